This is an optimization exercise on Yosys and OpenROAD, whose aim is small area, a short achievable clock period and few clock cycles per item, not a production implementation. Function was checked by simulation only, so behaviour that the tests miss may differ from the original. Runs are listed by start time; runs that overlapped did not see each other's results, and the first one shown may already differ from the original design. Some runs may be left out. An edit can pass the tests and still lose a function that they never use. Power and IR drop assume default switching activity.

### flow/run.sh
#!/bin/bash
# synth_recipe.tcl (not shown) runs the flow's synth.tcl, then flattens the netlist and writes it again
# the make line also repeats each setting of config.mk as NAME=value (left out here)
make -C /OpenROAD-flow-scripts/flow DESIGN_CONFIG=/design/flow/config.mk WORK_HOME=/design/flow/orfs CLKGATE_MAP_FILE= SYNTH_SCRIPT=/design/flow/synth_recipe.tcl finish
### flow/config.mk
export PLATFORM = sky130hd
export DESIGN_NAME = arima_serial_core
export DESIGN_NICKNAME = arima_serial_core
export VERILOG_FILES = /design/flow/design.v
export SDC_FILE = /design/flow/constraint.sdc
export NUM_CORES = 4
export LEC_CHECK = 0
export CAP_MARGIN = 20
export CORE_MARGIN = 2
export CORE_UTILIZATION = 40
export SETUP_SLACK_MARGIN = 0.4
export SLEW_MARGIN = 20
### flow/constraint.sdc
create_clock -name core_clock -period 14.0 [get_ports {clk}]
set_input_delay 2.8000 -clock core_clock [delete_from_list [all_inputs] [get_ports {clk}]]
set_output_delay 2.8000 -clock core_clock [all_outputs]
set_load 0.01 [all_outputs]
### flow/design.v
package arima_pkg;
    localparam int RW = 128;
    localparam int Q_DEFAULT = 15;
    localparam logic [31:0] ONE_Q = 32'd1 << Q_DEFAULT;
    typedef enum logic [2:0] {
        S_IDLE,
        S_DIFF,
        S_MAC,
        S_SCALE,
        S_INTEG,
        S_OUT
    } state_t;
endpackage
import arima_pkg::*;
module qmult
#(
    parameter int N = 32,
    parameter int Q = 15
) (
    input  logic signed [N-1:0] a,
    input  logic signed [N-1:0] b,
    output logic signed [N-1:0] p,
    output logic                ovf
);
    function automatic logic ovf_n(input logic signed [arima_pkg::RW-1:0] v, input int n);
        logic signed [arima_pkg::RW-1:0] hi;
        logic signed [arima_pkg::RW-1:0] lo;
        logic signed [arima_pkg::RW-1:0] one;
        one    = '0;
        one[0] = 1'b1;
        hi     = (one <<< (n - 1)) - one;
        lo     = -hi - one;
        ovf_n  = (v > hi) || (v < lo);
    endfunction
    logic signed [2*N-1:0] prod;
    logic signed [RW-1:0]  wide;
    always_comb begin
        prod = (2*N)'(a) * (2*N)'(b);
        wide = RW'(prod >>> Q);
        p    = N'(wide);
        ovf  = ovf_n(wide, N);
    end
endmodule
import arima_pkg::*;
module arima_serial_core
#(
    parameter int N     = 32,
    parameter int Q     = 15,
    parameter int P_MAX = 8,
    parameter int Q_MAX = 8,
    parameter int D_MAX = 2
) (
    input  logic                         clk,
    input  logic                         rst_n,
    input  logic                         clr,
    input  logic [$clog2(P_MAX+1)-1:0]   cfg_p,
    input  logic [$clog2(Q_MAX+1)-1:0]   cfg_q,
    input  logic [$clog2(D_MAX+1)-1:0]   cfg_d,
    input  logic [P_MAX*N-1:0]           ar_coef,
    input  logic [Q_MAX*N-1:0]           ma_coef,
    input  logic signed [N-1:0]          cont,
    input  logic signed [N-1:0]          kalman_beta,
    output logic                         overflow,
    output logic                         busy,
    input  logic                         in_valid,
    output logic                         in_ready,
    input  logic signed [N-1:0]          in_data,
    output logic                         out_valid,
    input  logic                         out_ready,
    output logic signed [N-1:0]          out_data
);
    localparam int PW = $clog2(P_MAX + 1);
    localparam int QW = $clog2(Q_MAX + 1);
    localparam int DW = $clog2(D_MAX + 1);
    localparam int CW = $clog2(P_MAX + Q_MAX + 1);
    localparam int AW = N + CW;
    localparam int PI = (P_MAX > 1) ? $clog2(P_MAX) : 1;
    localparam int QI = (Q_MAX > 1) ? $clog2(Q_MAX) : 1;
    function automatic logic ovf_n(input logic signed [arima_pkg::RW-1:0] v, input int n);
        logic signed [arima_pkg::RW-1:0] hi;
        logic signed [arima_pkg::RW-1:0] lo;
        logic signed [arima_pkg::RW-1:0] one;
        one    = '0;
        one[0] = 1'b1;
        hi     = (one <<< (n - 1)) - one;
        lo     = -hi - one;
        ovf_n  = (v > hi) || (v < lo);
    endfunction
    arima_pkg::state_t state, next_state;
    logic [PW-1:0]        p_r;
    logic [QW-1:0]        q_r;
    logic [DW-1:0]        d_r;
    logic signed [N-1:0]  x_r;
    logic signed [N-1:0]  level   [0:D_MAX-1];
    logic signed [N-1:0]  ar_hist [0:P_MAX-1];
    logic signed [N-1:0]  ma_hist [0:Q_MAX-1];
    logic signed [N-1:0]  w_hat;
    logic signed [AW-1:0] acc;
    logic [CW-1:0]        idx;
    logic signed [N-1:0]  out_r;
    logic signed [N-1:0]  dk [0:D_MAX];
    logic signed [N-1:0]  w_t, e_t, acc_n, integ;
    logic signed [N-1:0]  qa, qb, qp;
    logic signed [RW-1:0] integ_sum;
    logic                 diff_ovf, e_ovf, acc_ovf, integ_ovf, qm_ovf, ov_tmp;
    logic [CW-1:0]        pq_total;
    logic [PI-1:0]        ar_sel;
    logic [QI-1:0]        ma_sel;
    assign pq_total    = CW'(p_r) + CW'(q_r);
    assign ar_sel      = idx[PI-1:0];
    assign ma_sel      = QI'(idx - CW'(p_r));
    assign in_ready  = (state == S_IDLE) && !clr;
    assign out_valid = (state == S_OUT);
    assign out_data   = out_r;
    assign busy        = (state != S_IDLE);
    qmult #(.N(N), .Q(Q)) u_qmult (
        .a   (qa),
        .b   (qb),
        .p   (qp),
        .ovf (qm_ovf)
    );
    always_comb begin
        diff_ovf = 1'b0;
        ov_tmp   = 1'b0;
        dk[0]    = x_r;
        for (int k = 1; k <= D_MAX; k++) begin
            dk[k] = dk[k-1];
            if (k <= int'(d_r)) begin
                dk[k]    = N'(RW'(dk[k-1]) - RW'(level[k-1]));
                ov_tmp   = ovf_n(RW'(dk[k-1]) - RW'(level[k-1]), N);
                diff_ovf = diff_ovf | ov_tmp;
            end
        end
        w_t       = dk[D_MAX];
        e_t       = N'(RW'(w_t) - RW'(w_hat));
        e_ovf     = ovf_n(RW'(w_t) - RW'(w_hat), N);
        acc_n     = N'(RW'(acc));
        acc_ovf   = ovf_n(RW'(acc), N);
        integ_sum = RW'(w_hat);
        for (int k = 0; k < D_MAX; k++) begin
            if (k < int'(d_r)) integ_sum = integ_sum + RW'(level[k]);
        end
        integ     = N'(integ_sum);
        integ_ovf = ovf_n(integ_sum, N);
    end
    always_comb begin
        if (state == S_SCALE) begin
            qa = kalman_beta;
            qb = acc_n;
        end else if (idx < CW'(p_r)) begin
            qa = ar_coef[ar_sel*N +: N];
            qb = ar_hist[ar_sel];
        end else begin
            qa = ma_coef[ma_sel*N +: N];
            qb = ma_hist[ma_sel];
        end
    end
    always_ff @(posedge clk or negedge rst_n) begin
        if (!rst_n) state <= S_IDLE;
        else        state <= next_state;
    end
    always_comb begin
        next_state = state;
        case (state)
            S_IDLE:  if (in_valid) next_state = S_DIFF;
            S_DIFF:  next_state = (pq_total == '0) ? S_SCALE : S_MAC;
            S_MAC:   if (idx == pq_total - CW'(1)) next_state = S_SCALE;
            S_SCALE: next_state = S_INTEG;
            S_INTEG: next_state = S_OUT;
            S_OUT:   if (out_ready) next_state = S_IDLE;
            default: next_state = S_IDLE;
        endcase
        if (clr) next_state = S_IDLE;
    end
    always_ff @(posedge clk or negedge rst_n) begin
        if (!rst_n) begin
            p_r      <= '0;
            q_r      <= '0;
            d_r      <= '0;
            x_r      <= '0;
            w_hat    <= '0;
            acc      <= '0;
            idx      <= '0;
            out_r    <= '0;
            overflow <= 1'b0;
            for (int k = 0; k < D_MAX; k++) level[k]   <= '0;
            for (int i = 0; i < P_MAX; i++) ar_hist[i] <= '0;
            for (int j = 0; j < Q_MAX; j++) ma_hist[j] <= '0;
        end else if (clr) begin
            w_hat    <= '0;
            acc      <= '0;
            idx      <= '0;
            overflow <= 1'b0;
            for (int k = 0; k < D_MAX; k++) level[k]   <= '0;
            for (int i = 0; i < P_MAX; i++) ar_hist[i] <= '0;
            for (int j = 0; j < Q_MAX; j++) ma_hist[j] <= '0;
        end else begin
            case (state)
                S_IDLE: if (in_valid) begin
                    p_r <= (cfg_p > PW'(P_MAX)) ? PW'(P_MAX) : cfg_p;
                    q_r <= (cfg_q > QW'(Q_MAX)) ? QW'(Q_MAX) : cfg_q;
                    d_r <= (cfg_d > DW'(D_MAX)) ? DW'(D_MAX) : cfg_d;
                    x_r <= in_data;
                end
                S_DIFF: begin
                    for (int k = 0; k < D_MAX; k++) begin
                        if (k < int'(d_r)) level[k] <= dk[k];
                    end
                    ar_hist[0] <= w_t;
                    for (int i = 1; i < P_MAX; i++) ar_hist[i] <= ar_hist[i-1];
                    ma_hist[0] <= e_t;
                    for (int j = 1; j < Q_MAX; j++) ma_hist[j] <= ma_hist[j-1];
                    acc      <= AW'(cont);
                    idx      <= '0;
                    overflow <= overflow | diff_ovf | e_ovf;
                end
                S_MAC: begin
                    acc      <= acc + AW'(qp);
                    idx      <= idx + CW'(1);
                    overflow <= overflow | qm_ovf;
                end
                S_SCALE: begin
                    w_hat    <= qp;
                    overflow <= overflow | acc_ovf | qm_ovf;
                end
                S_INTEG: begin
                    out_r    <= integ;
                    overflow <= overflow | integ_ovf;
                end
                default: ;
            endcase
        end
    end
endmodule
==> impl_metrics.py, run 1 <==
metrics = {
    "run_status": {
        "status": "complete, no violations",
    },
    "synthesis": {
        "syn_inst": 9887,
        "syn_nets": 12030,
        "yosysWarnings": 6,
        "synthMuxAreaShare_pct": 5.53,
        "yosysTopAreaCell": "fa_1",
        "synth_area_sq_mm": 0.0847,
        "synth_area_leaders": "fa_1, dfrtp_1, nand2_1",
        "yosysSeqAreaShare_pct": 21.5,
        "yosysTopAreaCellShare_pct": 26.7,
        "synthAdderAreaFrac_pct": 32.5,
        "synthArstFlopShare_pct": 100,
        "synth_compound_area_share_pct": 12.8,
        "synth_comb_area_leader": "adder cells",
        "ys.flop_type": "dfrtp_1",
        "ys_types": 102,
        "synth-simple-area-share_pct": 16.7,
        "yosys.area_share.xor_xnor_pct": 2.36,
        "synth-seq-cells": 728,
        "synth_edf_count": 0,
        "synth.avg_cell_area_sq_um": 8.57,
    },
    "grt": {
        "grt_start_max_net_pins": 231,
        "grt_usage_pct": 31.1,
        "grt_pass1_vias": 77163,
        "antenna_found_initial": 47,
        "grt-ovfl-total": 0,
        "grt_first_pass_wirelength_microns": 505000,
    },
    "setup_path": {
        "cp.required_ps": 14520,
        "crit_type": "input port to register",
        "crit_arrival_ps": 13830,
        "worst_setup_path_end_kind": "register",
        "r2r-start": "idx[0]$_DFFE_PN0P_",
        "crit_top_cell": "fa_1",
        "reg2reg_to": "acc[35]$_DFFE_PN0P_",
        "cp-startpoint": "ar_coef[83]",
        "reg2regPathDepth": 54,
        "rrSetupSlack_ps": 750,
        "slowest_stage": "clkdlybuf4s50_1",
        "crit_end": "acc[35]$_DFFE_PN0P_",
        "startpoint_type": "input port",
        "cpPeakStageDelay_ps": 560,
        "critPathMaxFanout": 4,
    },
    "clock_tree": {
        "insertion_delay_ps": 700,
        "cts_buffers": 78,
        "postCtsHoldBufs": 0,
        "tritoncts": "built",
        "cts_sinks": 728,
        "clockBufferDepth": 3,
        "cts_htree_levels": 3,
        "clk_pin_slew_ps": 60,
        "cts-root-buf": "clkbuf_16",
    },
    "timing": {
        "hold_violations": 0,
        "max_freq_ghz": 0.0752,
        "rsz0062_at_grt": "no",
        "fin_skew_ps": 28.6,
        "drv_slew": 0,
        "worst_pin_slew_ps": 1180,
        "finalCritPeriodShare_pct": 95.0,
        "finalSetupViolations": 0,
        "period_needed_ps": 13310,
        "maxSlewHeadroom_pct": 21.0,
    },
    "die": {
        "io_pins": 659,
        "initial_core_util_pct": 40.3,
        "core_sq_mm": 0.210,
        "die_x_microns": 464,
        "die_h_microns": 464,
        "dieArea_sq_mm": 0.215,
        "core.rowCount": 168,
    },
    "routing": {
        "drc": 0,
        "antenna_left": 0,
        "drt_iter0_drc": 7291,
        "via_per_inst": 5.50,
        "first_pass_iters": 8,
        "post_drt_wl_per_cell_microns": 24.6,
        "drt-total-wl_microns": 336000,
        "vias": 75203,
    },
    "finish": {
        "final_area_sq_mm": 0.103,
        "fill_cells": 19811,
        "layout-drive-gt1-share_pct": 12.6,
        "syn_to_final_growth_pct": 21.2,
        "layout.nets": 12925,
    },
    "worst_hold_path": {
        "min_path_type": "register to register",
    },
    "place": {
        "dp_hpwl_microns": 272000,
        "routabilityCongestion": 0.997,
        "dpl_cell_area_sq_mm": 0.0989,
        "io_buffers": 658,
    },
    "run": {
        "cap_violations": 0,
    },
}
## stage by stage
step / hold slack [ps] / setup TNS [ps] / std cells / util (%) / setup slack, ps
global route: 512 / 0 / 13653 / 48.9 / 367
floorplan: 454 / 0 / 9887 / - / 422
CTS: 482 / 0 / 13620 / 48.3 / 385
finish: 476 / 0 / 13661 / 48.9 / 694
detailed placement: 464 / -13850 / 13484 / 47.1 / -1190
global placement: 457 / -14680 / 13482 / 47.1 / -1210
## routing by layer
| layer | part of all wire, % | GRT usage [%] | up-vias |
|---|---|---|---|
| met4 | 4.3 | 11.7 | 12 |
| met1 | 41 | 41.7 | 38062 |
| li1 | - | - | 33597 |
| met5 | 0.019 | 0 | - |
| met2 | 46 | 49.9 | 3048 |
| met3 | 7.8 | 5.96 | 484 |
## worst min-delay path by stage
stage                          start                     to  slack, ps  cells after the start
6_report        out_r[7]$_DFFE_PN0P_   out_r[7]$_DFFE_PN0P_        480                      2
5_1_grt         out_r[7]$_DFFE_PN0P_   out_r[7]$_DFFE_PN0P_        510                      2
4_1_cts         out_r[7]$_DFFE_PN0P_   out_r[7]$_DFFE_PN0P_        480                      2
3_5_place_dp    out_r[7]$_DFFE_PN0P_   out_r[7]$_DFFE_PN0P_        460                      2
3_3_place_gp   out_r[15]$_DFFE_PN0P_  out_r[15]$_DFFE_PN0P_        460                      2
2_1_floorplan     q_r[0]$_DFFE_PN0P_     q_r[0]$_DFFE_PN0P_        450                      2
## sequential cells by signal (all words and copies together), names as in the netlist, 4 cells and up
register	flops
ma_hist	256
ar_hist	256
w_hat	32
idx	5
x_r	32
p_r	4
out_r	32
acc	37
q_r	4
level	64
## cell usage after synthesis, types with 26 or more instances
| master | number |
|---|---|
| a22o_1 | 44 |
| mux2i_1 | 62 |
| fa_1 | 1129 |
| and2_1 | 71 |
| inv_1 | 1343 |
| ha_1 | 391 |
| clkbuf_1 | 503 |
| o21bai_1 | 39 |
| nor3_1 | 66 |
| nand4_1 | 39 |
| xor2_1 | 74 |
| nand3_1 | 125 |
| o21ai_0 | 324 |
| or3_1 | 26 |
| nor2_1 | 790 |
| nand2_1 | 2033 |
| mux4_2 | 144 |
| xnor2_1 | 152 |
| o211ai_1 | 28 |
| a21oi_1 | 859 |
| nand2b_1 | 81 |
| a211oi_1 | 49 |
| a21o_1 | 83 |
| and3_1 | 36 |
| a222oi_1 | 31 |
| buf_1 | 65 |
| dfrtp_1 | 728 |
| mux2_2 | 73 |
| o21a_1 | 41 |
| a31oi_1 | 32 |
| a311oi_1 | 46 |
| nor2b_1 | 43 |
## what timing repair did
action,4_1_cts,5_1_grt
pin swaps,6,106
gates resized for setup,36,254
setup buffers,1,21
endpoints found under the hold margin,0,0
endpoints found under the setup margin,16,13
## final cells by class
cell class | instances | area, sq um | share of cell area, %
Timing Repair Buffer | 1405 | 13000 | 12.7
Inverter | 1352 | 5070 | 4.94
Clock inverter | 30 | 317 | 0.308
Tap cell | 2805 | 3510 | 3.42
Multi-Input combinational cell | 7217 | 60300 | 58.7
Sequential cell | 728 | 18200 | 17.8
Clock buffer | 105 | 2200 | 2.15
Antenna cell | 19 | 47.5 | 0.0463
## critical path: cells and delay by family
family,cells,cell delay (ps)
fa+ha+maj,10,4760
buf+inv,10,1360
simple gates,8,910
compound gates,17,3380
xor+xnor,2,330
mux,1,260
## cell usage in the layout (no fill, tap or decap), types with 296 or more instances in the layout
master / netlist / routed
nand2_1: 2033 / 2016
inv_1: 1343 / 1329
fa_1: 1129 / 1093
a21oi_1: 859 / 834
nor2_1: 790 / 776
dfrtp_1: 728 / 723
buf_4: 6 / 666
clkdlybuf4s50_1: 0 / 640
ha_1: 391 / 377
o21ai_0: 324 / 296
## kinds of logic (layout without fill, tap and decap cells)
family / count (synthesis) / count (layout)
flip-flops: 728 / 728
AO/OA/AOI/OAI: 1783 / 1783
AND/OR/NAND/NOR: 3408 / 3408
buffers and inverters: 1942 / 2892
multiplexers: 279 / 279
XOR/XNOR: 227 / 227
adder cells (fa/ha/maj): 1520 / 1520
other: 0 / 19
Testbench counts, summed over its fixed seeds: cycles 32,460, items 2,560.
Power of run 1 is left out: the tool's default activity adds up to more than one toggle a clock period on the data nets, which glitch-free logic cannot reach.
==> run 2, diff against run 1 <==
==> flow/design.v (replaced) <==
package arima_pkg;
    localparam int Q_DEFAULT = 15;
    localparam logic [2:0] T_OAR  = 3'd0;   
    localparam logic [2:0] T_OMA  = 3'd1;   
    localparam logic [2:0] T_AR0  = 3'd2;   
    localparam logic [2:0] T_MA0  = 3'd3;   
    localparam logic [2:0] T_ZERO = 3'd4;   
endpackage
module booth_enc (
    input  logic [31:0] b,
    output logic [15:0] neg,
    output logic [15:0] one,
    output logic [15:0] two
);
    always_comb begin
        for (int i = 0; i < 16; i++) begin
            logic b2, b1, b0;
            b2 = b[2*i+1];
            b1 = b[2*i];
            b0 = (i == 0) ? 1'b0 : b[2*i-1];
            neg[i] = b2 & ~(b1 & b0);
            one[i] = b1 ^ b0;
            two[i] = (b2 & ~b1 & ~b0) | (~b2 & b1 & b0);
        end
    end
endmodule
module booth_tree (
    input  logic [31:0] a,
    input  logic [15:0] neg,
    input  logic [15:0] one,
    input  logic [15:0] two,
    output logic [63:0] s,
    output logic [63:0] c
);
    logic [63:0] r [0:17];
    logic [63:0] l1 [0:11];
    logic [63:0] l2 [0:7];
    logic [63:0] l3 [0:5];
    logic [63:0] l4 [0:3];
    logic [63:0] l5 [0:2];
    function automatic logic [127:0] csa(input logic [63:0] x, input logic [63:0] y, input logic [63:0] z);
        logic [63:0] sm, cy;
        sm = x ^ y ^ z;
        cy = ((x & y) | (x & z) | (y & z)) << 1;
        csa = {cy, sm};
    endfunction
    always_comb begin
        logic [32:0] xa;
        logic [32:0] pp;
        logic [63:0] nrow;
        xa = {a[31], a};
        nrow = '0;
        for (int i = 0; i < 16; i++) begin
            pp[0] = (one[i] & xa[0]) ^ neg[i];
            for (int j = 1; j < 33; j++)
                pp[j] = ((one[i] & xa[j]) | (two[i] & xa[j-1])) ^ neg[i];
            r[i] = 64'({~pp[32], pp[31:0]}) << (2*i);
            nrow[2*i] = neg[i];
        end
        r[16] = nrow;
        r[17] = 64'hAAAAAAAB_00000000;
        for (int g = 0; g < 6; g++) {l1[2*g+1], l1[2*g]} = csa(r[3*g], r[3*g+1], r[3*g+2]);
        for (int g = 0; g < 4; g++) {l2[2*g+1], l2[2*g]} = csa(l1[3*g], l1[3*g+1], l1[3*g+2]);
        for (int g = 0; g < 2; g++) {l3[2*g+1], l3[2*g]} = csa(l2[3*g], l2[3*g+1], l2[3*g+2]);
        l3[4] = l2[6];
        l3[5] = l2[7];
        for (int g = 0; g < 2; g++) {l4[2*g+1], l4[2*g]} = csa(l3[3*g], l3[3*g+1], l3[3*g+2]);
        {l5[1], l5[0]} = csa(l4[0], l4[1], l4[2]);
        l5[2] = l4[3];
        {c, s} = csa(l5[0], l5[1], l5[2]);
    end
endmodule
import arima_pkg::*;
module arima_serial_core
#(
    parameter int N     = 32,
    parameter int Q     = 15,
    parameter int P_MAX = 8,
    parameter int Q_MAX = 8,
    parameter int D_MAX = 2
) (
    input  logic                         clk,
    input  logic                         rst_n,
    input  logic                         clr,
    input  logic [$clog2(P_MAX+1)-1:0]   cfg_p,
    input  logic [$clog2(Q_MAX+1)-1:0]   cfg_q,
    input  logic [$clog2(D_MAX+1)-1:0]   cfg_d,
    input  logic [P_MAX*N-1:0]           ar_coef,
    input  logic [Q_MAX*N-1:0]           ma_coef,
    input  logic signed [N-1:0]          cont,
    input  logic signed [N-1:0]          kalman_beta,
    output logic                         overflow,
    output logic                         busy,
    input  logic                         in_valid,
    output logic                         in_ready,
    input  logic signed [N-1:0]          in_data,
    output logic                         out_valid,
    input  logic                         out_ready,
    output logic signed [N-1:0]          out_data
);
    logic [3:0]  p_r, q_r;
    logic [1:0]  d_r;
    logic [31:0] cont_r;
    always_ff @(posedge clk) begin
        p_r    <= (cfg_p > 4'd8) ? 4'd8 : cfg_p;
        q_r    <= (cfg_q > 4'd8) ? 4'd8 : cfg_q;
        d_r    <= (cfg_d > 2'd2) ? 2'd2 : cfg_d;
        cont_r <= cont;
    end
    logic [31:0] x_r;                  
    logic        xv;                   
    logic [31:0] lvl0, lvl1;           
    logic [31:0] ar_h [0:7];           
    logic [31:0] ma_h [0:7];           
    logic [3:0]  ar_cnt, ma_cnt;       
    logic [31:0] w_hat;
    logic [36:0] acc;                  
    logic [4:0]  corr;                 
    logic [31:0] out_r;
    logic        out_v;
    logic        ovf;
    logic [2:0]  nfl;                  
    logic        busy_r;
    logic        cur_act;              
    logic        cur_sh;               
    logic        e_pend;               
    logic [3:0]  k;                    
    logic        bp;                   
    logic        gap;                  
    logic        v1, b1, f1;           
    logic [31:0] a1;
    logic [15:0] neg1, one1, two1;
    logic        v2, b2, f2, aovf2;    
    logic [63:15] s2, c2;
    logic        c15_2;
    logic [3:0] nar, nma, nterm;
    logic [2:0] ttype;
    logic       tdep, tlast;
    logic [3:0] ma_off;
    logic       esh;
    always_comb begin
        nar   = (p_r == 4'd0) ? 4'd0 : p_r - 4'd1;
        nma   = (q_r == 4'd0) ? 4'd0 : q_r - 4'd1;
        nterm = (p_r == 4'd0 && q_r == 4'd0) ? 4'd1 : p_r + q_r;
        ma_off = k - nar;
        if (k < nar)                               ttype = T_OAR;
        else if (k < nar + nma)                    ttype = T_OMA;
        else if (p_r == 4'd0 && q_r == 4'd0)       ttype = T_ZERO;
        else if (k == nar + nma && p_r != 4'd0)    ttype = T_AR0;
        else                                       ttype = T_MA0;
        tdep  = (ttype == T_AR0) || (ttype == T_MA0) || (ttype == T_ZERO);
        tlast = (k == nterm - 4'd1);
        esh   = cur_sh && !e_pend;
    end
    logic beta_go, term_go, last_go, shift_go, acc_ok, take;
    always_comb begin
        beta_go  = bp && !gap && !out_v;
        term_go  = cur_act && !beta_go && (!tdep || cur_sh) &&
                   (!bp || (gap && !out_v && !tdep));
        last_go  = term_go && tlast;
        shift_go = cur_act && !cur_sh && xv && !bp && !(v1 && b1);
        acc_ok   = in_valid && !xv && !clr;
        take     = out_v && out_ready && !clr;
    end
    logic [31:0] l0m, l1m, dk1, w_new, e_c;
    logic        dovf, eovf;
    always_comb begin
        logic [32:0] t1, t2, te;
        l0m   = (d_r >= 2'd1) ? lvl0 : 32'd0;
        l1m   = (d_r >= 2'd2) ? lvl1 : 32'd0;
        t1    = {x_r[31], x_r} - {l0m[31], l0m};
        dk1   = t1[31:0];
        w_new = x_r - l0m - l1m;
        t2    = {dk1[31], dk1} - {l1m[31], l1m};
        dovf  = ((d_r >= 2'd1) && (t1[32] != t1[31])) || ((d_r >= 2'd2) && (t2[32] != t2[31]));
        te    = {ar_h[0][31], ar_h[0]} - {w_hat[31], w_hat};
        e_c   = te[31:0];
        eovf  = te[32] != te[31];
    end
    logic [2:0]  ar_i, ma_i, ar_hi, ma_hi;
    logic [31:0] opa_n, opb_n, ar_v, ma_v;
    logic        ar_ok, ma_ok;
    logic [15:0] neg_n, one_n, two_n;
    always_comb begin
        logic [3:0] ahi, mhi;
        ar_i  = (ttype == T_OAR) ? 3'(k + 4'd1) : 3'd0;
        ma_i  = (ttype == T_OMA) ? 3'(ma_off + 4'd1) : 3'd0;
        ahi   = k + {3'd0, cur_sh};
        mhi   = ma_off + {3'd0, esh};
        ar_hi = ahi[2:0];
        ma_hi = mhi[2:0];
        ar_ok = ahi < ar_cnt;
        ma_ok = mhi < ma_cnt;
        ar_v  = ar_h[ar_hi];
        ma_v  = ma_h[ma_hi];
        if (ttype == T_OMA || ttype == T_MA0) opa_n = ma_coef[ma_i*32 +: 32];
        else                                  opa_n = ar_coef[ar_i*32 +: 32];
        if (beta_go)                 opb_n = kalman_beta;
        else case (ttype)
            T_OAR:   opb_n = ar_ok ? ar_v : 32'd0;
            T_OMA:   opb_n = ma_ok ? ma_v : 32'd0;
            T_AR0:   opb_n = ar_h[0];
            T_MA0:   opb_n = e_c;
            default: opb_n = 32'd0;
        endcase
    end
    booth_enc u_enc (.b(opb_n), .neg(neg_n), .one(one_n), .two(two_n));
    logic [31:0] ma1;
    logic [63:0] s1, c1;
    logic [15:0] lo1;
    logic [4:0]  acc_hi_x;
    assign ma1 = b1 ? acc[31:0] : a1;
    booth_tree u_tree (.a(ma1), .neg(neg1), .one(one1), .two(two1), .s(s1), .c(c1));
    assign lo1      = {1'b0, s1[14:0]} + {1'b0, c1[14:0]};
    assign acc_hi_x = acc[36:32] - corr;
    logic [63:15] p2;
    logic [31:0]  y2;
    logic         povf2, c32_2;
    logic [1:0]   kx2;
    logic [36:0]  acc_n;
    logic [35:0]  zo;
    logic [3:0]   zo_hi;
    logic         oovf2;
    always_comb begin
        logic [36:0] base;
        p2    = s2 + c2 + {48'd0, c15_2};
        y2    = p2[46:15];
        povf2 = !((&p2[63:46]) || !(|p2[63:46]));
        c32_2 = p2[47] ^ s2[47] ^ c2[47];
        kx2   = {1'b0, c32_2} + {1'b0, p2[46]};
        base  = f2 ? {{5{cont_r[31]}}, cont_r} : acc;
        acc_n = base + {5'd0, s2[46:15]} + {5'd0, c2[46:15]} + {36'd0, c15_2};
        zo    = {4'd0, s2[46:15]} + {4'd0, c2[46:15]} + {35'd0, c15_2}
              + {{4{l0m[31]}}, l0m} + {{4{l1m[31]}}, l1m};
        zo_hi = zo[35:32] - {2'd0, kx2};
        oovf2 = !((&{zo_hi, zo[31]}) || !(|{zo_hi, zo[31]}));
    end
    always_ff @(posedge clk) begin
        if (!xv) x_r <= in_data;
        a1   <= opa_n;
        neg1 <= neg_n;
        one1 <= one_n;
        two1 <= two_n;
        s2    <= s1[63:15];
        c2    <= c1[63:15];
        c15_2 <= lo1[15];
        aovf2 <= !((&{acc_hi_x, acc[31]}) || !(|{acc_hi_x, acc[31]}));
        if (shift_go) begin
            ar_h[0] <= w_new;
            for (int i = 1; i < 8; i++) ar_h[i] <= ar_h[i-1];
        end
        if (e_pend) begin
            ma_h[0] <= e_c;
            for (int j = 1; j < 8; j++) ma_h[j] <= ma_h[j-1];
        end
        if (v2 && !b2) begin
            acc  <= acc_n;
            corr <= (f2 ? 5'd0 : corr) + {3'd0, kx2};
        end
        if (v2 && b2) out_r <= zo[31:0];
    end
    always_ff @(posedge clk or negedge rst_n) begin
        if (!rst_n) begin
            xv      <= 1'b0;
            lvl0    <= '0;
            lvl1    <= '0;
            ar_cnt  <= '0;
            ma_cnt  <= '0;
            w_hat   <= '0;
            out_v   <= 1'b0;
            ovf     <= 1'b0;
            nfl     <= '0;
            busy_r  <= 1'b0;
            cur_act <= 1'b0;
            cur_sh  <= 1'b0;
            e_pend  <= 1'b0;
            k       <= '0;
            bp      <= 1'b0;
            gap     <= 1'b0;
            v1      <= 1'b0;
            b1      <= 1'b0;
            f1      <= 1'b0;
            v2      <= 1'b0;
            b2      <= 1'b0;
            f2      <= 1'b0;
        end else if (clr) begin
            xv      <= 1'b0;
            lvl0    <= '0;
            lvl1    <= '0;
            ar_cnt  <= '0;
            ma_cnt  <= '0;
            w_hat   <= '0;
            out_v   <= 1'b0;
            ovf     <= 1'b0;
            nfl     <= '0;
            busy_r  <= 1'b0;
            cur_act <= 1'b0;
            cur_sh  <= 1'b0;
            e_pend  <= 1'b0;
            k       <= '0;
            bp      <= 1'b0;
            gap     <= 1'b0;
            v1      <= 1'b0;
            b1      <= 1'b0;
            f1      <= 1'b0;
            v2      <= 1'b0;
            b2      <= 1'b0;
            f2      <= 1'b0;
        end else begin
            logic [2:0] nfl_n;
            v1 <= beta_go || term_go;
            b1 <= beta_go;
            f1 <= term_go && (k == 4'd0);
            v2 <= v1;
            b2 <= b1;
            f2 <= f1;
            if (acc_ok)        xv <= 1'b1;
            else if (shift_go) xv <= 1'b0;
            if (shift_go) begin
                if (d_r >= 2'd1) lvl0 <= x_r;
                if (d_r >= 2'd2) lvl1 <= dk1;
                if (ar_cnt != 4'd8) ar_cnt <= ar_cnt + 4'd1;
            end
            if (e_pend && ma_cnt != 4'd8) ma_cnt <= ma_cnt + 4'd1;
            e_pend <= shift_go;
            gap <= last_go;
            if (beta_go) bp <= 1'b0;
            if (last_go) bp <= 1'b1;
            if (last_go) begin
                k       <= '0;
                cur_sh  <= 1'b0;
                cur_act <= xv || acc_ok;
            end else begin
                if (term_go)  k <= k + 4'd1;
                if (shift_go) cur_sh <= 1'b1;
                if (acc_ok)   cur_act <= 1'b1;
            end
            if (v2 && b2) begin
                w_hat <= y2;
                out_v <= 1'b1;
            end else if (take) begin
                out_v <= 1'b0;
            end
            if ((shift_go && dovf) || (e_pend && eovf) || (v2 && povf2) ||
                (v2 && b2 && (aovf2 || oovf2)))
                ovf <= 1'b1;
            nfl_n  = nfl + {2'd0, acc_ok} - {2'd0, take};
            nfl    <= nfl_n;
            busy_r <= (nfl_n != 3'd0);
        end
    end
    assign in_ready  = !xv;
    assign out_valid = out_v;
    assign out_data  = out_r;
    assign overflow  = ovf;
    assign busy      = busy_r;
endmodule
==> run 2 against run 1 <==
Compared with the run above:
- final cell count shrank 25%
- still clean on timing, DRC and antenna
- clock skew increased by 11 ps
- sequential share of layout area up 12 points
- synthesized cell count down 26%
- critical path depth decreased by 18
- core utilization down 1.8 points
- highest routed layer unchanged
- die area down 10%
- register-to-register slack better by 5500 ps
- design area down 14%
- global-route usage decreased by 2.5 points
- non-clock buffer count fell by 639
==> impl_metrics.py, run 2 <==
metrics = {
    "run_status": {
        "status": "complete, no violations",
    },
    "clock_tree": {
        "insertion_delay_ps": 790,
        "post_cts_buffers": 0,
        "cts-root-buf": "clkbuf_16",
        "cts_htree_levels": 3,
        "tritoncts": "built",
        "cts_sinks": 966,
        "cts_resized": 0,
        "clk_pin_slew_ps": 60,
        "cts_buffers": 108,
        "clockBufferDepth": 3,
        "postCtsHoldBufs": 0,
    },
    "setup_path": {
        "worst_setup_path_end_kind": "register",
        "rrSetupSlack_ps": 6260,
        "crit_arrival_ps": 8380,
        "slowest_stage": "a2111oi_0",
        "cp.required_ps": 14640,
        "crit_type": "register to register",
        "crit_top_cell": "fa_1",
        "cp-startpoint": "s2[15]$_DFF_P_",
        "reg2reg_to": "ovf$_DFFE_PN0P_",
        "reg2regPathDepth": 30,
        "r2r-start": "s2[15]$_DFF_P_",
        "startpoint_type": "register",
        "critPathMaxFanout": 4,
        "cpPeakStageDelay_ps": 590,
    },
    "synthesis": {
        "yosysWarnings": 11,
        "synth_area_leaders": "edfxtp_1, fa_1, ha_1",
        "synth.avg_cell_area_sq_um": 10.4,
        "synth_edf_count": 618,
        "syn_inst": 7312,
        "ys_types": 82,
        "synth_area_sq_mm": 0.0758,
        "synthTopCellsByCount": "inv_1, edfxtp_1, nand2_1",
        "yosysMostFrequentCell": "inv_1",
        "syn_nets": 8934,
        "synth-seq-cells": 966,
        "yosysSeqAreaShare_pct": 34.5,
        "ys.flop_type": "edfxtp_1",
        "yosysTopAreaCellShare_pct": 24.5,
        "synthArstFlopShare_pct": 13.0,
        "yosysTopAreaCell": "edfxtp_1",
    },
    "die": {
        "dieArea_sq_mm": 0.193,
        "die_h_microns": 439,
        "core_sq_mm": 0.188,
        "initial_core_util_pct": 40.3,
        "die_x_microns": 439,
        "io_pins": 659,
        "core.rowCount": 159,
    },
    "worst_hold_path": {
        "min_path_type": "register to register",
        "hold_start": "ma_h[1][3]$_DFFE_PP_",
        "whs_path_depth": 0,
        "min_to": "ma_h[2][3]$_DFFE_PP_",
    },
    "routing": {
        "drt-total-wl_microns": 281000,
        "vias": 59965,
        "post_drt_wl_per_cell_microns": 27.3,
        "antenna_left": 0,
        "first_pass_iters": 6,
        "via_per_inst": 5.82,
        "drt_iter0_drc": 6636,
        "drc": 0,
    },
    "grt": {
        "grt_first_pass_wirelength_microns": 409000,
        "grt_start_max_net_pins": 93,
        "grt_usage_pct": 28.6,
        "grt_pass1_vias": 59791,
        "antenna_found_initial": 30,
        "grt-ovfl-total": 0,
    },
    "finish": {
        "layout.nets": 9298,
        "finalNonFillerCells": 10295,
        "final_common_cell": "inv_1",
        "largestRegisters": "ar_h: 256 flops, ma_h: 256 flops",
        "layout-drive-gt1-share_pct": 7.22,
        "most-common-layout-cells": "inv_1, clkdlybuf4s50_1, edfxtp_1",
        "final_util_pct": 47.1,
        "syn_to_final_growth_pct": 16.7,
    },
    "timing": {
        "tns_ps": 0,
        "finalCritPeriodShare_pct": 55.3,
        "drv_slew": 0,
        "hold_violations": 0,
        "fin_skew_ps": 39.2,
        "period_needed_ps": 7740,
        "rsz0062_at_grt": "no",
        "worst_pin_slew_ps": 1280,
        "max_freq_ghz": 0.129,
        "maxSlewHeadroom_pct": 13.3,
        "finalSetupViolations": 0,
    },
    "place": {
        "io_buffers": 658,
        "dp_hpwl_microns": 212000,
        "routabilityCongestion": 0.958,
        "dp.cells": 10061,
    },
    "run": {
        "cap_violations": 0,
    },
}
[run 2: changes by cell type in the layout (fill, tap and decap cells not counted), sizes merged, moves of 85 or more]
cell,previous run,this run
a22oi,15,506
o211ai,29,114
xor2,75,275
inv,1350,682
buf,749,110
xnor2,152,480
nor2,791,267
nand2,2033,592
a21oi,862,388
dfrtp,728,126
dfxtp,0,222
edfxtp,0,618
fa,1129,547
[run 2: worst max path at each step]
| stage | endpoint | slack (ps) |
|---|---|---|
| floorplan | ar_cnt[0]$_DFFE_PN0P_ | 3520 |
| global placement | ovf$_DFFE_PN0P_ | 6350 |
| detailed placement | ovf$_DFFE_PN0P_ | 6360 |
| CTS | ovf$_DFFE_PN0P_ | 6330 |
| global route | ovf$_DFFE_PN0P_ | 5660 |
| finish | ovf$_DFFE_PN0P_ | 6260 |
[run 2: area by class of cell]
class                           instances  area (sq um)
Tap cell                             2495          3120
Fill cell                           17388         99500
Inverter                              680          2550
Clock inverter                         53           674
Multi-Input combinational cell       5154         45300
Antenna cell                           30          75.1
Sequential cell                       966         26200
Timing Repair Buffer                  766          7410
Clock buffer                          151          3150
[run 2: kinds of logic after synthesis]
kind of cell | count (synthesis) | synth area share [%]
AND/OR/NAND/NOR | 1329 | 7.95
XOR/XNOR | 755 | 8.72
AO/OA/AOI/OAI | 1837 | 16.2
buffers and inverters | 1192 | 5.92
adder cells (fa/ha/maj) | 999 | 21.9
multiplexers | 234 | 4.84
flip-flops | 966 | 34.5
[run 2: per-stage QoR]
stage,worst slack (ps),cell area (sq um),hold slack [ps]
global route,5660,88500,448
CTS,6330,88400,444
floorplan,3520,75800,417
global placement,6350,84600,423
finish,6260,88500,443
detailed placement,6360,84600,430
[run 2: critical path, delay by kind of cell, from the launching register on]
| family | cells | cell delay (ps) |
|---|---|---|
| compound gates | 13 | 3570 |
| xor+xnor | 4 | 720 |
| fa+ha+maj | 6 | 2330 |
| buf+inv | 1 | 60 |
| flops | 1 | 340 |
| mux | 1 | 110 |
| simple gates | 5 | 500 |
[run 2: metal layers]
metal  track usage (%)  wire, microns  up-vias
met5                 0             41        -
met4              15.0          16200        6
met3              5.11          22900      459
met2              44.7         129000     2893
met1              37.9         113000    30024
li1                  -              -    26583
Testbench counts for the RTL of run 2, summed over its fixed seeds: cycles 23,839, items 2,560.
Power of run 2 is left out for the same reason.
## Run 3: large edit since run 2, in outline
flow/design.v: 357 -> 2058 lines; modules unchanged: 1
  booth_tree: edited, 46 -> 1708 lines, shown in part
  arima_serial_core: edited, 284 -> 323 lines
==> module booth_tree, changes in run 3, first 45 of 1739 lines <==
@@ -7,40 +7,1702 @@
     output logic [63:0] c
 );
-    logic [63:0] r [0:17];
-    logic [63:0] l1 [0:11];
-    logic [63:0] l2 [0:7];
-    logic [63:0] l3 [0:5];
-    logic [63:0] l4 [0:3];
-    logic [63:0] l5 [0:2];
-    function automatic logic [127:0] csa(input logic [63:0] x, input logic [63:0] y, input logic [63:0] z);
-        logic [63:0] sm, cy;
-        sm = x ^ y ^ z;
-        cy = ((x & y) | (x & z) | (y & z)) << 1;
-        csa = {cy, sm};
-    endfunction
-    always_comb begin
-        logic [32:0] xa;
-        logic [32:0] pp;
-        logic [63:0] nrow;
-        xa = {a[31], a};
-        nrow = '0;
-        for (int i = 0; i < 16; i++) begin
-            pp[0] = (one[i] & xa[0]) ^ neg[i];
-            for (int j = 1; j < 33; j++)
-                pp[j] = ((one[i] & xa[j]) | (two[i] & xa[j-1])) ^ neg[i];
-            r[i] = 64'({~pp[32], pp[31:0]}) << (2*i);
-            nrow[2*i] = neg[i];
-        end
-        r[16] = nrow;
-        r[17] = 64'hAAAAAAAB_00000000;
-        for (int g = 0; g < 6; g++) {l1[2*g+1], l1[2*g]} = csa(r[3*g], r[3*g+1], r[3*g+2]);
-        for (int g = 0; g < 4; g++) {l2[2*g+1], l2[2*g]} = csa(l1[3*g], l1[3*g+1], l1[3*g+2]);
-        for (int g = 0; g < 2; g++) {l3[2*g+1], l3[2*g]} = csa(l2[3*g], l2[3*g+1], l2[3*g+2]);
-        l3[4] = l2[6];
-        l3[5] = l2[7];
-        for (int g = 0; g < 2; g++) {l4[2*g+1], l4[2*g]} = csa(l3[3*g], l3[3*g+1], l3[3*g+2]);
-        {l5[1], l5[0]} = csa(l4[0], l4[1], l4[2]);
-        l5[2] = l4[3];
-        {c, s} = csa(l5[0], l5[1], l5[2]);
+    logic [32:0] xa;
+    assign xa = {a[31], a};
+    logic [32:0] pr0;
+    assign pr0[0] = (one[0] & xa[0]) ^ neg[0];
+    for (genvar j = 1; j < 33; j++) begin : g_pp0
+        assign pr0[j] = ((one[0] & xa[j]) | (two[0] & xa[j-1])) ^ neg[0];
==> module arima_serial_core as of run 3 <==
module arima_serial_core
#(
    parameter int N     = 32,
    parameter int Q     = 15,
    parameter int P_MAX = 8,
    parameter int Q_MAX = 8,
    parameter int D_MAX = 2
) (
    input  logic                         clk,
    input  logic                         rst_n,
    input  logic                         clr,
    input  logic [$clog2(P_MAX+1)-1:0]   cfg_p,
    input  logic [$clog2(Q_MAX+1)-1:0]   cfg_q,
    input  logic [$clog2(D_MAX+1)-1:0]   cfg_d,
    input  logic [P_MAX*N-1:0]           ar_coef,
    input  logic [Q_MAX*N-1:0]           ma_coef,
    input  logic signed [N-1:0]          cont,
    input  logic signed [N-1:0]          kalman_beta,
    output logic                         overflow,
    output logic                         busy,
    input  logic                         in_valid,
    output logic                         in_ready,
    input  logic signed [N-1:0]          in_data,
    output logic                         out_valid,
    input  logic                         out_ready,
    output logic signed [N-1:0]          out_data
);
    logic [3:0]  p_r, q_r, nar_r, nold_r, nlast_r;
    logic [1:0]  d_r;
    logic        zero_r, har0_r;
    logic [31:0] cont_r;
    always_ff @(posedge clk) begin
        logic [3:0] pc, qc, na, nm;
        pc = (cfg_p > 4'd8) ? 4'd8 : cfg_p;
        qc = (cfg_q > 4'd8) ? 4'd8 : cfg_q;
        na = (pc == 4'd0) ? 4'd0 : pc - 4'd1;
        nm = (qc == 4'd0) ? 4'd0 : qc - 4'd1;
        p_r     <= pc;
        q_r     <= qc;
        d_r     <= (cfg_d > 2'd2) ? 2'd2 : cfg_d;
        nar_r   <= na;
        nold_r  <= na + nm;
        nlast_r <= (pc == 4'd0 && qc == 4'd0) ? 4'd0 : 4'({1'b0, pc} + {1'b0, qc} - 5'd1);
        zero_r  <= (pc == 4'd0 && qc == 4'd0);
        har0_r  <= (pc != 4'd0);
        cont_r  <= cont;
    end
    logic [31:0] x_r;                  
    logic        xv;                   
    logic        rdy;                  
    logic        acc_d;                
    logic [31:0] lvl0, lvl1;           
    logic [31:0] ar_h [0:7];           
    logic [31:0] ma_h [0:7];           
    logic [3:0]  ar_cnt, ma_cnt;       
    logic [31:0] w_hat;
    logic [36:0] acc;                  
    logic [4:0]  corr;                 
    logic [32:0] lsum;                 
    logic [31:0] out_r;
    logic        out_v;
    logic        m3p;                  
    logic        ovf;
    logic        dovf_r;
    logic [2:0]  nfl;                  
    logic        busy_r;
    logic        cur_act;              
    logic        cur_sh;               
    logic        e_pend;               
    logic [3:0]  k;                    
    logic        bp;                   
    logic        gap;                  
    logic [2:0]  dt;                   
    logic        ddep, dlast, dfirst, dar_ok, dma_ok;
    logic [2:0]  dar_hi, dma_hi, dca, dcm;
    logic        v1, b1, f1;           
    logic [31:0] a1;
    logic [15:0] neg1, one1, two1;
    logic        v2, b2, f2, aovf2;    
    logic [63:15] s2, c2;
    logic        c15_2;
    logic        v3, povf3;            
    logic        aovf3;
    logic beta_go, term_go, last_go, shift_go, acc_ok, take, m3_go, esh;
    always_comb begin
        beta_go  = bp && !gap && !m3p;
        term_go  = cur_act && !(acc_d && !cur_sh) && !beta_go && (!ddep || cur_sh) &&
                   (!bp || (gap && !m3p && !ddep));
        last_go  = term_go && dlast;
        shift_go = cur_act && !cur_sh && xv && !bp && !(v1 && b1);
        acc_ok   = in_valid && rdy && !clr;
        take     = out_v && out_ready && !clr;
        m3_go    = m3p && (!out_v || out_ready) && !clr;
        esh      = cur_sh && !e_pend;
    end
    logic [3:0] k_n, arc_n, mac_n;
    logic       sh_n, esh_n;
    always_comb begin
        if (last_go)      k_n = 4'd0;
        else if (term_go) k_n = k + 4'd1;
        else              k_n = k;
        if (last_go)       sh_n = 1'b0;
        else if (shift_go) sh_n = 1'b1;
        else               sh_n = cur_sh;
        esh_n = sh_n && !shift_go;
        arc_n = (shift_go && ar_cnt != 4'd8) ? ar_cnt + 4'd1 : ar_cnt;
        mac_n = (e_pend && ma_cnt != 4'd8) ? ma_cnt + 4'd1 : ma_cnt;
    end
    logic [2:0] nt;
    logic [3:0] n_mo, n_ahi, n_mhi;
    always_comb begin
        n_mo = k_n - nar_r;
        if (k_n < nar_r)                      nt = T_OAR;
        else if (k_n < nold_r)                nt = T_OMA;
        else if (zero_r)                      nt = T_ZERO;
        else if (k_n == nold_r && har0_r)     nt = T_AR0;
        else                                  nt = T_MA0;
        n_ahi = k_n + {3'd0, sh_n};
        n_mhi = n_mo + {3'd0, esh_n};
    end
    logic [31:0] l0m, l1m, dk1, w_new, e_c;
    logic        dovf, eovf;
    always_comb begin
        logic [32:0] t1, t2, te;
        l0m   = (d_r >= 2'd1) ? lvl0 : 32'd0;
        l1m   = (d_r >= 2'd2) ? lvl1 : 32'd0;
        t1    = {x_r[31], x_r} - {l0m[31], l0m};
        dk1   = t1[31:0];
        w_new = x_r - l0m - l1m;
        t2    = {dk1[31], dk1} - {l1m[31], l1m};
        dovf  = ((d_r >= 2'd1) && (t1[32] != t1[31])) || ((d_r >= 2'd2) && (t2[32] != t2[31]));
        te    = {ar_h[0][31], ar_h[0]} - {w_hat[31], w_hat};
        e_c   = te[31:0];
        eovf  = te[32] != te[31];
    end
    logic [31:0] opa_n, opb_n;
    logic [15:0] neg_n, one_n, two_n;
    always_comb begin
        if (dt == T_OMA || dt == T_MA0) opa_n = ma_coef[dcm*32 +: 32];
        else                            opa_n = ar_coef[dca*32 +: 32];
        if (beta_go)                 opb_n = kalman_beta;
        else case (dt)
            T_OAR:   opb_n = dar_ok ? ar_h[dar_hi] : 32'd0;
            T_OMA:   opb_n = dma_ok ? ma_h[dma_hi] : 32'd0;
            T_AR0:   opb_n = ar_h[0];
            T_MA0:   opb_n = e_c;
            default: opb_n = 32'd0;
        endcase
    end
    booth_enc u_enc (.b(opb_n), .neg(neg_n), .one(one_n), .two(two_n));
    logic [31:0] ma1;
    logic [63:0] s1, c1;
    logic [15:0] lo1;
    logic [4:0]  acc_hi_x;
    assign ma1 = b1 ? acc[31:0] : a1;
    booth_tree u_tree (.a(ma1), .neg(neg1), .one(one1), .two(two1), .s(s1), .c(c1));
    assign lo1      = {1'b0, s1[14:0]} + {1'b0, c1[14:0]};
    assign acc_hi_x = acc[36:32] - corr;
    logic [63:15] p2;
    logic [31:0]  y2;
    logic         povf2, c32_2;
    logic [1:0]   kx2;
    logic [36:0]  acc_n;
    logic [33:0]  of3;
    logic         oovf3;
    always_comb begin
        logic [36:0] base;
        p2    = s2 + c2 + {48'd0, c15_2};
        y2    = p2[46:15];
        povf2 = !((&p2[63:46]) || !(|p2[63:46]));
        c32_2 = p2[47] ^ s2[47] ^ c2[47];
        kx2   = {1'b0, c32_2} + {1'b0, p2[46]};
        base  = f2 ? {{5{cont_r[31]}}, cont_r} : acc;
        acc_n = base + {5'd0, s2[46:15]} + {5'd0, c2[46:15]} + {36'd0, c15_2};
        of3   = {{2{w_hat[31]}}, w_hat} + {lsum[32], lsum};
        oovf3 = !((&of3[33:31]) || !(|of3[33:31]));
    end
    always_ff @(posedge clk) begin
        if (!xv) x_r <= in_data;
        a1   <= opa_n;
        neg1 <= neg_n;
        one1 <= one_n;
        two1 <= two_n;
        s2    <= s1[63:15];
        c2    <= c1[63:15];
        c15_2 <= lo1[15];
        aovf2 <= !((&{acc_hi_x, acc[31]}) || !(|{acc_hi_x, acc[31]}));
        povf3 <= povf2;
        if (shift_go) begin
            ar_h[0] <= w_new;
            for (int i = 1; i < 8; i++) ar_h[i] <= ar_h[i-1];
        end
        if (e_pend) begin
            ma_h[0] <= e_c;
            for (int j = 1; j < 8; j++) ma_h[j] <= ma_h[j-1];
        end
        if (v2 && !b2) begin
            acc  <= acc_n;
            corr <= (f2 ? 5'd0 : corr) + {3'd0, kx2};
        end
        if (v2 && b2) lsum <= {l0m[31], l0m} + {l1m[31], l1m};
        if (m3_go) out_r <= of3[31:0];
        dt     <= nt;
        ddep   <= (nt == T_AR0) || (nt == T_MA0) || (nt == T_ZERO);
        dlast  <= (k_n == nlast_r);
        dfirst <= (k_n == 4'd0);
        dar_hi <= n_ahi[2:0];
        dma_hi <= n_mhi[2:0];
        dar_ok <= n_ahi < arc_n;
        dma_ok <= n_mhi < mac_n;
        dca    <= (nt == T_OAR) ? 3'(k_n + 4'd1) : 3'd0;
        dcm    <= (nt == T_OMA) ? 3'(n_mo + 4'd1) : 3'd0;
    end
    always_ff @(posedge clk or negedge rst_n) begin
        if (!rst_n) begin
            xv      <= 1'b0;
            rdy     <= 1'b1;
            acc_d   <= 1'b0;
            lvl0    <= '0;
            lvl1    <= '0;
            ar_cnt  <= '0;
            ma_cnt  <= '0;
            w_hat   <= '0;
            out_v   <= 1'b0;
            m3p     <= 1'b0;
            ovf     <= 1'b0;
            nfl     <= '0;
            busy_r  <= 1'b0;
            cur_act <= 1'b0;
            cur_sh  <= 1'b0;
            e_pend  <= 1'b0;
            k       <= '0;
            bp      <= 1'b0;
            gap     <= 1'b0;
            v1      <= 1'b0;
            b1      <= 1'b0;
            f1      <= 1'b0;
            v2      <= 1'b0;
            b2      <= 1'b0;
            f2      <= 1'b0;
            v3      <= 1'b0;
            dovf_r  <= 1'b0;
            aovf3   <= 1'b0;
        end else if (clr) begin
            xv      <= 1'b0;
            rdy     <= 1'b1;
            acc_d   <= 1'b0;
            lvl0    <= '0;
            lvl1    <= '0;
            ar_cnt  <= '0;
            ma_cnt  <= '0;
            w_hat   <= '0;
            out_v   <= 1'b0;
            m3p     <= 1'b0;
            ovf     <= 1'b0;
            nfl     <= '0;
            busy_r  <= 1'b0;
            cur_act <= 1'b0;
            cur_sh  <= 1'b0;
            e_pend  <= 1'b0;
            k       <= '0;
            bp      <= 1'b0;
            gap     <= 1'b0;
            v1      <= 1'b0;
            b1      <= 1'b0;
            f1      <= 1'b0;
            v2      <= 1'b0;
            b2      <= 1'b0;
            f2      <= 1'b0;
            v3      <= 1'b0;
            dovf_r  <= 1'b0;
            aovf3   <= 1'b0;
        end else begin
            logic [2:0] nfl_n;
            logic       xv_n;
            v1 <= beta_go || term_go;
            b1 <= beta_go;
            f1 <= term_go && dfirst;
            v2 <= v1;
            b2 <= b1;
            f2 <= f1;
            v3 <= v2;
            dovf_r <= shift_go && dovf;
            aovf3  <= aovf2 && b2;
            xv_n  = acc_ok || (xv && !shift_go);
            xv    <= xv_n;
            rdy   <= !xv_n;
            acc_d <= acc_ok;
            if (shift_go) begin
                if (d_r >= 2'd1) lvl0 <= x_r;
                if (d_r >= 2'd2) lvl1 <= dk1;
            end
            ar_cnt <= arc_n;
            ma_cnt <= mac_n;
            e_pend <= shift_go;
            k      <= k_n;
            cur_sh <= sh_n;
            gap    <= last_go;
            if (beta_go) bp <= 1'b0;
            if (last_go) bp <= 1'b1;
            if (last_go)     cur_act <= xv || acc_ok;
            else if (acc_ok) cur_act <= 1'b1;
            if (v2 && b2) begin
                w_hat <= y2;
                m3p   <= 1'b1;
            end else if (m3_go) begin
                m3p   <= 1'b0;
            end
            if (m3_go)     out_v <= 1'b1;
            else if (take) out_v <= 1'b0;
            if (dovf_r || (e_pend && eovf) || (v3 && povf3) || aovf3 || (m3_go && oovf3))
                ovf <= 1'b1;
            nfl_n  = nfl + {2'd0, acc_ok} - {2'd0, take};
            nfl    <= nfl_n;
            busy_r <= (nfl_n != 3'd0);
        end
    end
    assign in_ready  = rdy;
    assign out_valid = out_v;
    assign out_data  = out_r;
    assign overflow  = ovf;
    assign busy      = busy_r;
endmodule
--- a/flow/config.mk
+++ b/flow/config.mk
@@ -6,4 +6,5 @@
 export NUM_CORES = 4
 export LEC_CHECK = 0
+export ABC_CLOCK_PERIOD_IN_PS = 3500
 export CAP_MARGIN = 20
 export CORE_MARGIN = 2
==> run 3 against run 2 <==
Compared with the run above:
- register-to-register slack gained 690 ps
- highest routed layer unchanged
- setup slack gained 690 ps
- flip-flop and latch count grew 64
- still clean
- critical endpoint is now dovf_r$_DFF_PN0_
- critical path depth shrank 5
==> impl_metrics.py, run 3 <==
metrics = {
    "clock_tree": {
        "insertion_delay_ps": 810,
        "post_cts_buffers": 0,
        "cts-root-buf": "clkbuf_16",
        "clockBufferDepth": 3,
        "cts_htree_levels": 3,
        "postCtsHoldBufs": 0,
        "cts_resized": 0,
        "clk_pin_slew_ps": 60,
        "cts_buffers": 113,
        "cts_sinks": 1030,
        "tritoncts": "built",
    },
    "die": {
        "die_h_microns": 442,
        "io_pins": 659,
        "die_x_microns": 442,
        "core_sq_mm": 0.190,
        "dieArea_sq_mm": 0.195,
        "initial_core_util_pct": 40.3,
        "core.rowCount": 160,
    },
    "synthesis": {
        "syn_nets": 8608,
        "synth_edf_count": 651,
        "yosysTopAreaCell": "edfxtp_1",
        "synth_area_sq_mm": 0.0766,
        "yosysTopAreaCellShare_pct": 25.5,
        "synth_area_leaders": "edfxtp_1, fa_1, ha_1",
        "synthArstFlopShare_pct": 12.8,
        "ys.flop_type": "edfxtp_1",
        "ys_types": 96,
        "synthTopCellsByCount": "inv_1, edfxtp_1, a22oi_1",
        "synth.avg_cell_area_sq_um": 10.8,
        "yosysSeqAreaShare_pct": 36.3,
        "yosysWarnings": 4,
        "yosysMostFrequentCell": "inv_1",
        "synth-seq-cells": 1030,
        "syn_inst": 7064,
    },
    "routing": {
        "vias": 60002,
        "first_pass_iters": 8,
        "drt-total-wl_microns": 303000,
        "post_drt_wl_per_cell_microns": 29.8,
        "antenna_left": 0,
        "drt_iter0_drc": 6873,
        "drc": 0,
        "via_per_inst": 5.90,
    },
    "timing": {
        "tns_ps": 0,
        "layout_setup_ws_ps": 6950,
        "max_freq_ghz": 0.142,
        "finalSetupViolations": 0,
        "drv_slew": 0,
        "maxSlewHeadroom_pct": 23.0,
        "finalCritPeriodShare_pct": 50.4,
        "fin_skew_ps": 73.7,
        "hold_violations": 0,
        "period_needed_ps": 7050,
        "rsz0062_at_grt": "no",
        "worst_pin_slew_ps": 1150,
    },
    "place": {
        "dpl_cell_area_sq_mm": 0.0857,
        "routabilityCongestion": 0.980,
        "io_buffers": 658,
        "pre_cts_ws_ps": 6980,
        "dp.cells": 9891,
        "dp_hpwl_microns": 224000,
    },
    "finish": {
        "finalNonFillerCells": 10174,
        "layout-drive-gt1-share_pct": 8.35,
        "final_common_cell": "inv_1",
        "syn_to_final_growth_pct": 17.2,
        "most-common-layout-cells": "inv_1, clkdlybuf4s50_1, edfxtp_1",
        "largestRegisters": "ar_h: 256 flops, ma_h: 256 flops",
        "final_area_sq_mm": 0.0898,
        "layout.nets": 9040,
    },
    "worst_hold_path": {
        "min_to": "ma_h[1][31]$_DFFE_PP_",
        "min_path_type": "register to register",
        "whs_path_depth": 0,
        "hold_start": "ma_h[0][31]$_DFFE_PP_",
    },
    "setup_path": {
        "reg2reg_to": "dovf_r$_DFF_PN0_",
        "crit_type": "register to register",
        "startpoint_type": "register",
        "cp.required_ps": 14660,
        "crit_arrival_ps": 7710,
        "worst_setup_path_end_kind": "register",
        "critPathMaxFanout": 37,
        "r2r-start": "d_r[1]$_SDFF_PN1_",
        "reg2regPathDepth": 25,
        "rrSetupSlack_ps": 6950,
    },
    "grt": {
        "grt_usage_pct": 30.6,
        "antenna_found_initial": 72,
        "grt_start_max_net_pins": 164,
        "grt-ovfl-total": 0,
        "grt_pass1_vias": 59923,
        "grt_first_pass_wirelength_microns": 436000,
    },
    "run_status": {
        "status": "complete, no violations",
    },
    "run": {
        "cap_violations": 0,
    },
}
run 3: cell count changes in the layout (fill, tap and decap cells not counted), sizes merged, moves of 47 or more:
| cell | change |
|---|---|
| o211ai | -83 |
| nor2b | +48 |
| or3 | -62 |
| mux2i | +53 |
| a22o | +47 |
| nand2 | -211 |
| xor2 | +51 |
run 3: worst max-delay path, cell delays in order (launching register included):
cell and delay, ps:
dfxtp_2 900, or2_2 820, and2_1 330, ha_1 200
inv_1 60, fa_1 440, a211o_1 360, a21o_1 220
a31oi_2 410, o41ai_2 180, o311a_1 330, a221oi_2 320
a221o_1 250, nor2b_1 140, o21bai_1 110, xor2_1 190
ha_1 240, a21o_1 180, a211oi_1 290, and3_1 200
o21ai_0 70, a21oi_1 130, a21oi_1 90, xor2_1 200
nand2_1 80, a41oi_1 180
run 3: cell type report:
cell class | instances | area [sq um]
inverters | 689 | 2590
flip-flops and latches | 1030 | 27900
multi-input cells | 4876 | 44500
diodes | 68 | 170
clock buffers | 146 | 3140
fillers | 17567 | 100000
well taps | 2511 | 3140
clock inverters | 68 | 840
repair buffers | 786 | 7570
run 3: cell families after synthesis:
kind of cell	synth area share (%)
AO/OA/AOI/OAI	16.1
buffers and inverters	5.69
AND/OR/NAND/NOR	6.36
flip-flops	36.3
adder cells (fa/ha/maj)	20.0
XOR/XNOR	8.80
multiplexers	6.82
other	0.00489
run 3: per-stage QoR:
step | util (%) | hold slack [ps]
3_5_place_dp | 45.0 | 428
3_3_place_gp | 45.0 | 423
6_report | 47.2 | 427
4_1_cts | 47.1 | 431
5_1_grt | 47.2 | 444
2_1_floorplan | - | 397
run 3: worst max-delay path by stage:
stage	from	depth (start not counted)	end
after floorplan	xv$_DFF_PN0_	9	dar_ok$_DFF_P_
after global placement	d_r[1]$_SDFF_PN1_	25	dovf_r$_DFF_PN0_
after detailed placement	d_r[1]$_SDFF_PN1_	25	dovf_r$_DFF_PN0_
after CTS	d_r[1]$_SDFF_PN1_	25	dovf_r$_DFF_PN0_
after global routing	d_r[1]$_SDFF_PN1_	25	dovf_r$_DFF_PN0_
final	d_r[1]$_SDFF_PN1_	25	dovf_r$_DFF_PN0_
run 3: metal layers:
layer / share of wire, % / wire, microns / track usage [%] / up-vias
met5: 0.017 / 53 / 0 / -
met4: 6.1 / 18400 / 14.4 / 8
met3: 8.2 / 24800 / 5.46 / 514
met2: 44 / 134000 / 47.1 / 3004
met1: 42 / 126000 / 41.8 / 30436
li1: - / - / - / 26040
Testbench counts for the RTL of run 3, summed over its fixed seeds: cycles 24,123, items 2,560.
Power of run 3 is left out for the same reason.
==> run 4, diff against run 3 <==
--- a/flow/config.mk
+++ b/flow/config.mk
@@ -6,5 +6,4 @@
 export NUM_CORES = 4
 export LEC_CHECK = 0
-export ABC_CLOCK_PERIOD_IN_PS = 3500
 export CAP_MARGIN = 20
 export CORE_MARGIN = 2
==> run 4 against run 3 <==
Compared with the run above:
- worst hold slack did not move
- critical path depth unchanged
- routed wire length did not move
- synthesized cell count stayed put
- register-to-register slack about the same
- setup slack unchanged
- synthesized area is the same
- design area unchanged
- sequential share of layout area unchanged
- clock skew unchanged
- still clean
==> impl_metrics.py, run 4 <==
metrics = {
    "run_status": {
        "status": "complete, no violations",
    },
    "clock_tree": {
        "clockBufferDepth": 3,
        "clk_pin_slew_ps": 60,
        "cts_sinks": 1030,
        "insertion_delay_ps": 810,
        "postCtsHoldBufs": 0,
        "cts_resized": 0,
        "tritoncts": "built",
        "cts_buffers": 113,
        "cts_htree_levels": 3,
        "post_cts_buffers": 0,
        "cts-root-buf": "clkbuf_16",
    },
    "grt": {
        "antenna_found_initial": 72,
        "grt_first_pass_wirelength_microns": 436000,
        "grt-ovfl-total": 0,
        "grt_pass1_vias": 59923,
        "grt_start_max_net_pins": 164,
        "grt_usage_pct": 30.6,
    },
    "synthesis": {
        "synth.avg_cell_area_sq_um": 10.8,
        "synth_edf_count": 651,
        "ys.flop_type": "edfxtp_1",
        "yosysTopAreaCellShare_pct": 25.5,
        "synth-seq-cells": 1030,
        "synth_area_sq_mm": 0.0766,
        "yosysWarnings": 4,
        "ys_types": 96,
        "syn_inst": 7064,
        "yosysTopAreaCell": "edfxtp_1",
        "synthTopCellsByCount": "inv_1, edfxtp_1, a22oi_1",
        "yosysSeqAreaShare_pct": 36.3,
        "synthArstFlopShare_pct": 12.8,
        "synth_area_leaders": "edfxtp_1, fa_1, ha_1",
        "yosysMostFrequentCell": "inv_1",
        "syn_nets": 8608,
    },
    "die": {
        "core.rowCount": 160,
        "core_sq_mm": 0.190,
        "io_pins": 659,
        "die_x_microns": 442,
        "dieArea_sq_mm": 0.195,
        "initial_core_util_pct": 40.3,
        "die_h_microns": 442,
    },
    "timing": {
        "finalSetupViolations": 0,
        "finalCritPeriodShare_pct": 50.4,
        "drv_slew": 0,
        "max_freq_ghz": 0.142,
        "fin_skew_ps": 73.7,
        "tns_ps": 0,
        "rsz0062_at_grt": "no",
        "maxSlewHeadroom_pct": 23.0,
        "worst_pin_slew_ps": 1150,
        "period_needed_ps": 7050,
        "hold_violations": 0,
    },
    "setup_path": {
        "startpoint_type": "register",
        "rrSetupSlack_ps": 6950,
        "reg2reg_to": "dovf_r$_DFF_PN0_",
        "worst_setup_path_end_kind": "register",
        "cp-startpoint": "d_r[1]$_SDFF_PN1_",
        "crit_end": "dovf_r$_DFF_PN0_",
        "r2r-start": "d_r[1]$_SDFF_PN1_",
        "critPathMaxFanout": 37,
        "crit_arrival_ps": 7710,
        "reg2regPathDepth": 25,
        "crit_type": "register to register",
        "cp.required_ps": 14660,
    },
    "finish": {
        "multi_input_area_sq_mm": 0.0445,
        "syn_to_final_growth_pct": 17.2,
        "layout-drive-gt1-share_pct": 8.35,
        "fill_cells": 17567,
        "layout.nets": 9040,
        "final_common_cell": "inv_1",
        "largestRegisters": "ar_h: 256 flops, ma_h: 256 flops",
        "regArea_sq_mm": 0.0279,
        "most-common-layout-cells": "inv_1, clkdlybuf4s50_1, edfxtp_1",
    },
    "routing": {
        "post_drt_wl_per_cell_microns": 29.8,
        "first_pass_iters": 8,
        "antenna_left": 0,
        "drt_iter0_drc": 6873,
        "vias": 60002,
        "drc": 0,
        "drt-total-wl_microns": 303000,
        "via_per_inst": 5.90,
    },
    "run": {
        "cap_violations": 0,
    },
    "worst_hold_path": {
        "min_path_type": "register to register",
    },
    "place": {
        "routabilityCongestion": 0.980,
        "dp_hpwl_microns": 224000,
        "io_buffers": 658,
    },
}
[run 4: worst min path at each step]
stage / depth (start not counted) / from / endpoint
2_1_floorplan: 2 / aovf2$_DFF_P_ / aovf3$_DFF_PN0_
3_3_place_gp: 0 / ma_h[1][3]$_DFFE_PP_ / ma_h[2][3]$_DFFE_PP_
3_5_place_dp: 0 / ma_h[6][19]$_DFFE_PP_ / ma_h[7][19]$_DFFE_PP_
4_1_cts: 0 / ma_h[0][31]$_DFFE_PP_ / ma_h[1][31]$_DFFE_PP_
5_1_grt: 0 / ma_h[0][31]$_DFFE_PP_ / ma_h[1][31]$_DFFE_PP_
6_report: 0 / ma_h[0][31]$_DFFE_PP_ / ma_h[1][31]$_DFFE_PP_
[run 4: area by class of cell]
class,count,area share (%)
multi-input cells,4876,49.6
flip-flops and latches,1030,31.0
repair buffers,786,8.43
well taps,2511,3.50
clock buffers,146,3.49
inverters,689,2.88
clock inverters,68,0.935
diodes,68,0.189
[run 4: metal layers]
layer	global-route usage [%]	vias up	share of wire (%)
met5	0	-	0.017
met4	14.4	8	6.1
met3	5.46	514	8.2
met2	47.1	3004	44
met1	41.8	30436	42
li1	-	26040	-
[run 4: cell families after synthesis]
family / after synthesis / share of synthesized area, %
AO/OA/AOI/OAI: 1800 / 16.1
XOR/XNOR: 770 / 8.80
adder cells (fa/ha/maj): 921 / 20.0
buffers and inverters: 1158 / 5.69
flip-flops: 1030 / 36.3
multiplexers: 333 / 6.82
other: 1 / 0.00489
AND/OR/NAND/NOR: 1051 / 6.36
[run 4: through the flow]
stage               hold WS, ps  std cells  util (%)  area [sq um]  setup slack (ps)
finish                      427      10174      47.2         89800              6950
global route                444      10163      47.2         89800              6440
CTS                         431      10105      47.1         89600              6940
detailed placement          428       9891      45.0         85700              6980
global placement            423       9891      45.0         85700              6920
floorplan                   397       7064         -         76600              1440
[run 4: critical path, stage by stage, from the launching register on]
cell,delay [ps]
dfxtp_2,900
or2_2,820
and2_1,330
ha_1,200
inv_1,60
fa_1,440
a211o_1,360
a21o_1,220
a31oi_2,410
o41ai_2,180
o311a_1,330
a221oi_2,320
a221o_1,250
nor2b_1,140
o21bai_1,110
xor2_1,190
ha_1,240
a21o_1,180
a211oi_1,290
and3_1,200
o21ai_0,70
a21oi_1,130
a21oi_1,90
xor2_1,200
nand2_1,80
a41oi_1,180
Power of run 4 is left out for the same reason.
==> run 5, diff against run 4 <==
--- a/flow/design.v
+++ b/flow/design.v
@@ -1761,20 +1761,20 @@
     output logic signed [N-1:0]          out_data
 );
-    logic [3:0]  p_r, q_r, nar_r, nold_r, nlast_r;
-    logic [1:0]  d_r;
+    logic [3:0]  nar_r, nold_r;
+    logic [4:0]  psum_r;
+    logic        dge1, dge2;
     logic        zero_r, har0_r;
     logic [31:0] cont_r;
     always_ff @(posedge clk) begin
         logic [3:0] pc, qc, na, nm;
-        pc = (cfg_p > 4'd8) ? 4'd8 : cfg_p;
-        qc = (cfg_q > 4'd8) ? 4'd8 : cfg_q;
+        pc = cfg_p[3] ? 4'd8 : cfg_p;
+        qc = cfg_q[3] ? 4'd8 : cfg_q;
         na = (pc == 4'd0) ? 4'd0 : pc - 4'd1;
         nm = (qc == 4'd0) ? 4'd0 : qc - 4'd1;
-        p_r     <= pc;
-        q_r     <= qc;
-        d_r     <= (cfg_d > 2'd2) ? 2'd2 : cfg_d;
+        dge1    <= (cfg_d != 2'd0);
+        dge2    <= cfg_d[1];
         nar_r   <= na;
         nold_r  <= na + nm;
-        nlast_r <= (pc == 4'd0 && qc == 4'd0) ? 4'd0 : 4'({1'b0, pc} + {1'b0, qc} - 5'd1);
+        psum_r  <= {1'b0, pc} + {1'b0, qc};
         zero_r  <= (pc == 4'd0 && qc == 4'd0);
         har0_r  <= (pc != 4'd0);
@@ -1798,4 +1798,6 @@
     logic        ovf;
     logic        dovf_r;
+    logic        sh_d;                 
+    logic [4:0]  dsg;                  
     logic [2:0]  nfl;                  
     logic        busy_r;
@@ -1858,11 +1860,10 @@
     always_comb begin
         logic [32:0] t1, t2, te;
-        l0m   = (d_r >= 2'd1) ? lvl0 : 32'd0;
-        l1m   = (d_r >= 2'd2) ? lvl1 : 32'd0;
-        t1    = {x_r[31], x_r} - {l0m[31], l0m};
-        dk1   = t1[31:0];
+        l0m   = dge1 ? lvl0 : 32'd0;
+        l1m   = dge2 ? lvl1 : 32'd0;
+        dk1   = x_r - l0m;
         w_new = x_r - l0m - l1m;
-        t2    = {dk1[31], dk1} - {l1m[31], l1m};
-        dovf  = ((d_r >= 2'd1) && (t1[32] != t1[31])) || ((d_r >= 2'd2) && (t2[32] != t2[31]));
+        dovf  = ((dsg[4] != dsg[3]) && (dsg[2] == dsg[3])) ||
+                ((dsg[2] != dsg[1]) && (dsg[0] == dsg[1]));
         te    = {ar_h[0][31], ar_h[0]} - {w_hat[31], w_hat};
         e_c   = te[31:0];
@@ -1888,5 +1889,5 @@
     logic [15:0] lo1;
     logic [4:0]  acc_hi_x;
-    assign ma1 = b1 ? acc[31:0] : a1;
+    assign ma1 = a1;
     booth_tree u_tree (.a(ma1), .neg(neg1), .one(one1), .two(two1), .s(s1), .c(c1));
     assign lo1      = {1'b0, s1[14:0]} + {1'b0, c1[14:0]};
@@ -1913,5 +1914,8 @@
     always_ff @(posedge clk) begin
         if (!xv) x_r <= in_data;
-        a1   <= opa_n;
+        if (!beta_go)        a1 <= opa_n;
+        else if (v2 && !b2)  a1 <= acc_n[31:0];
+        else                 a1 <= acc[31:0];
+        if (shift_go) dsg <= {x_r[31], l0m[31], dk1[31], l1m[31], w_new[31]};
         neg1 <= neg_n;
         one1 <= one_n;
@@ -1938,5 +1942,5 @@
         dt     <= nt;
         ddep   <= (nt == T_AR0) || (nt == T_MA0) || (nt == T_ZERO);
-        dlast  <= (k_n == nlast_r);
+        dlast  <= zero_r ? (k_n == 4'd0) : ({1'b0, k_n} + 5'd1 == psum_r);
         dfirst <= (k_n == 4'd0);
         dar_hi <= n_ahi[2:0];
@@ -1950,5 +1954,5 @@
         if (!rst_n) begin
             xv      <= 1'b0;
-            rdy     <= 1'b1;
+            rdy     <= 1'b0;
             acc_d   <= 1'b0;
             lvl0    <= '0;
@@ -1975,5 +1979,5 @@
             f2      <= 1'b0;
             v3      <= 1'b0;
-            dovf_r  <= 1'b0;
+            sh_d    <= 1'b0;
             aovf3   <= 1'b0;
         end else if (clr) begin
@@ -2004,5 +2008,5 @@
             f2      <= 1'b0;
             v3      <= 1'b0;
-            dovf_r  <= 1'b0;
+            sh_d    <= 1'b0;
             aovf3   <= 1'b0;
         end else begin
@@ -2016,5 +2020,5 @@
             f2 <= f1;
             v3 <= v2;
-            dovf_r <= shift_go && dovf;
+            sh_d   <= shift_go;
             aovf3  <= aovf2 && b2;
             xv_n  = acc_ok || (xv && !shift_go);
@@ -2023,6 +2027,6 @@
             acc_d <= acc_ok;
             if (shift_go) begin
-                if (d_r >= 2'd1) lvl0 <= x_r;
-                if (d_r >= 2'd2) lvl1 <= dk1;
+                if (dge1) lvl0 <= x_r;
+                if (dge2) lvl1 <= dk1;
             end
             ar_cnt <= arc_n;
@@ -2044,9 +2048,9 @@
             if (m3_go)     out_v <= 1'b1;
             else if (take) out_v <= 1'b0;
-            if (dovf_r || (e_pend && eovf) || (v3 && povf3) || aovf3 || (m3_go && oovf3))
+            if ((sh_d && dovf) || (e_pend && eovf) || (v3 && povf3) || aovf3 || (m3_go && oovf3))
                 ovf <= 1'b1;
             nfl_n  = nfl + {2'd0, acc_ok} - {2'd0, take};
             nfl    <= nfl_n;
-            busy_r <= (nfl_n != 3'd0);
+            busy_r <= acc_ok || (nfl > 3'd1) || (nfl == 3'd1 && !take);
         end
     end
==> flow/flow/run.sh (new file) <==
#!/bin/bash
# Own flow: the standard layout, with two changes to how it is made:
#  - the port buffers are the smallest buffer (sky130_fd_sc_hd__buf_1) instead of
#    buffer_ports' default choice;
#  - timing repair aims for 9.9 ns of setup slack (a 4.1 ns period) (it stops at what it can reach), so it
#    works on the design's slowest paths even though the 14 ns clock is met.
# Synthesis, floorplan, power grid, tap cells, the clock and the SDC are the standard flow's.
set -euo pipefail
export BUFFER_PORTS_ARGS="-buffer_cell sky130_fd_sc_hd__buf_1"
export SETUP_SLACK_MARGIN=9.9
bash standard.sh > standard_flow.log 2>&1
==> flow/standard.sh (new file) <==
#!/bin/bash
# synth_recipe.tcl (not shown) runs the flow's synth.tcl, then flattens the netlist and writes it again
# the make line also repeats each setting of config.mk as NAME=value (left out here)
make -C /OpenROAD-flow-scripts/flow DESIGN_CONFIG=/design/flow/config.mk WORK_HOME=/design/flow/orfs CLKGATE_MAP_FILE= SYNTH_SCRIPT=/design/flow/synth_recipe.tcl "${@:-finish}"
--- a/flow/config.mk
+++ b/flow/config.mk
@@ -9,4 +9,3 @@
 export CORE_MARGIN = 2
 export CORE_UTILIZATION = 40
-export SETUP_SLACK_MARGIN = 0.4
 export SLEW_MARGIN = 20
removed: flow/run.sh
==> run 5 against run 4 <==
Compared with the run above:
- still clean
- setup slack better by 2100 ps
- core utilization is 1.2 points higher
- synthesized cell count is 1.3% higher
- die area is 1.1% lower
- worst hold slack better by 6.0 ps
- global-route usage is 1.8 points higher
- non-clock buffer count is 260 higher
- via count is 5.8% higher
- routed wire length is 7.8% higher
- critical path type unchanged
==> impl_metrics.py, run 5 <==
metrics = {
    "clock_tree": {
        "clockBufferDepth": 3,
        "cts_htree_levels": 3,
        "cts-root-buf": "clkbuf_16",
        "tritoncts": "built",
        "postCtsHoldBufs": 0,
        "clk_pin_slew_ps": 60,
        "cts_sinks": 1034,
        "cts_buffers": 119,
        "insertion_delay_ps": 830,
    },
    "setup_path": {
        "cpPeakStageDelay_ps": 470,
        "cp-startpoint": "dge1$_DFF_P_",
        "rrSetupSlack_ps": 9070,
        "reg2regPathDepth": 23,
        "r2r-start": "dge1$_DFF_P_",
        "cp.required_ps": 14630,
        "startpoint_type": "register",
        "crit_type": "register to register",
        "critPathMaxFanout": 5,
        "path_cells": "buf_12 -> and2_4 -> ha_4 -> fa_2 -> nor2b_2 -> o21ai_2 -> a21boi_2 -> o21ai_2 -> a311oi_2 -> or2_4 -> nand4_1 -> a21boi_2 -> o21ai_1 -> a221oi_2 -> ha_2 -> o21a_1 -> nor2_2 -> a21o_1 -> nor3_4 -> o32a_1 -> buf_6 -> or4b_4 -> nand3_2",
        "reg2reg_to": "ar_h[0][27]$_DFFE_PP_",
        "crit_arrival_ps": 5560,
        "worst_setup_path_end_kind": "register",
        "slowest_stage": "or4b_4",
        "crit_end": "ar_h[0][27]$_DFFE_PP_",
    },
    "finish": {
        "layout.nets": 9303,
        "finalNonFillerCells": 10491,
        "final_common_cell": "inv_1",
        "layout-drive-gt1-share_pct": 15.9,
        "largest_reg_flops": 256,
        "largestRegisters": "ma_h: 256 flops, ar_h: 255 flops",
        "final_util_pct": 48.4,
        "largest_register": "ma_h",
        "regArea_sq_mm": 0.0282,
        "most-common-layout-cells": "inv_1, edfxtp_1, buf_1",
        "syn_to_final_growth_pct": 20.1,
        "multi_input_area_sq_mm": 0.0452,
        "fill_cells": 17165,
    },
    "die": {
        "core_sq_mm": 0.188,
        "die_x_microns": 439,
        "initial_core_util_pct": 40.3,
        "io_pins": 659,
        "die_h_microns": 439,
        "dieArea_sq_mm": 0.193,
        "core.rowCount": 159,
    },
    "routing": {
        "drt_iter0_drc": 7726,
        "drt-total-wl_microns": 327000,
        "drc": 0,
        "vias": 63495,
        "post_drt_wl_per_cell_microns": 31.2,
        "via_per_inst": 6.05,
        "first_pass_iters": 11,
        "antenna_left": 0,
    },
    "timing": {
        "max_freq_ghz": 0.203,
        "finalSetupViolations": 0,
        "tns_ps": 0,
        "rsz0062_at_grt": "yes",
        "period_needed_ps": 4930,
        "maxSlewHeadroom_pct": 23.7,
        "layout_setup_ws_ps": 9070,
        "finalCritPeriodShare_pct": 35.2,
        "worst_pin_slew_ps": 1130,
        "drv_slew": 0,
        "fin_skew_ps": 105,
        "hold_violations": 0,
    },
    "grt": {
        "grt-ovfl-total": 0,
        "grt_start_max_net_pins": 146,
        "antenna_found_initial": 40,
        "grt_usage_pct": 32.4,
        "grt_pass1_vias": 62406,
        "grt_first_pass_wirelength_microns": 450000,
    },
    "synthesis": {
        "synth-simple-area-share_pct": 7.37,
        "yosysWarnings": 4,
        "synthTopCellsByCount": "inv_1, edfxtp_1, a22oi_1",
        "yosysSeqAreaShare_pct": 36.8,
        "syn_nets": 8608,
        "synth_area_sq_mm": 0.0758,
        "synth_area_leaders": "edfxtp_1, fa_1, dfxtp_1",
        "yosysMostFrequentCell": "inv_1",
        "synthMuxAreaShare_pct": 6.91,
        "synth.avg_cell_area_sq_um": 10.6,
        "synth_edf_count": 655,
        "yosysTopAreaCellShare_pct": 26.0,
        "ys_types": 92,
        "synthArstFlopShare_pct": 12.7,
        "yosys.area_share.xor_xnor_pct": 8.75,
        "yosysTopAreaCell": "edfxtp_1",
        "syn_inst": 7153,
        "synthAdderAreaFrac_pct": 18.4,
        "ys.flop_type": "edfxtp_1",
        "synth_comb_area_leader": "adder cells",
        "synth_compound_area_share_pct": 15.7,
        "synth-seq-cells": 1034,
    },
    "place": {
        "dp.cells": 9965,
        "dp_hpwl_microns": 221000,
        "routabilityCongestion": 1.05,
        "io_buffers": 658,
        "pre_cts_ws_ps": 8830,
    },
    "worst_hold_path": {
        "whs_path_depth": 0,
        "min_path_type": "register to register",
    },
    "run_status": {
        "status": "complete, no violations",
    },
    "run": {
        "cap_violations": 0,
    },
}
## run 5: cell types whose count changed after synthesis, sizes merged, moves of 30 or more
cell	change
nand2	+87
nor2	+63
ha	-59
xor2	-48
inv	+37
mux2i	+34
xnor2	+32
fa	-30
## run 5: cell families (layout without fill, tap and decap cells)
family,Yosys count,after routing
adders and majority gates,832,832
DFF,1034,1034
other,1,43
and+or+nand+nor,1221,1221
buffers and inverters,1197,1998
AOI/OAI and AO/OA,1774,1774
muxes,339,339
xor gates and xnor gates,755,755
## run 5: worst min path at each step
stage,startpoint,end,slack (ps)
3_5_place_dp,ma_h[0][1]$_DFFE_PP_,ma_h[1][1]$_DFFE_PP_,430
5_1_grt,ma_h[2][21]$_DFFE_PP_,ma_h[3][21]$_DFFE_PP_,440
2_1_floorplan,ma_h[2][4]$_DFFE_PP_,ma_h[3][4]$_DFFE_PP_,420
6_report,ar_h[4][21]$_DFFE_PP_,ar_h[5][21]$_DFFE_PP_,430
3_3_place_gp,ma_h[0][24]$_DFFE_PP_,ma_h[1][24]$_DFFE_PP_,420
4_1_cts,ar_h[4][21]$_DFFE_PP_,ar_h[5][21]$_DFFE_PP_,430
## run 5: metal layers
metal  share of wire (%)  global-route usage, %  up-vias
met4                  11                   26.7       26
met3                  12                   10.1     1251
li1                    -                      -    26718
met1                  36                   39.2    31373
met5                0.13                      0        -
met2                  42                   47.2     4127
## run 5: critical path, delay by kind of cell, from the launching register on
kind / cells / cell delay, ps
buffers and inverters: 2 / 270
adder cells (fa/ha/maj): 3 / 850
AND/OR/NAND/NOR: 8 / 1370
flip-flops: 1 / 350
AO/OA/AOI/OAI: 10 / 1910
## run 5: cell type report
| type | instances | area share, % |
|---|---|---|
| Inverter | 725 | 3.01 |
| Tap cell | 2495 | 3.43 |
| Multi-Input combinational cell | 4922 | 49.7 |
| Clock inverter | 71 | 0.811 |
| Timing Repair Buffer | 1046 | 8.44 |
| Sequential cell | 1034 | 31.0 |
| Antenna cell | 42 | 0.116 |
| Clock buffer | 156 | 3.55 |
## run 5: per-stage QoR
| stage | cell area (sq um) | hold slack [ps] |
|---|---|---|
| finish | 91000 | 433 |
| global route | 91000 | 437 |
| CTS | 88100 | 431 |
| detailed placement | 80800 | 428 |
| global placement | 80800 | 423 |
| floorplan | 76000 | 420 |
## run 5: what timing repair did
item	CTS	global route
resized for setup	385	321
endpoints found under the hold margin	0	0
pin swaps	56	138
setup endpoints to repair	192	171
setup buffers	96	114
gates cloned	27	19
Testbench counts for the RTL of run 5, summed over its fixed seeds: cycles 24,131, items 2,560.
Power of run 5 is left out for the same reason.
==> run 6, diff against run 5 <==
==> flow/run.sh (new file) <==
#!/bin/bash
# synth_recipe.tcl (not shown) runs the flow's synth.tcl, then flattens the netlist and writes it again
# the make line also repeats each setting of config.mk as NAME=value (left out here)
make -C /OpenROAD-flow-scripts/flow DESIGN_CONFIG=/design/flow/config.mk WORK_HOME=/design/flow/orfs CLKGATE_MAP_FILE= SYNTH_SCRIPT=/design/flow/synth_recipe.tcl finish
--- a/flow/config.mk
+++ b/flow/config.mk
@@ -9,3 +9,4 @@
 export CORE_MARGIN = 2
 export CORE_UTILIZATION = 40
+export SETUP_SLACK_MARGIN = 0.4
 export SLEW_MARGIN = 20
removed: flow/flow/run.sh
removed: flow/standard.sh
==> run 6 against run 5 <==
Compared with the run above:
- fmax shrank 18%
- worst hold slack lost 11 ps
- global-route usage shrank 1.6 points
- register-to-register slack lost 1000 ps
- final cell count shrank 2.5%
- non-clock buffer count shrank 249
- critical path type unchanged
- first-iteration DRC count shrank 12%
- critical path depth shrank 2
- routed wire length shrank 7.7%
- sequential share of layout area grew 0.54 points
- largest cell class unchanged
- still clean on timing, DRC and antenna
==> impl_metrics.py, run 6 <==
metrics = {
    "timing": {
        "max_freq_ghz": 0.167,
        "maxSlewHeadroom_pct": 13.5,
        "rsz0062_at_grt": "no",
        "fin_skew_ps": 53.5,
        "finalSetupViolations": 0,
        "worst_pin_slew_ps": 1290,
        "drv_slew": 0,
        "tns_ps": 0,
        "period_needed_ps": 5980,
        "hold_violations": 0,
        "finalCritPeriodShare_pct": 42.7,
    },
    "worst_hold_path": {
        "min_path_type": "register to register",
    },
    "clock_tree": {
        "tritoncts": "built",
        "clockBufferDepth": 3,
        "post_cts_buffers": 0,
        "postCtsHoldBufs": 0,
        "clk_pin_slew_ps": 60,
        "cts_buffers": 116,
        "cts_htree_levels": 3,
        "insertion_delay_ps": 780,
        "cts-root-buf": "clkbuf_16",
        "cts_resized": 0,
        "cts_sinks": 1034,
    },
    "place": {
        "routabilityCongestion": 1.01,
        "dp_hpwl_microns": 221000,
        "io_buffers": 658,
    },
    "die": {
        "io_pins": 659,
        "dieArea_sq_mm": 0.193,
        "core.rowCount": 159,
        "initial_core_util_pct": 40.3,
        "die_h_microns": 439,
        "core_sq_mm": 0.188,
        "die_x_microns": 439,
    },
    "synthesis": {
        "ys_types": 92,
        "yosysWarnings": 4,
        "yosysSeqAreaShare_pct": 36.8,
        "yosysTopAreaCell": "edfxtp_1",
        "yosysMostFrequentCell": "inv_1",
        "synth.avg_cell_area_sq_um": 10.6,
        "ys.flop_type": "edfxtp_1",
        "synth-seq-cells": 1034,
        "synthArstFlopShare_pct": 12.7,
        "synth_edf_count": 655,
        "yosysTopAreaCellShare_pct": 26.0,
        "syn_inst": 7153,
        "synth_area_sq_mm": 0.0758,
        "synthTopCellsByCount": "inv_1, edfxtp_1, a22oi_1",
        "syn_nets": 8608,
        "synth_area_leaders": "edfxtp_1, fa_1, dfxtp_1",
    },
    "finish": {
        "final_common_cell": "inv_1",
        "largest_reg_flops": 256,
        "largestRegisters": "ma_h: 256 flops, ar_h: 255 flops",
        "fill_cells": 17315,
        "layout-drive-gt1-share_pct": 7.92,
        "syn_to_final_growth_pct": 17.2,
        "largest_register": "ma_h",
        "most-common-layout-cells": "inv_1, clkdlybuf4s50_1, edfxtp_1",
        "layout.nets": 9051,
    },
    "grt": {
        "antenna_found_initial": 56,
        "grt_usage_pct": 30.7,
        "grt_start_max_net_pins": 86,
        "grt_pass1_vias": 61038,
        "grt_first_pass_wirelength_microns": 431000,
        "grt-ovfl-total": 0,
    },
    "routing": {
        "post_drt_wl_per_cell_microns": 29.5,
        "antenna_left": 0,
        "drt_iter0_drc": 6780,
        "via_per_inst": 5.92,
        "first_pass_iters": 6,
        "vias": 60606,
        "drc": 0,
        "drt-total-wl_microns": 302000,
    },
    "setup_path": {
        "worst_setup_path_end_kind": "register",
        "crit_arrival_ps": 6610,
        "critPathMaxFanout": 34,
        "cp.required_ps": 14620,
        "crit_type": "register to register",
        "startpoint_type": "register",
    },
    "run": {
        "cap_violations": 0,
    },
    "run_status": {
        "status": "complete, no violations",
    },
}
## run 6: cell count changes in the layout (fill, tap and decap cells not counted), moves of 32 or more
cell | before | now
ha_1 | 328 | 361
buf_12 | 74 | 0
dfxtp_4 | 54 | 5
clkbuf_2 | 32 | 0
a22oi_1 | 462 | 514
clkdlybuf4s50_1 | 0 | 656
dfxtp_1 | 149 | 203
a21oi_1 | 372 | 409
a22oi_2 | 52 | 0
buf_4 | 224 | 139
buf_1 | 622 | 0
## run 6: stage by stage
step | hold WS, ps | cells | area [sq um] | utilization [%] | setup slack [ps]
after global placement | 423 | 9972 | 84800 | 45.1 | 8300
after floorplan | 420 | 7153 | 75800 | - | 1680
after global routing | 444 | 10220 | 88800 | 47.2 | 7620
after detailed placement | 431 | 9973 | 84800 | 45.1 | 8240
after CTS | 432 | 10189 | 88700 | 47.2 | 8200
final | 423 | 10229 | 88800 | 47.3 | 8020
## run 6: worst paths after layout
check | from | to | slack (ps) | depth (start not counted)
max | dge1$_DFF_P_ | ar_h[0][27]$_DFFE_PP_ | 8020 | 21
min | ar_h[6][19]$_DFFE_PP_ | ar_h[7][19]$_DFFE_PP_ | 420 | 0
max reg2reg | dge1$_DFF_P_ | ar_h[0][27]$_DFFE_PP_ | 8020 | 21
min reg2reg | ar_h[6][19]$_DFFE_PP_ | ar_h[7][19]$_DFFE_PP_ | 420 | 0
max in group asynchronous | rst_n | e_pend$_DFF_PN0_ | 10480 | 2
min in group asynchronous | rst_n | lvl0[12]$_DFFE_PN0P_ | 2100 | 1
## run 6: layout make-up
type	count	area [sq um]	area share (%)
clock buffer	158	3180	3.58
timing repair buffer	797	7640	8.60
tap	2495	3120	3.51
clock inverter	58	714	0.804
multi-input combinational	4922	43400	48.8
inverter	725	2720	3.06
antenna	40	100	0.113
sequential	1034	28000	31.5
## run 6: critical path, stage by stage (launching register included)
cell	delay (ps)
dfxtp_1	290
buf_4	240
and2_1	210
ha_1	210
fa_1	440
nor2b_1	140
o21ai_0	110
a21boi_0	260
o21ai_0	230
a311oi_1	430
or2_2	240
nand4_1	120
a21boi_0	280
nor2b_1	120
ha_1	390
a211oi_1	340
nand3b_1	110
a21oi_1	290
nor3_1	150
o32a_1	450
or4b_2	630
nand3_1	120
## run 6: logic make-up after synthesis
logic type	count (synthesis)	share of synthesized area [%]
flops	1034	36.8
fa+ha+maj	832	18.4
compound gates	1774	15.7
buf+inv	1197	5.99
xor+xnor	755	8.75
simple gates	1221	7.37
mux	339	6.91
other cells	1	0.00495
## run 6: routing by layer
layer  vias up  wire, microns  part of all wire (%)  global-route usage [%]
li1      26179              -                     -                       -
met1     30135         112000                    37                    37.7
met2      3443         136000                    45                    47.1
met3       839          28000                   9.3                    7.17
met4        10          25500                   8.5                    22.9
met5         -             61                 0.020                       0
Power of run 6 is not shown: the default activity estimate is doubtful for this run.
==> run 7, diff against run 6 <==
--- a/flow/design.v
+++ b/flow/design.v
@@ -1800,4 +1800,5 @@
     logic        sh_d;                 
     logic [4:0]  dsg;                  
+    logic [31:0] w_r;                  
     logic [2:0]  nfl;                  
     logic        busy_r;
@@ -1808,11 +1809,15 @@
     logic        bp;                   
     logic        gap;                  
+    logic        shift_q;              
+    logic        acc_init;             
+    logic [5:0]  fin_hi;               
+    logic [4:0]  fin_corr;             
     logic [2:0]  dt;                   
-    logic        ddep, dlast, dfirst, dar_ok, dma_ok;
+    logic        ddep, dlast, dar_ok, dma_ok;
     logic [2:0]  dar_hi, dma_hi, dca, dcm;
-    logic        v1, b1, f1;           
+    logic        v1, b1;               
     logic [31:0] a1;
     logic [15:0] neg1, one1, two1;
-    logic        v2, b2, f2, aovf2;    
+    logic        v2, b2, aovf2;        
     logic [63:15] s2, c2;
     logic        c15_2;
@@ -1825,9 +1830,10 @@
                    (!bp || (gap && !m3p && !ddep));
         last_go  = term_go && dlast;
-        shift_go = cur_act && !cur_sh && xv && !bp && !(v1 && b1);
+        shift_go = shift_q;
         acc_ok   = in_valid && rdy && !clr;
         take     = out_v && out_ready && !clr;
         m3_go    = m3p && (!out_v || out_ready) && !clr;
         esh      = cur_sh && !e_pend;
+        acc_init = beta_go || (!bp && k == 4'd0);
     end
     logic [3:0] k_n, arc_n, mac_n;
@@ -1856,5 +1862,5 @@
         n_mhi = n_mo + {3'd0, esh_n};
     end
-    logic [31:0] l0m, l1m, dk1, w_new, e_c;
+    logic [31:0] l0m, l1m, dk1, w_new, w_s, w_c, e_c;
     logic        dovf, eovf;
     always_comb begin
@@ -1863,5 +1869,7 @@
         l1m   = dge2 ? lvl1 : 32'd0;
         dk1   = x_r - l0m;
-        w_new = x_r - l0m - l1m;
+        w_s   = x_r ^ ~l0m ^ ~l1m;
+        w_c   = ((x_r & ~l0m) | (x_r & ~l1m) | (~l0m & ~l1m)) << 1;
+        w_new = w_s + w_c + 32'd2;
         dovf  = ((dsg[4] != dsg[3]) && (dsg[2] == dsg[3])) ||
                 ((dsg[2] != dsg[1]) && (dsg[0] == dsg[1]));
@@ -1892,5 +1900,5 @@
     booth_tree u_tree (.a(ma1), .neg(neg1), .one(one1), .two(two1), .s(s1), .c(c1));
     assign lo1      = {1'b0, s1[14:0]} + {1'b0, c1[14:0]};
-    assign acc_hi_x = acc[36:32] - corr;
+    assign acc_hi_x = fin_hi[5:1] - fin_corr;
     logic [63:15] p2;
     logic [31:0]  y2;
@@ -1901,5 +1909,4 @@
     logic         oovf3;
     always_comb begin
-        logic [36:0] base;
         p2    = s2 + c2 + {48'd0, c15_2};
         y2    = p2[46:15];
@@ -1907,6 +1914,5 @@
         c32_2 = p2[47] ^ s2[47] ^ c2[47];
         kx2   = {1'b0, c32_2} + {1'b0, p2[46]};
-        base  = f2 ? {{5{cont_r[31]}}, cont_r} : acc;
-        acc_n = base + {5'd0, s2[46:15]} + {5'd0, c2[46:15]} + {36'd0, c15_2};
+        acc_n = acc + {5'd0, s2[46:15]} + {5'd0, c2[46:15]} + {36'd0, c15_2};
         of3   = {{2{w_hat[31]}}, w_hat} + {lsum[32], lsum};
         oovf3 = !((&of3[33:31]) || !(|of3[33:31]));
@@ -1917,5 +1923,6 @@
         else if (v2 && !b2)  a1 <= acc_n[31:0];
         else                 a1 <= acc[31:0];
-        if (shift_go) dsg <= {x_r[31], l0m[31], dk1[31], l1m[31], w_new[31]};
+        if (shift_go) dsg <= {x_r[31], l0m[31], dk1[31], l1m[31], w_r[31]};
+        w_r <= w_new;
         neg1 <= neg_n;
         one1 <= one_n;
@@ -1924,8 +1931,8 @@
         c2    <= c1[63:15];
         c15_2 <= lo1[15];
-        aovf2 <= !((&{acc_hi_x, acc[31]}) || !(|{acc_hi_x, acc[31]}));
+        aovf2 <= !((&{acc_hi_x, fin_hi[0]}) || !(|{acc_hi_x, fin_hi[0]}));
         povf3 <= povf2;
         if (shift_go) begin
-            ar_h[0] <= w_new;
+            ar_h[0] <= w_r;
             for (int i = 1; i < 8; i++) ar_h[i] <= ar_h[i-1];
         end
@@ -1934,7 +1941,14 @@
             for (int j = 1; j < 8; j++) ma_h[j] <= ma_h[j-1];
         end
-        if (v2 && !b2) begin
+        if (acc_init) begin
+            acc  <= {{5{cont_r[31]}}, cont_r};
+            corr <= 5'd0;
+        end else if (v2 && !b2) begin
             acc  <= acc_n;
-            corr <= (f2 ? 5'd0 : corr) + {3'd0, kx2};
+            corr <= corr + {3'd0, kx2};
+        end
+        if (beta_go) begin
+            fin_hi   <= (v2 && !b2) ? acc_n[36:31] : acc[36:31];
+            fin_corr <= (v2 && !b2) ? corr + {3'd0, kx2} : corr;
         end
         if (v2 && b2) lsum <= {l0m[31], l0m} + {l1m[31], l1m};
@@ -1943,5 +1957,4 @@
         ddep   <= (nt == T_AR0) || (nt == T_MA0) || (nt == T_ZERO);
         dlast  <= zero_r ? (k_n == 4'd0) : ({1'b0, k_n} + 5'd1 == psum_r);
-        dfirst <= (k_n == 4'd0);
         dar_hi <= n_ahi[2:0];
         dma_hi <= n_mhi[2:0];
@@ -1974,11 +1987,10 @@
             v1      <= 1'b0;
             b1      <= 1'b0;
-            f1      <= 1'b0;
             v2      <= 1'b0;
             b2      <= 1'b0;
-            f2      <= 1'b0;
             v3      <= 1'b0;
             sh_d    <= 1'b0;
             aovf3   <= 1'b0;
+            shift_q <= 1'b0;
         end else if (clr) begin
             xv      <= 1'b0;
@@ -2003,11 +2015,10 @@
             v1      <= 1'b0;
             b1      <= 1'b0;
-            f1      <= 1'b0;
             v2      <= 1'b0;
             b2      <= 1'b0;
-            f2      <= 1'b0;
             v3      <= 1'b0;
             sh_d    <= 1'b0;
             aovf3   <= 1'b0;
+            shift_q <= 1'b0;
         end else begin
             logic [2:0] nfl_n;
@@ -2015,8 +2026,6 @@
             v1 <= beta_go || term_go;
             b1 <= beta_go;
-            f1 <= term_go && dfirst;
             v2 <= v1;
             b2 <= b1;
-            f2 <= f1;
             v3 <= v2;
             sh_d   <= shift_go;
@@ -2033,4 +2042,7 @@
             ma_cnt <= mac_n;
             e_pend <= shift_go;
+            shift_q <= ((last_go ? (xv || acc_ok) : (cur_act || acc_ok)) && !sh_n &&
+                        (acc_ok || (xv && !shift_go)) &&
+                        !(last_go || (bp && !beta_go)) && !beta_go && !acc_ok);
             k      <= k_n;
             cur_sh <= sh_n;
==> flow/flow/run.sh (new file) <==
#!/bin/bash
# Own flow: the standard layout, with two changes to how it is made:
#  - the port buffers are the smallest buffer (sky130_fd_sc_hd__buf_1) instead of
#    buffer_ports' default choice;
#  - timing repair aims for 9.9 ns of setup slack (a 4.1 ns period) (it stops at what it can reach), so it
#    works on the design's slowest paths even though the 14 ns clock is met.
# Synthesis, floorplan, power grid, tap cells, the clock and the SDC are the standard flow's.
set -euo pipefail
export BUFFER_PORTS_ARGS="-buffer_cell sky130_fd_sc_hd__buf_1"
export SETUP_SLACK_MARGIN=9.9
bash standard.sh > standard_flow.log 2>&1
==> flow/standard.sh (new file) <==
#!/bin/bash
# synth_recipe.tcl (not shown) runs the flow's synth.tcl, then flattens the netlist and writes it again
# the make line also repeats each setting of config.mk as NAME=value (left out here)
make -C /OpenROAD-flow-scripts/flow DESIGN_CONFIG=/design/flow/config.mk WORK_HOME=/design/flow/orfs CLKGATE_MAP_FILE= SYNTH_SCRIPT=/design/flow/synth_recipe.tcl "${@:-finish}"
--- a/flow/config.mk
+++ b/flow/config.mk
@@ -9,4 +9,3 @@
 export CORE_MARGIN = 2
 export CORE_UTILIZATION = 40
-export SETUP_SLACK_MARGIN = 0.4
 export SLEW_MARGIN = 20
removed: flow/run.sh
==> run 7 against run 6 <==
Compared with the run above:
- clock-buffer cell count grew 3
- sequential share of layout area up 0.40 points
- global-route usage shrank 2.2 points
- final cell count rose by 1.5%
- flip-flop and latch count up 41
- still clean
- highest routed layer unchanged
- largest cell class unchanged
- clock skew increased by 49 ps
- synthesized area grew 1.9%
==> impl_metrics.py, run 7 <==
metrics = {
    "setup_path": {
        "cp.depth": 1,
        "slowest_stage": "edfxtp_1",
        "critPathMaxFanout": 1,
        "startpoint_type": "register",
        "critPathTopFamily": "flip-flops",
        "cpPeakStageDelay_ps": 500,
        "cp-startpoint": "out_r[30]$_DFFE_PP_",
        "crit_end": "out_data[30]",
        "path_cells": "buf_1",
        "cp.buffers_inverters": 1,
        "reg2reg_to": "c2[20]$_DFF_P_",
        "r2r-start": "a1[21]$_DFF_P_",
        "cp.required_ps": 11200,
        "reg2regPathDepth": 12,
        "crit_type": "register to primary output",
        "rrSetupSlack_ps": 9780,
        "worst_setup_path_end_kind": "primary output",
        "crit_arrival_ps": 1460,
    },
    "timing": {
        "worst_pin_slew_ps": 1060,
        "max_freq_ghz": 0.235,
        "fin_skew_ps": 102,
        "layout_setup_ws_ps": 9740,
        "finalCritPeriodShare_pct": 30.4,
        "maxSlewHeadroom_pct": 29.5,
        "rsz0062_at_grt": "yes",
        "finalSetupViolations": 0,
        "period_needed_ps": 4260,
        "tns_ps": 0,
        "hold_violations": 0,
        "drv_slew": 0,
    },
    "die": {
        "io_pins": 659,
        "die_h_microns": 443,
        "die_x_microns": 443,
        "core.rowCount": 161,
        "initial_core_util_pct": 40.2,
        "core_sq_mm": 0.192,
        "dieArea_sq_mm": 0.197,
    },
    "synthesis": {
        "yosysMostFrequentCell": "inv_1",
        "yosysSeqAreaShare_pct": 37.3,
        "syn_inst": 7132,
        "synthArstFlopShare_pct": 12.1,
        "synth.avg_cell_area_sq_um": 10.8,
        "yosysWarnings": 4,
        "yosysTopAreaCell": "edfxtp_1",
        "ys.flop_type": "edfxtp_1",
        "synth_area_sq_mm": 0.0772,
        "synth-seq-cells": 1075,
        "synthTopCellsByCount": "inv_1, edfxtp_1, a22oi_1",
        "ys_types": 93,
        "yosysTopAreaCellShare_pct": 25.7,
        "syn_nets": 8674,
        "synth_edf_count": 661,
        "synth_area_leaders": "edfxtp_1, fa_1, dfxtp_1",
    },
    "routing": {
        "drc": 0,
        "vias": 60456,
        "first_pass_iters": 9,
        "drt-total-wl_microns": 288000,
        "antenna_left": 0,
        "via_per_inst": 5.82,
        "drt_iter0_drc": 6867,
        "post_drt_wl_per_cell_microns": 27.7,
    },
    "clock_tree": {
        "insertion_delay_ps": 830,
        "cts-root-buf": "clkbuf_16",
        "cts_buffers": 120,
        "tritoncts": "built",
        "cts_htree_levels": 3,
        "postCtsHoldBufs": 0,
        "clockBufferDepth": 3,
        "clk_pin_slew_ps": 60,
        "cts_sinks": 1075,
    },
    "place": {
        "dp_hpwl_microns": 201000,
        "routabilityCongestion": 0.972,
        "dpl_cell_area_sq_mm": 0.0822,
        "pre_cts_ws_ps": 8730,
        "io_buffers": 658,
    },
    "finish": {
        "layout-drive-gt1-share_pct": 13.8,
        "fill_cells": 17753,
        "final_util_pct": 47.3,
        "largest_reg_flops": 256,
        "syn_to_final_growth_pct": 17.6,
        "final_area_sq_mm": 0.0909,
        "multi_input_area_sq_mm": 0.0454,
        "largest_register": "ma_h",
        "largestRegisters": "ma_h: 256 flops, ar_h: 255 flops",
        "final_common_cell": "inv_1",
        "regArea_sq_mm": 0.0290,
        "layout.nets": 9260,
        "most-common-layout-cells": "inv_1, edfxtp_1, buf_1",
    },
    "worst_hold_path": {
        "min_path_type": "register to register",
        "hold_start": "w_r[5]$_DFF_P_",
    },
    "run": {
        "cap_violations": 0,
    },
    "grt": {
        "grt-ovfl-total": 0,
        "grt_first_pass_wirelength_microns": 414000,
        "grt_start_max_net_pins": 168,
        "grt_pass1_vias": 60501,
        "antenna_found_initial": 58,
        "grt_usage_pct": 28.5,
    },
    "run_status": {
        "status": "complete, no violations",
    },
}
## run 7: cell count changes after synthesis, moves of 38 or more
cell	delta
xor2_1	+59
ha_1	+56
nor2_1	-45
nand2_1	+39
a21oi_1	-38
## run 7: per-stage QoR
stage,cells,hold WS [ps]
final,10380,403
after global routing,10374,408
after CTS,10293,403
after detailed placement,9972,389
after global placement,9972,389
after floorplan,7132,386
## run 7: how the worst min path moves through the flow
stage                            end  depth (start not counted)  slack [ps]
3_5_place_dp    ar_h[0][2]$_DFFE_PP_                          0         390
3_3_place_gp   ar_h[0][14]$_DFFE_PP_                          0         390
5_1_grt         ar_h[0][0]$_DFFE_PP_                          0         410
6_report        ar_h[0][5]$_DFFE_PP_                          0         400
2_1_floorplan   ar_h[0][0]$_DFFE_PP_                          0         390
4_1_cts         ar_h[0][6]$_DFFE_PP_                          0         400
## run 7: layer usage
| layer | GRT usage, % | wire [microns] | vias to the layer above |
|---|---|---|---|
| met3 | 7.15 | 28900 | 729 |
| li1 | - | - | 26268 |
| met1 | 37.5 | 113000 | 30164 |
| met2 | 43.1 | 129000 | 3285 |
| met4 | 15.2 | 17200 | 10 |
| met5 | 0 | 57 | - |
## run 7: cells by family after synthesis
family | Yosys count | share of synthesized area, %
flops | 1075 | 37.3
buf+inv | 1174 | 5.73
other cells | 1 | 0.00486
simple gates | 1174 | 6.87
fa+ha+maj | 919 | 19.8
xor+xnor | 779 | 8.83
mux | 312 | 6.87
compound gates | 1698 | 14.6
## run 7: repair_timing
action	in CTS	in global routing
gates cloned	25	7
endpoints found under the setup margin	155	152
setup buffers	69	49
gates resized for setup	331	282
pin swaps	43	114
## run 7: area by class of cell
| cell class | instances | share of cell area [%] |
|---|---|---|
| clock buffer | 161 | 3.67 |
| clock inverter | 66 | 0.975 |
| tap | 2526 | 3.48 |
| sequential | 1075 | 31.9 |
| timing repair buffer | 931 | 6.97 |
| antenna | 31 | 0.0854 |
| inverter | 707 | 2.93 |
| multi-input combinational | 4883 | 50.0 |
Testbench counts for the RTL of run 7, summed over its fixed seeds: cycles 24,139, items 2,560.
Power of run 7 is left out: the tool's default activity adds up to more than one toggle a clock period on the data nets, which glitch-free logic cannot reach.
==> run 8, diff against run 7 <==
--- a/flow/config.mk
+++ b/flow/config.mk
@@ -8,4 +8,7 @@
 export CAP_MARGIN = 20
 export CORE_MARGIN = 2
-export CORE_UTILIZATION = 40
+export CORE_UTILIZATION = 55
+export CTS_CLUSTER_DIAMETER = 80
+export CTS_CLUSTER_SIZE = 30
+export PLACE_DENSITY = 0.7
 export SLEW_MARGIN = 20
==> run 8 against run 7 <==
Compared with the run above:
- worst hold slack better by 8.4 ps
- first-iteration DRC count up 29%
- register-to-register slack worse by 70 ps
- non-clock buffer count up 19
- still clean on timing, DRC and antenna
- flip-flop and latch count unchanged
==> impl_metrics.py, run 8 <==
metrics = {
    "run_status": {
        "status": "complete, no violations",
    },
    "synthesis": {
        "yosysSeqAreaShare_pct": 37.3,
        "syn_inst": 7132,
        "yosysTopAreaCell": "edfxtp_1",
        "synth_area_sq_mm": 0.0772,
        "synthAdderAreaFrac_pct": 19.8,
        "yosysMostFrequentCell": "inv_1",
        "synth_compound_area_share_pct": 14.6,
        "yosys.area_share.xor_xnor_pct": 8.83,
        "synth_area_leaders": "edfxtp_1, fa_1, dfxtp_1",
        "synth.avg_cell_area_sq_um": 10.8,
        "synth-seq-cells": 1075,
        "synth_edf_count": 661,
        "synthTopCellsByCount": "inv_1, edfxtp_1, a22oi_1",
        "ys_types": 93,
        "ys.flop_type": "edfxtp_1",
        "synth-simple-area-share_pct": 6.87,
        "yosysWarnings": 4,
        "synth_comb_area_leader": "adder cells",
        "yosysTopAreaCellShare_pct": 25.7,
        "synthMuxAreaShare_pct": 6.87,
        "synthArstFlopShare_pct": 12.1,
        "syn_nets": 8674,
    },
    "grt": {
        "grt-ovfl-total": 0,
        "grt_first_pass_wirelength_microns": 414000,
        "grt_pass1_vias": 59972,
        "grt_usage_pct": 40.2,
        "grt_start_max_net_pins": 90,
        "antenna_found_initial": 82,
    },
    "place": {
        "routabilityCongestion": 1.01,
        "io_buffers": 658,
        "dp_hpwl_microns": 210000,
        "dp.cells": 9310,
    },
    "setup_path": {
        "startpoint_type": "register",
        "worst_setup_path_end_kind": "primary output",
        "critPathMaxFanout": 1,
        "path_cells": "clkbuf_2",
        "cp.required_ps": 11200,
        "cp.depth": 1,
        "crit_arrival_ps": 1530,
        "r2r-start": "dge1$_DFF_P_",
        "slowest_stage": "edfxtp_1",
        "reg2regPathDepth": 26,
        "cpPeakStageDelay_ps": 580,
        "rrSetupSlack_ps": 9710,
        "reg2reg_to": "w_r[8]$_DFF_P_",
        "critPathTopFamily": "flip-flops",
        "crit_type": "register to primary output",
        "cp.buffers_inverters": 1,
    },
    "run": {
        "cap_violations": 0,
    },
    "finish": {
        "final_common_cell": "inv_1",
        "layout.nets": 9226,
        "largest_reg_flops": 256,
        "final_util_pct": 63.3,
        "most-common-layout-cells": "inv_1, edfxtp_1, buf_1",
        "layout-drive-gt1-share_pct": 12.5,
        "syn_to_final_growth_pct": 14.3,
        "largestRegisters": "ma_h: 256 flops, ar_h: 255 flops",
        "finalNonFillerCells": 9686,
        "largest_register": "ma_h",
    },
    "die": {
        "io_pins": 659,
        "die_h_microns": 379,
        "core.rowCount": 137,
        "dieArea_sq_mm": 0.143,
        "die_x_microns": 379,
        "core_sq_mm": 0.139,
        "initial_core_util_pct": 55.4,
    },
    "timing": {
        "tns_ps": 0,
        "max_freq_ghz": 0.231,
        "fin_skew_ps": 43.5,
        "worst_pin_slew_ps": 1170,
        "maxSlewHeadroom_pct": 21.9,
        "finalCritPeriodShare_pct": 30.9,
        "rsz0062_at_grt": "yes",
        "period_needed_ps": 4330,
        "hold_violations": 0,
        "finalSetupViolations": 0,
        "drv_slew": 0,
    },
    "clock_tree": {
        "tritoncts": "built",
        "cts_htree_levels": 3,
        "cts-root-buf": "clkbuf_16",
        "clk_pin_slew_ps": 110,
        "cts_buffers": 67,
        "clockBufferDepth": 3,
        "insertion_delay_ps": 740,
        "cts_sinks": 1075,
    },
    "routing": {
        "drt_iter0_drc": 8826,
        "via_per_inst": 6.47,
        "post_drt_wl_per_cell_microns": 31.2,
        "drt-total-wl_microns": 302000,
        "first_pass_iters": 7,
        "drc": 0,
        "antenna_left": 0,
        "vias": 62654,
    },
    "worst_hold_path": {
        "min_to": "dsg[0]$_DFFE_PP_",
        "min_path_type": "register to register",
        "hold_start": "w_r[31]$_DFF_P_",
        "whs_path_depth": 0,
    },
}
-- run 8: changes by cell type in the layout (fill, tap and decap cells not counted), sizes merged, moves of 15 or more --
cell | previous run | this run
clkbuf | 196 | 112
diode | 31 | 72
buf | 873 | 902
clkinv | 42 | 16
inv | 712 | 736
bufbuf | 23 | 8
-- run 8: per-layer routing --
metal  global-route usage [%]  part of all wire, %  vias to the layer above
met1                     51.2                   36                    30795
met4                     26.9                  8.5                       38
li1                         -                    -                    26229
met2                     58.3                   43                     4505
met5                    0.720                0.095                        -
met3                     13.1                   13                     1087
-- run 8: worst max path at each step --
stage / from / endpoint / slack [ps]
final: out_r[10]$_DFFE_PP_ / out_data[10] / 9670
after global routing: dge2$_DFF_P_ / w_r[8]$_DFF_P_ / 9620
after CTS: out_r[8]$_DFFE_PP_ / out_data[8] / 9690
after detailed placement: clr / lvl1[30]$_DFFE_PN0P_ / 9170
after global placement: clr / lvl1[30]$_DFFE_PN0P_ / 9200
after floorplan: clr / ovf$_DFFE_PN0P_ / 9720
-- run 8: cells by family (layout without fill, tap and decap cells) --
kind of cell    count (synthesis)  in the layout
buf+inv                      1174           1780
mux                           312            312
compound gates               1698           1698
simple gates                 1174           1174
other cells                     1             73
fa+ha+maj                     919            919
flops                        1075           1075
xor+xnor                      779            779
-- run 8: through the flow --
stage | setup WS (ps) | cell area, sq um | hold slack [ps]
after global placement | 9200 | 81300 | 386
after global routing | 9620 | 88200 | 418
after detailed placement | 9170 | 81300 | 389
after floorplan | 9720 | 77400 | 386
after CTS | 9690 | 85500 | 412
final | 9670 | 88300 | 412
-- run 8: final cells by class --
class / instances / area [sq um]
clock inverters: 51 / 766
diodes: 72 / 180
inverters: 707 / 2660
flip-flops and latches: 1075 / 29100
well taps: 1876 / 2350
multi-input cells: 4883 / 45100
fillers: 11164 / 51100
clock buffers: 72 / 1740
repair buffers: 950 / 6380
-- run 8: what timing repair did --
action / in CTS / in global routing
gates resized for setup: 223 / 287
endpoints found under the setup margin: 139 / 188
pin swaps: 24 / 81
hold buffers: 0 / 0
gates cloned: 8 / 21
setup buffers: 44 / 108
Power of run 8 is left out for the same reason.
==> run 9, diff against run 8 <==
--- a/flow/design.v
+++ b/flow/design.v
@@ -1764,5 +1764,5 @@
     logic [4:0]  psum_r;
     logic        dge1, dge2;
-    logic        zero_r, har0_r;
+    logic        zero_r, har0_r, hma0_r;
     logic [31:0] cont_r;
     always_ff @(posedge clk) begin
@@ -1779,4 +1779,5 @@
         zero_r  <= (pc == 4'd0 && qc == 4'd0);
         har0_r  <= (pc != 4'd0);
+        hma0_r  <= (qc != 4'd0);
         cont_r  <= cont;
     end
@@ -1887,5 +1888,5 @@
             T_OAR:   opb_n = dar_ok ? ar_h[dar_hi] : 32'd0;
             T_OMA:   opb_n = dma_ok ? ma_h[dma_hi] : 32'd0;
-            T_AR0:   opb_n = ar_h[0];
+            T_AR0:   opb_n = cur_sh ? ar_h[0] : w_r;
             T_MA0:   opb_n = e_c;
             default: opb_n = 32'd0;
@@ -1955,5 +1956,5 @@
         if (m3_go) out_r <= of3[31:0];
         dt     <= nt;
-        ddep   <= (nt == T_AR0) || (nt == T_MA0) || (nt == T_ZERO);
+        ddep   <= (nt == T_AR0 && !hma0_r) || (nt == T_MA0) || (nt == T_ZERO);
         dlast  <= zero_r ? (k_n == 4'd0) : ({1'b0, k_n} + 5'd1 == psum_r);
         dar_hi <= n_ahi[2:0];
--- a/flow/config.mk
+++ b/flow/config.mk
@@ -6,9 +6,9 @@
 export NUM_CORES = 4
 export LEC_CHECK = 0
+export ABC_AREA = 1
 export CAP_MARGIN = 20
 export CORE_MARGIN = 2
-export CORE_UTILIZATION = 55
+export CORE_UTILIZATION = 40
 export CTS_CLUSTER_DIAMETER = 80
 export CTS_CLUSTER_SIZE = 30
-export PLACE_DENSITY = 0.7
 export SLEW_MARGIN = 20
==> run 9 against run 8 <==
Compared with the run above:
- sequential share of layout area is 1.9 points lower
- design area is 5.8% higher
- synthesized area is 4.5% higher
- flip-flop and latch count is 1 higher
- via count is 18% higher
- register-to-register slack better by 60 ps
- core utilization is 17 points lower
- fmax is 1.7% lower
- clock skew is 10 ps higher
- clock-buffer cell count is 16 higher
- final cell count is 31% higher
- routed wire length is 25% higher
- critical path type is now input port to register
- critical endpoint is now a1[10]$_DFF_P_
- largest cell class unchanged
==> impl_metrics.py, run 9 <==
metrics = {
    "grt": {
        "grt_first_pass_wirelength_microns": 522000,
        "grt_usage_pct": 35.4,
        "antenna_found_initial": 62,
        "grt_start_max_net_pins": 217,
        "grt-ovfl-total": 0,
        "grt_pass1_vias": 71509,
    },
    "finish": {
        "layout.nets": 11482,
        "largest_register": "ma_h",
        "syn_to_final_growth_pct": 15.7,
        "finalNonFillerCells": 12700,
        "final_common_cell": "nand2_1",
        "most-common-layout-cells": "nand2_1, inv_1, nor2_1",
        "layout-drive-gt1-share_pct": 8.64,
        "largestRegisters": "ma_h: 256 flops, ar_h: 255 flops",
        "largest_reg_flops": 256,
        "fill_cells": 19487,
    },
    "routing": {
        "post_drt_wl_per_cell_microns": 29.8,
        "vias": 74201,
        "drt-total-wl_microns": 379000,
        "antenna_left": 0,
        "via_per_inst": 5.84,
        "first_pass_iters": 9,
        "drc": 0,
        "drt_iter0_drc": 9159,
    },
    "place": {
        "dp.cells": 12360,
        "routabilityCongestion": 1.07,
        "dp_hpwl_microns": 280000,
        "io_buffers": 658,
    },
    "clock_tree": {
        "clk_pin_slew_ps": 100,
        "tritoncts": "built",
        "insertion_delay_ps": 780,
        "clockBufferDepth": 3,
        "cts_htree_levels": 3,
        "cts_sinks": 1076,
        "cts_buffers": 80,
        "cts-root-buf": "clkbuf_16",
    },
    "timing": {
        "worst_pin_slew_ps": 1270,
        "finalSetupViolations": 0,
        "rsz0062_at_grt": "yes",
        "maxSlewHeadroom_pct": 15.1,
        "drv_slew": 0,
        "max_freq_ghz": 0.227,
        "period_needed_ps": 4400,
        "finalCritPeriodShare_pct": 31.4,
        "fin_skew_ps": 53.7,
        "tns_ps": 0,
        "hold_violations": 0,
    },
    "synthesis": {
        "synth_area_leaders": "edfxtp_1, fa_1, nand2_1",
        "syn_inst": 9378,
        "yosysWarnings": 4,
        "yosysMostFrequentCell": "nand2_1",
        "synthArstFlopShare_pct": 12.1,
        "yosysSeqAreaShare_pct": 35.7,
        "synth_edf_count": 661,
        "synth_area_sq_mm": 0.0807,
        "yosysTopAreaCellShare_pct": 24.6,
        "synthTopCellsByCount": "nand2_1, inv_1, nor2_1",
        "ys.flop_type": "edfxtp_1",
        "synth-seq-cells": 1076,
        "ys_types": 65,
        "synth.avg_cell_area_sq_um": 8.61,
        "yosysTopAreaCell": "edfxtp_1",
        "syn_nets": 10920,
    },
    "die": {
        "core_sq_mm": 0.200,
        "die_h_microns": 453,
        "dieArea_sq_mm": 0.205,
        "io_pins": 659,
        "core.rowCount": 164,
        "die_x_microns": 453,
        "initial_core_util_pct": 40.3,
    },
    "setup_path": {
        "cp.depth": 6,
        "crit_arrival_ps": 4980,
        "reg2reg_to": "c2[13]$_DFF_P_",
        "startpoint_type": "input port",
        "cp.required_ps": 14580,
        "r2r-start": "two1[3]$_DFF_P_",
        "crit_type": "input port to register",
        "cp-startpoint": "ma_coef[138]",
        "crit_end": "a1[10]$_DFF_P_",
        "worst_setup_path_end_kind": "register",
        "critPathTopFamily": "compound AO/OA/AOI/OAI gates",
        "slowest_stage": "o21ai_0",
        "reg2regPathDepth": 14,
        "path_cells": "buf_1 -> nor2_1 -> o22ai_1 -> o21ai_0 -> o21bai_1 -> a32oi_1",
        "cpPeakStageDelay_ps": 980,
        "critPathMaxFanout": 1,
        "cp.buffers_inverters": 1,
        "rrSetupSlack_ps": 9770,
    },
    "worst_hold_path": {
        "min_path_type": "register to register",
        "hold_start": "ma_h[2][24]$_DFFE_PP_",
    },
    "run": {
        "cap_violations": 0,
    },
    "run_status": {
        "status": "complete, no violations",
    },
}
==> run 9: changes by cell type after synthesis, moves of 172 or more <==
cell and delta:
nand2_1 +1237, o22ai_1 +551, a22oi_1 -500, inv_1 +476, nor2_1 +450, xnor2_1 -378, xor2_1 +291, o21ai_0 +289
nand3_1 +249, mux4_2 -172
==> run 9: worst register-to-register path: stages (launching register included) <==
cell	delay (ps)
dfxtp_4	390
clkinvlp_4	110
buf_12	190
o22ai_4	240
xor2_2	270
ha_1	290
inv_1	80
fa_1	450
fa_2	690
inv_2	60
fa_2	350
inv_2	60
fa_1	420
inv_2	70
fa_1	420
==> run 9: worst min-delay path by stage <==
stage | to | cells past startpoint
after CTS | aovf3$_DFF_PN0_ | 2
after floorplan | aovf3$_DFF_PN0_ | 2
after global routing | dsg[0]$_DFFE_PP_ | 0
after detailed placement | aovf3$_DFF_PN0_ | 2
after global placement | dsg[0]$_DFFE_PP_ | 0
final | ma_h[3][24]$_DFFE_PP_ | 0
==> run 9: timing repair <==
item | CTS | global route
endpoints found under the setup margin | 153 | 171
resized for setup | 288 | 349
pin swaps | 13 | 96
cloned | 21 | 14
hold buffers | 0 | 0
setup buffers | 63 | 53
==> run 9: metrics by stage <==
stage	hold WS, ps	utilization [%]	cell area [sq um]	setup WS [ps]
floorplan	397	-	80800	9780
global placement	413	42.9	85800	8130
detailed placement	414	42.9	85900	8620
CTS	423	45.5	91100	9700
global route	433	46.7	93300	9700
finish	419	46.7	93400	9600
==> run 9: area by class of cell <==
class | count | area [sq um] | area share, %
well taps | 2656 | 3320 | 3.56
multi-input cells | 6612 | 46700 | 50.0
clock buffers | 88 | 2110 | 2.26
inverters | 1213 | 4750 | 5.08
flip-flops and latches | 1076 | 29000 | 31.0
clock inverters | 62 | 926 | 0.992
repair inverters | 1 | 5.00 | 0.00536
diodes | 36 | 90.1 | 0.0965
repair buffers | 956 | 6510 | 6.97
==> run 9: routing by layer <==
| metal | GRT usage (%) | share of wire [%] | up-vias |
|---|---|---|---|
| met5 | 0.676 | 0.092 | - |
| met4 | 22.8 | 8.2 | 20 |
| met3 | 10.1 | 11 | 1123 |
| met2 | 54.4 | 44 | 4477 |
| met1 | 43.4 | 37 | 36072 |
| li1 | - | - | 32509 |
==> run 9: logic make-up (layout without fill, tap and decap cells) <==
kind of cell | Yosys count | in the layout | share of synthesized area [%]
AND/OR/NAND/NOR | 3045 | 3046 | 15.4
other | 1 | 37 | 0.00465
adder cells (fa/ha/maj) | 919 | 919 | 18.9
AO/OA/AOI/OAI | 1954 | 1954 | 14.5
flip-flops | 1076 | 1076 | 35.7
XOR/XNOR | 692 | 692 | 7.51
buffers and inverters | 1691 | 2320 | 7.95
Testbench counts for the RTL of run 9, summed over its fixed seeds: cycles 23,903, items 2,560.
Power of run 9 is left out for the same reason.
==> run 10, diff against run 9 <==
--- a/flow/design.v
+++ b/flow/design.v
@@ -1761,24 +1761,23 @@
     output logic signed [N-1:0]          out_data
 );
-    logic [3:0]  nar_r, nold_r;
-    logic [4:0]  psum_r;
+    logic [3:0]  nar_c, nold_c;
+    logic [4:0]  psum_c;
     logic        dge1, dge2;
-    logic        zero_r, har0_r, hma0_r;
-    logic [31:0] cont_r;
+    logic        zero_c, har0_c, hma0_c;
+    always_comb begin
+        logic [3:0] pc, qc, nm;
+        pc     = cfg_p[3] ? 4'd8 : cfg_p;
+        qc     = cfg_q[3] ? 4'd8 : cfg_q;
+        nar_c  = (pc == 4'd0) ? 4'd0 : pc - 4'd1;
+        nm     = (qc == 4'd0) ? 4'd0 : qc - 4'd1;
+        nold_c = nar_c + nm;
+        psum_c = {1'b0, pc} + {1'b0, qc};
+        zero_c = (pc == 4'd0 && qc == 4'd0);
+        har0_c = (pc != 4'd0);
+        hma0_c = (qc != 4'd0);
+    end
     always_ff @(posedge clk) begin
-        logic [3:0] pc, qc, na, nm;
-        pc = cfg_p[3] ? 4'd8 : cfg_p;
-        qc = cfg_q[3] ? 4'd8 : cfg_q;
-        na = (pc == 4'd0) ? 4'd0 : pc - 4'd1;
-        nm = (qc == 4'd0) ? 4'd0 : qc - 4'd1;
-        dge1    <= (cfg_d != 2'd0);
-        dge2    <= cfg_d[1];
-        nar_r   <= na;
-        nold_r  <= na + nm;
-        psum_r  <= {1'b0, pc} + {1'b0, qc};
-        zero_r  <= (pc == 4'd0 && qc == 4'd0);
-        har0_r  <= (pc != 4'd0);
-        hma0_r  <= (qc != 4'd0);
-        cont_r  <= cont;
+        dge1 <= (cfg_d != 2'd0);
+        dge2 <= cfg_d[1];
     end
     logic [31:0] x_r;                  
@@ -1828,5 +1827,5 @@
     always_comb begin
         beta_go  = bp && !gap && !m3p;
-        term_go  = cur_act && !(acc_d && !cur_sh) && !beta_go && (!ddep || cur_sh) &&
+        term_go  = cur_act && !(acc_d && !cur_sh && dt == T_AR0) && !beta_go && (!ddep || cur_sh) &&
                    (!bp || (gap && !m3p && !ddep));
         last_go  = term_go && dlast;
@@ -1854,9 +1853,9 @@
     logic [3:0] n_mo, n_ahi, n_mhi;
     always_comb begin
-        n_mo = k_n - nar_r;
-        if (k_n < nar_r)                      nt = T_OAR;
-        else if (k_n < nold_r)                nt = T_OMA;
-        else if (zero_r)                      nt = T_ZERO;
-        else if (k_n == nold_r && har0_r)     nt = T_AR0;
+        n_mo = k_n - nar_c;
+        if (k_n < nar_c)                      nt = T_OAR;
+        else if (k_n < nold_c)                nt = T_OMA;
+        else if (zero_c)                      nt = T_ZERO;
+        else if (k_n == nold_c && har0_c)     nt = T_AR0;
         else                                  nt = T_MA0;
         n_ahi = k_n + {3'd0, sh_n};
@@ -1943,5 +1942,5 @@
         end
         if (acc_init) begin
-            acc  <= {{5{cont_r[31]}}, cont_r};
+            acc  <= {{5{cont[31]}}, cont};
             corr <= 5'd0;
         end else if (v2 && !b2) begin
@@ -1956,6 +1955,6 @@
         if (m3_go) out_r <= of3[31:0];
         dt     <= nt;
-        ddep   <= (nt == T_AR0 && !hma0_r) || (nt == T_MA0) || (nt == T_ZERO);
-        dlast  <= zero_r ? (k_n == 4'd0) : ({1'b0, k_n} + 5'd1 == psum_r);
+        ddep   <= (nt == T_AR0 && !hma0_c) || (nt == T_MA0) || (nt == T_ZERO);
+        dlast  <= zero_c ? (k_n == 4'd0) : ({1'b0, k_n} + 5'd1 == psum_c);
         dar_hi <= n_ahi[2:0];
         dma_hi <= n_mhi[2:0];
--- a/flow/config.mk
+++ b/flow/config.mk
@@ -6,5 +6,4 @@
 export NUM_CORES = 4
 export LEC_CHECK = 0
-export ABC_AREA = 1
 export CAP_MARGIN = 20
 export CORE_MARGIN = 2
==> run 10 against run 9 <==
Compared with the run above:
- synthesized cell count down 23%
- sequential share of layout area grew 0.43 points
- global-route usage down 6.1 points
- final cell count down 19%
- flip-flop and latch count down 48
- critical path depth rose by 6
- worst hold slack better by 19 ps
- design area shrank 4.4%
- clock-buffer cell count shrank 13
- setup slack worse by 60 ps
- routed wire length down 21%
- critical path type unchanged
- largest cell class unchanged
==> impl_metrics.py, run 10 <==
metrics = {
    "run_status": {
        "status": "complete, no violations",
    },
    "finish": {
        "most-common-layout-cells": "inv_1, edfxtp_1, buf_1",
        "fill_cells": 17627,
        "layout-drive-gt1-share_pct": 13.9,
        "largest_register": "ma_h",
        "largestRegisters": "ma_h: 256 flops, ar_h: 255 flops",
        "largest_reg_flops": 256,
        "layout.nets": 9283,
        "final_common_cell": "inv_1",
        "regArea_sq_mm": 0.0281,
        "multi_input_area_sq_mm": 0.0461,
        "syn_to_final_growth_pct": 16.1,
    },
    "die": {
        "die_x_microns": 442,
        "io_pins": 659,
        "dieArea_sq_mm": 0.196,
        "die_h_microns": 442,
        "core.rowCount": 160,
        "initial_core_util_pct": 40.3,
        "core_sq_mm": 0.191,
    },
    "grt": {
        "grt_usage_pct": 29.3,
        "grt_start_max_net_pins": 199,
        "grt-ovfl-total": 0,
        "antenna_found_initial": 40,
        "grt_first_pass_wirelength_microns": 424000,
        "grt_pass1_vias": 60606,
    },
    "timing": {
        "maxSlewHeadroom_pct": 19.9,
        "finalCritPeriodShare_pct": 31.9,
        "finalSetupViolations": 0,
        "worst_pin_slew_ps": 1200,
        "hold_violations": 0,
        "tns_ps": 0,
        "rsz0062_at_grt": "yes",
        "fin_skew_ps": 58.1,
        "drv_slew": 0,
        "max_freq_ghz": 0.224,
        "period_needed_ps": 4460,
    },
    "setup_path": {
        "cpPeakStageDelay_ps": 410,
        "worst_setup_path_end_kind": "register",
        "crit_type": "input port to register",
        "path_cells": "buf_8 -> or2_4 -> nor3_4 -> nor2_4 -> ha_2 -> fa_2 -> xor2_4 -> nor3b_2 -> xor2_1 -> xnor2_1 -> ha_1 -> a21oi_1",
        "cp-startpoint": "cfg_p[1]",
        "reg2regPathDepth": 19,
        "slowest_stage": "fa_2",
        "crit_arrival_ps": 5160,
        "startpoint_type": "input port",
        "reg2reg_to": "w_r[30]$_DFF_P_",
        "rrSetupSlack_ps": 9640,
        "crit_end": "dma_ok$_DFF_P_",
        "r2r-start": "dge1$_DFF_P_",
        "cp.required_ps": 14700,
        "critPathMaxFanout": 2,
    },
    "routing": {
        "first_pass_iters": 7,
        "post_drt_wl_per_cell_microns": 28.9,
        "drc": 0,
        "drt-total-wl_microns": 298000,
        "vias": 61211,
        "antenna_left": 0,
        "via_per_inst": 5.93,
        "drt_iter0_drc": 7074,
    },
    "clock_tree": {
        "cts_htree_levels": 3,
        "tritoncts": "built",
        "insertion_delay_ps": 760,
        "clockBufferDepth": 3,
        "cts-root-buf": "clkbuf_16",
        "cts_buffers": 73,
        "clk_pin_slew_ps": 110,
        "cts_sinks": 1028,
        "postCtsHoldBufs": 0,
    },
    "synthesis": {
        "synth.avg_cell_area_sq_um": 10.7,
        "yosysTopAreaCell": "edfxtp_1",
        "yosysTopAreaCellShare_pct": 25.8,
        "synth_edf_count": 661,
        "syn_nets": 8728,
        "syn_inst": 7186,
        "synth_comb_area_leader": "adder cells",
        "synth_area_leaders": "edfxtp_1, fa_1, ha_1",
        "synthAdderAreaFrac_pct": 19.9,
        "synth_area_sq_mm": 0.0768,
        "synthArstFlopShare_pct": 12.6,
        "ys_types": 95,
        "yosysWarnings": 4,
        "synthTopCellsByCount": "inv_1, edfxtp_1, a22oi_1, nand2_1, fa_1",
        "synthMuxAreaShare_pct": 6.76,
        "ys.flop_type": "edfxtp_1",
        "yosys.area_share.xor_xnor_pct": 8.84,
        "synth_compound_area_share_pct": 15.5,
        "synth-seq-cells": 1028,
        "yosysMostFrequentCell": "inv_1",
        "synth-simple-area-share_pct": 6.96,
        "yosysSeqAreaShare_pct": 36.2,
    },
    "run": {
        "cap_violations": 0,
    },
    "place": {
        "dp_hpwl_microns": 207000,
        "routabilityCongestion": 0.963,
        "io_buffers": 658,
    },
    "worst_hold_path": {
        "min_path_type": "register to register",
    },
}
-- run 10: cell types whose count changed after synthesis, sizes merged, moves of 295 or more --
cell | previous run | this run
o22ai | 567 | 36
xnor2 | 64 | 442
a22oi | 12 | 507
o21ai | 573 | 277
nor2 | 744 | 307
xor2 | 628 | 333
inv | 1208 | 699
nand2 | 1746 | 508
-- run 10: worst max-delay path, delay by kind of cell --
kind	cells	cell delay [ps]
adder cells (fa/ha/maj)	3	920
AND/OR/NAND/NOR	4	730
XOR/XNOR	3	450
AO/OA/AOI/OAI	1	150
buffers and inverters	1	90
-- run 10: logic make-up after synthesis --
| kind of cell | after synthesis |
|---|---|
| AO/OA/AOI/OAI | 1762 |
| XOR/XNOR | 775 |
| adder cells (fa/ha/maj) | 919 |
| buffers and inverters | 1186 |
| flip-flops | 1028 |
| multiplexers | 325 |
| other | 1 |
| AND/OR/NAND/NOR | 1190 |
-- run 10: what timing repair did --
action | 4_1_cts | 5_1_grt
setup endpoints to repair | 196 | 160
gates cloned | 17 | 14
pin swaps | 72 | 144
gates resized for setup | 313 | 306
setup buffers | 90 | 56
-- run 10: cell type report --
class | instances | area share [%]
multi-input cells | 4972 | 51.6
well taps | 2511 | 3.52
clock inverters | 59 | 1.07
diodes | 10 | 0.0280
repair buffers | 965 | 7.24
inverters | 701 | 2.97
flip-flops and latches | 1028 | 31.4
clock buffers | 75 | 2.08
-- run 10: through the flow --
step / hold WS (ps) / utilization [%] / std cells / setup WS [ps] / instance area (sq um)
2_1_floorplan: 404 / - / 7186 / 8950 / 77100
3_3_place_gp: 422 / 43.0 / 10000 / 8520 / 81900
3_5_place_dp: 426 / 43.0 / 10000 / 8540 / 81900
4_1_cts: 434 / 45.8 / 10241 / 9580 / 87200
5_1_grt: 453 / 46.8 / 10316 / 9410 / 89200
6_report: 438 / 46.8 / 10321 / 9540 / 89200
-- run 10: worst min-delay path by stage --
stage                                startpoint               endpoint  cells after the start
after CTS                  ar_h[5][2]$_DFFE_PP_   ar_h[6][2]$_DFFE_PP_                      0
after floorplan                  w_r[8]$_DFF_P_   ar_h[0][8]$_DFFE_PP_                      0
after global placement    ma_h[2][26]$_DFFE_PP_  ma_h[3][26]$_DFFE_PP_                      0
final                      ma_h[2][4]$_DFFE_PP_   ma_h[3][4]$_DFFE_PP_                      0
after detailed placement  ar_h[1][15]$_DFFE_PP_  ar_h[2][15]$_DFFE_PP_                      0
after global routing      ar_h[1][14]$_DFFE_PP_  ar_h[2][14]$_DFFE_PP_                      0
-- run 10: routing by layer --
layer  part of all wire (%)  wire length, microns  global-route usage (%)  up-vias
li1                       -                     -                       -    26445
met1                     40                120000                    39.5    30717
met2                     44                132000                    45.2     3368
met3                     10                 29800                    6.66      669
met4                    5.5                 16500                    12.5       12
met5                  0.025                    75                       0        -
Testbench counts for the RTL of run 10, summed over its fixed seeds: cycles 23,697, items 2,560.
Power of run 10 is not shown: the default activity estimate is doubtful for this run.
==> run 11, diff against run 10 <==
--- a/flow/design.v
+++ b/flow/design.v
@@ -1761,23 +1761,22 @@
     output logic signed [N-1:0]          out_data
 );
-    logic [3:0]  nar_c, nold_c;
-    logic [4:0]  psum_c;
+    logic [3:0]  nar_r, nold_r;
+    logic [4:0]  psum_r;
     logic        dge1, dge2;
-    logic        zero_c, har0_c, hma0_c;
-    always_comb begin
-        logic [3:0] pc, qc, nm;
-        pc     = cfg_p[3] ? 4'd8 : cfg_p;
-        qc     = cfg_q[3] ? 4'd8 : cfg_q;
-        nar_c  = (pc == 4'd0) ? 4'd0 : pc - 4'd1;
-        nm     = (qc == 4'd0) ? 4'd0 : qc - 4'd1;
-        nold_c = nar_c + nm;
-        psum_c = {1'b0, pc} + {1'b0, qc};
-        zero_c = (pc == 4'd0 && qc == 4'd0);
-        har0_c = (pc != 4'd0);
-        hma0_c = (qc != 4'd0);
-    end
+    logic        zero_r, har0_r, hma0_r;
     always_ff @(posedge clk) begin
-        dge1 <= (cfg_d != 2'd0);
-        dge2 <= cfg_d[1];
+        logic [3:0] pc, qc, na, nm;
+        pc = cfg_p[3] ? 4'd8 : cfg_p;
+        qc = cfg_q[3] ? 4'd8 : cfg_q;
+        na = (pc == 4'd0) ? 4'd0 : pc - 4'd1;
+        nm = (qc == 4'd0) ? 4'd0 : qc - 4'd1;
+        dge1    <= (cfg_d != 2'd0);
+        dge2    <= cfg_d[1];
+        nar_r   <= na;
+        nold_r  <= na + nm;
+        psum_r  <= {1'b0, pc} + {1'b0, qc};
+        zero_r  <= (pc == 4'd0 && qc == 4'd0);
+        har0_r  <= (pc != 4'd0);
+        hma0_r  <= (qc != 4'd0);
     end
     logic [31:0] x_r;                  
@@ -1850,12 +1849,26 @@
         mac_n = (e_pend && ma_cnt != 4'd8) ? ma_cnt + 4'd1 : ma_cnt;
     end
+    logic [2:0] nt0;
+    logic       ndep0, nlast0;
+    logic [3:0] pc0, qc0;
+    always_comb begin
+        pc0 = cfg_p[3] ? 4'd8 : cfg_p;
+        qc0 = cfg_q[3] ? 4'd8 : cfg_q;
+        if (pc0 >= 4'd2)                      nt0 = T_OAR;
+        else if (qc0 >= 4'd2)                 nt0 = T_OMA;
+        else if (pc0 == 4'd0 && qc0 == 4'd0)  nt0 = T_ZERO;
+        else if (pc0 == 4'd1)                 nt0 = T_AR0;
+        else                                  nt0 = T_MA0;
+        ndep0  = (nt0 == T_AR0 && qc0 == 4'd0) || (nt0 == T_MA0) || (nt0 == T_ZERO);
+        nlast0 = ({1'b0, pc0} + {1'b0, qc0} <= 5'd1);
+    end
     logic [2:0] nt;
     logic [3:0] n_mo, n_ahi, n_mhi;
     always_comb begin
-        n_mo = k_n - nar_c;
-        if (k_n < nar_c)                      nt = T_OAR;
-        else if (k_n < nold_c)                nt = T_OMA;
-        else if (zero_c)                      nt = T_ZERO;
-        else if (k_n == nold_c && har0_c)     nt = T_AR0;
+        n_mo = k_n - nar_r;
+        if (k_n < nar_r)                      nt = T_OAR;
+        else if (k_n < nold_r)                nt = T_OMA;
+        else if (zero_r)                      nt = T_ZERO;
+        else if (k_n == nold_r && har0_r)     nt = T_AR0;
         else                                  nt = T_MA0;
         n_ahi = k_n + {3'd0, sh_n};
@@ -1954,13 +1967,25 @@
         if (v2 && b2) lsum <= {l0m[31], l0m} + {l1m[31], l1m};
         if (m3_go) out_r <= of3[31:0];
-        dt     <= nt;
-        ddep   <= (nt == T_AR0 && !hma0_c) || (nt == T_MA0) || (nt == T_ZERO);
-        dlast  <= zero_c ? (k_n == 4'd0) : ({1'b0, k_n} + 5'd1 == psum_c);
-        dar_hi <= n_ahi[2:0];
-        dma_hi <= n_mhi[2:0];
-        dar_ok <= n_ahi < arc_n;
-        dma_ok <= n_mhi < mac_n;
-        dca    <= (nt == T_OAR) ? 3'(k_n + 4'd1) : 3'd0;
-        dcm    <= (nt == T_OMA) ? 3'(n_mo + 4'd1) : 3'd0;
+        if (cur_act) begin
+            dt     <= nt;
+            ddep   <= (nt == T_AR0 && !hma0_r) || (nt == T_MA0) || (nt == T_ZERO);
+            dlast  <= zero_r ? (k_n == 4'd0) : ({1'b0, k_n} + 5'd1 == psum_r);
+            dar_hi <= n_ahi[2:0];
+            dma_hi <= n_mhi[2:0];
+            dar_ok <= n_ahi < arc_n;
+            dma_ok <= n_mhi < mac_n;
+            dca    <= (nt == T_OAR) ? 3'(k_n + 4'd1) : 3'd0;
+            dcm    <= (nt == T_OMA) ? 3'(n_mo + 4'd1) : 3'd0;
+        end else begin
+            dt     <= nt0;
+            ddep   <= ndep0;
+            dlast  <= nlast0;
+            dar_hi <= 3'd0;
+            dma_hi <= 3'd0;
+            dar_ok <= arc_n != 4'd0;
+            dma_ok <= mac_n != 4'd0;
+            dca    <= (nt0 == T_OAR) ? 3'd1 : 3'd0;
+            dcm    <= (nt0 == T_OMA) ? 3'd1 : 3'd0;
+        end
     end
     always_ff @(posedge clk or negedge rst_n) begin
--- a/flow/config.mk
+++ b/flow/config.mk
@@ -9,5 +9,3 @@
 export CORE_MARGIN = 2
 export CORE_UTILIZATION = 40
-export CTS_CLUSTER_DIAMETER = 80
-export CTS_CLUSTER_SIZE = 30
 export SLEW_MARGIN = 20
==> run 11 against run 10 <==
Compared with the run above:
- routed wire length is 2.5% higher
- register-to-register slack better by 190 ps
- die area is 1.1% higher
- global-route usage hardly changed
- synthesized cell count is 1.9% higher
- critical path depth is 11 lower
- core utilization is 0.21 points higher
- worst hold slack worse by 39 ps
- setup slack better by 210 ps
- critical path type is now register to primary output
- critical endpoint is now out_data[21]
==> impl_metrics.py, run 11 <==
metrics = {
    "run_status": {
        "status": "complete, no violations",
    },
    "timing": {
        "hold_violations": 0,
        "max_freq_ghz": 0.235,
        "tns_ps": 0,
        "finalCritPeriodShare_pct": 30.4,
        "maxSlewHeadroom_pct": 19.6,
        "fin_skew_ps": 76.2,
        "layout_setup_ws_ps": 9750,
        "period_needed_ps": 4250,
        "finalSetupViolations": 0,
        "drv_slew": 0,
        "rsz0062_at_grt": "yes",
        "worst_pin_slew_ps": 1200,
        "holdWs_ps": 399,
    },
    "grt": {
        "grt_first_pass_wirelength_microns": 427000,
        "grt_usage_pct": 29.3,
        "grt_pass1_vias": 61478,
        "grt-ovfl-total": 0,
        "antenna_found_initial": 51,
        "grt_start_max_net_pins": 203,
    },
    "finish": {
        "finalNonFillerCells": 10546,
        "largestRegisters": "ma_h: 256 flops, ar_h: 255 flops",
        "layout-drive-gt1-share_pct": 12.4,
        "most-common-layout-cells": "inv_1, edfxtp_1, buf_1",
        "largest_reg_flops": 256,
        "largest_register": "ma_h",
        "fill_cells": 17664,
        "final_area_sq_mm": 0.0907,
        "layout.nets": 9429,
        "final_common_cell": "inv_1",
        "syn_to_final_growth_pct": 16.7,
        "final_util_pct": 47.0,
    },
    "power": {
        "swShare_pct": 48.6,
        "ir_drop_mv": 0.375,
        "combinationalPowerShare_pct": 66.0,
        "power_density_mw_per_mm2": 246,
        "power.internal_mw": 11.5,
        "power_frac_seq_pct": 19.7,
        "fin_total_pwr_mw": 22.3,
        "clkPwrFrac_pct": 14.4,
        "p_switching_mw": 10.8,
        "leakagePower_nw": 35.1,
    },
    "worst_hold_path": {
        "min_path_type": "register to register",
    },
    "routing": {
        "post_drt_wl_per_cell_microns": 29.0,
        "drt-total-wl_microns": 306000,
        "vias": 63068,
        "first_pass_iters": 6,
        "drc": 0,
        "antenna_left": 0,
        "drt_iter0_drc": 7643,
        "via_per_inst": 5.98,
    },
    "die": {
        "dieArea_sq_mm": 0.198,
        "die_x_microns": 445,
        "core_sq_mm": 0.193,
        "core.rowCount": 161,
        "io_pins": 659,
        "initial_core_util_pct": 40.3,
        "die_h_microns": 445,
    },
    "setup_path": {
        "startpoint_type": "register",
        "critPathTopFamily": "flip-flops",
        "path_cells": "clkbuf_2",
        "cp.required_ps": 11200,
        "slowest_stage": "edfxtp_1",
        "cp.buffers_inverters": 1,
        "critPathMaxFanout": 1,
        "crit_arrival_ps": 1450,
        "worst_setup_path_end_kind": "primary output",
        "crit_type": "register to primary output",
        "cpPeakStageDelay_ps": 470,
    },
    "clock_tree": {
        "clockBufferDepth": 3,
        "clk_pin_slew_ps": 60,
        "cts_htree_levels": 3,
        "tritoncts": "built",
        "cts_sinks": 1044,
        "postCtsHoldBufs": 0,
        "cts_buffers": 116,
        "cts-root-buf": "clkbuf_16",
        "insertion_delay_ps": 800,
    },
    "synthesis": {
        "synthArstFlopShare_pct": 12.5,
        "yosysWarnings": 4,
        "synth_edf_count": 661,
        "syn_inst": 7324,
        "yosysMostFrequentCell": "inv_1",
        "synthTopCellsByCount": "inv_1, edfxtp_1, nand2_1",
        "yosysTopAreaCellShare_pct": 25.5,
        "syn_nets": 8866,
        "synth-seq-cells": 1044,
        "synth_area_sq_mm": 0.0777,
        "yosysTopAreaCell": "edfxtp_1",
        "synth.avg_cell_area_sq_um": 10.6,
        "synth_area_leaders": "edfxtp_1, fa_1, ha_1",
        "yosysSeqAreaShare_pct": 36.2,
        "ys.flop_type": "edfxtp_1",
        "ys_types": 93,
    },
    "place": {
        "pre_cts_ws_ps": 8670,
        "routabilityCongestion": 0.961,
        "dpl_cell_area_sq_mm": 0.0827,
        "io_buffers": 658,
        "dp.cells": 10145,
        "dp_hpwl_microns": 211000,
    },
    "run": {
        "cap_violations": 0,
    },
}
run 11: cell types whose count changed after synthesis, sizes merged, moves of 10 or more:
cell and delta:
a21oi +20, nor3b +13, buf -12, clkbuf +13, nand2 +35, a21o -18
a22o -17, o21ai +47, nand3 +16, dfxtp +16, o211ai +14, mux2i -12
nor3 -19, xnor2 -10
run 11: path summary, 6_finish.rpt:
path                                    endpoint                   from  slack [ps]  cells after the start
max                                 out_data[21]    out_r[21]$_DFFE_PP_        9750                      1
max reg2reg                      w_r[30]$_DFF_P_           dge1$_DFF_P_        9830                     17
max in group asynchronous   w_hat[5]$_DFFE_PN0P_                  rst_n       10920                      2
min reg2reg                ar_h[4][19]$_DFFE_PP_  ar_h[3][19]$_DFFE_PP_         400                      0
min                        ar_h[4][19]$_DFFE_PP_  ar_h[3][19]$_DFFE_PP_         400                      0
min in group asynchronous    lvl0[1]$_DFFE_PN0P_                  rst_n        1950                      1
run 11: layout make-up:
class	count	area [sq um]	share of cell area (%)
Antenna cell	31	77.6	0.0856
Clock buffer	158	3240	3.57
Clock inverter	62	759	0.838
Inverter	710	2680	2.95
Multi-Input combinational cell	5084	46000	50.7
Sequential cell	1044	28400	31.3
Tap cell	2526	3160	3.49
Timing Repair Buffer	931	6360	7.01
run 11: cells by family after synthesis:
logic type                 synth area share [%]
xor gates and xnor gates                   8.56
DFF                                        36.2
AOI/OAI and AO/OA                          15.9
adders and majority gates                  19.6
and+or+nand+nor                            7.19
buffers and inverters                      5.78
other                                   0.00483
muxes                                      6.66
run 11: repair_timing:
item | 4_1_cts | 5_1_grt
setup buffers | 37 | 75
pin swaps | 11 | 66
resized for setup | 243 | 243
cloned | 13 | 24
endpoints found under the setup margin | 139 | 127
run 11: power groups by stage:
stage	combinational, mW	clock [mW]	sequential [mW]
after floorplan	8.50	0	4.11
after global placement	13.0	0	4.40
after detailed placement	13.1	0	4.39
after CTS	13.6	3.25	4.35
after global routing	16.0	3.37	4.41
final	14.7	3.21	4.40
run 11: per-layer routing:
metal / up-vias / part of all wire (%) / global-route usage (%)
met2: 3881 / 44 / 44.4
met5: - / 0.032 / 0
met4: 10 / 6.3 / 14.2
met3: 844 / 12 / 7.62
li1: 27073 / - / -
met1: 31260 / 38 / 38.8
Testbench counts for the RTL of run 11, summed over its fixed seeds: cycles 23,697, items 2,560.
==> run 12, diff against run 11 <==
==> flow/flow/run.sh (replaced) <==
#!/bin/bash
# Own flow: the standard layout, with two changes to how it is made:
#  - the port buffers are the smallest buffer (sky130_fd_sc_hd__buf_1) instead of
#    buffer_ports' default choice;
#  - timing repair aims for 10.1 ns of setup slack (a 3.9 ns period) (it stops at what it can reach), so it
#    works on the design's slowest paths even though the 14 ns clock is met.
# Synthesis, floorplan, power grid, tap cells, the clock and the SDC are the standard flow's.
set -euo pipefail
export BUFFER_PORTS_ARGS="-buffer_cell sky130_fd_sc_hd__buf_1"
export SETUP_SLACK_MARGIN=10.1
bash standard.sh > standard_flow.log 2>&1
==> run 12 against run 11 <==
Compared with the run above:
- total power up 2.6%
- flip-flop and latch count unchanged
- worst hold slack worse by 29 ps
- setup slack improved by 8.7 ps
- global-route usage rose by 0.65 points
- clock power decreased by 2%
==> impl_metrics.py, run 12 <==
metrics = {
    "synthesis": {
        "synth_area_leaders": "edfxtp_1, fa_1, ha_1",
        "synth-seq-cells": 1044,
        "ys.flop_type": "edfxtp_1",
        "synth.avg_cell_area_sq_um": 10.6,
        "synth_area_sq_mm": 0.0777,
        "synth_edf_count": 661,
        "ys_types": 93,
        "syn_nets": 8866,
        "yosysSeqAreaShare_pct": 36.2,
        "synthArstFlopShare_pct": 12.5,
        "yosysWarnings": 4,
        "syn_inst": 7324,
        "synthTopCellsByCount": "inv_1, edfxtp_1, nand2_1",
        "yosysTopAreaCellShare_pct": 25.5,
        "yosysTopAreaCell": "edfxtp_1",
        "yosysMostFrequentCell": "inv_1",
    },
    "finish": {
        "syn_to_final_growth_pct": 18.7,
        "layout.nets": 9476,
        "layout-drive-gt1-share_pct": 15.7,
        "largest_register": "ma_h",
        "final_common_cell": "edfxtp_1",
        "largest_reg_flops": 256,
        "most-common-layout-cells": "edfxtp_1, inv_1, buf_1",
        "largestRegisters": "ma_h: 256 flops, ar_h: 255 flops",
    },
    "timing": {
        "holdWs_ps": 370,
        "hold_violations": 0,
        "fin_skew_ps": 124,
        "max_freq_ghz": 0.236,
        "finalSetupViolations": 0,
        "maxSlewHeadroom_pct": 12.6,
        "period_needed_ps": 4250,
        "drv_slew": 0,
        "finalCritPeriodShare_pct": 30.3,
        "rsz0062_at_grt": "yes",
        "worst_pin_slew_ps": 1300,
        "tns_ps": 0,
    },
    "routing": {
        "drc": 0,
        "drt-total-wl_microns": 306000,
        "drt_iter0_drc": 7300,
        "vias": 63539,
        "first_pass_iters": 8,
        "antenna_left": 0,
        "post_drt_wl_per_cell_microns": 28.9,
        "via_per_inst": 6.00,
    },
    "setup_path": {
        "cp.required_ps": 11200,
        "path_cells": "clkbuf_2",
        "critPathMaxFanout": 1,
        "crit_type": "register to primary output",
        "startpoint_type": "register",
        "worst_setup_path_end_kind": "primary output",
        "cpPeakStageDelay_ps": 520,
        "crit_arrival_ps": 1450,
        "cp.buffers_inverters": 1,
        "critPathTopFamily": "flip-flops",
        "slowest_stage": "edfxtp_1",
    },
    "power": {
        "combinationalPowerShare_pct": 67.1,
        "power_density_mw_per_mm2": 248,
        "p_switching_mw": 11.1,
        "swShare_pct": 48.4,
        "clkPwrFrac_pct": 13.7,
        "power_frac_seq_pct": 19.2,
        "power.internal_mw": 11.8,
        "ir_drop_mv": 0.384,
        "leakagePower_nw": 35.7,
    },
    "die": {
        "core_sq_mm": 0.193,
        "core.rowCount": 161,
        "die_h_microns": 445,
        "initial_core_util_pct": 40.3,
        "dieArea_sq_mm": 0.198,
        "io_pins": 659,
        "die_x_microns": 445,
    },
    "clock_tree": {
        "tritoncts": "built",
        "clockBufferDepth": 3,
        "cts-root-buf": "clkbuf_16",
        "cts_buffers": 115,
        "clk_pin_slew_ps": 70,
        "cts_htree_levels": 3,
        "cts_sinks": 1044,
        "insertion_delay_ps": 830,
    },
    "place": {
        "routabilityCongestion": 0.957,
        "dp_hpwl_microns": 211000,
        "io_buffers": 658,
    },
    "run_status": {
        "status": "complete, no violations",
    },
    "grt": {
        "grt_usage_pct": 29.9,
        "grt_first_pass_wirelength_microns": 433000,
        "antenna_found_initial": 60,
        "grt_start_max_net_pins": 170,
        "grt_pass1_vias": 62660,
        "grt-ovfl-total": 0,
    },
    "run": {
        "cap_violations": 0,
    },
    "worst_hold_path": {
        "min_path_type": "register to register",
    },
}
## run 12: layout make-up
type                            instances  area [sq um]
Antenna cell                           27          67.6
Clock buffer                          141          3070
Clock inverter                         76           823
Fill cell                           17378        100000
Inverter                              710          2680
Multi-Input combinational cell       5084         46900
Sequential cell                      1044         28400
Tap cell                             2526          3160
Timing Repair Buffer                  979          7130
## run 12: routing by layer
metal / vias to the layer above / part of all wire, % / global-route usage [%] / wire [microns]
met1: 31577 / 38 / 38.7 / 118000
met5: - / 0.098 / 0.317 / 299
met3: 905 / 12 / 9.30 / 35800
met4: 36 / 6.7 / 16.6 / 20500
met2: 3837 / 43 / 44.4 / 132000
li1: 27184 / - / - / -
## run 12: stage by stage
stage	setup slack, ps	power (mW)	util (%)	std cells	instance area (sq um)
2_1_floorplan	9590	12.6	-	7324	78200
3_3_place_gp	8710	17.3	42.9	10148	82800
3_5_place_dp	8720	17.4	42.9	10148	82800
4_1_cts	9680	21.6	46.8	10492	90300
5_1_grt	9710	24.3	47.9	10576	92300
6_report	9750	22.9	47.9	10587	92300
## run 12: power by group through the flow
stage / registers, mW / logic, mW / clock network (mW)
CTS: 4.37 / 14.0 / 3.18
finish: 4.40 / 15.4 / 3.13
global placement: 4.42 / 12.9 / 0
floorplan: 4.11 / 8.53 / 0
detailed placement: 4.41 / 13.0 / 0
global route: 4.41 / 16.6 / 3.30
## run 12: path summary, 6_finish.rpt
check                                   endpoint             startpoint  slack [ps]  cells after the start
min                        ar_h[3][31]$_DFFE_PP_  ar_h[2][31]$_DFFE_PP_         370                      0
max reg2reg                       c2[16]$_DFF_P_         a1[21]$_DFF_P_        9920                     14
min reg2reg                ar_h[3][31]$_DFFE_PP_  ar_h[2][31]$_DFFE_PP_         370                      0
max                                 out_data[31]    out_r[31]$_DFFE_PP_        9750                      1
max in group asynchronous   w_hat[2]$_DFFE_PN0P_                  rst_n       10560                      2
min in group asynchronous   lvl0[14]$_DFFE_PN0P_                  rst_n        2190                      1
## run 12: cell families (layout without fill, tap and decap cells)
family,after synthesis,count (layout),share of synthesized area (%)
multiplexers,318,318,6.66
adder cells (fa/ha/maj),919,919,19.6
XOR/XNOR,760,760,8.56
other,1,28,0.00483
flip-flops,1044,1044,36.2
AO/OA/AOI/OAI,1851,1851,15.9
AND/OR/NAND/NOR,1235,1235,7.19
buffers and inverters,1196,1906,5.78
## run 12: timing repair
action / CTS / global route
hold buffers: 0 / 0
pin swaps: 79 / 163
gates resized for setup: 419 / 315
setup buffers: 98 / 61
gates cloned: 29 / 7
setup endpoints to repair: 209 / 186
==> run 13, diff against run 12 <==
==> flow/flow/run.sh (replaced) <==
#!/bin/bash
# Own flow: the standard layout, with two changes to how it is made:
#  - the port buffers are the smallest buffer (sky130_fd_sc_hd__buf_1) instead of
#    buffer_ports' default choice;
#  - timing repair aims for 9.9 ns of setup slack (a 4.1 ns period) (it stops at what it can reach), so it
#    works on the design's slowest paths even though the 14 ns clock is met.
# Synthesis, floorplan, power grid, tap cells, the clock and the SDC are the standard flow's.
set -euo pipefail
export BUFFER_PORTS_ARGS="-buffer_cell sky130_fd_sc_hd__buf_1"
export SETUP_SLACK_MARGIN=9.9
bash standard.sh > standard_flow.log 2>&1
--- a/flow/config.mk
+++ b/flow/config.mk
@@ -9,3 +9,5 @@
 export CORE_MARGIN = 2
 export CORE_UTILIZATION = 40
+export CTS_CLUSTER_DIAMETER = 80
+export CTS_CLUSTER_SIZE = 30
 export SLEW_MARGIN = 20
==> run 13 against run 12 <==
Compared with the run above:
- core utilization decreased by 1.5 points
- clock skew decreased by 40 ps
- synthesized area unchanged
- still clean on timing, DRC and antenna
- via count decreased by 1.3%
- final cell count decreased by 1.3%
- critical path depth unchanged
- largest cell class unchanged
- non-clock buffer count decreased by 62
- first-iteration DRC count increased by 5.1%
- highest routed layer unchanged
- setup slack improved by 28 ps
==> impl_metrics.py, run 13 <==
metrics = {
    "place": {
        "dp_hpwl_microns": 211000,
        "io_buffers": 658,
        "routabilityCongestion": 0.961,
    },
    "setup_path": {
        "cpPeakStageDelay_ps": 500,
        "cp.required_ps": 11200,
        "critPathMaxFanout": 1,
        "path_cells": "clkbuf_2",
        "startpoint_type": "register",
        "cp.buffers_inverters": 1,
        "crit_type": "register to primary output",
        "worst_setup_path_end_kind": "primary output",
        "crit_arrival_ps": 1420,
        "critPathTopFamily": "flip-flops",
        "slowest_stage": "edfxtp_1",
    },
    "synthesis": {
        "synth_compound_area_share_pct": 15.9,
        "synth_edf_count": 661,
        "yosys.area_share.xor_xnor_pct": 8.56,
        "syn_inst": 7324,
        "synthTopCellsByCount": "inv_1, edfxtp_1, nand2_1",
        "synth-seq-cells": 1044,
        "synthArstFlopShare_pct": 12.5,
        "synth.avg_cell_area_sq_um": 10.6,
        "yosysWarnings": 4,
        "yosysSeqAreaShare_pct": 36.2,
        "yosysTopAreaCell": "edfxtp_1",
        "syn_nets": 8866,
        "synthMuxAreaShare_pct": 6.66,
        "synth-simple-area-share_pct": 7.19,
        "ys.flop_type": "edfxtp_1",
        "ys_types": 93,
        "synth_comb_area_leader": "adder cells",
        "yosysMostFrequentCell": "inv_1",
        "synth_area_sq_mm": 0.0777,
        "synth_area_leaders": "edfxtp_1, fa_1, ha_1",
        "yosysTopAreaCellShare_pct": 25.5,
        "synthAdderAreaFrac_pct": 19.6,
    },
    "die": {
        "die_x_microns": 445,
        "core_sq_mm": 0.193,
        "core.rowCount": 161,
        "die_h_microns": 445,
        "initial_core_util_pct": 40.3,
        "dieArea_sq_mm": 0.198,
        "io_pins": 659,
    },
    "power": {
        "ir_drop_mv": 0.370,
        "leakagePower_nw": 34.5,
        "power_density_mw_per_mm2": 244,
    },
    "finish": {
        "largest_reg_flops": 256,
        "layout.nets": 9376,
        "syn_to_final_growth_pct": 15.1,
        "largestRegisters": "ma_h: 256 flops, ar_h: 255 flops",
        "layout-drive-gt1-share_pct": 12.2,
        "most-common-layout-cells": "inv_1, edfxtp_1, buf_1",
        "largest_register": "ma_h",
        "final_common_cell": "inv_1",
    },
    "timing": {
        "max_freq_ghz": 0.237,
        "drv_slew": 0,
        "hold_violations": 0,
        "tns_ps": 0,
        "finalSetupViolations": 0,
        "maxSlewHeadroom_pct": 18.3,
        "finalCritPeriodShare_pct": 30.1,
        "fin_skew_ps": 83.4,
        "holdWs_ps": 422,
        "period_needed_ps": 4220,
        "worst_pin_slew_ps": 1220,
        "rsz0062_at_grt": "yes",
    },
    "grt": {
        "grtUsageMet1_pct": 39.3,
        "grt.busiest_layer": "met2",
        "grt_first_pass_wirelength_microns": 427000,
        "grt_usage_pct": 29.3,
        "antenna_found_initial": 47,
        "grt_start_max_net_pins": 203,
        "use_met2_pct": 45.0,
        "grt_pass1_vias": 61108,
        "use_met3_pct": 7.20,
        "grt-ovfl-total": 0,
    },
    "routing": {
        "first_pass_iters": 6,
        "antenna_left": 0,
        "vias": 62693,
        "drc": 0,
        "post_drt_wl_per_cell_microns": 29.0,
        "via_per_inst": 6.00,
        "drt-total-wl_microns": 303000,
        "drt_iter0_drc": 7670,
    },
    "clock_tree": {
        "cts_buffers": 77,
        "cts-root-buf": "clkbuf_16",
        "cts_sinks": 1044,
        "tritoncts": "built",
        "clk_pin_slew_ps": 110,
        "cts_htree_levels": 3,
        "clockBufferDepth": 3,
        "insertion_delay_ps": 770,
    },
    "worst_hold_path": {
        "min_path_type": "register to register",
    },
    "run_status": {
        "status": "complete, no violations",
    },
    "run": {
        "cap_violations": 0,
    },
}
## run 13: cell counts after synthesis
Identical to the previous run, type by type.
## run 13: logic make-up (layout without fill, tap and decap cells)
family,Yosys count,in the layout
buffers and inverters,1196,1770
and+or+nand+nor,1235,1235
other,1,26
muxes,318,318
adders and majority gates,919,919
DFF,1044,1044
AOI/OAI and AO/OA,1851,1851
xor gates and xnor gates,760,760
## run 13: cell type report
cell class              instances  area [sq um]
inverters                     710          2680
clock buffers                  82          1970
fillers                     17712        103000
clock inverters                61           910
repair buffers                917          6140
diodes                         25          62.6
well taps                    2526          3160
multi-input cells            5084         46100
flip-flops and latches       1044         28400
## run 13: report_power, final
part	total (mW)	internal (mW)	switching, mW	leakage (nW)
logic	14.9	5.81	9.09	23.1
clock network	2.57	1.17	1.40	1.36
registers	4.36	3.87	0.485	9.98
total	21.8	10.9	11.0	34.5
## run 13: repair_timing
item / 4_1_cts / 5_1_grt
hold endpoints to repair: 0 / 0
setup buffers: 52 / 56
pin swaps: 15 / 94
setup endpoints to repair: 154 / 132
gates cloned: 14 / 14
hold buffers: 0 / 0
gates resized for setup: 240 / 271
## run 13: path summary, 6_finish.rpt
kind	start	to	slack (ps)	depth (start not counted)
max	out_r[28]$_DFFE_PP_	out_data[28]	9780	1
min	ar_h[2][11]$_DFFE_PP_	ar_h[3][11]$_DFFE_PP_	420	0
max reg2reg	a1[25]$_DFF_P_	c2[18]$_DFF_P_	9820	12
min reg2reg	ar_h[2][11]$_DFFE_PP_	ar_h[3][11]$_DFFE_PP_	420	0
max in group asynchronous	rst_n	e_pend$_DFF_PN0_	10900	2
min in group asynchronous	rst_n	lvl1[1]$_DFFE_PN0P_	2010	1
## run 13: stage by stage
| step | std cells | power [mW] | instance area (sq um) | utilization [%] | setup WS [ps] |
|---|---|---|---|---|---|
| 2_1_floorplan | 7324 | 12.6 | 77900 | - | 9590 |
| 3_3_place_gp | 10145 | 17.4 | 82700 | 42.9 | 8570 |
| 3_5_place_dp | 10145 | 17.5 | 82700 | 42.9 | 8670 |
| 4_1_cts | 10354 | 20.7 | 87500 | 45.4 | 9710 |
| 5_1_grt | 10437 | 23.2 | 89400 | 46.4 | 9740 |
| 6_report | 10449 | 21.8 | 89500 | 46.4 | 9780 |
## run 13: routing by layer
metal,part of all wire (%),up-vias
li1,-,26938
met1,39,31304
met2,44,3723
met3,11,716
met4,5.4,12
met5,0.034,-
==> run 14, diff against run 13 <==
==> flow/flow/run.sh (replaced) <==
#!/bin/bash
# Own flow: the standard layout, with two changes to how it is made:
#  - the port buffers are the smallest buffer (sky130_fd_sc_hd__buf_1) instead of
#    buffer_ports' default choice;
#  - timing repair aims for 9.75 ns of setup slack (a 4.25 ns period) (it stops at what it can reach), so it
#    works on the design's slowest paths even though the 14 ns clock is met.
# Synthesis, floorplan, power grid, tap cells, the clock and the SDC are the standard flow's.
set -euo pipefail
export BUFFER_PORTS_ARGS="-buffer_cell sky130_fd_sc_hd__buf_1"
export SETUP_SLACK_MARGIN=9.75
bash standard.sh > standard_flow.log 2>&1
--- a/flow/config.mk
+++ b/flow/config.mk
@@ -9,5 +9,3 @@
 export CORE_MARGIN = 2
 export CORE_UTILIZATION = 40
-export CTS_CLUSTER_DIAMETER = 80
-export CTS_CLUSTER_SIZE = 30
 export SLEW_MARGIN = 20
==> run 14 against run 13 <==
Compared with the run above:
- still clean
- via count fell by 1.3%
- register-to-register slack got worse by 70 ps
- first-iteration DRC count fell by 14%
- sequential share of layout area rose by 0.43 points
- critical endpoint is now out_data[30]
- largest cell class unchanged
==> impl_metrics.py, run 14 <==
metrics = {
    "run_status": {
        "status": "complete, no violations",
    },
    "synthesis": {
        "synth-seq-cells": 1044,
        "synth_edf_count": 661,
        "synth_area_leaders": "edfxtp_1, fa_1, ha_1",
        "yosysSeqAreaShare_pct": 36.2,
        "syn_inst": 7324,
        "synth_area_sq_mm": 0.0777,
        "ys.flop_type": "edfxtp_1",
        "ys_types": 93,
        "synthArstFlopShare_pct": 12.5,
        "yosysTopAreaCell": "edfxtp_1",
        "synth.avg_cell_area_sq_um": 10.6,
        "synthTopCellsByCount": "inv_1, edfxtp_1, nand2_1",
        "yosysWarnings": 4,
        "yosysMostFrequentCell": "inv_1",
        "yosysTopAreaCellShare_pct": 25.5,
        "syn_nets": 8866,
    },
    "routing": {
        "vias": 61854,
        "post_drt_wl_per_cell_microns": 28.1,
        "drt_iter0_drc": 6600,
        "drt-total-wl_microns": 293000,
        "antenna_left": 0,
        "via_per_inst": 5.93,
        "first_pass_iters": 6,
        "drc": 0,
    },
    "clock_tree": {
        "insertion_delay_ps": 800,
        "clk_pin_slew_ps": 60,
        "cts_buffers": 118,
        "cts_htree_levels": 3,
        "postCtsHoldBufs": 0,
        "tritoncts": "built",
        "clockBufferDepth": 3,
        "cts_sinks": 1044,
        "cts-root-buf": "clkbuf_16",
    },
    "finish": {
        "layout-drive-gt1-share_pct": 8.99,
        "most-common-layout-cells": "inv_1, edfxtp_1, buf_1",
        "final_util_pct": 45.6,
        "largestRegisters": "ma_h: 256 flops, ar_h: 255 flops",
        "final_common_cell": "inv_1",
        "syn_to_final_growth_pct": 13.1,
        "layout.nets": 9313,
        "largest_reg_flops": 256,
        "largest_register": "ma_h",
    },
    "die": {
        "initial_core_util_pct": 40.3,
        "core_sq_mm": 0.193,
        "dieArea_sq_mm": 0.198,
        "io_pins": 659,
        "die_h_microns": 445,
        "core.rowCount": 161,
        "die_x_microns": 445,
    },
    "setup_path": {
        "startpoint_type": "register",
        "rrSetupSlack_ps": 9750,
        "cpPeakStageDelay_ps": 510,
        "path_cells": "buf_6",
        "cp.required_ps": 11200,
        "critPathMaxFanout": 1,
        "crit_type": "register to primary output",
        "reg2regPathDepth": 17,
        "crit_arrival_ps": 1470,
        "critPathTopFamily": "flip-flops",
        "slowest_stage": "edfxtp_1",
        "worst_setup_path_end_kind": "primary output",
        "reg2reg_to": "w_r[30]$_DFF_P_",
        "r2r-start": "dge2$_DFF_P_",
        "cp.buffers_inverters": 1,
    },
    "place": {
        "pre_cts_ws_ps": 9130,
        "io_buffers": 658,
        "dp_hpwl_microns": 211000,
        "routabilityCongestion": 0.966,
    },
    "power": {
        "ir_drop_mv": 0.236,
        "leakagePower_nw": 34.0,
        "power_density_mw_per_mm2": 241,
    },
    "worst_hold_path": {
        "hold_start": "ar_h[5][28]$_DFFE_PP_",
        "whs_path_depth": 0,
        "min_to": "ar_h[6][28]$_DFFE_PP_",
        "min_path_type": "register to register",
    },
    "grt": {
        "grt_usage_pct": 28.9,
        "grt_pass1_vias": 61638,
        "grt.busiest_layer": "met2",
        "antenna_found_initial": 46,
        "grtUsageMet1_pct": 38.7,
        "use_met3_pct": 7.23,
        "use_met2_pct": 43.0,
        "grt_start_max_net_pins": 190,
        "grt-ovfl-total": 0,
        "grt_first_pass_wirelength_microns": 423000,
    },
    "timing": {
        "fin_skew_ps": 69.8,
        "layout_setup_ws_ps": 9730,
        "maxSlewHeadroom_pct": 17.7,
        "max_freq_ghz": 0.234,
        "drv_slew": 0,
        "period_needed_ps": 4270,
        "worst_pin_slew_ps": 1230,
        "rsz0062_at_grt": "yes",
        "tns_ps": 0,
        "hold_violations": 0,
        "finalSetupViolations": 0,
        "finalCritPeriodShare_pct": 30.5,
    },
    "run": {
        "cap_violations": 0,
    },
}
-- run 14: timing repair --
action | in CTS | in global routing
setup endpoints to repair | 74 | 88
hold endpoints to repair | 0 | 0
setup buffers | 4 | 12
gates cloned | 2 | 2
pin swaps | 3 | 10
gates resized for setup | 70 | 145
-- run 14: layout make-up --
| type | instances | area [sq um] |
|---|---|---|
| timing repair buffer | 813 | 4290 |
| tap | 2526 | 3160 |
| antenna | 33 | 82.6 |
| clock buffer | 164 | 3410 |
| multi-input combinational | 5084 | 45400 |
| inverter | 710 | 2680 |
| fill | 17985 | 105000 |
| sequential | 1044 | 28300 |
| clock inverter | 62 | 607 |
-- run 14: kinds of logic (layout without fill, tap and decap cells) --
family	count (synthesis)	after routing	share of synthesized area [%]
adders and majority gates	919	919	19.6
and+or+nand+nor	1235	1235	7.19
DFF	1044	1044	36.2
AOI/OAI and AO/OA	1851	1851	15.9
muxes	318	318	6.66
xor gates and xnor gates	760	760	8.56
buffers and inverters	1196	1749	5.78
other	1	34	0.00483
-- run 14: worst max-delay path by stage --
| stage | from | cells past startpoint | to |
|---|---|---|---|
| after floorplan | clr | 5 | ovf$_DFFE_PN0P_ |
| after global placement | ar_coef[89] | 7 | a1[25]$_DFF_P_ |
| after detailed placement | clr | 7 | ovf$_DFFE_PN0P_ |
| after CTS | out_r[30]$_DFFE_PP_ | 1 | out_data[30] |
| after global routing | dge2$_DFF_P_ | 17 | w_r[30]$_DFF_P_ |
| final | out_r[30]$_DFFE_PP_ | 1 | out_data[30] |
-- run 14: per-layer routing --
layer	vias up	part of all wire, %
met2	3511	44
met3	723	10
met1	30781	40
met4	10	6.0
met5	-	0.023
li1	26829	-
-- run 14: power breakdown --
part	internal (mW)	switching, mW	total [mW]
Sequential	3.87	0.447	4.32
Clock	1.82	1.39	3.21
Combinational	5.27	8.42	13.7
Total	11.0	10.3	21.2
-- run 14: per-stage QoR --
stage               hold WS (ps)  instance area, sq um  power, mW  cells
floorplan                    404                 77800       12.6   7324
global placement             414                 82700       17.1  10157
detailed placement           414                 82800       17.2  10157
CTS                          396                 87100       20.8  10389
global route                 410                 87900       22.9  10428
finish                       402                 87900       21.2  10436
==> run 15, diff against run 14 <==
--- a/flow/config.mk
+++ b/flow/config.mk
@@ -9,3 +9,5 @@
 export CORE_MARGIN = 2
 export CORE_UTILIZATION = 40
+export CTS_CLUSTER_DIAMETER = 80
+export CTS_CLUSTER_SIZE = 30
 export SLEW_MARGIN = 20
==> run 15 against run 14 <==
Compared with the run above:
- synthesized cell count unchanged
- via count decreased by 0.15%
- synthesized area unchanged
- sequential share of layout area increased by 0.30 points
- routed wire length increased by 0.41%
- fmax increased by 0.83%
- die area unchanged
- worst hold slack improved by 25 ps
- final cell count decreased by 0.70%
- clock power decreased by 19%
- non-clock buffer count increased by 17
- sequential power about the same
- critical endpoint is now out_data[26]
==> impl_metrics.py, run 15 <==
metrics = {
    "synthesis": {
        "synth_edf_count": 661,
        "synth_area_leaders": "edfxtp_1, fa_1, ha_1",
        "syn_nets": 8866,
        "synth_area_sq_mm": 0.0777,
        "synth-seq-cells": 1044,
        "synthArstFlopShare_pct": 12.5,
        "syn_inst": 7324,
        "yosysTopAreaCellShare_pct": 25.5,
        "yosysTopAreaCell": "edfxtp_1",
        "synth.avg_cell_area_sq_um": 10.6,
        "synthTopCellsByCount": "inv_1, edfxtp_1, nand2_1",
        "ys.flop_type": "edfxtp_1",
        "yosysSeqAreaShare_pct": 36.2,
        "yosysWarnings": 4,
        "yosysMostFrequentCell": "inv_1",
        "ys_types": 93,
    },
    "run": {
        "cap_violations": 0,
    },
    "power": {
        "power_density_mw_per_mm2": 238,
        "combinationalPowerShare_pct": 66.6,
        "power.internal_mw": 10.4,
        "swShare_pct": 49.8,
        "fin_total_pwr_mw": 20.7,
        "leakagePower_nw": 33.6,
        "power_frac_seq_pct": 20.9,
        "clkPwrFrac_pct": 12.5,
        "ir_drop_mv": 0.246,
        "p_switching_mw": 10.3,
    },
    "setup_path": {
        "cpPeakStageDelay_ps": 510,
        "worst_setup_path_end_kind": "primary output",
        "startpoint_type": "register",
        "rrSetupSlack_ps": 9770,
        "critPathMaxFanout": 1,
        "cp.buffers_inverters": 1,
        "path_cells": "buf_1",
        "crit_arrival_ps": 1430,
        "r2r-start": "dge1$_DFF_P_",
        "reg2regPathDepth": 17,
        "critPathTopFamily": "flip-flops",
        "slowest_stage": "edfxtp_1",
        "cp.depth": 1,
        "cp.required_ps": 11200,
        "reg2reg_to": "w_r[30]$_DFF_P_",
        "crit_type": "register to primary output",
    },
    "clock_tree": {
        "postCtsHoldBufs": 0,
        "cts_sinks": 1044,
        "cts_htree_levels": 3,
        "insertion_delay_ps": 770,
        "clk_pin_slew_ps": 100,
        "cts_buffers": 73,
        "tritoncts": "built",
        "clockBufferDepth": 3,
        "cts-root-buf": "clkbuf_16",
    },
    "die": {
        "initial_core_util_pct": 40.3,
        "die_x_microns": 445,
        "dieArea_sq_mm": 0.198,
        "die_h_microns": 445,
        "io_pins": 659,
        "core_sq_mm": 0.193,
        "core.rowCount": 161,
    },
    "timing": {
        "drv_slew": 0,
        "max_freq_ghz": 0.236,
        "finalCritPeriodShare_pct": 30.2,
        "rsz0062_at_grt": "yes",
        "fin_skew_ps": 82.0,
        "hold_violations": 0,
        "finalSetupViolations": 0,
        "worst_pin_slew_ps": 1360,
        "period_needed_ps": 4230,
        "maxSlewHeadroom_pct": 9.06,
        "tns_ps": 0,
    },
    "routing": {
        "drt-total-wl_microns": 294000,
        "vias": 61764,
        "post_drt_wl_per_cell_microns": 28.4,
        "drt_iter0_drc": 7012,
        "via_per_inst": 5.96,
        "wl_met2_microns": 129000,
        "top_layer": "met5",
        "route.met3.wl_microns": 29700,
        "wl_met1_microns": 118000,
        "drc": 0,
        "antenna_left": 0,
        "first_pass_iters": 7,
    },
    "grt": {
        "grt_usage_pct": 28.8,
        "grt_start_max_net_pins": 190,
        "grt_pass1_vias": 60981,
        "grt_first_pass_wirelength_microns": 420000,
        "grt-ovfl-total": 0,
        "antenna_found_initial": 43,
    },
    "worst_hold_path": {
        "min_to": "ar_h[0][16]$_DFFE_PP_",
        "min_path_type": "register to register",
        "hold_start": "w_r[16]$_DFF_P_",
        "whs_path_depth": 0,
    },
    "finish": {
        "layout.nets": 9285,
        "largest_register": "ma_h",
        "finalNonFillerCells": 10363,
        "final_common_cell": "inv_1",
        "most-common-layout-cells": "inv_1, edfxtp_1, buf_1",
        "largestRegisters": "ma_h: 256 flops, ar_h: 255 flops",
        "layout-drive-gt1-share_pct": 8.80,
        "syn_to_final_growth_pct": 12.2,
        "largest_reg_flops": 256,
    },
    "place": {
        "dp.cells": 10157,
        "routabilityCongestion": 0.966,
        "dp_hpwl_microns": 211000,
        "io_buffers": 658,
    },
    "run_status": {
        "status": "complete, no violations",
    },
}
run 15: cell counts after synthesis:
Identical to the previous run, type by type.
run 15: area by class of cell:
type,instances,area (sq um)
Sequential cell,1044,28300
Clock inverter,54,965
Multi-Input combinational cell,5084,45500
Timing Repair Buffer,830,4600
Inverter,710,2680
Antenna cell,34,85.1
Fill cell,18030,106000
Tap cell,2526,3160
Clock buffer,81,1910
run 15: per-stage QoR:
step | worst slack [ps] | hold slack (ps) | util [%] | area [sq um]
floorplan | 9590 | 404 | - | 77800
global placement | 9120 | 414 | 42.9 | 82700
detailed placement | 9130 | 414 | 42.9 | 82800
CTS | 9650 | 431 | 44.6 | 86000
global route | 9650 | 440 | 45.2 | 87100
finish | 9770 | 427 | 45.2 | 87200
run 15: what timing repair did:
| action | CTS | global route |
|---|---|---|
| cloned | 2 | 8 |
| hold endpoints to repair | 0 | 0 |
| setup buffers | 3 | 23 |
| endpoints found under the setup margin | 75 | 79 |
| resized for setup | 73 | 199 |
| pin swaps | 3 | 28 |
run 15: power by group through the flow:
stage | Clock [mW] | Combinational, mW | Sequential [mW]
2_1_floorplan | 0 | 8.50 | 4.11
5_1_grt | 2.73 | 15.2 | 4.34
4_1_cts | 2.63 | 13.2 | 4.29
6_report | 2.59 | 13.8 | 4.32
3_5_place_dp | 0 | 12.9 | 4.35
3_3_place_gp | 0 | 12.8 | 4.35
run 15: how the worst max path moves through the flow:
stage	from	end	slack, ps
CTS	dge2$_DFF_P_	w_r[30]$_DFF_P_	9650
global route	dge1$_DFF_P_	w_r[31]$_DFF_P_	9650
global placement	ar_coef[89]	a1[25]$_DFF_P_	9120
floorplan	clr	ovf$_DFFE_PN0P_	9590
finish	out_r[26]$_DFFE_PP_	out_data[26]	9770
detailed placement	clr	ovf$_DFFE_PN0P_	9130
run 15: per-layer routing:
layer / GRT usage [%] / up-vias
met1: 38.8 / 30873
met5: 0 / -
li1: - / 26716
met3: 6.66 / 719
met2: 43.1 / 3448
met4: 14.9 / 8
run 15: logic make-up after synthesis:
logic type               after synthesis  share of synthesized area (%)
adder cells (fa/ha/maj)              919                           19.6
flip-flops                          1044                           36.2
XOR/XNOR                             760                           8.56
AND/OR/NAND/NOR                     1235                           7.19
AO/OA/AOI/OAI                       1851                           15.9
other                                  1                        0.00483
multiplexers                         318                           6.66
buffers and inverters               1196                           5.78
==> run 16, diff against run 15 <==
--- a/flow/config.mk
+++ b/flow/config.mk
@@ -9,5 +9,5 @@
 export CORE_MARGIN = 2
 export CORE_UTILIZATION = 40
-export CTS_CLUSTER_DIAMETER = 80
-export CTS_CLUSTER_SIZE = 30
+export CTS_CLUSTER_DIAMETER = 60
+export CTS_CLUSTER_SIZE = 25
 export SLEW_MARGIN = 20
==> run 16 against run 15 <==
Compared with the run above:
- still clean
- clock power is 19% higher
- register-to-register slack hardly changed
- design area up 0.97%
- fmax fell by 0.54%
- die area stayed put
- clock skew increased by 14 ps
- via count decreased by 0.21%
- largest power group unchanged
==> impl_metrics.py, run 16 <==
metrics = {
    "run_status": {
        "status": "complete, no violations",
    },
    "power": {
        "clkPwrFrac_pct": 14.6,
        "ir_drop_mv": 0.230,
        "combinationalPowerShare_pct": 64.9,
        "p_switching_mw": 10.4,
        "power.internal_mw": 10.7,
        "swShare_pct": 49.2,
        "power_frac_seq_pct": 20.5,
        "leakagePower_nw": 34.0,
        "fin_total_pwr_mw": 21.1,
        "power_density_mw_per_mm2": 240,
    },
    "routing": {
        "antenna_left": 0,
        "drt_iter0_drc": 7488,
        "post_drt_wl_per_cell_microns": 28.3,
        "via_per_inst": 5.92,
        "vias": 61635,
        "first_pass_iters": 6,
        "drc": 0,
        "drt-total-wl_microns": 294000,
    },
    "timing": {
        "maxSlewHeadroom_pct": 9.78,
        "tns_ps": 0,
        "holdWs_ps": 427,
        "worst_pin_slew_ps": 1340,
        "drv_slew": 0,
        "finalCritPeriodShare_pct": 30.4,
        "rsz0062_at_grt": "yes",
        "period_needed_ps": 4250,
        "hold_violations": 0,
        "max_freq_ghz": 0.235,
        "fin_skew_ps": 95.8,
        "finalSetupViolations": 0,
    },
    "grt": {
        "antenna_found_initial": 44,
        "grt-ovfl-total": 0,
        "grt_first_pass_wirelength_microns": 421000,
        "grt_pass1_vias": 61267,
        "grt_start_max_net_pins": 190,
        "grt_usage_pct": 28.9,
    },
    "clock_tree": {
        "tritoncts": "built",
        "clockBufferDepth": 3,
        "cts_htree_levels": 3,
        "cts_sinks": 1044,
        "cts-root-buf": "clkbuf_16",
        "clk_pin_slew_ps": 90,
        "insertion_delay_ps": 790,
        "cts_buffers": 101,
    },
    "synthesis": {
        "syn_nets": 8866,
        "yosysMostFrequentCell": "inv_1",
        "synth-seq-cells": 1044,
        "syn_inst": 7324,
        "yosysTopAreaCell": "edfxtp_1",
        "synthTopCellsByCount": "inv_1, edfxtp_1, nand2_1",
        "ys.flop_type": "edfxtp_1",
        "ys_types": 93,
        "synth_edf_count": 661,
        "yosysTopAreaCellShare_pct": 25.5,
        "yosysSeqAreaShare_pct": 36.2,
        "synth_area_sq_mm": 0.0777,
        "yosysWarnings": 4,
        "synth.avg_cell_area_sq_um": 10.6,
        "synth_area_leaders": "edfxtp_1, fa_1, ha_1",
        "synthArstFlopShare_pct": 12.5,
    },
    "die": {
        "io_pins": 659,
        "die_x_microns": 445,
        "core.rowCount": 161,
        "initial_core_util_pct": 40.3,
        "dieArea_sq_mm": 0.198,
        "die_h_microns": 445,
        "core_sq_mm": 0.193,
    },
    "finish": {
        "layout.nets": 9307,
        "layout-drive-gt1-share_pct": 9.33,
        "most-common-layout-cells": "inv_1, edfxtp_1, buf_1",
        "final_common_cell": "inv_1",
        "largestRegisters": "ma_h: 256 flops, ar_h: 255 flops",
        "finalNonFillerCells": 10413,
        "syn_to_final_growth_pct": 13.2,
        "largest_register": "ma_h",
        "largest_reg_flops": 256,
    },
    "setup_path": {
        "critPathTopFamily": "flip-flops",
        "worst_setup_path_end_kind": "primary output",
        "crit_arrival_ps": 1450,
        "cp.buffers_inverters": 1,
        "cpPeakStageDelay_ps": 510,
        "cp.required_ps": 11200,
        "startpoint_type": "register",
        "slowest_stage": "edfxtp_1",
        "crit_type": "register to primary output",
        "critPathMaxFanout": 1,
        "path_cells": "buf_6",
    },
    "place": {
        "dp.cells": 10157,
        "routabilityCongestion": 0.966,
        "io_buffers": 658,
        "dp_hpwl_microns": 211000,
    },
    "run": {
        "cap_violations": 0,
    },
    "worst_hold_path": {
        "min_path_type": "register to register",
    },
}
==> run 16: worst paths after layout <==
| kind | startpoint | to | slack (ps) | cells past startpoint |
|---|---|---|---|---|
| hold / removal | ar_h[4][30]$_DFFE_PP_ | ar_h[5][30]$_DFFE_PP_ | 430 | 0 |
| min in group asynchronous | rst_n | busy_r$_DFF_PN0_ | 2190 | 2 |
| max in group asynchronous | rst_n | cur_sh$_DFF_PN0_ | 10190 | 3 |
| hold reg to reg | ar_h[4][30]$_DFFE_PP_ | ar_h[5][30]$_DFFE_PP_ | 430 | 0 |
| setup reg to reg | dge2$_DFF_P_ | w_r[30]$_DFF_P_ | 9770 | 17 |
| setup / recovery | out_r[30]$_DFFE_PP_ | out_data[30] | 9750 | 1 |
==> run 16: cells by family (layout without fill, tap and decap cells) <==
logic type               Yosys count  after routing  synth area share [%]
other                              1             34               0.00483
multiplexers                     318            318                  6.66
flip-flops                      1044           1044                  36.2
AO/OA/AOI/OAI                   1851           1851                  15.9
adder cells (fa/ha/maj)          919            919                  19.6
buffers and inverters           1196           1726                  5.78
AND/OR/NAND/NOR                 1235           1235                  7.19
XOR/XNOR                         760            760                  8.56
==> run 16: final cells by class <==
| type | count | area (sq um) |
|---|---|---|
| well taps | 2526 | 3160 |
| flip-flops and latches | 1044 | 28300 |
| inverters | 710 | 2680 |
| clock inverters | 82 | 1150 |
| clock buffers | 110 | 2610 |
| fillers | 17942 | 105000 |
| multi-input cells | 5084 | 45400 |
| repair buffers | 824 | 4620 |
| diodes | 33 | 82.6 |
==> run 16: per-layer routing <==
metal / global-route usage [%] / wire, microns
met1: 38.8 / 118000
met2: 42.7 / 128000
met3: 7.04 / 30600
met4: 15.8 / 18300
met5: 0 / 66
==> run 16: power by group through the flow <==
stage | registers (mW) | logic, mW | clock network (mW)
finish | 4.33 | 13.7 | 3.09
floorplan | 4.11 | 8.50 | 0
detailed placement | 4.35 | 12.9 | 0
CTS | 4.29 | 13.2 | 3.14
global route | 4.35 | 15.2 | 3.25
global placement | 4.35 | 12.8 | 0
==> run 16: repair_timing <==
| item | 4_1_cts | 5_1_grt |
|---|---|---|
| setup buffers | 6 | 13 |
| pin swaps | 3 | 11 |
| endpoints found under the setup margin | 78 | 87 |
| cloned | 2 | 9 |
| hold buffers | 0 | 0 |
| resized for setup | 79 | 190 |
==> run 16: metrics by stage <==
stage	utilization [%]	cell area, sq um	worst slack, ps
2_1_floorplan	-	77800	9590
3_3_place_gp	42.9	82700	9120
3_5_place_dp	42.9	82800	9130
4_1_cts	45.1	86900	9620
5_1_grt	45.6	88000	9590
6_report	45.7	88000	9750

what the ideal ports hide:
How much do the figures lean on ideal ports? The routed layouts below were timed once more, with nothing changed but the port constraints. Step 1, drivers: a clkbuf_16 drives clk and a buf_2 each remaining input, both assumed. Step 2 adds t to the input delays and takes it off the output delays; t is the mean of the earliest and latest rising clock arrival at the registers after step 1. Input paths then give back, and output paths get back, about the clock's delay inside the block. Three values: no drivers, after step 1, after step 2; two values: the first two.
run	shift t [ns]	slack for setup (ns)	worst setup path after step 2
run 1	0.735	0.694 / 0.646 / -0.089	input to register
run 2	0.855	6.256 / 6.256 / 6.256	register to register
run 3	0.869	6.946 / 6.946 / 6.946	register to register
run 4	0.869	6.946 / 6.946 / 6.946	register to register
run 5	0.854	9.065 / 9.065 / 9.030	input to register
run 6	0.830	8.016 / 8.016 / 8.016	register to register
run 7	0.852	9.742 / 9.664 / 9.090	input to register
run 8	0.791	9.674 / 9.598 / 9.168	input to register
run 9	0.851	9.599 / 9.659 / 8.812	input to register
run 10	0.809	9.538 / 9.560 / 8.751	input to register
run 11	0.853	9.745 / 9.653 / 9.239	input to register
run 12	0.852	9.754 / 9.668 / 9.206	input to register
run 13	0.814	9.782 / 9.699 / 9.212	input to register
run 14	0.846	9.733 / 9.651 / 9.149	input to register
run 15	0.809	9.769 / 9.687 / 9.119	input to register
run 16	0.835	9.746 / 9.657 / 9.171	input to register
With both steps, setup timing fails in run 1, where it was met with ideal ports.
